From an optimization exercise on the open Yosys and OpenROAD flow, aimed at small area, a short achievable clock period and few clock cycles per item; shortcuts taken in it are not production practice. At most, simulation tests tie the RTL to the original design; equivalence was not proved. Order is by start time. A run may have started before the one above it ended, and the first run may already hold edits. The series may have gaps, and a smaller design here may also do less where the tests do not look. Only the layout flow was run in runs 2 to 6, 20 and 21; the RTL was not checked for function there. No activity file was given, so power comes from the tool's default toggle rates.

==> design.v <==
`default_nettype none
package cisr_pkg;
    localparam int NUM_LANES     = 4;
    localparam int NUM_ROWS      = 6;
    localparam int IN_FIFO_DEPTH = 4;
    localparam int OUT_CREDITS   = 4;
    localparam int ACC_BYTES     = 4;
    localparam int RESULT_BYTES  = NUM_ROWS * ACC_BYTES;
    localparam int FIFO_PTR_W    = $clog2(IN_FIFO_DEPTH);
    localparam int VALUE_W   = 16;
    localparam int COL_W     = 8;
    localparam int LEN_W     = 8;
    localparam int ROW_W     = 3;
    localparam int ACC_W     = 32;
    localparam int LANE_W    = VALUE_W + COL_W;
    localparam int GROUP_W   = NUM_LANES * LANE_W;
    localparam int RESULT_W  = NUM_ROWS * ACC_W;
    localparam int LANE_IDX_W = $clog2(NUM_LANES);
    localparam int BYTE_IDX_W = $clog2(RESULT_BYTES);
    localparam int CREDIT_W   = $clog2(OUT_CREDITS + 1);
    localparam logic [COL_W-1:0] COL_PAD = 8'hff;
endpackage
`default_nettype wire
`timescale 1ns/10ps
`default_nettype none
module credit_fifo #(
    parameter int WIDTH = 8
) (
    input  logic             clk,
    input  logic             rst_l,
    input  logic             in_valid,
    input  logic [WIDTH-1:0] in_data,
    input  logic             pop,
    output logic             not_empty,
    output logic [2:0]       level,
    output logic [WIDTH-1:0] head,
    output logic             credit
);
    logic [WIDTH-1:0]      mem [cisr_pkg::IN_FIFO_DEPTH];
    logic [cisr_pkg::FIFO_PTR_W-1:0] wr_ptr;
    logic [cisr_pkg::FIFO_PTR_W-1:0] rd_ptr;
    logic                  push_ok;
    logic                  pop_ok;
    assign push_ok   = in_valid && (level != 3'(cisr_pkg::IN_FIFO_DEPTH));
    assign pop_ok    = pop && not_empty;
    assign not_empty = (level != 3'd0);
    assign head      = mem[rd_ptr];
    always_ff @(posedge clk) begin
        if (push_ok) begin
            mem[wr_ptr] <= in_data;
        end
    end
    always_ff @(posedge clk or negedge rst_l) begin
        if (!rst_l) begin
            wr_ptr <= '0;
            rd_ptr <= '0;
            level  <= '0;
            credit <= 1'b0;
        end else begin
            if (push_ok) begin
                wr_ptr <= wr_ptr + 1'b1;
            end
            if (pop_ok) begin
                rd_ptr <= rd_ptr + 1'b1;
            end
            level  <= level + 3'(push_ok) - 3'(pop_ok);
            credit <= pop_ok;
        end
    end
endmodule
`default_nettype wire
`timescale 1ns/10ps
`default_nettype none
module cisr_row_decoder (
    input  logic                                      clk,
    input  logic                                      rst_l,
    input  logic [cisr_pkg::LEN_W-1:0]                len_head,
    input  logic [2:0]                                len_level,
    output logic                                      len_pop,
    input  logic [cisr_pkg::GROUP_W-1:0]              grp_head,
    input  logic                                      grp_not_empty,
    output logic                                      grp_pop,
    input  logic                                      hold,
    output logic [cisr_pkg::NUM_LANES-1:0]            dec_lane_valid,
    output logic [cisr_pkg::NUM_LANES*cisr_pkg::VALUE_W-1:0] dec_value,
    output logic [cisr_pkg::NUM_LANES*cisr_pkg::ROW_W-1:0]   dec_row,
    output logic                                      dec_last,
    output logic                                      dec_valid
);
    localparam int NL = cisr_pkg::NUM_LANES;
    localparam int LW = cisr_pkg::LEN_W;
    localparam int RW = cisr_pkg::ROW_W;
    localparam int VW = cisr_pkg::VALUE_W;
    localparam int CW = cisr_pkg::COL_W;
    localparam int PW = cisr_pkg::LANE_W;
    logic [NL*LW-1:0] rem;
    logic [NL*RW-1:0] cur_row;
    logic [RW-1:0]    next_row;
    logic [NL-1:0]    pad;
    logic [NL-1:0]    need;
    logic [NL*LW-1:0] eff_rem;
    logic [NL*RW-1:0] eff_row;
    logic [NL*LW-1:0] rem_after;
    logic [2:0]       need_cnt;
    logic [cisr_pkg::LANE_IDX_W-1:0] first_need;
    logic             found;
    logic             all_zero;
    logic [RW-1:0]    rows_next;
    logic             last_grp;
    always_comb begin
        need_cnt   = '0;
        first_need = '0;
        found      = 1'b0;
        for (int i = 0; i < NL; i++) begin
            pad[i]  = (grp_head[i*PW +: CW] == cisr_pkg::COL_PAD);
            need[i] = grp_not_empty && !hold && !pad[i] && (rem[i*LW +: LW] == '0);
            if (need[i]) begin
                need_cnt = need_cnt + 3'd1;
                if (!found) begin
                    first_need = i[cisr_pkg::LANE_IDX_W-1:0];
                    found      = 1'b1;
                end
            end
        end
        len_pop = found && (len_level != 3'd0);
        grp_pop = grp_not_empty && !hold && ((need_cnt == 3'd0) || ((need_cnt == 3'd1) && len_pop));
        for (int i = 0; i < NL; i++) begin
            eff_rem[i*LW +: LW] = rem[i*LW +: LW];
            eff_row[i*RW +: RW] = cur_row[i*RW +: RW];
            if (len_pop && (first_need == i[cisr_pkg::LANE_IDX_W-1:0])) begin
                eff_rem[i*LW +: LW] = len_head;
                eff_row[i*RW +: RW] = next_row;
            end
            rem_after[i*LW +: LW] = eff_rem[i*LW +: LW];
            if (grp_pop && !pad[i]) begin
                rem_after[i*LW +: LW] = eff_rem[i*LW +: LW] - 1'b1;
            end
        end
        rows_next = next_row + {{(RW-1){1'b0}}, len_pop};
        all_zero = (rem_after == '0);
        last_grp = grp_pop && (rows_next == RW'(cisr_pkg::NUM_ROWS)) && all_zero;
    end
    always_ff @(posedge clk or negedge rst_l) begin
        if (!rst_l) begin
            rem            <= '0;
            cur_row        <= '0;
            next_row       <= '0;
            dec_lane_valid <= '0;
            dec_value      <= '0;
            dec_row        <= '0;
            dec_last       <= 1'b0;
            dec_valid      <= 1'b0;
        end else begin
            rem     <= rem_after;
            cur_row <= eff_row;
            dec_row <= eff_row;
            for (int i = 0; i < NL; i++) begin
                dec_lane_valid[i]       <= grp_pop && !pad[i];
                dec_value[i*VW +: VW]   <= grp_head[i*PW+CW +: VW];
            end
            next_row  <= last_grp ? '0 : rows_next;
            dec_last  <= last_grp;
            dec_valid <= grp_pop;
        end
    end
endmodule
`default_nettype wire
`timescale 1ns/10ps
`default_nettype none
module row_accumulator (
    input  logic                                             clk,
    input  logic                                             rst_l,
    input  logic [cisr_pkg::NUM_LANES-1:0]                   dec_lane_valid,
    input  logic [cisr_pkg::NUM_LANES*cisr_pkg::VALUE_W-1:0] dec_value,
    input  logic [cisr_pkg::NUM_LANES*cisr_pkg::ROW_W-1:0]   dec_row,
    input  logic                                             dec_last,
    input  logic                                             dec_valid,
    input  logic                                             capture,
    output logic [cisr_pkg::RESULT_W-1:0]                    sums,
    output logic                                             result_ready,
    output logic                                             hold
);
    localparam int NL = cisr_pkg::NUM_LANES;
    localparam int NR = cisr_pkg::NUM_ROWS;
    localparam int AW = cisr_pkg::ACC_W;
    localparam int VW = cisr_pkg::VALUE_W;
    localparam int RW = cisr_pkg::ROW_W;
    logic [cisr_pkg::RESULT_W-1:0] sums_next;
    logic        fin_q;
    always_comb begin
        for (int r = 0; r < NR; r++) begin
            sums_next[r*AW +: AW] = capture ? {AW{1'b0}} : sums[r*AW +: AW];
            for (int i = 0; i < NL; i++) begin
                if (dec_valid && dec_lane_valid[i] && (dec_row[i*RW +: RW] == r[RW-1:0])) begin
                    sums_next[r*AW +: AW] = sums_next[r*AW +: AW]
                        + {{(AW-VW){dec_value[i*VW+VW-1]}}, dec_value[i*VW +: VW]};
                end
            end
        end
    end
    assign hold = (dec_valid && dec_last) || fin_q || (result_ready && !capture);
    always_ff @(posedge clk or negedge rst_l) begin
        if (!rst_l) begin
            sums         <= '0;
            fin_q        <= 1'b0;
            result_ready <= 1'b0;
        end else begin
            sums  <= sums_next;
            fin_q <= dec_valid && dec_last;
            if (fin_q) begin
                result_ready <= 1'b1;
            end else if (capture) begin
                result_ready <= 1'b0;
            end
        end
    end
endmodule
`default_nettype wire
`timescale 1ns/10ps
`default_nettype none
module result_serializer (
    input  logic        clk,
    input  logic        rst_l,
    input  logic [cisr_pkg::RESULT_W-1:0] sums,
    input  logic        result_ready,
    output logic        capture,
    output logic        out_valid,
    output logic [7:0]  out_byte,
    input  logic        out_credit
);
    typedef enum logic {
        SER_IDLE,
        SER_SEND
    } ser_state_t;
    ser_state_t  state;
    logic [cisr_pkg::BYTE_IDX_W-1:0] byte_idx;
    logic [cisr_pkg::CREDIT_W-1:0]   credits;
    logic [cisr_pkg::RESULT_W-1:0]   snap;
    logic [cisr_pkg::RESULT_BYTES*8-1:0] snap_bits;
    assign capture   = (state == SER_IDLE) && result_ready;
    assign snap_bits = snap;
    assign out_byte  = snap_bits[{byte_idx, 3'b000} +: 8];
    assign out_valid = (state == SER_SEND) && (credits != '0);
    always_ff @(posedge clk) begin
        if (capture) begin
            snap <= sums;
        end
    end
    always_ff @(posedge clk or negedge rst_l) begin
        if (!rst_l) begin
            state    <= SER_IDLE;
            byte_idx <= '0;
            credits  <= cisr_pkg::CREDIT_W'(cisr_pkg::OUT_CREDITS);
        end else begin
            credits <= credits + {{(cisr_pkg::CREDIT_W-1){1'b0}}, out_credit}
                       - {{(cisr_pkg::CREDIT_W-1){1'b0}}, out_valid};
            case (state)
                SER_IDLE: begin
                    if (capture) begin
                        state <= SER_SEND;
                    end
                end
                SER_SEND: begin
                    if (out_valid) begin
                        if (byte_idx == cisr_pkg::BYTE_IDX_W'(cisr_pkg::RESULT_BYTES - 1)) begin
                            state    <= SER_IDLE;
                            byte_idx <= '0;
                        end else begin
                            byte_idx <= byte_idx + 1'b1;
                        end
                    end
                end
                default: begin
                    state <= SER_IDLE;
                end
            endcase
        end
    end
endmodule
`default_nettype wire
`timescale 1ns/10ps
`default_nettype none
module spmv_top (
    input  logic        clk,
    input  logic        rst_l,
    input  logic        row_len_valid,
    input  logic [7:0]  row_len,
    output logic        row_len_credit,
    input  logic        grp_valid,
    input  logic [95:0] grp,
    output logic        grp_credit,
    output logic        out_valid,
    output logic [7:0]  out_byte,
    input  logic        out_credit
);
    logic [cisr_pkg::LEN_W-1:0] len_head;
    logic [2:0]  len_level;
    logic        len_pop;
    logic [cisr_pkg::GROUP_W-1:0] grp_head;
    logic        grp_not_empty;
    logic        grp_pop;
    logic [cisr_pkg::NUM_LANES-1:0]                   dec_lane_valid;
    logic [cisr_pkg::NUM_LANES*cisr_pkg::VALUE_W-1:0] dec_value;
    logic [cisr_pkg::NUM_LANES*cisr_pkg::ROW_W-1:0]   dec_row;
    logic        dec_last;
    logic        dec_valid;
    logic [cisr_pkg::RESULT_W-1:0] sums;
    logic        result_ready;
    logic        capture;
    logic        hold;
    credit_fifo #(.WIDTH(cisr_pkg::LEN_W)) i_len_fifo (
        .clk, .rst_l,
        .in_valid (row_len_valid), .in_data (row_len),
        .pop      (len_pop),       .not_empty (),
        .level    (len_level),     .head (len_head),
        .credit   (row_len_credit)
    );
    credit_fifo #(.WIDTH(cisr_pkg::GROUP_W)) i_grp_fifo (
        .clk, .rst_l,
        .in_valid (grp_valid), .in_data (grp),
        .pop      (grp_pop),   .not_empty (grp_not_empty),
        .level    (),          .head (grp_head),
        .credit   (grp_credit)
    );
    cisr_row_decoder i_decoder (
        .clk, .rst_l,
        .len_head, .len_level, .len_pop,
        .grp_head, .grp_not_empty, .grp_pop, .hold,
        .dec_lane_valid, .dec_value, .dec_row, .dec_last, .dec_valid
    );
    row_accumulator i_accum (
        .clk, .rst_l,
        .dec_lane_valid, .dec_value, .dec_row, .dec_last, .dec_valid,
        .capture, .sums, .result_ready,
        .hold
    );
    result_serializer i_serializer (
        .clk, .rst_l, .sums, .result_ready, .capture,
        .out_valid, .out_byte, .out_credit
    );
endmodule
`default_nettype wire
==> run.sh <==
#!/bin/bash
# synth_recipe.tcl (not shown) runs the flow's synth.tcl, then flattens the netlist and writes it again
# the make line also repeats each setting of config.mk as NAME=value (left out here)
make -C /OpenROAD-flow-scripts/flow DESIGN_CONFIG=/design/flow/config.mk WORK_HOME=/design/flow/orfs CLKGATE_MAP_FILE= SYNTH_SCRIPT=/design/flow/synth_recipe.tcl finish
==> config.mk <==
export PLATFORM = sky130hd
export DESIGN_NAME = spmv_top
export DESIGN_NICKNAME = spmv_top
export VERILOG_FILES = /design/flow/design.v
export SDC_FILE = /design/flow/constraint.sdc
export NUM_CORES = 4
export LEC_CHECK = 0
export CAP_MARGIN = 20
export CORE_MARGIN = 2
export CORE_UTILIZATION = 40
export SLEW_MARGIN = 20
==> constraint.sdc <==
create_clock -name core_clock -period 10.0 [get_ports {clk}]
set_input_delay 2.0000 -clock core_clock [delete_from_list [all_inputs] [get_ports {clk}]]
set_output_delay 2.0000 -clock core_clock [all_outputs]
set_load 0.01 [all_outputs]
==> results of run 1 <==
-- placed cells by master, fill, tap and decap left out, drive strengths merged, types with 22 or more instances in the layout --
master | synthesis | layout
fa | 27 | 27
inv | 317 | 324
o31ai | 72 | 72
o21a | 96 | 96
a21boi | 27 | 27
nand4 | 88 | 88
nor3 | 140 | 140
a21o | 290 | 290
nand3b | 29 | 29
nand3 | 124 | 124
nand2 | 700 | 700
dfrtp | 335 | 335
buf | 37 | 158
nor2b | 78 | 78
ha | 806 | 806
a31oi | 84 | 84
o21ai | 548 | 548
nor2 | 635 | 635
and2 | 175 | 175
mux2 | 257 | 257
and3 | 59 | 59
or2 | 41 | 41
a21oi | 716 | 716
mux2i | 58 | 58
clkdlybuf4s50 | 0 | 118
o211ai | 48 | 48
clkinv | 2 | 36
nand2b | 94 | 94
a211oi | 82 | 82
nor4 | 28 | 28
mux4 | 130 | 130
edfxtp | 608 | 608
xor2 | 262 | 262
xnor2 | 430 | 430
or3 | 55 | 55
a31o | 22 | 22
a211o | 28 | 28
o21bai | 98 | 98
clkbuf | 190 | 139
-- critical path, delay by kind of cell (launching register included) --
family	cells	cell delay, ps
fa+ha+maj	6	1860
xor+xnor	5	760
simple gates	11	1540
buf+inv	4	550
compound gates	22	4160
flops	1	410
-- layout make-up --
type                       instances  share of cell area [%]
antenna                            7                  0.0203
sequential                       944                    31.0
inverter                         319                    1.40
tap                             2526                    3.67
multi-input combinational       6588                    56.8
clock inverter                    60                   0.978
timing repair buffer             277                    2.86
clock buffer                     138                    3.29
-- sequential cells by signal, indices dropped and copies added (netlist names), 3 cells and up --
signal,cells
i_decoder.dec_value,64
i_serializer.snap,192
i_decoder.dec_lane_valid,4
i_accum.sums,192
i_len_fifo.mem,32
i_serializer.credits,3
i_decoder.rem,32
i_grp_fifo.level,3
i_grp_fifo.mem,384
i_serializer.byte_idx,5
i_decoder.next_row,3
i_len_fifo.level,3
i_decoder.cur_row,12
-- cells by family after synthesis --
kind of cell | share of synthesized area [%]
compound gates | 18.4
xor+xnor | 7.96
fa+ha+maj | 13.9
buf+inv | 2.67
flops | 34.5
mux | 8.29
simple gates | 14.2
-- layer usage --
| metal | up-vias | wire length (microns) | track usage (%) |
|---|---|---|---|
| li1 | 30229 | - | - |
| met1 | 30987 | 108000 | 32.7 |
| met2 | 1997 | 110000 | 38.9 |
| met3 | 395 | 16600 | 3.58 |
| met4 | 16 | 10700 | 9.99 |
| met5 | - | 102 | 0 |
-- worst paths after layout --
check | end | depth (start not counted) | from
setup / recovery | i_accum.sums[127]$_DFF_PN0_ | 48 | i_serializer.state$_DFF_PN0_
hold / removal | i_serializer.snap[26]$_DFFE_PP_ | 0 | i_accum.sums[26]$_DFF_PN0_
setup reg to reg | i_accum.sums[127]$_DFF_PN0_ | 48 | i_serializer.state$_DFF_PN0_
hold reg to reg | i_serializer.snap[26]$_DFFE_PP_ | 0 | i_accum.sums[26]$_DFF_PN0_
max in group asynchronous | i_decoder.dec_value[15]$_DFF_PN0_ | 3 | rst_l
min in group asynchronous | i_len_fifo.wr_ptr[0]$_DFFE_PN0P_ | 1 | rst_l
-- through the flow --
| stage | hold slack [ps] | instances | worst slack [ps] | instance area [sq um] | util, % |
|---|---|---|---|---|---|
| after floorplan | 417 | 8078 | 11.5 | 77300 | - |
| after global placement | 421 | 10646 | 287 | 82100 | 42.7 |
| after detailed placement | 434 | 10646 | 112 | 82100 | 42.7 |
| after CTS | 390 | 10844 | 128 | 85700 | 44.6 |
| after global routing | 406 | 10852 | 10.1 | 86100 | 44.8 |
| final | 388 | 10859 | 562 | 86100 | 44.8 |
-- what timing repair did --
action                                  CTS  global route
resized for setup                         0            62
setup buffers                             0             6
endpoints found under the setup margin    0            27
hold endpoints to repair                  0             0
==> flow_summary.json, run 1 <==
{
  "start_kind": "register",
  "clock_skew_ps": 97.1,
  "ys.flop_type": "edfxtp_1",
  "crit_type": "reg2reg",
  "fp.dieW_microns": 444,
  "drv_slew": 0,
  "finalCritPeriodShare_pct": 94.4,
  "numCtsBuffers": 104,
  "netlist.top_cell.by_area": "edfxtp_1",
  "dp_hpwl_microns": 183000,
  "grt_start_max_net_pins": 92,
  "worst_path_most_repeated_cell": "a21o_1",
  "via_per_inst": 5.86,
  "rsz0062_at_grt": "no",
  "start_util_pct": 40.2,
  "root_buffer": "clkbuf_16",
  "firstDrtPassIters": 6,
  "tns_ps": 0,
  "ios": 120,
  "ys_types": 96,
  "holdBufCountCts": 0,
  "drive_gt1_share_pct": 10.5,
  "final_hold_viol_count": 0,
  "crit_arrival_ps": 10020,
  "cts.sinks": 944,
  "fill_cells": 18099,
  "synth_top_area_share_pct": 23.6,
  "die_area_sq_um": 197000,
  "synth_nets": 9020,
  "die_y_microns": 444,
  "worst_pin_slew_ps": 1170,
  "worstPathRequired_ps": 10590,
  "grt_pass1_vias": 61274,
  "clkTransAtPathRegs_ps": 60,
  "hold_class": "reg2reg",
  "seqCellArea_sq_um": 26700,
  "nets": 9176,
  "regToRegSetupSlack_ps": 560,
  "yosys_warnings": 5,
  "grt_overflow": 0,
  "path_max_fanout": 10,
  "cap_viol_max_count": 0,
  "gp_congestion": 0.952,
  "postRouteAntennaNets": 0,
  "synth_common_cells": "ha_1 (806), a21oi_1 (716), nand2_1 (699)",
  "cts_tree": "done",
  "setup_viol": 0,
  "yosysMostFrequentCell": "ha_1",
  "clock_latency_ps": 780,
  "drcViolationCount": 0,
  "relSlewSlack_pct": 22.1,
  "clk_path_buf_depth": 3,
  "vias": 63624,
  "ys_ff_latch": 944,
  "htreeDepth": 3,
  "syn-cell-area_sq_um": 77300,
  "drtIter0Drc": 5542,
  "wirelength_microns": 245000,
  "critPathCaptureType": "register",
  "multi_input_area_sq_um": 48900,
  "numPortBuffers": 119,
  "area_delta_synth_final_pct": 11.4,
  "synth_edf_count": 608,
  "ys_seq_area_share_pct": 34.5,
  "timing.fmax_mhz": 106,
  "grt_pass1_wl_microns": 369000,
  "netlist_top_cells_area": "edfxtp_1 (24%), ha_1 (13%), dfrtp_1 (11%)",
  "antenna_found_initial": 12,
  "postSynth.asyncResetShare_pct": 35.6,
  "postSynthCellCount": 8078,
  "avgSynthCellArea_sq_um": 9.57,
  "rows": 161,
  "routedWlPerCell_microns": 22.6,
  "period_minus_slack_ps": 9440,
  "core_sq_um": 192000,
  "grt_util_all_layers_pct": 24.2,
  "slowest_stage": "dfrtp_1",
  "status": "finished clean",
  "slowest_delay_ps": 410
}
Testbench counts, summed over its fixed seeds: cycles 9,728, items 384.
Power of run 1 is left out: the tool's default activity adds up to more than one toggle a clock period on the data nets, which glitch-free logic cannot reach.
==> run 2: changes to the inputs <==
==> design.v (replaced) <==
`default_nettype none
package cisr_pkg;
    localparam int NUM_LANES     = 4;
    localparam int NUM_ROWS      = 6;
    localparam int IN_FIFO_DEPTH = 4;
    localparam int OUT_CREDITS   = 4;
    localparam int FIFO_PTR_W    = $clog2(IN_FIFO_DEPTH);
    localparam int VALUE_W   = 16;
    localparam int COL_W     = 8;
    localparam int LEN_W     = 8;
    localparam int SUM_W     = 24;
    localparam int LANE_W    = VALUE_W + COL_W;
    localparam int GROUP_W   = NUM_LANES * LANE_W;
    localparam int QLANE_W   = VALUE_W + 1;
    localparam int QGROUP_W  = NUM_LANES * QLANE_W;
    localparam int NUM_SLOTS = 8;
    localparam int SLOT_W    = $clog2(NUM_SLOTS);
    localparam int CREDIT_W  = $clog2(OUT_CREDITS + 1);
    localparam logic [COL_W-1:0] COL_PAD = 8'hff;
endpackage
`default_nettype wire
`timescale 1ns/10ps
`default_nettype none
module credit_fifo #(
    parameter int WIDTH = 8
) (
    input  logic             clk,
    input  logic             rst_l,
    input  logic             in_valid,
    input  logic [WIDTH-1:0] in_data,
    input  logic             pop,
    output logic             not_empty,
    output logic [WIDTH-1:0] head,
    output logic             credit
);
    localparam int PW = cisr_pkg::FIFO_PTR_W;
    logic [WIDTH-1:0] mem [cisr_pkg::IN_FIFO_DEPTH];
    logic [PW-1:0]    wr_ptr;
    logic [PW-1:0]    rd_ptr;
    logic [PW:0]      level;
    assign not_empty = (level != '0);
    assign head      = mem[rd_ptr];
    always_ff @(posedge clk) begin
        if (in_valid) begin
            mem[wr_ptr] <= in_data;
        end
    end
    always_ff @(posedge clk or negedge rst_l) begin
        if (!rst_l) begin
            wr_ptr <= '0;
            rd_ptr <= '0;
            level  <= '0;
            credit <= 1'b0;
        end else begin
            if (in_valid) begin
                wr_ptr <= wr_ptr + 1'b1;
            end
            if (pop) begin
                rd_ptr <= rd_ptr + 1'b1;
            end
            level  <= level + (PW+1)'(in_valid) - (PW+1)'(pop);
            credit <= pop;
        end
    end
endmodule
`default_nettype wire
`timescale 1ns/10ps
`default_nettype none
module cisr_row_decoder (
    input  logic                                  clk,
    input  logic                                  rst_l,
    input  logic [cisr_pkg::LEN_W-1:0]            len_head,
    input  logic                                  len_not_empty,
    output logic                                  len_pop,
    input  logic [cisr_pkg::QGROUP_W-1:0]         grp_head,
    input  logic                                  grp_not_empty,
    output logic                                  grp_pop,
    input  logic [cisr_pkg::SLOT_W-1:0]           alloc_slot,
    input  logic                                  slot_free,
    output logic                                  xfer_valid,
    output logic [cisr_pkg::SLOT_W-1:0]           xfer_slot,
    output logic [cisr_pkg::SUM_W-1:0]            xfer_sum
);
    localparam int NL = cisr_pkg::NUM_LANES;
    localparam int LW = cisr_pkg::LEN_W;
    localparam int SW = cisr_pkg::SLOT_W;
    localparam int VW = cisr_pkg::VALUE_W;
    localparam int AW = cisr_pkg::SUM_W;
    localparam int QW = cisr_pkg::QLANE_W;
    logic [LW-1:0] cnt  [NL];
    logic [SW-1:0] slot [NL];
    logic [AW-1:0] acc  [NL];
    logic [NL-1:0] fresh;
    logic [NL-1:0] pend;
    logic [NL-1:0] live;
    logic [NL-1:0] need;
    logic [NL-1:0] first;
    logic [NL-1:0] xsel;
    logic [NL-1:0] hand;
    logic [NL-1:0] take;
    logic          handout;
    logic          more;
    logic [LW-1:0] eff_cnt [NL];
    always_comb begin
        for (int i = 0; i < NL; i++) begin
            live[i] = !grp_head[i*QW];
            need[i] = grp_not_empty && live[i] && (cnt[i] == '0);
        end
        first = need & ~(need - 1'b1);
        more  = |(need & ~first);
        xsel  = pend & ~(pend - 1'b1);
        handout = (need != '0) && len_not_empty && slot_free && ((first & pend & ~xsel) == '0);
        hand    = handout ? first : '0;
        len_pop = handout;
        grp_pop = grp_not_empty && !more && ((need == '0) || handout);
        take    = grp_pop ? live : '0;
        for (int i = 0; i < NL; i++) begin
            eff_cnt[i] = hand[i] ? len_head : cnt[i];
        end
    end
    always_comb begin
        xfer_valid = (pend != '0);
        xfer_slot  = '0;
        xfer_sum   = '0;
        for (int i = 0; i < NL; i++) begin
            if (xsel[i]) begin
                xfer_slot = slot[i];
                xfer_sum  = acc[i];
            end
        end
    end
    always_ff @(posedge clk or negedge rst_l) begin
        if (!rst_l) begin
            for (int i = 0; i < NL; i++) begin
                cnt[i]  <= '0;
                slot[i] <= '0;
            end
            fresh <= '0;
            pend  <= '0;
        end else begin
            for (int i = 0; i < NL; i++) begin
                cnt[i] <= take[i] ? eff_cnt[i] - 1'b1 : eff_cnt[i];
                if (hand[i]) begin
                    slot[i] <= alloc_slot;
                end
            end
            fresh <= (fresh | hand) & ~take;
            pend  <= (pend & ~xsel) | (take & {
                (eff_cnt[3] == LW'(1)), (eff_cnt[2] == LW'(1)),
                (eff_cnt[1] == LW'(1)), (eff_cnt[0] == LW'(1))});
        end
    end
    always_ff @(posedge clk) begin
        for (int i = 0; i < NL; i++) begin
            if (take[i]) begin
                acc[i] <= ((fresh[i] || hand[i]) ? '0 : acc[i])
                          + {{(AW-VW){grp_head[i*QW+VW]}}, grp_head[i*QW+1 +: VW]};
            end
        end
    end
endmodule
`default_nettype wire
`timescale 1ns/10ps
`default_nettype none
module row_accumulator (
    input  logic                        clk,
    input  logic                        rst_l,
    input  logic                        alloc,
    output logic [cisr_pkg::SLOT_W-1:0] alloc_slot,
    output logic                        slot_free,
    input  logic                        xfer_valid,
    input  logic [cisr_pkg::SLOT_W-1:0] xfer_slot,
    input  logic [cisr_pkg::SUM_W-1:0]  xfer_sum,
    output logic                        head_done,
    output logic [cisr_pkg::SUM_W-1:0]  head_sum,
    input  logic                        release_head
);
    localparam int NS = cisr_pkg::NUM_SLOTS;
    localparam int SW = cisr_pkg::SLOT_W;
    logic [cisr_pkg::SUM_W-1:0] sums [NS];
    logic [NS-1:0]              done;
    logic [SW:0]                alloc_ptr;
    logic [SW:0]                out_ptr;
    assign alloc_slot = alloc_ptr[SW-1:0];
    assign slot_free  = (alloc_ptr[SW-1:0] != out_ptr[SW-1:0]) || (alloc_ptr[SW] == out_ptr[SW]);
    assign head_done  = done[out_ptr[SW-1:0]];
    assign head_sum   = sums[out_ptr[SW-1:0]];
    always_ff @(posedge clk) begin
        if (xfer_valid) begin
            sums[xfer_slot] <= xfer_sum;
        end
    end
    always_ff @(posedge clk or negedge rst_l) begin
        if (!rst_l) begin
            done      <= '0;
            alloc_ptr <= '0;
            out_ptr   <= '0;
        end else begin
            if (alloc) begin
                alloc_ptr <= alloc_ptr + 1'b1;
            end
            if (release_head) begin
                out_ptr <= out_ptr + 1'b1;
            end
            for (int s = 0; s < NS; s++) begin
                if (xfer_valid && (xfer_slot == SW'(s))) begin
                    done[s] <= 1'b1;
                end else if (release_head && (out_ptr[SW-1:0] == SW'(s))) begin
                    done[s] <= 1'b0;
                end
            end
        end
    end
endmodule
`default_nettype wire
`timescale 1ns/10ps
`default_nettype none
module result_serializer (
    input  logic                       clk,
    input  logic                       rst_l,
    input  logic                       head_done,
    input  logic [cisr_pkg::SUM_W-1:0] head_sum,
    output logic                       release_head,
    output logic                       out_valid,
    output logic [7:0]                 out_byte,
    input  logic                       out_credit
);
    logic [cisr_pkg::CREDIT_W-1:0] credits;
    logic [1:0] byte_idx;
    logic       send;
    logic [7:0] next_byte;
    assign send         = head_done && ((credits != '0) || out_credit);
    assign release_head = send && (byte_idx == 2'd3);
    always_comb begin
        case (byte_idx)
            2'd0:    next_byte = head_sum[7:0];
            2'd1:    next_byte = head_sum[15:8];
            2'd2:    next_byte = head_sum[23:16];
            default: next_byte = {8{head_sum[23]}};
        endcase
    end
    always_ff @(posedge clk) begin
        out_byte <= next_byte;
    end
    always_ff @(posedge clk or negedge rst_l) begin
        if (!rst_l) begin
            credits   <= cisr_pkg::CREDIT_W'(cisr_pkg::OUT_CREDITS);
            byte_idx  <= '0;
            out_valid <= 1'b0;
        end else begin
            credits   <= credits + cisr_pkg::CREDIT_W'(out_credit) - cisr_pkg::CREDIT_W'(send);
            out_valid <= send;
            if (send) begin
                byte_idx <= byte_idx + 1'b1;
            end
        end
    end
endmodule
`default_nettype wire
`timescale 1ns/10ps
`default_nettype none
module spmv_top (
    input  logic        clk,
    input  logic        rst_l,
    input  logic        row_len_valid,
    input  logic [7:0]  row_len,
    output logic        row_len_credit,
    input  logic        grp_valid,
    input  logic [95:0] grp,
    output logic        grp_credit,
    output logic        out_valid,
    output logic [7:0]  out_byte,
    input  logic        out_credit
);
    localparam int NL = cisr_pkg::NUM_LANES;
    localparam int QW = cisr_pkg::QLANE_W;
    localparam int PW = cisr_pkg::LANE_W;
    localparam int CW = cisr_pkg::COL_W;
    localparam int VW = cisr_pkg::VALUE_W;
    logic [cisr_pkg::LEN_W-1:0]    len_head;
    logic                          len_not_empty;
    logic                          len_pop;
    logic [cisr_pkg::QGROUP_W-1:0] grp_in;
    logic [cisr_pkg::QGROUP_W-1:0] grp_head;
    logic                          grp_not_empty;
    logic                          grp_pop;
    logic [cisr_pkg::SLOT_W-1:0]   alloc_slot;
    logic                          slot_free;
    logic                          xfer_valid;
    logic [cisr_pkg::SLOT_W-1:0]   xfer_slot;
    logic [cisr_pkg::SUM_W-1:0]    xfer_sum;
    logic                          head_done;
    logic [cisr_pkg::SUM_W-1:0]    head_sum;
    logic                          release_head;
    always_comb begin
        for (int i = 0; i < NL; i++) begin
            grp_in[i*QW]         = (grp[i*PW +: CW] == cisr_pkg::COL_PAD);
            grp_in[i*QW+1 +: VW] = grp[i*PW+CW +: VW];
        end
    end
    credit_fifo #(.WIDTH(cisr_pkg::LEN_W)) i_len_fifo (
        .clk, .rst_l,
        .in_valid  (row_len_valid), .in_data (row_len),
        .pop       (len_pop),       .not_empty (len_not_empty),
        .head      (len_head),      .credit (row_len_credit)
    );
    credit_fifo #(.WIDTH(cisr_pkg::QGROUP_W)) i_grp_fifo (
        .clk, .rst_l,
        .in_valid  (grp_valid),     .in_data (grp_in),
        .pop       (grp_pop),       .not_empty (grp_not_empty),
        .head      (grp_head),      .credit (grp_credit)
    );
    cisr_row_decoder i_decoder (
        .clk, .rst_l,
        .len_head, .len_not_empty, .len_pop,
        .grp_head, .grp_not_empty, .grp_pop,
        .alloc_slot, .slot_free,
        .xfer_valid, .xfer_slot, .xfer_sum
    );
    row_accumulator i_slots (
        .clk, .rst_l,
        .alloc (len_pop), .alloc_slot, .slot_free,
        .xfer_valid, .xfer_slot, .xfer_sum,
        .head_done, .head_sum, .release_head
    );
    result_serializer i_serializer (
        .clk, .rst_l, .head_done, .head_sum, .release_head,
        .out_valid, .out_byte, .out_credit
    );
endmodule
`default_nettype wire
==> flow_summary.json, run 2 <==
{
  "drcViolationCount": 0,
  "setup_viol": 0,
  "clock_latency_ps": 620,
  "clkTransAtPathRegs_ps": 60,
  "antenna_found_initial": 0,
  "syn-cell-area_sq_um": 31700,
  "finalCritPeriodShare_pct": 61.8,
  "cts_resized": 0,
  "gp_congestion": 0.886,
  "final_cell_mix": "edfxtp_1 (592), nand2_1 (149), mux4_2 (126), ha_1 (126), clkdlybuf4s50_1 (118)",
  "path_cells": "mux4_2, nor4_1, nand2_1, nor4b_2, buf_4, nor2_1, buf_4, and2_1, ha_1, fa_1, a211oi_1, o21bai_1, a31o_2, a221o_1, a21oi_1, a211oi_1, a211o_1, a21oi_1, xnor2_1",
  "synth_top_area_share_pct": 56.1,
  "synth_common_cells": "edfxtp_1 (592), nand2_1 (149), ha_1 (126), mux4_2 (126), nor2_1 (117)",
  "rsz0062_at_grt": "no",
  "fp.dieW_microns": 285,
  "yosys_warnings": 10,
  "period_minus_slack_ps": 6180,
  "synth_nets": 2340,
  "crit_arrival_ps": 6550,
  "fin_area_sq_um": 36600,
  "netlist_top_cells_area": "edfxtp_1 (56%), mux4_2 (9.0%), dfrtp_1 (7.0%)",
  "start_kind": "register",
  "grt_pass1_vias": 18893,
  "holdBufCountCts": 0,
  "status": "finished clean",
  "rows": 103,
  "ys_seq_area_share_pct": 63.8,
  "slowest_stage": "dfrtp_4",
  "ys_types": 81,
  "dp_hpwl_microns": 45000,
  "dp_slack_ps": 3780,
  "postSynth.asyncResetShare_pct": 13.0,
  "cts.sinks": 690,
  "timing.hold.ws_ps": 484,
  "wirelength_microns": 68600,
  "avgSynthCellArea_sq_um": 15.1,
  "r2r_cells": 19,
  "ys.flop_type": "edfxtp_1",
  "via_per_inst": 5.40,
  "largest_reg_flops": 272,
  "slowest_delay_ps": 870,
  "numCtsBuffers": 75,
  "routedWlPerCell_microns": 20.4,
  "firstDrtPassIters": 5,
  "worst_slack_ps": 3820,
  "crit_type": "reg2reg",
  "grt_pass1_wl_microns": 107000,
  "start_util_pct": 40.2,
  "yosysMostFrequentCell": "edfxtp_1",
  "drtIter0Drc": 1268,
  "timing.fmax_mhz": 162,
  "numPortBuffers": 119,
  "worst_pin_slew_ps": 999,
  "reg_top3": "i_grp_fifo.mem: 272 flops, i_slots.sums: 192 flops, i_decoder.acc: 96 flops",
  "grt_start_max_net_pins": 76,
  "critPathCapture": "i_decoder.acc[3][22]$_DFFE_PP_",
  "area_delta_synth_final_pct": 15.7,
  "crit_family": "compound AO/OA/AOI/OAI gates",
  "vias": 18173,
  "r2r_start": "i_grp_fifo.rd_ptr[0]$_DFFE_PN0P_",
  "critPathCaptureType": "register",
  "postCtsSetupBuffers": 0,
  "postSynthCellCount": 2098,
  "final_common_cell": "edfxtp_1",
  "nets": 2496,
  "cts_tree": "done",
  "drive_gt1_share_pct": 14.0,
  "max_flop_register": "i_grp_fifo.mem",
  "r2r_end": "i_decoder.acc[3][22]$_DFFE_PP_",
  "grt_util_all_layers_pct": 16.9,
  "die_area_sq_um": 81400,
  "tns_ps": 0,
  "root_buffer": "clkbuf_16",
  "grt_overflow": 0,
  "crit_start": "i_grp_fifo.rd_ptr[0]$_DFFE_PN0P_",
  "place_area_sq_um": 34200,
  "hold_class": "reg2reg",
  "relSlewSlack_pct": 33.4,
  "path_buf_inv": 2,
  "drv_slew": 0,
  "final_hold_viol_count": 0,
  "ys_ff_latch": 690,
  "postRouteAntennaNets": 0,
  "cp.depth": 19,
  "htreeDepth": 3,
  "die_y_microns": 285,
  "ios": 120,
  "core_sq_um": 78700,
  "clock_skew_ps": 24.0,
  "regToRegSetupSlack_ps": 3820,
  "cap_viol_max_count": 0,
  "path_max_fanout": 34,
  "clk_path_buf_depth": 3,
  "worstPathRequired_ps": 10370,
  "synth_edf_count": 592,
  "netlist.top_cell.by_area": "edfxtp_1"
}
run 2: changes by cell type in the layout (fill, tap and decap cells not counted), sizes merged, moves of 127 or more:
cell	previous run	this run
ha	806	126
a21oi	716	112
nand2	700	150
nor2	635	117
o21ai	548	46
xnor2	430	86
inv	324	49
a21o	290	39
dfrtp	335	89
mux2	257	15
xor2	262	39
buf	158	31
run 2: worst register-to-register path, cell delays in order, from the launching register on:
cell and delay [ps]:
dfrtp_4 870, mux4_2 620, nor4_1 610, nand2_1 200, nor4b_2 280, buf_4 250, nor2_1 70, buf_4 220
and2_1 200, ha_1 220, fa_1 480, a211oi_1 250, o21bai_1 130, a31o_2 270, a221o_1 370, a21oi_1 190
a211oi_1 160, a211o_1 290, a21oi_1 180, xnor2_1 80
run 2: worst min-delay path by stage:
stage                     cells after the start  slack [ps]                          end                        start
final                                         1         480  i_slots.done[2]$_DFFE_PN0P_  i_slots.done[2]$_DFFE_PN0P_
after global routing                          1         490  i_slots.done[1]$_DFFE_PN0P_  i_slots.done[1]$_DFFE_PN0P_
after floorplan                               1         440  i_slots.done[2]$_DFFE_PN0P_  i_slots.done[2]$_DFFE_PN0P_
after global placement                        1         450  i_slots.done[1]$_DFFE_PN0P_  i_slots.done[1]$_DFFE_PN0P_
after CTS                                     1         480  i_slots.done[0]$_DFFE_PN0P_  i_slots.done[0]$_DFFE_PN0P_
after detailed placement                      1         460  i_slots.done[0]$_DFFE_PN0P_  i_slots.done[0]$_DFFE_PN0P_
run 2: cell families (layout without fill, tap and decap cells):
family	Yosys count	after routing	share of synthesized area, %
flip-flops	690	690	63.8
XOR/XNOR	125	125	3.46
other	0	2	0
multiplexers	147	147	9.68
AND/OR/NAND/NOR	534	534	8.54
adder cells (fa/ha/maj)	133	133	5.42
buffers and inverters	116	329	1.43
AO/OA/AOI/OAI	353	353	7.71
run 2: area by class of cell:
class | count | area, sq um
Clock inverter | 41 | 359
Tap cell | 1050 | 1310
Multi-Input combinational cell | 1292 | 11100
Timing Repair Buffer | 149 | 1430
Fill cell | 6676 | 42100
Inverter | 46 | 173
Antenna cell | 2 | 5.00
Sequential cell | 690 | 20200
Clock buffer | 93 | 2050
run 2: through the flow:
stage / util (%) / cells
6_report: 46.5 / 3363
2_1_floorplan: - / 2098
4_1_cts: 46.5 / 3360
3_5_place_dp: 43.4 / 3226
3_3_place_gp: 43.4 / 3225
5_1_grt: 46.5 / 3361
run 2: routing by layer:
layer  routed length, microns  vias up  global-route usage (%)
met5                        0        -                       0
met4                     1930        0                    5.17
met2                    33100      400                    27.9
met3                     2800      112                    2.65
met1                    30800     9227                    23.1
li1                         -     8434                       -
Power of run 2 is not shown: the default activity estimate is doubtful for this run.
==> run 3: changes to the inputs <==
--- a/design.v
+++ b/design.v
@@ -15,3 +15,3 @@
     localparam int QGROUP_W  = NUM_LANES * QLANE_W;
-    localparam int NUM_SLOTS = 8;
+    localparam int NUM_SLOTS = 6;
     localparam int SLOT_W    = $clog2(NUM_SLOTS);
@@ -35,12 +35,24 @@
 );
-    localparam int PW = cisr_pkg::FIFO_PTR_W;
-    logic [WIDTH-1:0] mem [cisr_pkg::IN_FIFO_DEPTH];
-    logic [PW-1:0]    wr_ptr;
-    logic [PW-1:0]    rd_ptr;
-    logic [PW:0]      level;
-    assign not_empty = (level != '0);
-    assign head      = mem[rd_ptr];
+    localparam int D = cisr_pkg::IN_FIFO_DEPTH;
+    logic [WIDTH-1:0] mem [D];
+    logic [D-1:0]     vld;
+    logic [D-1:0]     vld_after;
+    logic [D-1:0]     load_in;
+    logic [D-1:0]     load_sh;
+    assign not_empty = vld[0];
+    assign head      = mem[0];
+    always_comb begin
+        vld_after = pop ? (vld >> 1) : vld;
+        for (int i = 0; i < D; i++) begin
+            load_sh[i] = pop && (i < D-1) && vld[(i+1) % D];
+            load_in[i] = in_valid && !vld_after[i] && ((i == 0) || vld_after[(i+D-1) % D]);
+        end
+    end
     always_ff @(posedge clk) begin
-        if (in_valid) begin
-            mem[wr_ptr] <= in_data;
+        for (int i = 0; i < D; i++) begin
+            if (load_sh[i]) begin
+                mem[i] <= mem[(i+1) % D];
+            end else if (load_in[i]) begin
+                mem[i] <= in_data;
+            end
         end
@@ -49,14 +61,6 @@
         if (!rst_l) begin
-            wr_ptr <= '0;
-            rd_ptr <= '0;
-            level  <= '0;
+            vld    <= '0;
             credit <= 1'b0;
         end else begin
-            if (in_valid) begin
-                wr_ptr <= wr_ptr + 1'b1;
-            end
-            if (pop) begin
-                rd_ptr <= rd_ptr + 1'b1;
-            end
-            level  <= level + (PW+1)'(in_valid) - (PW+1)'(pop);
+            vld    <= vld_after | load_in;
             credit <= pop;
@@ -78,3 +82,4 @@
     input  logic [cisr_pkg::SLOT_W-1:0]           alloc_slot,
-    input  logic                                  slot_free,
+    input  logic                                  alloc_phase,
+    input  logic [cisr_pkg::NUM_SLOTS-1:0]        slot_phase,
     output logic                                  xfer_valid,
@@ -91,3 +96,8 @@
     logic [SW-1:0] slot [NL];
-    logic [AW-1:0] acc  [NL];
+    logic [NL-1:0] phase;
+    logic [NL-1:0] ready;
+    localparam int LO = AW / 2;
+    logic [LO-1:0]    acc_lo [NL];
+    logic [AW-LO-1:0] acc_hi [NL];
+    logic [NL-1:0]    acc_c;
     logic [NL-1:0] fresh;
@@ -110,7 +120,10 @@
         more  = |(need & ~first);
-        xsel  = pend & ~(pend - 1'b1);
-        handout = (need != '0) && len_not_empty && slot_free && ((first & pend & ~xsel) == '0);
+        for (int i = 0; i < NL; i++) begin
+            ready[i] = pend[i] && (slot_phase[slot[i]] == phase[i]);
+        end
+        xsel  = ready & ~(ready - 1'b1);
+        handout = (need != '0) && len_not_empty && ((first & pend & ~xsel) == '0);
         hand    = handout ? first : '0;
         len_pop = handout;
-        grp_pop = grp_not_empty && !more && ((need == '0) || handout);
+        grp_pop = grp_not_empty && !more && ((need == '0) || (handout && ((first & pend) == '0)));
         take    = grp_pop ? live : '0;
@@ -121,3 +134,3 @@
     always_comb begin
-        xfer_valid = (pend != '0);
+        xfer_valid = (ready != '0);
         xfer_slot  = '0;
@@ -127,3 +140,3 @@
                 xfer_slot = slot[i];
-                xfer_sum  = acc[i];
+                xfer_sum  = {acc_hi[i] + (AW-LO)'(acc_c[i]), acc_lo[i]};
             end
@@ -137,3 +150,4 @@
             end
-            fresh <= '0;
+            phase <= '0;
+            fresh <= '1;
             pend  <= '0;
@@ -143,6 +157,7 @@
                 if (hand[i]) begin
-                    slot[i] <= alloc_slot;
+                    slot[i]  <= alloc_slot;
+                    phase[i] <= alloc_phase;
                 end
             end
-            fresh <= (fresh | hand) & ~take;
+            fresh <= (fresh | xsel) & ~take;
             pend  <= (pend & ~xsel) | (take & {
@@ -155,4 +170,7 @@
             if (take[i]) begin
-                acc[i] <= ((fresh[i] || hand[i]) ? '0 : acc[i])
-                          + {{(AW-VW){grp_head[i*QW+VW]}}, grp_head[i*QW+1 +: VW]};
+                {acc_c[i], acc_lo[i]} <= {1'b0, (fresh[i] ? '0 : acc_lo[i])}
+                                         + {1'b0, grp_head[i*QW+1 +: LO]};
+                acc_hi[i] <= (fresh[i] ? '0 : acc_hi[i])
+                             + {{(AW-VW){grp_head[i*QW+VW]}}, grp_head[i*QW+1+LO +: VW-LO]}
+                             + (AW-LO)'(fresh[i] ? 1'b0 : acc_c[i]);
             end
@@ -169,3 +187,4 @@
     output logic [cisr_pkg::SLOT_W-1:0] alloc_slot,
-    output logic                        slot_free,
+    output logic                        alloc_phase,
+    output logic [cisr_pkg::NUM_SLOTS-1:0] slot_phase,
     input  logic                        xfer_valid,
@@ -181,8 +200,9 @@
     logic [NS-1:0]              done;
-    logic [SW:0]                alloc_ptr;
-    logic [SW:0]                out_ptr;
-    assign alloc_slot = alloc_ptr[SW-1:0];
-    assign slot_free  = (alloc_ptr[SW-1:0] != out_ptr[SW-1:0]) || (alloc_ptr[SW] == out_ptr[SW]);
-    assign head_done  = done[out_ptr[SW-1:0]];
-    assign head_sum   = sums[out_ptr[SW-1:0]];
+    logic [SW-1:0]              alloc_ptr;
+    logic [SW-1:0]              out_ptr;
+    logic                       aphase;
+    assign alloc_slot = alloc_ptr;
+    assign alloc_phase = aphase;
+    assign head_done  = done[out_ptr];
+    assign head_sum   = sums[out_ptr];
     always_ff @(posedge clk) begin
@@ -197,8 +217,13 @@
             out_ptr   <= '0;
+            aphase     <= 1'b0;
+            slot_phase <= '0;
         end else begin
             if (alloc) begin
-                alloc_ptr <= alloc_ptr + 1'b1;
+                alloc_ptr <= (alloc_ptr == SW'(NS-1)) ? '0 : alloc_ptr + 1'b1;
+                if (alloc_ptr == SW'(NS-1)) begin
+                    aphase <= !aphase;
+                end
             end
             if (release_head) begin
-                out_ptr <= out_ptr + 1'b1;
+                out_ptr <= (out_ptr == SW'(NS-1)) ? '0 : out_ptr + 1'b1;
             end
@@ -207,4 +232,5 @@
                     done[s] <= 1'b1;
-                end else if (release_head && (out_ptr[SW-1:0] == SW'(s))) begin
-                    done[s] <= 1'b0;
+                end else if (release_head && (out_ptr == SW'(s))) begin
+                    done[s]       <= 1'b0;
+                    slot_phase[s] <= !slot_phase[s];
                 end
@@ -287,3 +313,4 @@
     logic [cisr_pkg::SLOT_W-1:0]   alloc_slot;
-    logic                          slot_free;
+    logic                          alloc_phase;
+    logic [cisr_pkg::NUM_SLOTS-1:0] slot_phase;
     logic                          xfer_valid;
@@ -316,3 +343,3 @@
         .grp_head, .grp_not_empty, .grp_pop,
-        .alloc_slot, .slot_free,
+        .alloc_slot, .alloc_phase, .slot_phase,
         .xfer_valid, .xfer_slot, .xfer_sum
@@ -321,3 +348,3 @@
         .clk, .rst_l,
-        .alloc (len_pop), .alloc_slot, .slot_free,
+        .alloc (len_pop), .alloc_slot, .alloc_phase, .slot_phase,
         .xfer_valid, .xfer_slot, .xfer_sum,
==> flow_summary.json, run 3 <==
{
  "start_util_pct": 40.5,
  "firstDrtPassIters": 5,
  "power.share.clock_pct": 23.7,
  "status": "finished clean",
  "postCtsSetupBuffers": 0,
  "final_common_cell": "edfxtp_1",
  "netlist_top_cells_area": "edfxtp_1 (51%), mux2_2 (7.6%), dfrtp_1 (6.7%)",
  "switchingPower_w": 0.00397,
  "numCtsBuffers": 75,
  "die_y_microns": 287,
  "rows": 103,
  "grt_util_all_layers_pct": 17.7,
  "hold_class": "reg2reg",
  "power.density_nw_per_um2": 314,
  "rsz0062_at_grt": "no",
  "grt_start_max_net_pins": 69,
  "dp.cells": 3434,
  "routedWlPerCell_microns": 20.3,
  "avgSynthCellArea_sq_um": 13.8,
  "clk_path_buf_depth": 3,
  "grt_pass1_vias": 19858,
  "p_comb_share_pct": 36.4,
  "seqPwrFrac_pct": 39.9,
  "ys_types": 81,
  "final_hold_viol_count": 0,
  "numPortBuffers": 119,
  "worstPathRequired_ps": 10250,
  "drv_slew": 0,
  "largest_reg_flops": 272,
  "gp_congestion": 0.858,
  "crit_type": "reg2reg",
  "ys_seq_area_share_pct": 59.1,
  "cts_tree": "done",
  "root_buffer": "clkbuf_16",
  "vias": 19446,
  "relSlewSlack_pct": 26.5,
  "yosysMostFrequentCell": "edfxtp_1",
  "synth_edf_count": 548,
  "cap_viol_max_count": 0,
  "crit_arrival_ps": 5440,
  "reg_top3": "i_grp_fifo.mem: 272 flops, i_slots.sums: 144 flops",
  "clkTransAtPathRegs_ps": 60,
  "final_cell_mix": "edfxtp_1 (548), mux2_2 (215), clkdlybuf4s50_1 (118)",
  "drcViolationCount": 0,
  "nets": 2696,
  "postSynthCellCount": 2322,
  "ys_ff_latch": 647,
  "core_sq_um": 79000,
  "p_sw_share_pct": 34.3,
  "yosys_warnings": 13,
  "ios": 120,
  "setup_viol": 0,
  "max_flop_register": "i_grp_fifo.mem",
  "synth_common_cells": "edfxtp_1 (548), mux2_2 (215), nor2_1 (120)",
  "finalCritPeriodShare_pct": 51.9,
  "syn-cell-area_sq_um": 32000,
  "dp_hpwl_microns": 48400,
  "grt_pass1_wl_microns": 113000,
  "wirelength_microns": 72400,
  "synth_top_area_share_pct": 51.5,
  "postRouteAntennaNets": 0,
  "clock_skew_ps": 29.2,
  "antenna_found_initial": 0,
  "timing.fmax_mhz": 193,
  "worst_pin_slew_ps": 1090,
  "critPathCaptureType": "register",
  "leakagePower_nw": 13.4,
  "grt_overflow": 0,
  "clock_latency_ps": 620,
  "htreeDepth": 3,
  "netlist.top_cell.by_area": "edfxtp_1",
  "ir_drop_mv": 0.157,
  "timing.hold.ws_ps": 473,
  "period_minus_slack_ps": 5190,
  "drive_gt1_share_pct": 18.6,
  "final_cells": 3569,
  "holdBufCountCts": 0,
  "die_area_sq_um": 82200,
  "area_delta_synth_final_pct": 15.3,
  "path_max_fanout": 53,
  "tns_ps": 0,
  "synth_nets": 2556,
  "internal-power_w": 0.00760,
  "ys.flop_type": "edfxtp_1",
  "cts_resized": 0,
  "via_per_inst": 5.45,
  "drtIter0Drc": 1360,
  "fp.dieW_microns": 287,
  "cts.sinks": 647,
  "start_kind": "register",
  "postSynth.asyncResetShare_pct": 14.1
}
-- run 3: changes by cell type after synthesis, sizes merged, moves of 49 or more --
cell and delta:
nor2b +88, and2 -92, inv +49, mux2 +248
mux4 -100, nand2 -54
-- run 3: power by group through the flow --
stage	Combinational (W)	Clock, W	Sequential, W
6_report	0.00421	0.00274	0.00461
5_1_grt	0.00469	0.00291	0.00470
3_5_place_dp	0.00421	0	0.00467
2_1_floorplan	0.00320	0	0.00445
4_1_cts	0.00425	0.00281	0.00462
3_3_place_gp	0.00407	0	0.00465
-- run 3: cells by family (layout without fill, tap and decap cells) --
group | Yosys count | after routing | synth area share (%)
AO/OA/AOI/OAI | 394 | 394 | 8.52
flip-flops | 647 | 647 | 59.1
AND/OR/NAND/NOR | 521 | 521 | 8.41
multiplexers | 318 | 318 | 12.6
buffers and inverters | 177 | 373 | 2.36
XOR/XNOR | 140 | 140 | 3.84
other | 0 | 1 | 0
adder cells (fa/ha/maj) | 125 | 125 | 5.20
-- run 3: final timing paths --
kind | start | to | slack [ps] | cells past startpoint
min in group asynchronous | rst_l | i_len_fifo.vld[3]$_DFF_PN0_ | 1380 | 1
worst max register to register | i_decoder.cnt[0][3]$_DFF_PN0_ | i_grp_fifo.mem[3][66]$_DFFE_PP_ | 4810 | 11
worst min register to register | i_slots.done[4]$_DFFE_PN0P_ | i_slots.done[4]$_DFFE_PN0P_ | 470 | 1
worst max-delay path | i_decoder.cnt[0][3]$_DFF_PN0_ | i_grp_fifo.mem[3][66]$_DFFE_PP_ | 4810 | 11
worst min-delay path | i_slots.done[4]$_DFFE_PN0P_ | i_slots.done[4]$_DFFE_PN0P_ | 470 | 1
max in group asynchronous | rst_l | i_slots.out_ptr[1]$_DFFE_PN0P_ | 7430 | 2
-- run 3: cell type report --
type | count | area [sq um]
Antenna cell | 1 | 2.50
Clock buffer | 93 | 1970
Clock inverter | 40 | 470
Fill cell | 6899 | 42100
Inverter | 95 | 357
Multi-Input combinational cell | 1498 | 12500
Sequential cell | 647 | 18900
Tap cell | 1050 | 1310
Timing Repair Buffer | 145 | 1400
-- run 3: through the flow --
stage	cell area [sq um]	total power (W)	setup slack, ps	util, %
final	36900	0.0116	4810	46.7
after global routing	36900	0.0123	4630	46.7
after CTS	36800	0.0117	4690	46.6
after detailed placement	34400	0.00888	4790	43.5
after global placement	34400	0.00872	4780	43.5
after floorplan	32000	0.00766	3390	-
-- run 3: critical path: stages (launching register included) --
cell,delay (ps)
dfrtp_1,410
or4_4,590
or4b_1,750
o211ai_1,170
o211ai_1,140
o211a_1,160
and3_1,330
nor2_8,340
inv_2,230
or3_1,410
a21oi_4,510
buf_4,650
-- run 3: layer usage --
metal | GRT usage [%] | vias up | wire length [microns]
met3 | 2.69 | 126 | 3330
li1 | - | 9090 | -
met1 | 23.3 | 9772 | 31900
met4 | 6.36 | 0 | 2270
met2 | 29.8 | 458 | 34900
met5 | 0 | - | 0
==> run 4: changes to the inputs <==
--- a/design.v
+++ b/design.v
@@ -11,2 +11,4 @@
     localparam int SUM_W     = 24;
+    localparam int SUM_LO_W  = 12;
+    localparam int PSUM_W    = SUM_W + 1;
     localparam int LANE_W    = VALUE_W + COL_W;
@@ -86,3 +88,3 @@
     output logic [cisr_pkg::SLOT_W-1:0]           xfer_slot,
-    output logic [cisr_pkg::SUM_W-1:0]            xfer_sum
+    output logic [cisr_pkg::PSUM_W-1:0]           xfer_sum
 );
@@ -93,11 +95,12 @@
     localparam int AW = cisr_pkg::SUM_W;
+    localparam int LO = cisr_pkg::SUM_LO_W;
+    localparam int HI = AW - LO;
     localparam int QW = cisr_pkg::QLANE_W;
     logic [LW-1:0] cnt  [NL];
+    logic [NL-1:0] cz;
     logic [SW-1:0] slot [NL];
     logic [NL-1:0] phase;
-    logic [NL-1:0] ready;
-    localparam int LO = AW / 2;
-    logic [LO-1:0]    acc_lo [NL];
-    logic [AW-LO-1:0] acc_hi [NL];
-    logic [NL-1:0]    acc_c;
+    logic [LO-1:0] acc_lo [NL];
+    logic [HI-1:0] acc_hi [NL];
+    logic [NL-1:0] acc_c;
     logic [NL-1:0] fresh;
@@ -107,2 +110,3 @@
     logic [NL-1:0] first;
+    logic [NL-1:0] ready;
     logic [NL-1:0] xsel;
@@ -113,2 +117,4 @@
     logic [LW-1:0] eff_cnt [NL];
+    logic [NL-1:0] eff_one;
+    logic [NL-1:0] eff_zero;
     always_comb begin
@@ -116,3 +122,3 @@
             live[i] = !grp_head[i*QW];
-            need[i] = grp_not_empty && live[i] && (cnt[i] == '0);
+            need[i] = grp_not_empty && live[i] && cz[i];
         end
@@ -127,6 +133,9 @@
         len_pop = handout;
-        grp_pop = grp_not_empty && !more && ((need == '0) || (handout && ((first & pend) == '0)));
+        grp_pop = grp_not_empty && ((need == '0) ||
+                  (!more && len_not_empty && ((first & pend) == '0)));
         take    = grp_pop ? live : '0;
         for (int i = 0; i < NL; i++) begin
-            eff_cnt[i] = hand[i] ? len_head : cnt[i];
+            eff_cnt[i]  = hand[i] ? len_head : cnt[i];
+            eff_one[i]  = hand[i] ? (len_head == LW'(1)) : (cnt[i] == LW'(1));
+            eff_zero[i] = hand[i] ? 1'b0 : cz[i];
         end
@@ -140,3 +149,3 @@
                 xfer_slot = slot[i];
-                xfer_sum  = {acc_hi[i] + (AW-LO)'(acc_c[i]), acc_lo[i]};
+                xfer_sum  = {acc_c[i], acc_hi[i], acc_lo[i]};
             end
@@ -150,2 +159,3 @@
             end
+            cz    <= '1;
             phase <= '0;
@@ -161,6 +171,5 @@
             end
+            cz    <= (take & eff_one) | (~take & eff_zero);
             fresh <= (fresh | xsel) & ~take;
-            pend  <= (pend & ~xsel) | (take & {
-                (eff_cnt[3] == LW'(1)), (eff_cnt[2] == LW'(1)),
-                (eff_cnt[1] == LW'(1)), (eff_cnt[0] == LW'(1))});
+            pend  <= (pend & ~xsel) | (take & eff_one);
         end
@@ -174,3 +183,3 @@
                              + {{(AW-VW){grp_head[i*QW+VW]}}, grp_head[i*QW+1+LO +: VW-LO]}
-                             + (AW-LO)'(fresh[i] ? 1'b0 : acc_c[i]);
+                             + HI'(fresh[i] ? 1'b0 : acc_c[i]);
             end
@@ -191,5 +200,5 @@
     input  logic [cisr_pkg::SLOT_W-1:0] xfer_slot,
-    input  logic [cisr_pkg::SUM_W-1:0]  xfer_sum,
+    input  logic [cisr_pkg::PSUM_W-1:0] xfer_sum,
     output logic                        head_done,
-    output logic [cisr_pkg::SUM_W-1:0]  head_sum,
+    output logic [cisr_pkg::PSUM_W-1:0] head_sum,
     input  logic                        release_head
@@ -198,3 +207,3 @@
     localparam int SW = cisr_pkg::SLOT_W;
-    logic [cisr_pkg::SUM_W-1:0] sums [NS];
+    logic [cisr_pkg::PSUM_W-1:0] sums [NS];
     logic [NS-1:0]              done;
@@ -244,11 +253,13 @@
 module result_serializer (
-    input  logic                       clk,
-    input  logic                       rst_l,
-    input  logic                       head_done,
-    input  logic [cisr_pkg::SUM_W-1:0] head_sum,
-    output logic                       release_head,
-    output logic                       out_valid,
-    output logic [7:0]                 out_byte,
-    input  logic                       out_credit
+    input  logic                        clk,
+    input  logic                        rst_l,
+    input  logic                        head_done,
+    input  logic [cisr_pkg::PSUM_W-1:0] head_sum,
+    output logic                        release_head,
+    output logic                        out_valid,
+    output logic [7:0]                  out_byte,
+    input  logic                        out_credit
 );
+    localparam int AW = cisr_pkg::SUM_W;
+    localparam int LO = cisr_pkg::SUM_LO_W;
     logic [cisr_pkg::CREDIT_W-1:0] credits;
@@ -256,3 +267,7 @@
     logic       send;
-    logic [7:0] next_byte;
+    logic [7:0] raw;
+    logic [7:0] addend;
+    logic [8:0] res;
+    logic       carry;
+    logic       sign;
     assign send         = head_done && ((credits != '0) || out_credit);
@@ -260,11 +275,17 @@
     always_comb begin
+        raw    = '0;
+        addend = '0;
         case (byte_idx)
-            2'd0:    next_byte = head_sum[7:0];
-            2'd1:    next_byte = head_sum[15:8];
-            2'd2:    next_byte = head_sum[23:16];
-            default: next_byte = {8{head_sum[23]}};
+            2'd0: raw = head_sum[7:0];
+            2'd1: begin
+                raw    = head_sum[15:8];
+                addend = 8'(head_sum[AW]) << (LO - 8);
+            end
+            2'd2: raw = head_sum[23:16];
+            default: raw = '0;
         endcase
+        res = {1'b0, raw} + {1'b0, addend} + 9'(carry);
     end
     always_ff @(posedge clk) begin
-        out_byte <= next_byte;
+        out_byte <= (byte_idx == 2'd3) ? {8{sign}} : res[7:0];
     end
@@ -275,2 +296,4 @@
             out_valid <= 1'b0;
+            carry     <= 1'b0;
+            sign      <= 1'b0;
         end else begin
@@ -280,2 +303,4 @@
                 byte_idx <= byte_idx + 1'b1;
+                carry    <= (byte_idx == 2'd1) && res[8];
+                sign     <= res[7];
             end
@@ -317,5 +342,5 @@
     logic [cisr_pkg::SLOT_W-1:0]   xfer_slot;
-    logic [cisr_pkg::SUM_W-1:0]    xfer_sum;
+    logic [cisr_pkg::PSUM_W-1:0]   xfer_sum;
     logic                          head_done;
-    logic [cisr_pkg::SUM_W-1:0]    head_sum;
+    logic [cisr_pkg::PSUM_W-1:0]   head_sum;
     logic                          release_head;
==> flow_summary.json, run 4 <==
{
  "status": "finished clean",
  "cts_tree": "done",
  "ir_drop_mv": 0.155,
  "crit_family": "multiplexers",
  "period_minus_slack_ps": 4670,
  "grt_pass1_wl_microns": 108000,
  "ys_types": 79,
  "synth_top_area_share_pct": 52.8,
  "dp_slack_ps": 5310,
  "fp.dieW_microns": 285,
  "die_area_sq_um": 81100,
  "postRouteAntennaNets": 0,
  "worst_slack_ps": 5330,
  "min-delay-start": "i_slots.done[3]$_DFFE_PN0P_",
  "antenna_found_initial": 0,
  "via_per_inst": 5.25,
  "cts.sinks": 659,
  "slowest_delay_ps": 920,
  "yosysMostFrequentCell": "edfxtp_1",
  "nets": 2718,
  "vias": 18869,
  "ys.flop_type": "edfxtp_1",
  "tns_ps": 0,
  "drcViolationCount": 0,
  "final_cell_mix": "edfxtp_1 (554), nand2_1 (280), mux2_2 (184)",
  "path_buf_inv": 2,
  "power_w": 0.0109,
  "clk_path_buf_depth": 3,
  "cap_viol_max_count": 0,
  "rsz0062_at_grt": "no",
  "regToRegSetupSlack_ps": 5330,
  "root_buffer": "clkbuf_16",
  "netlist.top_cell.by_area": "edfxtp_1",
  "leakagePower_nw": 13.4,
  "area_delta_synth_final_pct": 14.9,
  "crit_arrival_ps": 4900,
  "r2r_end": "i_len_fifo.mem[0][7]$_DFFE_PP_",
  "grt_overflow": 0,
  "setup_viol": 0,
  "reg_top3": "i_grp_fifo.mem: 272 flops, i_slots.sums: 150 flops",
  "clock_skew_ps": 28.6,
  "die_y_microns": 285,
  "grt_util_all_layers_pct": 16.7,
  "postCtsSetupBuffers": 0,
  "drive_gt1_share_pct": 16.0,
  "syn-cell-area_sq_um": 31500,
  "ys_ff_latch": 659,
  "diodes": 0,
  "ios": 120,
  "netlist_top_cells_area": "edfxtp_1 (53%), dfrtp_1 (7.0%), mux2_2 (6.6%)",
  "core_sq_um": 77700,
  "gp_congestion": 0.842,
  "finalCritPeriodShare_pct": 46.7,
  "drv_slew": 0,
  "timing.fmax_mhz": 214,
  "wirelength_microns": 67300,
  "postSynth.asyncResetShare_pct": 14.7,
  "r2r_start": "i_decoder.slot[1][0]$_DFFE_PN0P_",
  "dp_hpwl_microns": 45500,
  "drtIter0Drc": 1361,
  "holdPathStages": 1,
  "numPortBuffers": 119,
  "crit_type": "reg2reg",
  "holdBufCountCts": 0,
  "slowest_stage": "a21boi_0",
  "r2r_cells": 10,
  "worst_pin_slew_ps": 1110,
  "relSlewSlack_pct": 25.0,
  "avgSynthCellArea_sq_um": 13.3,
  "worstPathRequired_ps": 10230,
  "final_hold_viol_count": 0,
  "largest_reg_flops": 272,
  "htreeDepth": 3,
  "start_kind": "register",
  "hold_class": "reg2reg",
  "rows": 102,
  "power.density_nw_per_um2": 300,
  "path_max_fanout": 30,
  "yosys_warnings": 13,
  "max_flop_register": "i_grp_fifo.mem",
  "grt_start_max_net_pins": 69,
  "critPathCaptureType": "register",
  "path_cells": "mux4_2, mux2i_4, mux2_2, nor4_4, buf_4, and3b_1, nand2b_4, clkinv_2, nand2_2, a21boi_0",
  "clock_latency_ps": 620,
  "cts_resized": 0,
  "firstDrtPassIters": 5,
  "synth_common_cells": "edfxtp_1 (554), nand2_1 (285), mux2_2 (184)",
  "synth_edf_count": 554,
  "routedWlPerCell_microns": 18.7,
  "timing.hold.ws_ps": 478,
  "start_util_pct": 40.6,
  "grt_pass1_vias": 19349,
  "numCtsBuffers": 75,
  "postSynthCellCount": 2367,
  "whs_endpoint": "i_slots.done[3]$_DFFE_PN0P_",
  "clkTransAtPathRegs_ps": 60,
  "synth_nets": 2591,
  "ys_seq_area_share_pct": 61.0,
  "final_common_cell": "edfxtp_1"
}
-- run 4: changes by cell type after synthesis, moves of 10 or more --
cell | before | now
mux2_2 | 215 | 184
a211oi_1 | 17 | 0
ha_1 | 112 | 102
and3_1 | 22 | 8
inv_1 | 93 | 72
mux2_4 | 48 | 15
nor2b_1 | 100 | 111
a22oi_1 | 37 | 54
o31ai_1 | 11 | 0
nand2_1 | 96 | 285
nand3_1 | 48 | 30
clkbuf_1 | 51 | 64
-- run 4: metal layers --
metal  GRT usage (%)  vias to the layer above  part of all wire [%]
met5               0                        -                     0
met1            23.1                     9404                    46
met2            26.6                      408                    47
met3            2.97                      120                   4.2
met4            6.14                        0                   3.0
li1                -                     8937                     -
-- run 4: final cells by class --
class | count | area [sq um]
fillers | 6808 | 41500
flip-flops and latches | 659 | 19200
multi-input cells | 1534 | 11600
clock buffers | 94 | 1990
repair buffers | 147 | 1400
well taps | 1040 | 1300
clock inverters | 41 | 369
inverters | 77 | 290
-- run 4: cells by family (layout without fill, tap and decap cells) --
family / count (synthesis) / after routing / synth area share, %
AOI/OAI and AO/OA: 318 / 318 / 6.70
and+or+nand+nor: 696 / 696 / 10.6
buffers and inverters: 174 / 359 / 2.28
DFF: 659 / 659 / 61.0
muxes: 269 / 269 / 10.8
adders and majority gates: 115 / 115 / 4.87
xor gates and xnor gates: 136 / 136 / 3.78
-- run 4: metrics by stage --
step / cells / instance area, sq um / utilization [%]
2_1_floorplan: 2367 / 31500 / -
3_3_place_gp: 3456 / 33900 / 43.6
3_5_place_dp: 3456 / 33900 / 43.6
4_1_cts: 3591 / 36200 / 46.6
5_1_grt: 3592 / 36200 / 46.6
6_report: 3592 / 36200 / 46.6
-- run 4: how the worst max path moves through the flow --
stage                     slack, ps                             end  cells past startpoint                              from
after CTS                      5320  i_len_fifo.mem[0][7]$_DFFE_PP_                     10  i_decoder.slot[0][0]$_DFFE_PN0N_
after floorplan                4040  i_grp_fifo.mem[0][0]$_DFFE_PP_                     11       i_grp_fifo.vld[0]$_DFF_PN0_
after global placement         5520  i_len_fifo.mem[2][0]$_DFFE_PP_                     10  i_decoder.slot[1][0]$_DFFE_PN0P_
final                          5330  i_len_fifo.mem[0][7]$_DFFE_PP_                     10  i_decoder.slot[1][0]$_DFFE_PN0P_
after global routing           5070   i_decoder.cnt[3][6]$_DFF_PN0_                     13  i_decoder.slot[0][0]$_DFFE_PN0N_
after detailed placement       5310  i_len_fifo.mem[2][1]$_DFFE_PP_                     10  i_decoder.slot[1][0]$_DFFE_PN0P_
-- run 4: report_power, final --
group / switching, W / internal, W / total, W
logic: 0.00205 / 0.00168 / 0.00373
clock network: 0.00109 / 0.00154 / 0.00263
registers: 0.000403 / 0.00409 / 0.00449
-- run 4: worst register-to-register path: stages (launching register included) --
cell and delay (ps):
dfrtp_1 420, mux4_2 560, mux2i_4 210, mux2_2 620
nor4_4 450, buf_4 390, and3b_1 240, nand2b_4 190
clkinv_2 140, nand2_2 160, a21boi_0 920
==> run 5: changes to the inputs <==
--- a/config.mk
+++ b/config.mk
@@ -7,2 +7,3 @@
 export LEC_CHECK = 0
+export ABC_CLOCK_PERIOD_IN_PS = 3000
 export CAP_MARGIN = 20
@@ -10,2 +11,3 @@
 export CORE_UTILIZATION = 40
+export SETUP_SLACK_MARGIN = 5
 export SLEW_MARGIN = 20
==> flow_summary.json, run 5 <==
{
  "final_common_cell": "edfxtp_1",
  "nets": 2718,
  "area_delta_synth_final_pct": 14.8,
  "die_y_microns": 285,
  "grt_start_max_net_pins": 71,
  "syn-cell-area_sq_um": 31500,
  "rsz0062_at_grt": "no",
  "relSlewSlack_pct": 24.0,
  "holdPathStages": 1,
  "root_buffer": "clkbuf_16",
  "holdBufCountCts": 0,
  "tns_ps": 0,
  "start_kind": "register",
  "synth_nets": 2591,
  "cts_tree": "done",
  "routedWlPerCell_microns": 18.7,
  "clock_skew_ps": 21.4,
  "worst_pin_slew_ps": 1130,
  "avgSynthCellArea_sq_um": 13.3,
  "diodes": 0,
  "clock_latency_ps": 610,
  "period_minus_slack_ps": 4510,
  "regToRegSetupSlack_ps": 5490,
  "grt_util_all_layers_pct": 16.7,
  "leakagePower_nw": 13.4,
  "gp_congestion": 0.807,
  "ys_types": 79,
  "p_comb_share_pct": 34.9,
  "netlist.top_cell.by_area": "edfxtp_1",
  "postSynth.asyncResetShare_pct": 14.7,
  "vias": 18713,
  "finalCritPeriodShare_pct": 45.1,
  "r2r_start": "i_decoder.slot[0][0]$_DFFE_PN0N_",
  "drtIter0Drc": 1177,
  "largest_reg_flops": 272,
  "antenna_found_initial": 0,
  "power.share.clock_pct": 24.0,
  "power.density_nw_per_um2": 299,
  "wirelength_microns": 67300,
  "netlist_top_cells_area": "edfxtp_1 (53%), dfrtp_1 (7.0%), mux2_2 (6.6%)",
  "critPathCaptureType": "register",
  "htreeDepth": 3,
  "p_sw_share_pct": 32.8,
  "synth_common_cells": "edfxtp_1 (554), nand2_1 (285), mux2_2 (184)",
  "ir_drop_mv": 0.148,
  "postRouteAntennaNets": 0,
  "dp_hpwl_microns": 45200,
  "hold_class": "reg2reg",
  "core_sq_um": 77700,
  "ios": 120,
  "rows": 102,
  "crit_arrival_ps": 4980,
  "place_area_sq_um": 33900,
  "drcViolationCount": 0,
  "timing.fmax_mhz": 221,
  "setup_viol": 0,
  "via_per_inst": 5.21,
  "internal-power_w": 0.00728,
  "clk_path_buf_depth": 3,
  "ys_seq_area_share_pct": 61.0,
  "cts.sinks": 659,
  "grt_overflow": 0,
  "r2r_cells": 12,
  "path_max_fanout": 61,
  "clkTransAtPathRegs_ps": 60,
  "die_area_sq_um": 81100,
  "grt_pass1_vias": 19195,
  "switchingPower_w": 0.00355,
  "ys_ff_latch": 659,
  "yosys_warnings": 13,
  "critPathCapture": "i_decoder.cnt[2][4]$_DFF_PN0_",
  "ys.flop_type": "edfxtp_1",
  "status": "finished clean",
  "fin_area_sq_um": 36200,
  "cap_viol_max_count": 0,
  "fp.dieW_microns": 285,
  "worstPathRequired_ps": 10460,
  "r2r_end": "i_decoder.cnt[2][4]$_DFF_PN0_",
  "drive_gt1_share_pct": 16.0,
  "final_cell_mix": "edfxtp_1 (554), nand2_1 (280), mux2_2 (184)",
  "cts_resized": 0,
  "yosysMostFrequentCell": "edfxtp_1",
  "crit_type": "reg2reg",
  "start_util_pct": 40.6,
  "seqPwrFrac_pct": 41.1,
  "numPortBuffers": 119,
  "grt_pass1_wl_microns": 108000,
  "reg_top3": "i_grp_fifo.mem: 272 flops, i_slots.sums: 150 flops",
  "max_flop_register": "i_grp_fifo.mem",
  "numCtsBuffers": 73,
  "crit_start": "i_decoder.slot[0][0]$_DFFE_PN0N_",
  "drv_slew": 0,
  "fin_util_pct": 46.6,
  "synth_top_area_share_pct": 52.8,
  "postSynthCellCount": 2367,
  "synth_edf_count": 554,
  "final_hold_viol_count": 0,
  "firstDrtPassIters": 5,
  "postCtsSetupBuffers": 0
}
## run 5: cell count changes in the layout (fill, tap and decap cells not counted), sizes merged
cell	before	now
buf	28	29
clkbuf	95	90
bufinv	5	6
clkinvlp	1	2
inv	77	79
## run 5: logic make-up (layout without fill, tap and decap cells)
family / after synthesis / count (layout) / synth area share (%)
XOR/XNOR: 136 / 136 / 3.78
buffers and inverters: 174 / 359 / 2.28
AO/OA/AOI/OAI: 318 / 318 / 6.70
AND/OR/NAND/NOR: 696 / 696 / 10.6
adder cells (fa/ha/maj): 115 / 115 / 4.87
multiplexers: 269 / 269 / 10.8
flip-flops: 659 / 659 / 61.0
## run 5: worst min path at each step
stage | to | slack (ps) | start
after floorplan | i_slots.done[5]$_DFFE_PN0P_ | 450 | i_slots.done[5]$_DFFE_PN0P_
after global placement | i_slots.done[1]$_DFFE_PN0P_ | 460 | i_slots.done[1]$_DFFE_PN0P_
after detailed placement | i_slots.done[1]$_DFFE_PN0P_ | 470 | i_slots.done[1]$_DFFE_PN0P_
after CTS | i_slots.done[1]$_DFFE_PN0P_ | 480 | i_slots.done[1]$_DFFE_PN0P_
after global routing | i_slots.done[0]$_DFFE_PN0P_ | 510 | i_slots.done[0]$_DFFE_PN0P_
final | i_slots.done[1]$_DFFE_PN0P_ | 480 | i_slots.done[1]$_DFFE_PN0P_
## run 5: cell type report
| type | count | area [sq um] |
|---|---|---|
| clock inverter | 45 | 408 |
| multi-input combinational | 1534 | 11700 |
| timing repair buffer | 149 | 1410 |
| inverter | 77 | 290 |
| fill | 6801 | 41500 |
| tap | 1040 | 1300 |
| sequential | 659 | 19200 |
| clock buffer | 88 | 1880 |
## run 5: routing by layer
metal | GRT usage, % | up-vias | share of wire [%] | wire length [microns]
met5 | 0 | - | 0 | 0
met4 | 4.95 | 0 | 2.1 | 1400
met3 | 2.42 | 100 | 4.2 | 2850
met2 | 27.0 | 369 | 47 | 31500
met1 | 23.3 | 9318 | 47 | 31500
li1 | - | 8926 | - | -
## run 5: critical path: stages (launching register included)
cell and delay, ps:
dfrtp_1 430, mux4_2 560, mux2i_4 230, mux2_4 550
o211a_1 340, nor4_4 370, and3_1 750, mux2i_1 350
ha_1 230, nand2_1 110, nor3_1 190, xnor2_1 140
mux2i_1 90
## run 5: per-stage QoR
stage	hold WS (ps)	std cells	worst slack [ps]	power (W)
after global placement	464	3457	5610	0.00814
after CTS	484	3590	5430	0.0109
final	478	3592	5490	0.0108
after floorplan	450	2367	5520	0.00729
after global routing	508	3592	5140	0.0116
after detailed placement	471	3457	5440	0.00830
## run 5: power by group through the flow
stage               Combinational, W  Clock [W]  Sequential [W]
floorplan                    0.00293          0         0.00437
global placement             0.00365          0         0.00449
detailed placement           0.00379          0         0.00451
CTS                          0.00382    0.00267         0.00446
global route                 0.00426    0.00278         0.00453
finish                       0.00378    0.00260         0.00445
==> run 6: changes to the inputs <==
--- a/design.v
+++ b/design.v
@@ -116,3 +116,3 @@
     logic          more;
-    logic [LW-1:0] eff_cnt [NL];
+    logic [LW-1:0] cnt_next [NL];
     logic [NL-1:0] eff_one;
@@ -130,10 +130,10 @@
         xsel  = ready & ~(ready - 1'b1);
-        handout = (need != '0) && len_not_empty && ((first & pend & ~xsel) == '0);
+        handout = (need != '0) && len_not_empty && ((first & pend) == '0);
         hand    = handout ? first : '0;
         len_pop = handout;
-        grp_pop = grp_not_empty && ((need == '0) ||
-                  (!more && len_not_empty && ((first & pend) == '0)));
+        grp_pop = grp_not_empty && ((need == '0) || (!more && handout));
         take    = grp_pop ? live : '0;
         for (int i = 0; i < NL; i++) begin
-            eff_cnt[i]  = hand[i] ? len_head : cnt[i];
+            cnt_next[i] = hand[i] ? (take[i] ? len_head - 1'b1 : len_head)
+                                  : (take[i] ? cnt[i] - 1'b1 : cnt[i]);
             eff_one[i]  = hand[i] ? (len_head == LW'(1)) : (cnt[i] == LW'(1));
@@ -165,3 +165,3 @@
             for (int i = 0; i < NL; i++) begin
-                cnt[i] <= take[i] ? eff_cnt[i] - 1'b1 : eff_cnt[i];
+                cnt[i] <= cnt_next[i];
                 if (hand[i]) begin
==> flow_summary.json, run 6 <==
{
  "status": "finished clean",
  "grt_start_max_net_pins": 70,
  "cts_tree": "done",
  "synth_edf_count": 554,
  "min-delay-start": "i_slots.done[0]$_DFFE_PN0P_",
  "via_per_inst": 5.41,
  "diodes": 0,
  "relSlewSlack_pct": 22.6,
  "postCtsSetupBuffers": 0,
  "clock_skew_ps": 22.0,
  "ys_types": 85,
  "timing.hold.ws_ps": 479,
  "grt_overflow": 0,
  "wirelength_microns": 70700,
  "regToRegSetupSlack_ps": 5380,
  "rsz0062_at_grt": "no",
  "ys.flop_type": "edfxtp_1",
  "avgSynthCellArea_sq_um": 13.7,
  "path_max_fanout": 48,
  "path_buf_inv": 3,
  "hold_class": "reg2reg",
  "netlist.top_cell.by_area": "edfxtp_1",
  "nets": 2701,
  "crit_start": "i_grp_fifo.vld[0]$_DFF_PN0_",
  "htreeDepth": 3,
  "wl_met1_microns": 31300,
  "holdBufCountCts": 0,
  "grt_util_all_layers_pct": 17.3,
  "worst_path_most_repeated_cell": "buf_4",
  "max_flop_register": "i_grp_fifo.mem",
  "met2_length_microns": 33600,
  "clk_path_buf_depth": 3,
  "clock_latency_ps": 620,
  "vias": 19379,
  "start_kind": "register",
  "rows": 103,
  "final_cell_mix": "edfxtp_1 (554), mux2_2 (209), nand2_1 (129)",
  "cts.sinks": 659,
  "ys_seq_area_share_pct": 60.0,
  "fin_area_sq_um": 36800,
  "period_minus_slack_ps": 4620,
  "critPathCaptureType": "register",
  "crit_family": "simple AND/OR/NAND/NOR gates",
  "die_area_sq_um": 82400,
  "gp_congestion": 0.847,
  "drtIter0Drc": 1317,
  "r2r_start": "i_grp_fifo.vld[0]$_DFF_PN0_",
  "die_y_microns": 287,
  "highest_layer": "met4",
  "timing.fmax_mhz": 217,
  "ys_ff_latch": 659,
  "path_cells": "nor2b_1, nand3_1, o2111ai_4, inv_2, maj3_2, a32o_1, buf_4, nand2_1, and3_2, buf_4",
  "place_area_sq_um": 34400,
  "worstPathRequired_ps": 10250,
  "crit_type": "reg2reg",
  "numPortBuffers": 119,
  "netlist_top_cells_area": "edfxtp_1 (52%), mux2_2 (7.3%), dfrtp_1 (6.9%)",
  "numCtsBuffers": 75,
  "drive_gt1_share_pct": 17.0,
  "fin_util_pct": 46.5,
  "ios": 120,
  "slowest_stage": "dfrtp_1",
  "largest_reg_flops": 272,
  "final_common_cell": "edfxtp_1",
  "yosysMostFrequentCell": "edfxtp_1",
  "postRouteAntennaNets": 0,
  "setup_viol": 0,
  "synth_top_area_share_pct": 51.9,
  "worst_pin_slew_ps": 1150,
  "fp.dieW_microns": 287,
  "slowest_delay_ps": 720,
  "tns_ps": 0,
  "clkTransAtPathRegs_ps": 60,
  "cap_viol_max_count": 0,
  "grt_pass1_vias": 19911,
  "antenna_found_initial": 1,
  "syn-cell-area_sq_um": 32100,
  "routedWlPerCell_microns": 19.7,
  "dp_hpwl_microns": 46800,
  "final_hold_viol_count": 0,
  "finalCritPeriodShare_pct": 46.2,
  "postSynth.asyncResetShare_pct": 14.7,
  "drv_slew": 0,
  "yosys_warnings": 13,
  "firstDrtPassIters": 5,
  "area_delta_synth_final_pct": 14.8,
  "root_buffer": "clkbuf_16",
  "synth_common_cells": "edfxtp_1 (554), mux2_2 (209), nand2_1 (129)",
  "crit_arrival_ps": 4870,
  "reg_top3": "i_grp_fifo.mem: 272 flops, i_slots.sums: 150 flops",
  "core_sq_um": 79100,
  "synth_nets": 2568,
  "start_util_pct": 40.5,
  "grt_pass1_wl_microns": 112000,
  "postSynthCellCount": 2338,
  "drcViolationCount": 0,
  "met3_length_microns": 3540,
  "cts_resized": 0
}
run 6: final timing paths:
kind | to | depth (start not counted)
worst max register to register | i_grp_fifo.mem[1][65]$_DFFE_PP_ | 10
max in group asynchronous | i_decoder.slot[3][1]$_DFFE_PN0P_ | 2
worst min register to register | i_slots.done[0]$_DFFE_PN0P_ | 1
worst min-delay path | i_slots.done[0]$_DFFE_PN0P_ | 1
min in group asynchronous | i_decoder.cnt[0][7]$_DFFE_PN0P_ | 1
worst max-delay path | i_grp_fifo.mem[1][65]$_DFFE_PP_ | 10
run 6: cells by family (layout without fill, tap and decap cells):
group                      after synthesis  count (layout)  synth area share [%]
buffers and inverters                  186             378                  2.59
xor gates and xnor gates               123             123                  3.36
DFF                                    659             659                  60.0
AOI/OAI and AO/OA                      355             355                  7.48
and+or+nand+nor                        578             578                  9.47
muxes                                  315             315                  12.0
adders and majority gates              122             122                  5.06
run 6: per-layer routing:
layer / GRT usage, % / vias up
li1: - / 9066
met1: 23.0 / 9729
met2: 28.2 / 463
met3: 2.94 / 121
met4: 6.45 / 0
met5: 0 / -
run 6: area by class of cell:
class / count / area, sq um
multi-input cells: 1493 / 12100
flip-flops and latches: 659 / 19200
clock buffers: 93 / 1980
repair buffers: 148 / 1410
inverters: 94 / 355
well taps: 1050 / 1310
clock inverters: 43 / 410
fillers: 7022 / 42300
run 6: metrics by stage:
stage | cells | setup WS, ps
global placement | 3444 | 5360
finish | 3580 | 5380
floorplan | 2338 | 3980
global route | 3580 | 5070
detailed placement | 3444 | 5240
CTS | 3580 | 5230
Power of run 6 is not shown: the default activity estimate is doubtful for this run.
==> run 7: changes to the inputs <==
--- a/design.v
+++ b/design.v
@@ -15,4 +15,2 @@
     localparam int GROUP_W   = NUM_LANES * LANE_W;
-    localparam int QLANE_W   = VALUE_W + 1;
-    localparam int QGROUP_W  = NUM_LANES * QLANE_W;
     localparam int NUM_SLOTS = 6;
@@ -37,2 +35,43 @@
 );
+    localparam int PW = cisr_pkg::FIFO_PTR_W;
+    logic [WIDTH-1:0] mem [cisr_pkg::IN_FIFO_DEPTH];
+    logic [PW-1:0]    wr_ptr;
+    logic [PW-1:0]    rd_ptr;
+    logic [PW:0]      level;
+    assign not_empty = (level != '0);
+    assign head      = mem[rd_ptr];
+    always_ff @(posedge clk) begin
+        if (in_valid) begin
+            mem[wr_ptr] <= in_data;
+        end
+    end
+    always_ff @(posedge clk or negedge rst_l) begin
+        if (!rst_l) begin
+            wr_ptr <= '0;
+            rd_ptr <= '0;
+            level  <= '0;
+            credit <= 1'b0;
+        end else begin
+            if (in_valid) begin
+                wr_ptr <= wr_ptr + 1'b1;
+            end
+            if (pop) begin
+                rd_ptr <= rd_ptr + 1'b1;
+            end
+            level  <= level + (PW+1)'(in_valid) - (PW+1)'(pop);
+            credit <= pop;
+        end
+    end
+endmodule
+module shift_fifo #(
+    parameter int WIDTH = 4
+) (
+    input  logic             clk,
+    input  logic             rst_l,
+    input  logic             in_valid,
+    input  logic [WIDTH-1:0] in_data,
+    input  logic             pop,
+    output logic             not_empty,
+    output logic [WIDTH-1:0] head
+);
     localparam int D = cisr_pkg::IN_FIFO_DEPTH;
@@ -63,7 +102,5 @@
         if (!rst_l) begin
-            vld    <= '0;
-            credit <= 1'b0;
+            vld <= '0;
         end else begin
-            vld    <= vld_after | load_in;
-            credit <= pop;
+            vld <= vld_after | load_in;
         end
@@ -80,3 +117,4 @@
     output logic                                  len_pop,
-    input  logic [cisr_pkg::QGROUP_W-1:0]         grp_head,
+    input  logic [cisr_pkg::NUM_LANES*cisr_pkg::VALUE_W-1:0] grp_val,
+    input  logic [cisr_pkg::NUM_LANES-1:0]        grp_pad,
     input  logic                                  grp_not_empty,
@@ -97,3 +135,2 @@
     localparam int HI = AW - LO;
-    localparam int QW = cisr_pkg::QLANE_W;
     logic [LW-1:0] cnt  [NL];
@@ -121,3 +158,3 @@
         for (int i = 0; i < NL; i++) begin
-            live[i] = !grp_head[i*QW];
+            live[i] = !grp_pad[i];
             need[i] = grp_not_empty && live[i] && cz[i];
@@ -180,5 +217,5 @@
                 {acc_c[i], acc_lo[i]} <= {1'b0, (fresh[i] ? '0 : acc_lo[i])}
-                                         + {1'b0, grp_head[i*QW+1 +: LO]};
+                                         + {1'b0, grp_val[i*VW +: LO]};
                 acc_hi[i] <= (fresh[i] ? '0 : acc_hi[i])
-                             + {{(AW-VW){grp_head[i*QW+VW]}}, grp_head[i*QW+1+LO +: VW-LO]}
+                             + {{(AW-VW){grp_val[i*VW+VW-1]}}, grp_val[i*VW+LO +: VW-LO]}
                              + HI'(fresh[i] ? 1'b0 : acc_c[i]);
@@ -326,3 +363,2 @@
     localparam int NL = cisr_pkg::NUM_LANES;
-    localparam int QW = cisr_pkg::QLANE_W;
     localparam int PW = cisr_pkg::LANE_W;
@@ -333,4 +369,6 @@
     logic                          len_pop;
-    logic [cisr_pkg::QGROUP_W-1:0] grp_in;
-    logic [cisr_pkg::QGROUP_W-1:0] grp_head;
+    logic [NL*VW-1:0]              grp_val_in;
+    logic [NL-1:0]                 grp_pad_in;
+    logic [NL*VW-1:0]              grp_val;
+    logic [NL-1:0]                 grp_pad;
     logic                          grp_not_empty;
@@ -348,4 +386,4 @@
         for (int i = 0; i < NL; i++) begin
-            grp_in[i*QW]         = (grp[i*PW +: CW] == cisr_pkg::COL_PAD);
-            grp_in[i*QW+1 +: VW] = grp[i*PW+CW +: VW];
+            grp_pad_in[i]          = (grp[i*PW +: CW] == cisr_pkg::COL_PAD);
+            grp_val_in[i*VW +: VW] = grp[i*PW+CW +: VW];
         end
@@ -358,7 +396,13 @@
     );
-    credit_fifo #(.WIDTH(cisr_pkg::QGROUP_W)) i_grp_fifo (
+    credit_fifo #(.WIDTH(NL*VW)) i_grp_fifo (
+        .clk, .rst_l,
+        .in_valid  (grp_valid),     .in_data (grp_val_in),
+        .pop       (grp_pop),       .not_empty (),
+        .head      (grp_val),       .credit (grp_credit)
+    );
+    shift_fifo #(.WIDTH(NL)) i_pad_fifo (
         .clk, .rst_l,
-        .in_valid  (grp_valid),     .in_data (grp_in),
+        .in_valid  (grp_valid),     .in_data (grp_pad_in),
         .pop       (grp_pop),       .not_empty (grp_not_empty),
-        .head      (grp_head),      .credit (grp_credit)
+        .head      (grp_pad)
     );
@@ -367,3 +411,3 @@
         .len_head, .len_not_empty, .len_pop,
-        .grp_head, .grp_not_empty, .grp_pop,
+        .grp_val, .grp_pad, .grp_not_empty, .grp_pop,
         .alloc_slot, .alloc_phase, .slot_phase,
==> flow_summary.json, run 7 <==
{
  "status": "finished clean",
  "gp_congestion": 0.815,
  "synth_top_area_share_pct": 53.4,
  "postSynth.asyncResetShare_pct": 15.6,
  "path_buf_inv": 3,
  "cts_tree": "done",
  "crit_family": "compound AO/OA/AOI/OAI gates",
  "yosys_warnings": 13,
  "rows": 102,
  "whs_endpoint": "i_decoder.cz[1]$_DFF_PN1_",
  "cap_viol_max_count": 0,
  "grt_util_all_layers_pct": 16.7,
  "reg_top3": "i_grp_fifo.mem: 256 flops, i_slots.sums: 150 flops",
  "clock_latency_ps": 620,
  "grt_pass1_wl_microns": 105000,
  "fin_util_pct": 46.3,
  "relSlewSlack_pct": 22.0,
  "postCtsSetupBuffers": 0,
  "nets": 2510,
  "slowest_delay_ps": 870,
  "grt_overflow": 0,
  "die_area_sq_um": 80100,
  "firstDrtPassIters": 5,
  "final_cell_mix": "edfxtp_1 (554), nor2_1 (130), ha_1 (118), clkdlybuf4s50_1 (118), mux4_2 (103)",
  "vias": 17778,
  "syn-cell-area_sq_um": 31100,
  "core_sq_um": 77300,
  "final_cells": 3369,
  "synth_edf_count": 554,
  "postRouteAntennaNets": 0,
  "fill_cells": 6805,
  "path_cells": "buf_6, mux4_2, inv_1, fa_1, inv_1, fa_1, a21o_1, a21oi_1, o21bai_1, a21oi_1, o21bai_1, a21oi_1, o21bai_1, a21oi_1, xnor2_1",
  "fp.dieW_microns": 283,
  "numCtsBuffers": 74,
  "netlist.top_cell.by_area": "edfxtp_1",
  "yosysMostFrequentCell": "edfxtp_1",
  "rsz0062_at_grt": "no",
  "drtIter0Drc": 1020,
  "drcViolationCount": 0,
  "start_util_pct": 40.3,
  "start_kind": "register",
  "synth_common_cells": "edfxtp_1 (554), nor2_1 (130), ha_1 (118)",
  "dp.cells": 3233,
  "largest_reg_flops": 256,
  "postSynthCellCount": 2132,
  "antenna_found_initial": 0,
  "final_common_cell": "edfxtp_1",
  "htreeDepth": 3,
  "grt_start_max_net_pins": 65,
  "crit_arrival_ps": 4810,
  "worstPathRequired_ps": 10360,
  "worst_path_most_repeated_cell": "a21oi_1",
  "r2r_cells": 15,
  "worst_pin_slew_ps": 1160,
  "holdPathStages": 2,
  "ios": 120,
  "die_y_microns": 283,
  "routedWlPerCell_microns": 19.8,
  "synth_nets": 2373,
  "ys_ff_latch": 666,
  "r2r_end": "i_decoder.acc_hi[0][10]$_DFFE_PN_",
  "cp.depth": 15,
  "ys_types": 90,
  "min-delay-start": "i_decoder.cz[1]$_DFF_PN1_",
  "max_flop_register": "i_grp_fifo.mem",
  "setup_viol": 0,
  "numPortBuffers": 119,
  "r2r_start": "i_grp_fifo.rd_ptr[0]$_DFFE_PN0P_",
  "wirelength_microns": 66600,
  "dp_hpwl_microns": 43600,
  "regToRegSetupSlack_ps": 5560,
  "clkTransAtPathRegs_ps": 60,
  "area_delta_synth_final_pct": 15.0,
  "avgSynthCellArea_sq_um": 14.6,
  "grt_pass1_vias": 18784,
  "tns_ps": 0,
  "ys.flop_type": "edfxtp_1",
  "final_hold_viol_count": 0,
  "ys_seq_area_share_pct": 62.3,
  "crit_type": "reg2reg",
  "finalCritPeriodShare_pct": 44.4,
  "drv_slew": 0,
  "path_max_fanout": 34,
  "clock_skew_ps": 25.0,
  "root_buffer": "clkbuf_16",
  "netlist_top_cells_area": "edfxtp_1 (53%), dfrtp_1 (7.6%), mux4_2 (7.4%)",
  "timing.fmax_mhz": 225,
  "clk_path_buf_depth": 3,
  "hold_class": "reg2reg",
  "cts.sinks": 666,
  "critPathCaptureType": "register",
  "seqCellArea_sq_um": 19400,
  "slowest_stage": "dfrtp_4",
  "multi_input_area_sq_um": 11000,
  "period_minus_slack_ps": 4440,
  "drive_gt1_share_pct": 13.8,
  "via_per_inst": 5.28
}
==> run 7: cell count changes in the layout (fill, tap and decap cells not counted), sizes merged, moves of 15 or more <==
cell and delta:
xor2 +33, mux2 -201, nor2 +27, nand2 -47
xnor2 -15, a21oi +15, nor3 -15, mux4 +72
mux2i -15
==> run 7: tightest hold or removal path, cell delays in order, from the launching register on <==
cell and delay, ps:
dfstp_2 370, nand2_1 50, nand2_1 50
==> run 7: logic make-up after synthesis <==
kind of cell / after synthesis / synth area share (%)
flops: 666 / 62.3
fa+ha+maj: 132 / 5.64
simple gates: 479 / 8.13
xor+xnor: 141 / 3.96
compound gates: 359 / 7.70
mux: 171 / 9.84
buf+inv: 184 / 2.40
==> run 7: what timing repair did <==
action / CTS / global route
endpoints found under the hold margin: 0 / 0
setup endpoints to repair: 0 / 4
gates resized for setup: 0 / 1
hold buffers: 0 / 0
==> run 7: stage by stage <==
step	setup slack, ps	hold slack [ps]	instance area (sq um)
floorplan	5530	436	31100
global placement	5310	447	33500
detailed placement	5250	461	33500
CTS	5240	476	35800
global route	5090	485	35800
finish	5560	470	35800
==> run 7: cell type report <==
class	instances	area share, %
Sequential cell	666	54.2
Multi-Input combinational cell	1282	30.8
Clock buffer	95	5.44
Timing Repair Buffer	140	3.77
Tap cell	1040	3.63
Inverter	105	1.10
Clock inverter	40	1.07
Antenna cell	1	0.00699
==> run 7: worst max-delay path by stage <==
stage / startpoint / to / slack, ps
after global routing: i_grp_fifo.rd_ptr[0]$_DFFE_PN0P_ / i_decoder.acc_hi[0][10]$_DFFE_PN_ / 5090
final: i_grp_fifo.rd_ptr[0]$_DFFE_PN0P_ / i_decoder.acc_hi[0][10]$_DFFE_PN_ / 5560
after global placement: i_grp_fifo.rd_ptr[0]$_DFFE_PN0P_ / i_decoder.acc_hi[0][10]$_DFFE_PN_ / 5310
after detailed placement: i_grp_fifo.rd_ptr[0]$_DFFE_PN0P_ / i_decoder.acc_hi[0][10]$_DFFE_PN_ / 5250
after floorplan: i_decoder.slot[1][0]$_DFFE_PN0P_ / i_slots.sums[3][0]$_DFFE_PP_ / 5530
after CTS: i_grp_fifo.rd_ptr[0]$_DFFE_PN0P_ / i_decoder.acc_hi[0][10]$_DFFE_PN_ / 5240
==> run 7: metal layers <==
metal | share of wire [%] | vias to the layer above | routed length [microns] | GRT usage [%]
met5 | 0 | - | 0 | 0
met4 | 2.7 | 0 | 1830 | 5.99
met3 | 4.5 | 100 | 3010 | 2.46
met2 | 49 | 410 | 32600 | 28.3
met1 | 44 | 8935 | 29200 | 22.0
li1 | - | 8333 | - | -
Testbench counts for the RTL of run 7, summed over its fixed seeds: cycles 9,365, items 384.
Power of run 7 is not shown: the default activity estimate is doubtful for this run.
==> run 8: changes to the inputs <==
--- a/config.mk
+++ b/config.mk
@@ -10,3 +10,6 @@
 export CORE_MARGIN = 2
-export CORE_UTILIZATION = 40
+export CORE_UTILIZATION = 65
+export CTS_BUF_LIST = sky130_fd_sc_hd__clkbuf_8
+export CTS_CLUSTER_DIAMETER = 50
+export CTS_CLUSTER_SIZE = 20
 export SETUP_SLACK_MARGIN = 5
==> flow_summary.json, run 8 <==
{
  "synth-compound-area-share_pct": 7.70,
  "cap_viol_max_count": 0,
  "grt_pass1_vias": 18173,
  "met3_length_microns": 3070,
  "fill_cells": 3152,
  "die_area_sq_um": 49700,
  "drv_slew": 0,
  "r2r_cells": 15,
  "synth_common_cells": "edfxtp_1 (554), nor2_1 (130), ha_1 (118)",
  "antenna_found_initial": 2,
  "grt_overflow": 0,
  "yosys_warnings": 13,
  "worstPathRequired_ps": 10440,
  "synth_edf_count": 554,
  "postRouteAntennaNets": 0,
  "r2r_start": "i_grp_fifo.rd_ptr[0]$_DFFE_PN0P_",
  "gp_congestion": 0.852,
  "dp_slack_ps": 5230,
  "finalCritPeriodShare_pct": 45.0,
  "avgSynthCellArea_sq_um": 14.6,
  "ys_seq_area_share_pct": 62.3,
  "hold_class": "reg2reg",
  "clkTransAtPathRegs_ps": 110,
  "crit_start": "i_grp_fifo.rd_ptr[0]$_DFFE_PN0P_",
  "path_max_fanout": 39,
  "numPortBuffers": 119,
  "dp_hpwl_microns": 41300,
  "synth_nets": 2373,
  "firstDrtPassIters": 8,
  "core_sq_um": 47500,
  "die_y_microns": 223,
  "grt_util_all_layers_pct": 25.8,
  "htreeDepth": 2,
  "largest_reg_flops": 256,
  "crit_arrival_ps": 4930,
  "nets": 2490,
  "cts_tree": "done",
  "postSynthCellCount": 2132,
  "max_flop_register": "i_grp_fifo.mem",
  "cts.sinks": 666,
  "postSynth.asyncResetShare_pct": 15.6,
  "final_cell_mix": "edfxtp_1 (554), nor2_1 (130), ha_1 (118), clkdlybuf4s50_1 (118), inv_1 (107)",
  "slowest_stage": "dfrtp_4",
  "fp.dieW_microns": 223,
  "regToRegSetupSlack_ps": 5500,
  "met2_length_microns": 30500,
  "ios": 120,
  "worst_pin_slew_ps": 1180,
  "timing.fmax_mhz": 222,
  "rows": 80,
  "final_hold_viol_count": 0,
  "period_minus_slack_ps": 4500,
  "start_util_pct": 65.5,
  "routedWlPerCell_microns": 21.5,
  "path_cells": "buf_6, mux4_2, inv_1, fa_1, inv_1, fa_1, a21o_1, a21oi_1, o21bai_1, a21oi_1, o21bai_1, a21oi_1, o21bai_1, a21oi_1, xnor2_1",
  "final_common_cell": "edfxtp_1",
  "clk_path_buf_depth": 3,
  "wirelength_microns": 62400,
  "crit_type": "reg2reg",
  "r2r_end": "i_decoder.acc_hi[0][10]$_DFFE_PN_",
  "reg_top3": "i_grp_fifo.mem: 256 flops, i_slots.sums: 150 flops",
  "clock_skew_ps": 27.3,
  "vias": 17717,
  "worst_slack_ps": 5500,
  "drive_gt1_share_pct": 13.6,
  "wl_met1_microns": 27200,
  "grt_start_max_net_pins": 75,
  "postCtsSetupBuffers": 0,
  "status": "finished clean",
  "numCtsBuffers": 54,
  "grt_pass1_wl_microns": 99000,
  "yosys.area_share.xor_xnor_pct": 3.96,
  "drtIter0Drc": 1373,
  "yosysMostFrequentCell": "edfxtp_1",
  "synth_comb_area_leader": "multiplexers",
  "ys_types": 90,
  "via_per_inst": 6.09,
  "highest_layer": "met5",
  "setup_viol": 0,
  "start_kind": "register",
  "area_delta_synth_final_pct": 9.88,
  "syn-cell-area_sq_um": 31100,
  "slowest_delay_ps": 800,
  "relSlewSlack_pct": 20.5,
  "drcViolationCount": 0,
  "netlist_top_cells_area": "edfxtp_1 (53%), dfrtp_1 (7.6%), mux4_2 (7.4%)",
  "synth_fa_ha_area_share_pct": 5.64,
  "rsz0062_at_grt": "no",
  "fin_util_pct": 72.0,
  "synth-simple-area-share_pct": 8.13,
  "root_buffer": "clkbuf_8",
  "ys.flop_type": "edfxtp_1",
  "critPathCapture": "i_decoder.acc_hi[0][10]$_DFFE_PN_",
  "worst_path_most_repeated_cell": "a21oi_1",
  "tns_ps": 0,
  "synth_top_area_share_pct": 53.4,
  "netlist.top_cell.by_area": "edfxtp_1",
  "synthMuxAreaShare_pct": 9.84,
  "critPathCaptureType": "register",
  "ys_ff_latch": 666,
  "clock_latency_ps": 690
}
## run 8: changes by cell type in the layout (fill, tap and decap cells not counted), sizes merged
cell and change:
clkinv -14, inv +13, bufinv +1, clkbuf -38
clkinvlp +1
## run 8: cell families after synthesis
family,Yosys count
buffers and inverters,184
XOR/XNOR,141
AND/OR/NAND/NOR,479
multiplexers,171
adder cells (fa/ha/maj),132
AO/OA/AOI/OAI,359
flip-flops,666
## run 8: layout make-up
class                      instances  area (sq um)  area share (%)
sequential                       666         19400            56.7
multi-input combinational       1282         11000            32.2
timing repair buffer             140          1350            3.94
clock buffer                      57           785            2.29
tap                              615           769            2.25
clock inverter                    41           483            1.41
inverter                         105           395            1.16
antenna                            1          2.50         0.00731
## run 8: metal layers
metal | vias to the layer above | global-route usage, %
li1 | 8253 | -
met3 | 94 | 3.52
met2 | 441 | 43.1
met1 | 8927 | 35.8
met5 | - | 0
met4 | 2 | 7.86
## run 8: repair_timing
item	in CTS	in global routing
gates resized for setup	0	1
endpoints found under the setup margin	0	3
hold buffers	0	0
## run 8: per-stage QoR
stage,hold WS (ps),instances,cell area [sq um]
2_1_floorplan,436,2132,31100
3_3_place_gp,447,2808,33000
3_5_place_dp,452,2808,33000
4_1_cts,467,2906,34200
5_1_grt,485,2906,34200
6_report,462,2907,34200
## run 8: critical path: cells and delay by family, from the launching register on
family                   cells  cell delay, ps
flip-flops                   1             800
XOR/XNOR                     1              80
AO/OA/AOI/OAI                8            1400
adder cells (fa/ha/maj)      2             650
buffers and inverters        3             670
multiplexers                 1             570
## run 8: worst min path at each step
stage,from,endpoint,slack (ps),cells after the start
floorplan,i_decoder.cz[1]$_DFF_PN1_,i_decoder.cz[1]$_DFF_PN1_,440,2
global placement,i_decoder.cz[1]$_DFF_PN1_,i_decoder.cz[1]$_DFF_PN1_,450,2
detailed placement,i_decoder.cz[1]$_DFF_PN1_,i_decoder.cz[1]$_DFF_PN1_,450,2
CTS,i_decoder.cz[1]$_DFF_PN1_,i_decoder.cz[1]$_DFF_PN1_,470,2
global route,i_decoder.cz[1]$_DFF_PN1_,i_decoder.cz[1]$_DFF_PN1_,480,2
finish,i_decoder.cz[1]$_DFF_PN1_,i_decoder.cz[1]$_DFF_PN1_,460,2
Power of run 8 is not shown: the default activity estimate is doubtful for this run.
==> run 9: changes to the inputs <==
==> flow/run.sh (new file) <==
#!/bin/bash
set -euo pipefail
bash standard.sh SETUP_SLACK_MARGIN=6.5 finish > make_finish.log 2>&1
==> standard.sh (new file) <==
#!/bin/bash
# synth_recipe.tcl (not shown) runs the flow's synth.tcl, then flattens the netlist and writes it again
# the make line also repeats each setting of config.mk as NAME=value (left out here)
make -C /OpenROAD-flow-scripts/flow DESIGN_CONFIG=/design/flow/config.mk WORK_HOME=/design/flow/orfs CLKGATE_MAP_FILE= SYNTH_SCRIPT=/design/flow/synth_recipe.tcl "${@:-finish}"
removed: run.sh
==> flow_summary.json, run 9 <==
{
  "synth_common_cells": "edfxtp_1 (554), nor2_1 (130), ha_1 (118)",
  "die_y_microns": 223,
  "core_sq_um": 47500,
  "root_buffer": "clkbuf_8",
  "status": "finished clean",
  "dp.cells": 2802,
  "postSynthCellCount": 2132,
  "drcViolationCount": 0,
  "synth_fa_ha_area_share_pct": 5.64,
  "final_hold_viol_count": 0,
  "start_kind": "register",
  "synth-simple-area-share_pct": 8.13,
  "crit_type": "reg2reg",
  "ys_seq_area_share_pct": 62.3,
  "synth_top_area_share_pct": 53.4,
  "reg_top3": "i_grp_fifo.mem: 256 flops, i_slots.sums: 150 flops",
  "slowest_delay_ps": 500,
  "postSynth.asyncResetShare_pct": 15.6,
  "clock_latency_ps": 710,
  "drtIter0Drc": 1637,
  "clkTransAtPathRegs_ps": 110,
  "hold_class": "reg2reg",
  "postRouteAntennaNets": 0,
  "path_max_fanout": 8,
  "synth_nets": 2373,
  "period_minus_slack_ps": 3530,
  "worst_slack_ps": 6470,
  "slowest_stage": "dfrtp_4",
  "largest_reg_flops": 256,
  "clk_path_buf_depth": 3,
  "grt_overflow": 0,
  "vias": 18312,
  "dp_slack_ps": 5330,
  "yosys_warnings": 13,
  "firstDrtPassIters": 5,
  "synth-compound-area-share_pct": 7.70,
  "cap_viol_max_count": 0,
  "tns_ps": 0,
  "via_per_inst": 6.13,
  "grt_pass1_wl_microns": 102000,
  "critPathCaptureType": "register",
  "finalCritPeriodShare_pct": 35.3,
  "timing.hold.ws_ps": 461,
  "nets": 2568,
  "ys_ff_latch": 666,
  "rows": 80,
  "fp.dieW_microns": 223,
  "ys_types": 90,
  "cts_tree": "done",
  "path_cells": "buf_16, mux4_2, inv_1, fa_1, inv_1, fa_1, a21o_1, a21oi_2, o21bai_1, a21oi_2, o21bai_1, a21oi_2, o21bai_1, a21oi_1, xnor2_1",
  "numPortBuffers": 119,
  "htreeDepth": 2,
  "start_util_pct": 65.5,
  "crit_arrival_ps": 4000,
  "synth_comb_area_leader": "multiplexers",
  "routedWlPerCell_microns": 22.3,
  "cts.sinks": 666,
  "clock_skew_ps": 38.8,
  "wirelength_microns": 66700,
  "worst_pin_slew_ps": 971,
  "area_delta_synth_final_pct": 14.6,
  "final_cell_mix": "edfxtp_1 (554), nor2_1 (128), clkdlybuf4s50_1 (106)",
  "grt_util_all_layers_pct": 26.7,
  "yosysMostFrequentCell": "edfxtp_1",
  "syn-cell-area_sq_um": 31100,
  "synth_edf_count": 554,
  "timing.fmax_mhz": 284,
  "synthMuxAreaShare_pct": 9.84,
  "die_area_sq_um": 49700,
  "antenna_found_initial": 1,
  "drv_slew": 0,
  "gp_congestion": 0.840,
  "grt_pass1_vias": 18399,
  "drive_gt1_share_pct": 21.6,
  "netlist.top_cell.by_area": "edfxtp_1",
  "avgSynthCellArea_sq_um": 14.6,
  "setup_viol": 0,
  "rsz0062_at_grt": "yes",
  "ios": 120,
  "final_common_cell": "edfxtp_1",
  "max_flop_register": "i_grp_fifo.mem",
  "netlist_top_cells_area": "edfxtp_1 (53%), dfrtp_1 (7.6%), mux4_2 (7.4%)",
  "dp_hpwl_microns": 41000,
  "grt_start_max_net_pins": 65,
  "numCtsBuffers": 54,
  "ys.flop_type": "edfxtp_1",
  "final_cells": 2987,
  "worstPathRequired_ps": 10480,
  "relSlewSlack_pct": 35.3,
  "yosys.area_share.xor_xnor_pct": 3.96
}
[run 9: cells by family after synthesis]
group                    after synthesis
AO/OA/AOI/OAI                        359
XOR/XNOR                             141
adder cells (fa/ha/maj)              132
buffers and inverters                184
flip-flops                           666
multiplexers                         171
AND/OR/NAND/NOR                      479
[run 9: worst paths after layout]
path	startpoint	endpoint	slack [ps]	cells past startpoint
setup / recovery	i_grp_fifo.rd_ptr[0]$_DFFE_PN0P_	i_decoder.acc_hi[0][10]$_DFFE_PN_	6470	15
hold / removal	i_decoder.cz[1]$_DFF_PN1_	i_decoder.cz[1]$_DFF_PN1_	460	2
setup reg to reg	i_grp_fifo.rd_ptr[0]$_DFFE_PN0P_	i_decoder.acc_hi[0][10]$_DFFE_PN_	6470	15
hold reg to reg	i_decoder.cz[1]$_DFF_PN1_	i_decoder.cz[1]$_DFF_PN1_	460	2
max in group asynchronous	rst_l	i_grp_fifo.rd_ptr[1]$_DFFE_PN0P_	7440	2
min in group asynchronous	rst_l	i_decoder.cnt[2][3]$_DFFE_PN0P_	1350	1
[run 9: area by class of cell]
class	count	area, sq um
antenna	1	2.50
clock buffer	56	771
clock inverter	44	508
fill	2993	11800
inverter	105	407
multi-input combinational	1287	11700
sequential	666	19400
tap	615	769
timing repair buffer	213	2140
[run 9: timing repair]
item | 4_1_cts | 5_1_grt
setup buffers | 17 | 57
hold buffers | 0 | 0
setup endpoints to repair | 444 | 371
pin swaps | 9 | 80
cloned | 4 | 6
resized for setup | 99 | 127
[run 9: stage by stage]
step | util, % | area (sq um)
global placement | 69.4 | 33000
CTS | 73.0 | 34700
global route | 75.1 | 35700
floorplan | - | 31300
finish | 75.1 | 35700
detailed placement | 69.4 | 33000
[run 9: worst max-delay path: cells and delay by family, from the launching register on]
family | cells | cell delay (ps)
muxes | 1 | 490
AOI/OAI and AO/OA | 8 | 1230
DFF | 1 | 500
xor gates and xnor gates | 1 | 80
buffers and inverters | 3 | 320
adders and majority gates | 2 | 670
[run 9: layer usage]
| metal | GRT usage (%) | share of wire, % |
|---|---|---|
| met3 | 4.02 | 6.4 |
| met2 | 44.5 | 49 |
| met5 | 0 | 0.024 |
| met1 | 36.8 | 42 |
| met4 | 8.49 | 2.8 |
Power of run 9 is not shown: the default activity estimate is doubtful for this run.
==> run 10: changes to the inputs <==
==> flow/run.sh (replaced) <==
#!/bin/bash
set -euo pipefail
bash standard.sh SETUP_SLACK_MARGIN=7 finish > make_finish.log 2>&1
==> flow_summary.json, run 10 <==
{
  "status": "finished clean",
  "wirelength_microns": 77600,
  "numCtsBuffers": 56,
  "clock_skew_ps": 67.2,
  "clkTransAtPathRegs_ps": 100,
  "synth_nets": 2373,
  "fill_cells": 2537,
  "grt_overflow": 0,
  "setup_viol": 0,
  "drtIter0Drc": 1777,
  "cts.sinks": 666,
  "grt_pass1_wl_microns": 114000,
  "numPortBuffers": 119,
  "ys.flop_type": "edfxtp_1",
  "use_met3_pct": 4.02,
  "die_y_microns": 223,
  "ys_types": 90,
  "worst_path_most_repeated_cell": "buf_4",
  "dp_hpwl_microns": 41100,
  "critPathCaptureType": "register",
  "r2r_cells": 11,
  "final_cell_mix": "edfxtp_1 (554), buf_4 (167), nor2_1 (114)",
  "synth_edf_count": 554,
  "postRouteAntennaNets": 0,
  "root_buffer": "clkbuf_8",
  "grt_pass1_vias": 19758,
  "busiest_layer": "met2",
  "postSynthCellCount": 2132,
  "worst_pin_slew_ps": 800,
  "drcViolationCount": 0,
  "holdBufCountCts": 0,
  "worstPathRequired_ps": 10430,
  "clock_latency_ps": 740,
  "path_cells": "mux4_2, nor2b_4, a21oi_4, mux2_4, nor4_4, buf_4, nand2_4, a2111oi_4, buf_4, buf_8, buf_12",
  "holdPathStages": 2,
  "min-delay-start": "i_decoder.cz[1]$_DFF_PN1_",
  "area_delta_synth_final_pct": 23.2,
  "htreeDepth": 2,
  "yosysMostFrequentCell": "edfxtp_1",
  "whs_endpoint": "i_decoder.cz[1]$_DFF_PN1_",
  "routedWlPerCell_microns": 24.6,
  "netlist.top_cell.by_area": "edfxtp_1",
  "r2r_start": "i_slots.slot_phase[5]$_DFFE_PN0P_",
  "synth_top_area_share_pct": 53.4,
  "antenna_found_initial": 3,
  "grt_util_all_layers_pct": 30.3,
  "cap_viol_max_count": 0,
  "max_flop_register": "i_grp_fifo.mem",
  "cts_tree": "done",
  "nets": 2743,
  "regToRegSetupSlack_ps": 6520,
  "path_max_fanout": 7,
  "rsz0062_at_grt": "yes",
  "vias": 19804,
  "finalCritPeriodShare_pct": 34.8,
  "timing.hold.ws_ps": 472,
  "start_util_pct": 65.5,
  "hold_class": "reg2reg",
  "yosys_warnings": 13,
  "drv_slew": 0,
  "relSlewSlack_pct": 46.6,
  "clk_path_buf_depth": 3,
  "postSynth.asyncResetShare_pct": 15.6,
  "ios": 120,
  "avgSynthCellArea_sq_um": 14.6,
  "path_buf_inv": 4,
  "syn-cell-area_sq_um": 31100,
  "reg_top3": "i_grp_fifo.mem: 256 flops, i_slots.sums: 150 flops",
  "drive_gt1_share_pct": 32.0,
  "slowest_delay_ps": 500,
  "grt_start_max_net_pins": 57,
  "rows": 80,
  "via_per_inst": 6.27,
  "final_hold_viol_count": 0,
  "ys_ff_latch": 666,
  "core_sq_um": 47500,
  "fp.dieW_microns": 223,
  "netlist_top_cells_area": "edfxtp_1 (53%), dfrtp_1 (7.6%), mux4_2 (7.4%)",
  "die_area_sq_um": 49700,
  "crit_arrival_ps": 3910,
  "largest_reg_flops": 256,
  "timing.fmax_mhz": 287,
  "tns_ps": 0,
  "met1_usage_pct": 41.0,
  "ys_seq_area_share_pct": 62.3,
  "crit_type": "reg2reg",
  "use_met2_pct": 51.1,
  "firstDrtPassIters": 6,
  "crit_family": "multiplexers",
  "final_common_cell": "edfxtp_1",
  "r2r_end": "i_slots.sums[2][6]$_DFFE_PP_",
  "period_minus_slack_ps": 3480,
  "synth_common_cells": "edfxtp_1 (554), nor2_1 (130), ha_1 (118)",
  "gp_congestion": 0.859,
  "start_kind": "register",
  "slowest_stage": "mux4_2"
}
-- run 10: what timing repair did --
| action | in CTS | in global routing |
|---|---|---|
| setup endpoints to repair | 862 | 427 |
| cloned | 32 | 6 |
| gates resized for setup | 284 | 130 |
| pin swaps | 109 | 97 |
| setup buffers | 133 | 85 |
-- run 10: worst register-to-register path, stage by stage (launching register included) --
cell and delay, ps:
dfrtp_2 460, mux4_2 500, nor2b_4 150, a21oi_4 190, mux2_4 360, nor4_4 360, buf_4 190, nand2_4 60
a2111oi_4 450, buf_4 190, buf_8 130, buf_12 160
-- run 10: kinds of logic after synthesis --
kind of cell / count (synthesis) / synth area share [%]
XOR/XNOR: 141 / 3.96
multiplexers: 171 / 9.84
AO/OA/AOI/OAI: 359 / 7.70
AND/OR/NAND/NOR: 479 / 8.13
adder cells (fa/ha/maj): 132 / 5.64
flip-flops: 666 / 62.3
buffers and inverters: 184 / 2.40
-- run 10: metrics by stage --
step                cell area [sq um]  util (%)  setup slack (ps)  instances
floorplan                       31700         -              6480       2132
global placement                33300      70.0              5620       2803
detailed placement              33300      70.0              5550       2803
CTS                             37100      77.9              6650       3069
global route                    38400      80.7              6480       3161
finish                          38400      80.7              6520       3161
-- run 10: worst max-delay path by stage --
stage	from	endpoint	slack, ps	depth (start not counted)
finish	i_slots.slot_phase[5]$_DFFE_PN0P_	i_slots.sums[2][6]$_DFFE_PP_	6520	11
global route	i_slots.slot_phase[0]$_DFFE_PN0P_	i_slots.slot_phase[2]$_DFFE_PN0P_	6480	13
CTS	i_grp_fifo.rd_ptr[0]$_DFFE_PN0P_	i_decoder.acc_hi[0][10]$_DFFE_PN_	6650	15
detailed placement	out_credit	i_serializer.credits[2]$_DFF_PN1_	5550	10
global placement	out_credit	i_serializer.credits[2]$_DFF_PN1_	5620	10
floorplan	out_credit	i_serializer.credits[2]$_DFF_PN1_	6480	10
-- run 10: routing by layer --
metal / share of wire (%) / routed length (microns)
met5: 0.033 / 26
met4: 4.1 / 3220
met3: 6.8 / 5310
met2: 49 / 38200
met1: 40 / 30800
-- run 10: cell type report --
type / count / area (sq um) / share of cell area [%]
flip-flops and latches: 666 / 19400 / 50.6
multi-input cells: 1295 / 12400 / 32.4
repair buffers: 377 / 4060 / 10.6
clock buffers: 57 / 785 / 2.04
well taps: 615 / 769 / 2.00
clock inverters: 44 / 473 / 1.23
inverters: 105 / 417 / 1.09
repair inverters: 1 / 8.76 / 0.0228
diodes: 1 / 2.50 / 0.00652
Power of run 10 is not shown: the default activity estimate is doubtful for this run.
==> run 11: changes to the inputs <==
--- a/config.mk
+++ b/config.mk
@@ -7,3 +7,3 @@
 export LEC_CHECK = 0
-export ABC_CLOCK_PERIOD_IN_PS = 3000
+export ABC_AREA = 1
 export CAP_MARGIN = 20
@@ -14,3 +14,2 @@
 export CTS_CLUSTER_SIZE = 20
-export SETUP_SLACK_MARGIN = 5
 export SLEW_MARGIN = 20
==> flow_summary.json, run 11 <==
{
  "status": "finished clean",
  "die_area_sq_um": 50500,
  "numPortBuffers": 119,
  "area_delta_synth_final_pct": 18.2,
  "synth-compound-area-share_pct": 10.3,
  "drv_slew": 0,
  "holdBufCountCts": 0,
  "drtIter0Drc": 2607,
  "gp_congestion": 0.889,
  "yosys.area_share.xor_xnor_pct": 3.26,
  "syn-cell-area_sq_um": 31700,
  "final_common_cell": "edfxtp_1",
  "largest_reg_flops": 256,
  "netlist_top_cells_area": "edfxtp_1 (53%), dfrtp_1 (7.5%), nand2_1 (6.6%)",
  "final_cell_mix": "edfxtp_1 (554), nand2_1 (538), nor2_1 (311)",
  "crit_type": "reg2out",
  "hold_class": "reg2reg",
  "clock_skew_ps": 40.7,
  "yosys_warnings": 13,
  "cap_viol_max_count": 0,
  "vias": 23535,
  "grt_start_max_net_pins": 65,
  "timing.fmax_mhz": 310,
  "drive_gt1_share_pct": 16.0,
  "die_y_microns": 225,
  "netlist.top_cell.by_area": "edfxtp_1",
  "path_cells": "buf_2",
  "period_minus_slack_ps": 3220,
  "postRouteAntennaNets": 0,
  "synth_top_area_share_pct": 52.5,
  "grt_pass1_vias": 22208,
  "fill_cells": 3048,
  "clock_latency_ps": 730,
  "path_max_fanout": 1,
  "max_flop_register": "i_grp_fifo.mem",
  "start_kind": "register",
  "ys_ff_latch": 666,
  "slowest_delay_ps": 380,
  "via_per_inst": 6.03,
  "antenna_found_initial": 1,
  "rsz0062_at_grt": "yes",
  "tns_ps": 0,
  "worstPathRequired_ps": 8000,
  "grt_util_all_layers_pct": 31.2,
  "ys_seq_area_share_pct": 61.3,
  "numCtsBuffers": 55,
  "finalCritPeriodShare_pct": 32.2,
  "firstDrtPassIters": 6,
  "routedWlPerCell_microns": 21.0,
  "synth_nets": 3252,
  "final_hold_viol_count": 0,
  "ios": 120,
  "cts_tree": "done",
  "path_buf_inv": 1,
  "cts.sinks": 666,
  "synthMuxAreaShare_pct": 0,
  "synth_fa_ha_area_share_pct": 5.55,
  "htreeDepth": 2,
  "setup_viol": 0,
  "grt_pass1_wl_microns": 121000,
  "grt_overflow": 0,
  "rows": 80,
  "relSlewSlack_pct": 47.6,
  "yosysMostFrequentCell": "nand2_1",
  "worst_pin_slew_ps": 778,
  "nets": 3478,
  "dp_hpwl_microns": 48100,
  "clkTransAtPathRegs_ps": 100,
  "synth_edf_count": 554,
  "synth-simple-area-share_pct": 14.6,
  "core_sq_um": 47900,
  "slowest_stage": "dfrtp_1",
  "postSynthCellCount": 3011,
  "root_buffer": "clkbuf_8",
  "ys_types": 58,
  "reg_top3": "i_grp_fifo.mem: 256 flops, i_slots.sums: 150 flops",
  "postSynth.asyncResetShare_pct": 15.6,
  "synth_comb_area_leader": "simple AND/OR/NAND/NOR gates",
  "fp.dieW_microns": 225,
  "avgSynthCellArea_sq_um": 10.5,
  "clk_path_buf_depth": 3,
  "crit_family": "flip-flops",
  "ys.flop_type": "edfxtp_1",
  "wirelength_microns": 82000,
  "crit_arrival_ps": 1220,
  "start_util_pct": 66.0,
  "synth_common_cells": "nand2_1 (558), edfxtp_1 (554), nor2_1 (320)",
  "critPathCaptureType": "output pin",
  "drcViolationCount": 0
}
==> run 11: final timing paths <==
path / cells after the start / to / start / slack, ps
setup / recovery: 1 / row_len_credit / i_len_fifo.credit$_DFF_PN0_ / 6780
max in group asynchronous: 2 / i_grp_fifo.rd_ptr[0]$_DFFE_PN0P_ / rst_l / 7400
hold / removal: 2 / i_slots.slot_phase[0]$_DFFE_PN0P_ / i_slots.slot_phase[0]$_DFFE_PN0P_ / 480
hold reg to reg: 2 / i_slots.slot_phase[0]$_DFFE_PN0P_ / i_slots.slot_phase[0]$_DFFE_PN0P_ / 480
min in group asynchronous: 1 / i_decoder.cnt[2][6]$_DFFE_PN0P_ / rst_l / 1310
setup reg to reg: 17 / i_decoder.acc_lo[2][11]$_DFFE_PN_ / i_grp_fifo.rd_ptr[0]$_DFFE_PN0P_ / 6850
==> run 11: cells by family after synthesis <==
| kind of cell | Yosys count |
|---|---|
| XOR/XNOR | 118 |
| AND/OR/NAND/NOR | 1105 |
| flip-flops | 666 |
| AO/OA/AOI/OAI | 578 |
| buffers and inverters | 412 |
| adder cells (fa/ha/maj) | 132 |
==> run 11: worst reg2reg max path, stage by stage, from the launching register on <==
cell and delay (ps):
dfrtp_4 520, buf_6 170, buf_16 170, o21ai_0 230, o22ai_2 120, ha_1 360, a21oi_2 200, o21ai_1 100
a21o_1 190, nand2_1 70, nand2_1 60, nand2_1 70, nand2_1 70, nand2_1 60, inv_1 50, o21ai_0 180
nand2_1 120, xor2_1 170
==> run 11: what timing repair did <==
item                                    in CTS  in global routing
setup buffers                               43                 60
pin swaps                                   29                 85
cloned                                      13                 12
hold endpoints to repair                     0                  0
resized for setup                          188                217
endpoints found under the setup margin     715                513
==> run 11: metal layers <==
layer,global-route usage (%),share of wire [%],vias up
li1,-,-,10863
met1,41.4,38,11344
met2,52.4,49,1122
met3,4.94,8.7,206
met4,11.5,4.1,0
met5,0,0,-
==> run 11: stage by stage <==
step | hold slack, ps | worst slack, ps | std cells | utilization (%) | cell area (sq um)
after floorplan | 441 | 6360 | 3011 | - | 31800
after global placement | 453 | 5340 | 3667 | 69.8 | 33500
after detailed placement | 463 | 5250 | 3667 | 69.8 | 33500
after CTS | 483 | 6730 | 3826 | 74.9 | 35900
after global routing | 506 | 6660 | 3899 | 78.0 | 37400
final | 483 | 6780 | 3900 | 78.0 | 37400
==> run 11: final cells by class <==
class	instances	area (sq um)	area share, %
diodes	2	5.00	0.0134
clock buffers	56	771	2.06
clock inverters	47	564	1.51
inverters	314	1350	3.60
multi-input cells	1934	11700	31.1
flip-flops and latches	666	19400	51.9
well taps	615	769	2.06
repair buffers	259	2790	7.45
repair inverters	7	86.3	0.231
Power of run 11 is not shown: the default activity estimate is doubtful for this run.
==> run 12: changes to the inputs <==
==> flow/run.sh (replaced) <==
#!/bin/bash
set -euo pipefail
bash standard.sh SETUP_SLACK_MARGIN=6.0 finish > make_finish.log 2>&1
--- a/config.mk
+++ b/config.mk
@@ -7,3 +7,3 @@
 export LEC_CHECK = 0
-export ABC_AREA = 1
+export ABC_CLOCK_PERIOD_IN_PS = 3000
 export CAP_MARGIN = 20
@@ -14,2 +14,3 @@
 export CTS_CLUSTER_SIZE = 20
+export SETUP_SLACK_MARGIN = 5
 export SLEW_MARGIN = 20
==> flow_summary.json, run 12 <==
{
  "ys_seq_area_share_pct": 62.3,
  "fp.dieW_microns": 223,
  "netlist_top_cells_area": "edfxtp_1 (53%), dfrtp_1 (7.6%), mux4_2 (7.4%)",
  "ys_types": 90,
  "antenna_found_initial": 4,
  "dp_hpwl_microns": 41100,
  "ios": 120,
  "tns_ps": 0,
  "clock_skew_ps": 30.9,
  "syn-cell-area_sq_um": 31100,
  "grt_pass1_wl_microns": 100000,
  "grt_overflow": 0,
  "worst_path_most_repeated_cell": "a21oi_1",
  "crit_arrival_ps": 4280,
  "max_flop_register": "i_grp_fifo.mem",
  "path_cells": "buf_16, mux4_2, inv_1, fa_1, inv_1, fa_1, a21o_1, a21oi_1, o21bai_1, a21oi_1, o21bai_1, a21oi_1, o21bai_1, a21oi_1, xnor2_1",
  "multi_input_area_sq_um": 11100,
  "rsz0062_at_grt": "yes",
  "numPortBuffers": 119,
  "firstDrtPassIters": 6,
  "drive_gt1_share_pct": 14.2,
  "postRouteAntennaNets": 0,
  "path_buf_inv": 3,
  "drcViolationCount": 0,
  "rows": 80,
  "drv_slew": 0,
  "cap_viol_max_count": 0,
  "crit_family": "compound AO/OA/AOI/OAI gates",
  "yosys_warnings": 13,
  "worst_pin_slew_ps": 1050,
  "timing.fmax_mhz": 262,
  "largest_reg_flops": 256,
  "final_hold_viol_count": 0,
  "fill_cells": 3079,
  "clock_latency_ps": 720,
  "crit_type": "reg2reg",
  "ys_ff_latch": 666,
  "numCtsBuffers": 55,
  "regToRegSetupSlack_ps": 6190,
  "start_kind": "register",
  "via_per_inst": 6.13,
  "cts.sinks": 666,
  "seqCellArea_sq_um": 19400,
  "clk_path_buf_depth": 3,
  "drtIter0Drc": 1556,
  "nets": 2497,
  "clkTransAtPathRegs_ps": 120,
  "netlist.top_cell.by_area": "edfxtp_1",
  "grt_util_all_layers_pct": 26.0,
  "synth_common_cells": "edfxtp_1 (554), nor2_1 (130), ha_1 (118)",
  "synth_nets": 2373,
  "cts_tree": "done",
  "root_buffer": "clkbuf_8",
  "postSynthCellCount": 2132,
  "final_cell_mix": "edfxtp_1 (554), nor2_1 (130), ha_1 (118), clkdlybuf4s50_1 (118), inv_1 (105)",
  "hold_class": "reg2reg",
  "htreeDepth": 2,
  "slowest_stage": "dfrtp_4",
  "setup_viol": 0,
  "reg_top3": "i_grp_fifo.mem: 256 flops, i_slots.sums: 150 flops",
  "timing.hold.ws_ps": 471,
  "synth_top_area_share_pct": 53.4,
  "holdBufCountCts": 0,
  "die_y_microns": 223,
  "start_util_pct": 65.5,
  "status": "finished clean",
  "synth_edf_count": 554,
  "slowest_delay_ps": 540,
  "period_minus_slack_ps": 3810,
  "final_common_cell": "edfxtp_1",
  "grt_pass1_vias": 18241,
  "vias": 17871,
  "path_max_fanout": 21,
  "critPathCaptureType": "register",
  "yosysMostFrequentCell": "edfxtp_1",
  "wirelength_microns": 63500,
  "die_area_sq_um": 49700,
  "worstPathRequired_ps": 10470,
  "area_delta_synth_final_pct": 10.4,
  "avgSynthCellArea_sq_um": 14.6,
  "finalCritPeriodShare_pct": 38.1,
  "grt_start_max_net_pins": 65,
  "ys.flop_type": "edfxtp_1",
  "relSlewSlack_pct": 29.1,
  "routedWlPerCell_microns": 21.8,
  "core_sq_um": 47500,
  "gp_congestion": 0.835,
  "postSynth.asyncResetShare_pct": 15.6
}
==> run 12: final cells by class <==
class	instances	share of cell area, %
inverter	105	1.15
antenna	1	0.00728
multi-input combinational	1282	32.2
timing repair buffer	146	4.22
sequential	666	56.5
tap	615	2.24
clock inverter	43	1.39
clock buffer	59	2.36
==> run 12: worst reg2reg max path, cell delays in order (launching register included) <==
cell      delay, ps
dfrtp_4         540
buf_16          240
mux4_2          540
inv_1            90
fa_1            210
inv_1            80
fa_1            450
a21o_1          180
a21oi_1         220
o21bai_1        100
a21oi_1         230
o21bai_1         90
a21oi_1         240
o21bai_1         90
a21oi_1         180
xnor2_1          80
==> run 12: worst paths after layout <==
path / startpoint / end / cells after the start
max: i_grp_fifo.rd_ptr[0]$_DFFE_PN0P_ / i_decoder.acc_hi[0][10]$_DFFE_PN_ / 15
min: i_decoder.cz[1]$_DFF_PN1_ / i_decoder.cz[1]$_DFF_PN1_ / 2
max reg2reg: i_grp_fifo.rd_ptr[0]$_DFFE_PN0P_ / i_decoder.acc_hi[0][10]$_DFFE_PN_ / 15
min reg2reg: i_decoder.cz[1]$_DFF_PN1_ / i_decoder.cz[1]$_DFF_PN1_ / 2
max in group asynchronous: rst_l / i_grp_fifo.rd_ptr[1]$_DFFE_PN0P_ / 2
min in group asynchronous: rst_l / i_decoder.cnt[2][3]$_DFFE_PN0P_ / 1
==> run 12: what timing repair did <==
action                                  CTS  global route
gates cloned                              0             1
pin swaps                                 0             0
endpoints found under the setup margin  137            42
gates resized for setup                  14             9
hold endpoints to repair                  0             0
setup buffers                             3             3
==> run 12: metal layers <==
metal	share of wire, %	vias to the layer above	track usage, %
met5	0.044	-	0
met4	2.2	4	6.58
li1	-	8268	-
met2	49	447	43.9
met1	43	9040	36.1
met3	5.1	112	4.02
==> run 12: stage by stage <==
step	instances	worst slack, ps	utilization [%]	cell area (sq um)
after global placement	2806	5310	69.3	32900
after detailed placement	2806	5240	69.3	32900
after global routing	2917	5930	72.3	34400
final	2917	6190	72.3	34400
after floorplan	2132	6050	-	31200
after CTS	2911	6010	72.1	34300
==> run 12: kinds of logic after synthesis <==
group / synth area share, %
AOI/OAI and AO/OA: 7.70
xor gates and xnor gates: 3.96
adders and majority gates: 5.64
buffers and inverters: 2.40
DFF: 62.3
muxes: 9.84
and+or+nand+nor: 8.13
Power of run 12 is not shown: the default activity estimate is doubtful for this run.
==> run 13: changes to the inputs <==
==> flow/run.sh (replaced) <==
#!/bin/bash
set -euo pipefail
bash standard.sh SETUP_SLACK_MARGIN=6.5 finish > make_finish.log 2>&1
--- a/config.mk
+++ b/config.mk
@@ -7,3 +7,3 @@
 export LEC_CHECK = 0
-export ABC_CLOCK_PERIOD_IN_PS = 3000
+export ABC_AREA = 1
 export CAP_MARGIN = 20
@@ -12,5 +12,4 @@
 export CTS_BUF_LIST = sky130_fd_sc_hd__clkbuf_8
-export CTS_CLUSTER_DIAMETER = 50
-export CTS_CLUSTER_SIZE = 20
-export SETUP_SLACK_MARGIN = 5
+export CTS_CLUSTER_DIAMETER = 40
+export CTS_CLUSTER_SIZE = 16
 export SLEW_MARGIN = 20
==> flow_summary.json, run 13 <==
{
  "cts.sinks": 666,
  "netlist.top_cell.by_area": "edfxtp_1",
  "drv_slew": 0,
  "numPortBuffers": 119,
  "largest_reg_flops": 256,
  "gp_congestion": 0.887,
  "path_max_fanout": 22,
  "synth-simple-area-share_pct": 14.6,
  "clock_skew_ps": 35.4,
  "vias": 22694,
  "dp.cells": 3666,
  "die_y_microns": 225,
  "numCtsBuffers": 86,
  "clk_path_buf_depth": 3,
  "routedWlPerCell_microns": 19.7,
  "ys_types": 58,
  "finalCritPeriodShare_pct": 34.2,
  "start_util_pct": 66.0,
  "root_buffer": "clkbuf_8",
  "grt_overflow": 0,
  "yosys_warnings": 13,
  "fp.dieW_microns": 225,
  "crit_arrival_ps": 3660,
  "final_common_cell": "edfxtp_1",
  "worst_pin_slew_ps": 1260,
  "slowest_delay_ps": 560,
  "clock_latency_ps": 700,
  "worst_path_most_repeated_cell": "nand2_1",
  "worst_slack_ps": 6580,
  "path_cells": "inv_1, nand2_1, nand3_1, nand2_1, nand2_1, nand2_1, nand2_1, nand3_4, nand2_4, inv_1, a221oi_1, o21ai_0",
  "crit_type": "reg2reg",
  "period_minus_slack_ps": 3420,
  "synth_fa_ha_area_share_pct": 5.55,
  "core_sq_um": 47900,
  "postSynthCellCount": 3011,
  "netlist_top_cells_area": "edfxtp_1 (53%), dfrtp_1 (7.5%), nand2_1 (6.6%)",
  "critPathCaptureType": "register",
  "postRouteAntennaNets": 0,
  "dp_slack_ps": 5590,
  "ir_drop_mv": 0.182,
  "ys_seq_area_share_pct": 61.3,
  "synth_top_area_share_pct": 52.5,
  "postSynth.asyncResetShare_pct": 15.6,
  "wirelength_microns": 75800,
  "final_hold_viol_count": 0,
  "status": "finished clean",
  "synth-compound-area-share_pct": 10.3,
  "ys_ff_latch": 666,
  "max_flop_register": "i_grp_fifo.mem",
  "grt_start_max_net_pins": 77,
  "nets": 3405,
  "rsz0062_at_grt": "no",
  "path_buf_inv": 2,
  "slowest_stage": "o21ai_0",
  "ios": 120,
  "grt_pass1_vias": 21950,
  "rows": 80,
  "start_kind": "register",
  "timing.hold.ws_ps": 475,
  "leakagePower_nw": 14.4,
  "ys.flop_type": "edfxtp_1",
  "final_cell_mix": "edfxtp_1 (554), nand2_1 (552), nor2_1 (320)",
  "avgSynthCellArea_sq_um": 10.5,
  "grt_util_all_layers_pct": 29.8,
  "worstPathRequired_ps": 10240,
  "synthMuxAreaShare_pct": 0,
  "area_delta_synth_final_pct": 13.4,
  "drive_gt1_share_pct": 8.96,
  "synth_common_cells": "nand2_1 (558), edfxtp_1 (554), nor2_1 (320)",
  "final_cells": 3851,
  "grt_pass1_wl_microns": 116000,
  "drcViolationCount": 0,
  "firstDrtPassIters": 6,
  "diodes": 0,
  "die_area_sq_um": 50500,
  "relSlewSlack_pct": 15.0,
  "antenna_found_initial": 2,
  "synth_nets": 3252,
  "cap_viol_max_count": 0,
  "synth_edf_count": 554,
  "hold_class": "reg2reg",
  "syn-cell-area_sq_um": 31700,
  "drtIter0Drc": 1929,
  "htreeDepth": 3,
  "yosysMostFrequentCell": "nand2_1",
  "tns_ps": 0,
  "yosys.area_share.xor_xnor_pct": 3.26,
  "dp_hpwl_microns": 47900,
  "synth_comb_area_leader": "simple AND/OR/NAND/NOR gates",
  "fill_cells": 3286,
  "power.density_nw_per_um2": 344,
  "reg_top3": "i_grp_fifo.mem: 256 flops, i_slots.sums: 150 flops",
  "via_per_inst": 5.89,
  "crit_family": "simple AND/OR/NAND/NOR gates",
  "cts_tree": "done",
  "setup_viol": 0,
  "clkTransAtPathRegs_ps": 80,
  "timing.fmax_mhz": 292
}
[run 13: worst paths after layout]
| path | depth (start not counted) | slack, ps | to | start |
|---|---|---|---|---|
| worst min register to register | 2 | 480 | i_slots.slot_phase[3]$_DFFE_PN0P_ | i_slots.slot_phase[3]$_DFFE_PN0P_ |
| worst min-delay path | 2 | 480 | i_slots.slot_phase[3]$_DFFE_PN0P_ | i_slots.slot_phase[3]$_DFFE_PN0P_ |
| worst max-delay path | 12 | 6580 | i_slots.sums[1][4]$_DFFE_PP_ | i_slots.slot_phase[3]$_DFFE_PN0P_ |
| worst max register to register | 12 | 6580 | i_slots.sums[1][4]$_DFFE_PP_ | i_slots.slot_phase[3]$_DFFE_PN0P_ |
| max in group asynchronous | 2 | 7410 | i_decoder.slot[3][2]$_DFFE_PN0P_ | rst_l |
| min in group asynchronous | 1 | 1260 | i_len_fifo.rd_ptr[1]$_DFFE_PN0N_ | rst_l |
[run 13: final cells by class]
class,instances,area (sq um),share of cell area [%]
sequential,666,19400,54.1
timing repair inverter,3,23.8,0.0662
clock buffer,87,1200,3.34
timing repair buffer,159,1670,4.65
inverter,314,1250,3.47
tap,615,769,2.14
multi-input combinational,1934,10800,30.0
clock inverter,73,795,2.21
[run 13: worst reg2reg max path, stage by stage, from the launching register on]
cell and delay, ps:
dfrtp_1 380, inv_1 150, nand2_1 80, nand3_1 90
nand2_1 70, nand2_1 90, nand2_1 50, nand2_1 260
nand3_4 220, nand2_4 300, inv_1 270, a221oi_1 440
o21ai_0 560
[run 13: metal layers]
layer	track usage (%)	wire length, microns	vias to the layer above
met5	0	27	-
met4	12.2	2930	4
met3	4.14	4630	173
met2	50.4	36900	837
met1	39.0	31300	10945
li1	-	-	10735
[run 13: cells by family (layout without fill, tap and decap cells)]
kind of cell / after synthesis / in the layout
AND/OR/NAND/NOR: 1105 / 1106
AO/OA/AOI/OAI: 578 / 578
XOR/XNOR: 118 / 118
adder cells (fa/ha/maj): 132 / 132
buffers and inverters: 412 / 636
flip-flops: 666 / 666
[run 13: where the power goes]
part           switching (W)  total [W]  internal [W]
Clock                0.00117    0.00227       0.00110
Sequential          0.000288    0.00433       0.00404
Combinational        0.00368    0.00574       0.00206
Total                0.00513     0.0123       0.00720
[run 13: through the flow]
stage                     area, sq um  utilization (%)  total power, W
after CTS                       35600             74.3          0.0122
final                           35900             74.9          0.0123
after floorplan                 31800                -         0.00840
after detailed placement        33400             69.7         0.00984
after global routing            35900             74.9          0.0132
after global placement          33400             69.7         0.00962
[run 13: what timing repair did]
item	in CTS	in global routing
cloned	3	6
resized for setup	42	24
endpoints found under the setup margin	488	202
endpoints found under the hold margin	0	0
setup buffers	2	14
pin swaps	0	1
hold buffers	0	0
==> run 14: changes to the inputs <==
==> flow/run.sh (replaced) <==
#!/bin/bash
set -euo pipefail
bash standard.sh SETUP_SLACK_MARGIN=7 finish > make_finish.log 2>&1
==> flow_summary.json, run 14 <==
{
  "rows": 80,
  "grt_pass1_vias": 22866,
  "relSlewSlack_pct": 47.7,
  "dp_hpwl_microns": 48100,
  "final_cell_mix": "edfxtp_1 (554), nand2_1 (537), nor2_1 (309)",
  "path_cells": "buf_2",
  "htreeDepth": 3,
  "syn-cell-area_sq_um": 31700,
  "synth_common_cells": "nand2_1 (558), edfxtp_1 (554), nor2_1 (320)",
  "ys_seq_area_share_pct": 61.3,
  "firstDrtPassIters": 6,
  "regToRegSetupSlack_ps": 6920,
  "synth_edf_count": 554,
  "drtIter0Drc": 2686,
  "grt_pass1_wl_microns": 123000,
  "core_sq_um": 47900,
  "start_kind": "register",
  "hold_class": "reg2reg",
  "postSynthCellCount": 3011,
  "ys_ff_latch": 666,
  "worstPathRequired_ps": 8000,
  "r2r_end": "i_decoder.acc_c[1]$_DFFE_PN_",
  "final_common_cell": "edfxtp_1",
  "reg_top3": "i_grp_fifo.mem: 256 flops, i_slots.sums: 150 flops",
  "synth_top_area_share_pct": 52.5,
  "path_max_fanout": 1,
  "fp.dieW_microns": 225,
  "clock_skew_ps": 37.3,
  "die_area_sq_um": 50500,
  "ys.flop_type": "edfxtp_1",
  "dp_slack_ps": 5250,
  "drive_gt1_share_pct": 17.1,
  "routedWlPerCell_microns": 20.9,
  "root_buffer": "clkbuf_8",
  "timing.fmax_mhz": 308,
  "path_buf_inv": 1,
  "period_minus_slack_ps": 3250,
  "grt_start_max_net_pins": 65,
  "slowest_stage": "dfrtp_1",
  "wirelength_microns": 82700,
  "final_hold_viol_count": 0,
  "crit_type": "reg2out",
  "ios": 120,
  "avgSynthCellArea_sq_um": 10.5,
  "largest_reg_flops": 256,
  "area_delta_synth_final_pct": 19.9,
  "netlist.top_cell.by_area": "edfxtp_1",
  "drcViolationCount": 0,
  "grt_util_all_layers_pct": 31.9,
  "synth_nets": 3252,
  "r2r_start": "i_grp_fifo.rd_ptr[0]$_DFFE_PN0P_",
  "ys_types": 58,
  "gp_congestion": 0.889,
  "yosys_warnings": 13,
  "clk_path_buf_depth": 3,
  "slowest_delay_ps": 380,
  "antenna_found_initial": 1,
  "finalCritPeriodShare_pct": 32.5,
  "nets": 3506,
  "clkTransAtPathRegs_ps": 90,
  "grt_overflow": 0,
  "crit_family": "flip-flops",
  "worst_slack_ps": 6750,
  "status": "finished clean",
  "cts.sinks": 666,
  "die_y_microns": 225,
  "crit_start": "i_len_fifo.credit$_DFF_PN0_",
  "postSynth.asyncResetShare_pct": 15.6,
  "critPathCapture": "row_len_credit",
  "holdBufCountCts": 0,
  "critPathCaptureType": "output pin",
  "r2r_cells": 12,
  "numPortBuffers": 119,
  "fin_area_sq_um": 38000,
  "cts_tree": "done",
  "drv_slew": 0,
  "via_per_inst": 6.01,
  "start_util_pct": 66.0,
  "tns_ps": 0,
  "vias": 23804,
  "yosysMostFrequentCell": "nand2_1",
  "place_area_sq_um": 33500,
  "setup_viol": 0,
  "max_flop_register": "i_grp_fifo.mem",
  "cap_viol_max_count": 0,
  "netlist_top_cells_area": "edfxtp_1 (53%), dfrtp_1 (7.5%), nand2_1 (6.6%)",
  "numCtsBuffers": 90,
  "crit_arrival_ps": 1250,
  "fin_util_pct": 79.2,
  "worst_pin_slew_ps": 776,
  "clock_latency_ps": 740,
  "postRouteAntennaNets": 0,
  "cp.depth": 1,
  "rsz0062_at_grt": "yes"
}
==> run 14: cell counts after synthesis <==
No cell type changed its count.
==> run 14: area by class of cell <==
cell class | instances | area (sq um)
Sequential cell | 666 | 19400
Multi-Input combinational cell | 1934 | 11500
Fill cell | 2938 | 9980
Timing Repair Buffer | 254 | 2720
Inverter | 314 | 1340
Clock buffer | 95 | 1310
Clock inverter | 75 | 795
Tap cell | 615 | 769
Timing Repair inverter | 5 | 63.8
Antenna cell | 1 | 2.50
==> run 14: cells by family after synthesis <==
family                   after synthesis  synth area share [%]
adder cells (fa/ha/maj)              132                  5.55
AND/OR/NAND/NOR                     1105                  14.6
AO/OA/AOI/OAI                        578                  10.3
XOR/XNOR                             118                  3.26
buffers and inverters                412                  5.05
flip-flops                           666                  61.3
==> run 14: per-stage QoR <==
stage | hold slack, ps | std cells
after detailed placement | 463 | 3667
after global routing | 502 | 3959
after CTS | 478 | 3895
after global placement | 453 | 3667
after floorplan | 441 | 3011
final | 479 | 3959
==> run 14: worst reg2reg max path, cell delays in order, from the launching register on <==
cell	delay [ps]
dfrtp_4	530
buf_6	170
buf_8	170
o21ai_0	270
o22ai_2	140
ha_2	350
a21oi_2	240
o21ai_4	110
nand2_1	90
o211ai_1	140
a31oi_2	330
o21bai_1	110
a21o_1	170
==> run 14: worst min-delay path by stage <==
| stage | endpoint | cells after the start | start |
|---|---|---|---|
| 2_1_floorplan | i_slots.slot_phase[0]$_DFFE_PN0P_ | 2 | i_slots.slot_phase[0]$_DFFE_PN0P_ |
| 3_3_place_gp | i_slots.slot_phase[4]$_DFFE_PN0P_ | 2 | i_slots.slot_phase[4]$_DFFE_PN0P_ |
| 3_5_place_dp | i_slots.slot_phase[1]$_DFFE_PN0P_ | 2 | i_slots.slot_phase[1]$_DFFE_PN0P_ |
| 4_1_cts | i_slots.slot_phase[1]$_DFFE_PN0P_ | 2 | i_slots.slot_phase[1]$_DFFE_PN0P_ |
| 5_1_grt | i_slots.slot_phase[1]$_DFFE_PN0P_ | 2 | i_slots.slot_phase[1]$_DFFE_PN0P_ |
| 6_report | i_decoder.cz[1]$_DFF_PN1_ | 2 | i_decoder.cz[1]$_DFF_PN1_ |
==> run 14: repair_timing <==
item	in CTS	in global routing
gates cloned	14	7
endpoints found under the setup margin	713	521
pin swaps	26	81
setup buffers	44	56
gates resized for setup	169	223
==> run 14: per-layer routing <==
layer	vias up	wire (microns)	track usage, %
li1	10961	-	-
met1	11481	32000	41.8
met2	1090	40000	52.9
met3	272	6570	5.60
met4	0	4090	13.9
met5	-	0	0
Power of run 14 is not shown: the default activity estimate is doubtful for this run.
==> run 15: changes to the inputs <==
==> flow/run.sh (replaced) <==
#!/bin/bash
set -euo pipefail
bash standard.sh SETUP_SLACK_MARGIN=7.5 finish > make_finish.log 2>&1
==> flow_summary.json, run 15 <==
{
  "status": "aborted with a tool error",
  "lastStage": "5_1_grt",
  "stop_error": "[ERROR GRT-0232] Routing congestion too high. Check the congestion heatmap in the GUI.",
  "start_util_pct": 66.0,
  "grt_start_max_net_pins": 65,
  "ys_types": 58,
  "ys_ff_latch": 666,
  "synth_nets": 3252,
  "clk_path_buf_depth": 3,
  "syn-cell-area_sq_um": 31700,
  "numPortBuffers": 119,
  "gp_congestion": 0.892,
  "netlist.top_cell.by_area": "edfxtp_1",
  "grt_util_all_layers_pct": 69.3,
  "yosys_warnings": 13,
  "htreeDepth": 3,
  "dp_hpwl_microns": 47800,
  "fp.dieW_microns": 225,
  "worstEndpointGrtRepair": "out_valid",
  "synth_top_area_share_pct": 52.5,
  "grt_overflow": 7,
  "netlist_top_cells_area": "edfxtp_1 (53%), dfrtp_1 (7.5%), nand2_1 (6.6%)",
  "die_y_microns": 225,
  "root_buffer": "clkbuf_8",
  "numCtsBuffers": 91,
  "postSynth.asyncResetShare_pct": 15.6,
  "dp.cells": 3662,
  "rows": 80,
  "endpoint_type": "output port",
  "yosysMostFrequentCell": "nand2_1",
  "ys_seq_area_share_pct": 61.3,
  "synth_edf_count": 554,
  "holdBufCountCts": 0,
  "ys.flop_type": "edfxtp_1",
  "postSynthCellCount": 3011,
  "cts.sinks": 666,
  "place_area_sq_um": 33800,
  "ios": 120,
  "avgSynthCellArea_sq_um": 10.5,
  "synth_common_cells": "nand2_1 (558), edfxtp_1 (554), nor2_1 (320)"
}
==> run 15: cell counts after synthesis <==
No cell type changed its count.
==> run 15: kinds of logic after synthesis <==
logic type	count (synthesis)	synth area share [%]
AOI/OAI and AO/OA	578	10.3
xor gates and xnor gates	118	3.26
adders and majority gates	132	5.55
buffers and inverters	412	5.05
DFF	666	61.3
and+or+nand+nor	1105	14.6
==> run 15: worst min path at each step <==
stage	endpoint	slack [ps]	cells past startpoint
CTS	i_decoder.cz[3]$_DFF_PN1_	480	2
global placement	i_slots.slot_phase[1]$_DFFE_PN0P_	450	2
floorplan	i_slots.slot_phase[2]$_DFFE_PN0P_	440	2
detailed placement	i_slots.slot_phase[2]$_DFFE_PN0P_	460	2
==> run 15: what timing repair did <==
item                                    in CTS
pin swaps                                  230
resized for setup                          712
cloned                                      47
setup buffers                              254
endpoints found under the setup margin     947
==> run 15: per-layer routing <==
metal	GRT overflow	track usage [%]
met3	1	47.8
met5	0	18.1
met4	3	71.1
met1	0	69.2
met2	3	90.2
==> run 15: through the flow <==
step                setup WS (ps)  hold slack, ps
floorplan                    6360             441
global placement             5640             453
detailed placement           5610             460
CTS                          6770             482
==> run 16: changes to the inputs <==
--- a/design.v
+++ b/design.v
@@ -124,2 +124,3 @@
     input  logic [cisr_pkg::NUM_SLOTS-1:0]        slot_phase,
+    input  logic [cisr_pkg::NUM_SLOTS-1:0]        slot_phase_next,
     output logic                                  xfer_valid,
@@ -148,2 +149,5 @@
     logic [NL-1:0] ready;
+    logic [NL-1:0] pend_next;
+    logic [SW-1:0] slot_next [NL];
+    logic [NL-1:0] phase_next;
     logic [NL-1:0] xsel;
@@ -163,7 +167,4 @@
         more  = |(need & ~first);
-        for (int i = 0; i < NL; i++) begin
-            ready[i] = pend[i] && (slot_phase[slot[i]] == phase[i]);
-        end
         xsel  = ready & ~(ready - 1'b1);
-        handout = (need != '0) && len_not_empty && ((first & pend) == '0);
+        handout = (need != '0) && len_not_empty && ((first & pend & ~xsel) == '0);
         hand    = handout ? first : '0;
@@ -179,2 +180,11 @@
     end
+    logic [NL-1:0] ready_next;
+    always_comb begin
+        pend_next = (pend & ~xsel) | (take & eff_one);
+        for (int i = 0; i < NL; i++) begin
+            slot_next[i]  = hand[i] ? alloc_slot : slot[i];
+            phase_next[i] = hand[i] ? alloc_phase : phase[i];
+            ready_next[i] = (slot_phase_next[slot_next[i]] == phase_next[i]);
+        end
+    end
     always_comb begin
@@ -198,2 +208,3 @@
             phase <= '0;
+            ready <= '0;
             fresh <= '1;
@@ -203,10 +214,9 @@
                 cnt[i] <= cnt_next[i];
-                if (hand[i]) begin
-                    slot[i]  <= alloc_slot;
-                    phase[i] <= alloc_phase;
-                end
+                slot[i] <= slot_next[i];
             end
+            phase <= phase_next;
+            ready <= pend_next & ready_next;
             cz    <= (take & eff_one) | (~take & eff_zero);
             fresh <= (fresh | xsel) & ~take;
-            pend  <= (pend & ~xsel) | (take & eff_one);
+            pend  <= pend_next;
         end
@@ -216,7 +226,7 @@
             if (take[i]) begin
-                {acc_c[i], acc_lo[i]} <= {1'b0, (fresh[i] ? '0 : acc_lo[i])}
+                {acc_c[i], acc_lo[i]} <= {1'b0, ((fresh[i] || xsel[i]) ? '0 : acc_lo[i])}
                                          + {1'b0, grp_val[i*VW +: LO]};
-                acc_hi[i] <= (fresh[i] ? '0 : acc_hi[i])
+                acc_hi[i] <= ((fresh[i] || xsel[i]) ? '0 : acc_hi[i])
                              + {{(AW-VW){grp_val[i*VW+VW-1]}}, grp_val[i*VW+LO +: VW-LO]}
-                             + HI'(fresh[i] ? 1'b0 : acc_c[i]);
+                             + HI'((fresh[i] || xsel[i]) ? 1'b0 : acc_c[i]);
             end
@@ -235,2 +245,3 @@
     output logic [cisr_pkg::NUM_SLOTS-1:0] slot_phase,
+    output logic [cisr_pkg::NUM_SLOTS-1:0] slot_phase_next,
     input  logic                        xfer_valid,
@@ -252,2 +263,7 @@
     assign head_done  = done[out_ptr];
+    always_comb begin
+        for (int s = 0; s < NS; s++) begin
+            slot_phase_next[s] = slot_phase[s] ^ (release_head && (out_ptr == SW'(s)));
+        end
+    end
     assign head_sum   = sums[out_ptr];
@@ -279,6 +295,6 @@
                 end else if (release_head && (out_ptr == SW'(s))) begin
-                    done[s]       <= 1'b0;
-                    slot_phase[s] <= !slot_phase[s];
+                    done[s] <= 1'b0;
                 end
             end
+            slot_phase <= slot_phase_next;
         end
@@ -378,2 +394,3 @@
     logic [cisr_pkg::NUM_SLOTS-1:0] slot_phase;
+    logic [cisr_pkg::NUM_SLOTS-1:0] slot_phase_next;
     logic                          xfer_valid;
@@ -412,3 +429,3 @@
         .grp_val, .grp_pad, .grp_not_empty, .grp_pop,
-        .alloc_slot, .alloc_phase, .slot_phase,
+        .alloc_slot, .alloc_phase, .slot_phase, .slot_phase_next,
         .xfer_valid, .xfer_slot, .xfer_sum
@@ -417,3 +434,3 @@
         .clk, .rst_l,
-        .alloc (len_pop), .alloc_slot, .alloc_phase, .slot_phase,
+        .alloc (len_pop), .alloc_slot, .alloc_phase, .slot_phase, .slot_phase_next,
         .xfer_valid, .xfer_slot, .xfer_sum,
==> flow/run.sh (replaced) <==
#!/bin/bash
set -euo pipefail
bash standard.sh SETUP_SLACK_MARGIN=7 finish > make_finish.log 2>&1
--- a/config.mk
+++ b/config.mk
@@ -12,4 +12,4 @@
 export CTS_BUF_LIST = sky130_fd_sc_hd__clkbuf_8
-export CTS_CLUSTER_DIAMETER = 40
-export CTS_CLUSTER_SIZE = 16
+export CTS_CLUSTER_DIAMETER = 45
+export CTS_CLUSTER_SIZE = 18
 export SLEW_MARGIN = 20
==> flow_summary.json, run 16 <==
{
  "status": "finished clean",
  "die_area_sq_um": 50500,
  "drv_slew": 0,
  "cap_viol_max_count": 0,
  "holdPathStages": 2,
  "start_kind": "register",
  "crit_arrival_ps": 3780,
  "ios": 120,
  "gp_congestion": 0.884,
  "routedWlPerCell_microns": 23.7,
  "htreeDepth": 3,
  "clk_path_buf_depth": 3,
  "crit_type": "reg2reg",
  "reg_top3": "i_grp_fifo.mem: 256 flops, i_slots.sums: 150 flops",
  "path_max_fanout": 8,
  "numPortBuffers": 119,
  "tns_ps": 0,
  "holdBufCountCts": 0,
  "final_cell_mix": "edfxtp_1 (554), nand2_1 (463), nor2_1 (322)",
  "relSlewSlack_pct": 16.1,
  "syn-cell-area_sq_um": 31700,
  "fp.dieW_microns": 225,
  "r2r_start": "i_grp_fifo.rd_ptr[0]$_DFFE_PN0P_",
  "ys_seq_area_share_pct": 61.6,
  "yosys_warnings": 14,
  "r2r_end": "i_decoder.acc_c[2]$_DFFE_PN_",
  "synth_nets": 3222,
  "wirelength_microns": 95600,
  "avgSynthCellArea_sq_um": 10.6,
  "die_y_microns": 225,
  "area_delta_synth_final_pct": 26.0,
  "whs_endpoint": "i_decoder.cz[0]$_DFF_PN1_",
  "synth_edf_count": 554,
  "grt_util_all_layers_pct": 33.0,
  "worst_pin_slew_ps": 1250,
  "drive_gt1_share_pct": 23.4,
  "cts_tree": "done",
  "final_common_cell": "edfxtp_1",
  "via_per_inst": 6.29,
  "regToRegSetupSlack_ps": 6690,
  "setup_viol": 0,
  "netlist.top_cell.by_area": "edfxtp_1",
  "postSynthCellCount": 2981,
  "ys.flop_type": "edfxtp_1",
  "grt_pass1_wl_microns": 128000,
  "postRouteAntennaNets": 0,
  "clock_latency_ps": 740,
  "clock_skew_ps": 53.6,
  "final_hold_viol_count": 0,
  "ys_ff_latch": 670,
  "timing.fmax_mhz": 303,
  "vias": 25350,
  "max_flop_register": "i_grp_fifo.mem",
  "largest_reg_flops": 256,
  "period_minus_slack_ps": 3310,
  "crit_start": "i_grp_fifo.rd_ptr[0]$_DFFE_PN0P_",
  "cts.sinks": 670,
  "drtIter0Drc": 3130,
  "critPathCaptureType": "register",
  "rsz0062_at_grt": "yes",
  "postSynth.asyncResetShare_pct": 16.1,
  "clkTransAtPathRegs_ps": 100,
  "min-delay-start": "i_decoder.cz[0]$_DFF_PN1_",
  "firstDrtPassIters": 6,
  "synth_common_cells": "edfxtp_1 (554), nand2_1 (512), nor2_1 (375)",
  "start_util_pct": 66.0,
  "rows": 80,
  "finalCritPeriodShare_pct": 33.1,
  "grt_pass1_vias": 23499,
  "core_sq_um": 47900,
  "nets": 3595,
  "synth_top_area_share_pct": 52.5,
  "yosysMostFrequentCell": "edfxtp_1",
  "dp_hpwl_microns": 47900,
  "numCtsBuffers": 72,
  "root_buffer": "clkbuf_8",
  "grt_start_max_net_pins": 65,
  "drcViolationCount": 0,
  "r2r_cells": 16,
  "grt_overflow": 0,
  "worstPathRequired_ps": 10470,
  "ys_types": 58,
  "hold_class": "reg2reg",
  "antenna_found_initial": 0,
  "netlist_top_cells_area": "edfxtp_1 (53%), dfrtp_1 (7.8%), nand2_1 (6.1%)"
}
-- run 16: changes by cell type after synthesis, sizes merged, moves of 12 or more --
cell / delta
nand3: -19
o22ai: +13
nor2: +48
buf: +12
nand2: -57
mux2: +12
inv: -27
-- run 16: timing repair --
item                       in CTS  in global routing
setup endpoints to repair     853                440
gates cloned                   24                 20
setup buffers                 117                108
pin swaps                      72                141
gates resized for setup       271                320
-- run 16: worst max path at each step --
stage	cells past startpoint	endpoint	slack [ps]
after floorplan	3	i_grp_fifo.mem[0][0]$_DFFE_PP_	6490
after global routing	15	i_decoder.acc_hi[2][11]$_DFFE_PN_	6580
after CTS	1	grp_credit	6710
final	16	i_decoder.acc_c[2]$_DFFE_PN_	6690
after detailed placement	15	i_decoder.acc_hi[2][10]$_DFFE_PN_	5200
after global placement	15	i_decoder.acc_hi[2][10]$_DFFE_PN_	5330
-- run 16: final cells by class --
type / count / area, sq um
flip-flops and latches: 670 / 19500
clock buffers: 75 / 1030
clock inverters: 57 / 681
diodes: 1 / 2.50
multi-input cells: 1933 / 12500
repair buffers: 383 / 4080
fillers: 2558 / 8050
well taps: 615 / 769
repair inverters: 10 / 91.3
inverters: 284 / 1210
-- run 16: cells by family after synthesis --
| family | count (synthesis) | share of synthesized area (%) |
|---|---|---|
| and+or+nand+nor | 1079 | 14.0 |
| DFF | 670 | 61.6 |
| AOI/OAI and AO/OA | 578 | 10.3 |
| buffers and inverters | 391 | 4.79 |
| adders and majority gates | 132 | 5.55 |
| xor gates and xnor gates | 118 | 3.26 |
| muxes | 13 | 0.458 |
-- run 16: routing by layer --
metal / up-vias / track usage [%] / wire length (microns)
li1: 11102 / - / -
met1: 12204 / 43.1 / 34200
met2: 1647 / 56.8 / 46400
met3: 397 / 4.27 / 9510
met4: 0 / 12.6 / 5460
met5: - / 0 / 0
-- run 16: worst max-delay path, cell delays in order, from the launching register on --
cell and delay (ps):
dfrtp_4 590, clkinv_16 120, bufbuf_16 300, nor2_1 140
o22ai_1 130, ha_2 230, fa_2 420, nand3_1 80
nand2_1 130, a21oi_2 210, o21ai_2 90, nand2_1 60
nand2_1 100, nand3_1 100, nand2_1 120, a21oi_2 160
o21bai_1 80
-- run 16: through the flow --
| step | instances | util, % | cell area (sq um) | hold slack [ps] | setup WS (ps) |
|---|---|---|---|---|---|
| final | 4028 | 83.2 | 39900 | 485 | 6690 |
| after global routing | 4027 | 83.2 | 39900 | 507 | 6580 |
| after CTS | 3899 | 77.9 | 37400 | 486 | 6710 |
| after detailed placement | 3626 | 69.8 | 33500 | 463 | 5200 |
| after global placement | 3626 | 69.8 | 33500 | 463 | 5330 |
| after floorplan | 2981 | - | 31900 | 442 | 6490 |
Testbench counts for the RTL of run 16, summed over its fixed seeds: cycles 9,318, items 384.
Power of run 16 is not shown: the default activity estimate is doubtful for this run.
==> run 17: changes to the inputs <==
==> flow/run.sh (replaced) <==
#!/bin/bash
set -euo pipefail
bash standard.sh SETUP_SLACK_MARGIN=6.75 finish > make_finish.log 2>&1
==> flow_summary.json, run 17 <==
{
  "status": "finished clean",
  "area_delta_synth_final_pct": 15.5,
  "drive_gt1_share_pct": 12.5,
  "place_area_sq_um": 33400,
  "numCtsBuffers": 75,
  "critPathCaptureType": "register",
  "gp_congestion": 0.906,
  "start_kind": "register",
  "max_flop_register": "i_grp_fifo.mem",
  "clkTransAtPathRegs_ps": 90,
  "path_max_fanout": 11,
  "clock_skew_ps": 26.2,
  "ys.flop_type": "edfxtp_1",
  "period_minus_slack_ps": 3250,
  "final_common_cell": "edfxtp_1",
  "postRouteAntennaNets": 0,
  "postSynthCellCount": 2981,
  "synth_top_area_share_pct": 52.5,
  "cap_viol_max_count": 0,
  "reg_top3": "i_grp_fifo.mem: 256 flops, i_slots.sums: 150 flops",
  "cts_tree": "done",
  "yosys_warnings": 14,
  "met1_usage_pct": 39.1,
  "syn-cell-area_sq_um": 31700,
  "hold_class": "reg2reg",
  "netlist_top_cells_area": "edfxtp_1 (53%), dfrtp_1 (7.8%), nand2_1 (6.1%)",
  "worst_pin_slew_ps": 1160,
  "yosysMostFrequentCell": "edfxtp_1",
  "fin_util_pct": 76.3,
  "cts.sinks": 670,
  "htreeDepth": 3,
  "timing.fmax_mhz": 308,
  "antenna_found_initial": 0,
  "via_per_inst": 5.96,
  "final_cell_mix": "edfxtp_1 (554), nand2_1 (502), nor2_1 (361)",
  "drtIter0Drc": 2230,
  "largest_reg_flops": 256,
  "routedWlPerCell_microns": 20.3,
  "crit_arrival_ps": 3710,
  "vias": 23046,
  "dp_hpwl_microns": 46600,
  "fill_cells": 3183,
  "ys_ff_latch": 670,
  "drcViolationCount": 0,
  "wirelength_microns": 78500,
  "crit_type": "reg2reg",
  "clk_path_buf_depth": 3,
  "nets": 3428,
  "rsz0062_at_grt": "yes",
  "grt_overflow": 0,
  "drv_slew": 0,
  "fp.dieW_microns": 225,
  "rows": 80,
  "grt_pass1_wl_microns": 119000,
  "diodes": 0,
  "netlist.top_cell.by_area": "edfxtp_1",
  "tns_ps": 0,
  "grt_start_max_net_pins": 80,
  "use_met2_pct": 51.8,
  "firstDrtPassIters": 5,
  "postSynth.asyncResetShare_pct": 16.1,
  "ios": 120,
  "grt_util_all_layers_pct": 30.5,
  "start_util_pct": 66.0,
  "clock_latency_ps": 700,
  "finalCritPeriodShare_pct": 32.5,
  "fin_area_sq_um": 36600,
  "relSlewSlack_pct": 22.2,
  "ys_seq_area_share_pct": 61.6,
  "die_y_microns": 225,
  "avgSynthCellArea_sq_um": 10.6,
  "busiest_layer": "met2",
  "synth_common_cells": "edfxtp_1 (554), nand2_1 (512), nor2_1 (375)",
  "grt_pass1_vias": 22379,
  "core_sq_um": 47900,
  "die_area_sq_um": 50500,
  "root_buffer": "clkbuf_8",
  "ys_types": 58,
  "synth_edf_count": 554,
  "use_met3_pct": 4.85,
  "numPortBuffers": 119,
  "final_hold_viol_count": 0,
  "setup_viol": 0,
  "synth_nets": 3222,
  "worstPathRequired_ps": 10460
}
run 17: cell counts after synthesis:
Identical to the previous run, type by type.
run 17: layout make-up:
type                    instances  area (sq um)  share of cell area (%)
clock buffers                  79          1090                    2.97
clock inverters                60           627                    1.71
repair buffers                220          2190                    5.99
flip-flops and latches        670         19500                    53.4
multi-input cells            1928         11200                    30.5
well taps                     615           769                    2.10
inverters                     284          1180                    3.23
repair inverters                8          55.1                   0.150
run 17: timing repair:
| action | in CTS | in global routing |
|---|---|---|
| setup endpoints to repair | 701 | 228 |
| gates resized for setup | 122 | 82 |
| setup buffers | 31 | 47 |
| hold buffers | 0 | 0 |
| pin swaps | 10 | 28 |
| cloned | 14 | 8 |
run 17: worst paths after layout:
path | from | to | slack [ps] | cells past startpoint
setup / recovery | i_grp_fifo.rd_ptr[0]$_DFFE_PN0P_ | i_decoder.acc_c[3]$_DFFE_PP_ | 6750 | 17
hold / removal | i_decoder.cz[0]$_DFF_PN1_ | i_decoder.cz[0]$_DFF_PN1_ | 490 | 2
setup reg to reg | i_grp_fifo.rd_ptr[0]$_DFFE_PN0P_ | i_decoder.acc_c[3]$_DFFE_PP_ | 6750 | 17
hold reg to reg | i_decoder.cz[0]$_DFF_PN1_ | i_decoder.cz[0]$_DFF_PN1_ | 490 | 2
max in group asynchronous | rst_l | i_decoder.ready[0]$_DFF_PN0_ | 7620 | 2
min in group asynchronous | rst_l | i_decoder.cnt[3][1]$_DFFE_PN0P_ | 1250 | 1
run 17: logic make-up (layout without fill, tap and decap cells):
kind of cell,count (synthesis),in the layout,synth area share [%]
AOI/OAI and AO/OA,578,578,10.3
xor gates and xnor gates,118,118,3.26
adders and majority gates,132,132,5.55
buffers and inverters,391,651,4.79
DFF,670,670,61.6
muxes,13,13,0.458
and+or+nand+nor,1079,1087,14.0
run 17: layer usage:
metal,wire length (microns),up-vias,share of wire [%]
met2,38600,971,49
met1,31000,11098,39
met4,3360,0,4.3
li1,-,10768,-
met3,5550,209,7.1
met5,0,-,0
run 17: metrics by stage:
step / setup WS (ps) / instances / hold WS, ps
2_1_floorplan: 6490 / 2981 / 442
3_3_place_gp: 5510 / 3625 / 461
3_5_place_dp: 5430 / 3625 / 475
4_1_cts: 6570 / 3809 / 489
5_1_grt: 6550 / 3864 / 514
6_report: 6750 / 3864 / 489
run 17: worst max-delay path, stage by stage, from the launching register on:
cell,delay [ps]
dfrtp_4,520
buf_4,190
inv_6,110
clkbuf_16,180
buf_4,130
nor2_1,40
o22ai_1,280
ha_1,350
a21oi_1,180
nand2_1,100
nand2_1,60
nand2_1,60
a21oi_2,150
o21ai_0,140
a21oi_1,200
o21bai_1,120
a21oi_1,140
o21bai_1,70
Power of run 17 is not shown: the default activity estimate is doubtful for this run.
==> run 18: changes to the inputs <==
--- a/config.mk
+++ b/config.mk
@@ -10,3 +10,3 @@
 export CORE_MARGIN = 2
-export CORE_UTILIZATION = 65
+export CORE_UTILIZATION = 75
 export CTS_BUF_LIST = sky130_fd_sc_hd__clkbuf_8
==> flow_summary.json, run 18 <==
{
  "status": "finished clean",
  "ys_types": 58,
  "drv_slew": 0,
  "critPathCaptureType": "register",
  "ios": 120,
  "worst_pin_slew_ps": 1100,
  "drcViolationCount": 0,
  "regToRegSetupSlack_ps": 6560,
  "start_kind": "register",
  "crit_family": "compound AO/OA/AOI/OAI gates",
  "synth-simple-area-share_pct": 14.0,
  "whs_endpoint": "i_decoder.cz[0]$_DFF_PN1_",
  "start_util_pct": 75.7,
  "holdBufCountCts": 0,
  "grt_pass1_wl_microns": 129000,
  "cts_tree": "done",
  "rsz0062_at_grt": "yes",
  "vias": 25160,
  "r2r_start": "i_grp_fifo.rd_ptr[1]$_DFFE_PN0P_",
  "synth_edf_count": 554,
  "period_minus_slack_ps": 3440,
  "r2r_end": "i_decoder.acc_lo[2][11]$_DFFE_PN_",
  "path_max_fanout": 8,
  "postSynthCellCount": 2981,
  "numPortBuffers": 119,
  "syn-cell-area_sq_um": 31700,
  "largest_reg_flops": 256,
  "synth_top_area_share_pct": 52.5,
  "synth_nets": 3222,
  "path_cells": "buf_12, clkinvlp_4, buf_6, buf_6, buf_16, o21ai_0, o22ai_2, ha_4, a21oi_1, nand2_1, a21oi_2, o21ai_2, a21oi_1, nor2_1, nor2_1, xor2_1",
  "crit_type": "reg2reg",
  "dp_hpwl_microns": 48200,
  "yosys_warnings": 14,
  "antenna_found_initial": 4,
  "grt_overflow": 0,
  "clock_latency_ps": 740,
  "netlist.top_cell.by_area": "edfxtp_1",
  "postRouteAntennaNets": 0,
  "max_flop_register": "i_grp_fifo.mem",
  "crit_arrival_ps": 3940,
  "ys_ff_latch": 670,
  "die_y_microns": 209,
  "nets": 3447,
  "wirelength_microns": 92400,
  "numCtsBuffers": 61,
  "cap_viol_max_count": 0,
  "netlist_top_cells_area": "edfxtp_1 (53%), dfrtp_1 (7.8%), nand2_1 (6.1%)",
  "finalCritPeriodShare_pct": 34.4,
  "slowest_delay_ps": 450,
  "clock_skew_ps": 37.9,
  "tns_ps": 0,
  "yosys.area_share.xor_xnor_pct": 3.26,
  "path_buf_inv": 5,
  "synth_common_cells": "edfxtp_1 (554), nand2_1 (512), nor2_1 (375)",
  "r2r_cells": 16,
  "timing.fmax_mhz": 290,
  "htreeDepth": 2,
  "clk_path_buf_depth": 3,
  "grt_start_max_net_pins": 67,
  "min-delay-start": "i_decoder.cz[0]$_DFF_PN1_",
  "slowest_stage": "dfrtp_2",
  "synth-compound-area-share_pct": 10.3,
  "postSynth.asyncResetShare_pct": 16.1,
  "rows": 75,
  "dp.cells": 3551,
  "fp.dieW_microns": 209,
  "routedWlPerCell_microns": 24.3,
  "avgSynthCellArea_sq_um": 10.6,
  "yosysMostFrequentCell": "edfxtp_1",
  "fin_util_pct": 88.1,
  "ys_seq_area_share_pct": 61.6,
  "area_delta_synth_final_pct": 16.5,
  "relSlewSlack_pct": 26.2,
  "final_hold_viol_count": 0,
  "drive_gt1_share_pct": 14.7,
  "die_area_sq_um": 43900,
  "core_sq_um": 41900,
  "reg_top3": "i_grp_fifo.mem: 256 flops, i_slots.sums: 150 flops",
  "grt_util_all_layers_pct": 38.6,
  "gp_congestion": 0.907,
  "grt_pass1_vias": 23786,
  "hold_class": "reg2reg",
  "drtIter0Drc": 3946,
  "synthMuxAreaShare_pct": 0.458,
  "root_buffer": "clkbuf_8",
  "firstDrtPassIters": 8,
  "clkTransAtPathRegs_ps": 100,
  "final_cell_mix": "edfxtp_1 (554), nand2_1 (491), nor2_1 (356)",
  "worstPathRequired_ps": 10490,
  "final_cells": 3797,
  "synth_comb_area_leader": "simple AND/OR/NAND/NOR gates",
  "final_common_cell": "edfxtp_1",
  "setup_viol": 0,
  "ys.flop_type": "edfxtp_1",
  "fill_cells": 1864,
  "via_per_inst": 6.63,
  "cts.sinks": 670,
  "synth_fa_ha_area_share_pct": 5.55,
  "holdPathStages": 2
}
==> run 18: cell types whose count changed in the layout (fill, tap and decap cells not counted), moves of 7 or more <==
cell and change:
clkbuf_8 -12, clkinv_8 -7, nand2_2 +11, a21oi_2 +13, o21ai_2 +9, buf_4 +24, nand2_1 -11, a21oi_1 -13
nor2_2 +7
==> run 18: logic make-up (layout without fill, tap and decap cells) <==
kind of cell | after synthesis | count (layout)
simple gates | 1079 | 1087
buf+inv | 391 | 659
mux | 13 | 13
other cells | 0 | 1
flops | 670 | 670
compound gates | 578 | 578
xor+xnor | 118 | 118
fa+ha+maj | 132 | 132
==> run 18: worst max path at each step <==
| stage | start | depth (start not counted) | end |
|---|---|---|---|
| 6_report | i_grp_fifo.rd_ptr[1]$_DFFE_PN0P_ | 16 | i_decoder.acc_lo[2][11]$_DFFE_PN_ |
| 5_1_grt | i_grp_fifo.rd_ptr[0]$_DFFE_PN0P_ | 14 | i_decoder.acc_hi[3][11]$_DFFE_PP_ |
| 4_1_cts | i_grp_fifo.rd_ptr[0]$_DFFE_PN0P_ | 14 | i_decoder.acc_hi[3][10]$_DFFE_PP_ |
| 3_5_place_dp | i_grp_fifo.rd_ptr[0]$_DFFE_PN0P_ | 13 | i_decoder.acc_hi[3][11]$_DFFE_PP_ |
| 3_3_place_gp | i_grp_fifo.rd_ptr[0]$_DFFE_PN0P_ | 16 | i_decoder.acc_hi[2][10]$_DFFE_PN_ |
| 2_1_floorplan | grp_valid | 3 | i_grp_fifo.mem[0][0]$_DFFE_PP_ |
==> run 18: worst min-delay path, stage by stage, from the launching register on <==
cell and delay (ps):
dfstp_2 390, nand2_1 60, nand2_1 50
==> run 18: through the flow <==
step           worst slack [ps]  hold WS, ps  instance area, sq um
2_1_floorplan              6490          442                 31800
3_3_place_gp               5450          459                 33300
3_5_place_dp               5290          471                 33300
4_1_cts                    6660          486                 36000
5_1_grt                    6500          495                 36900
6_report                   6560          489                 36900
==> run 18: area by class of cell <==
| type | count | area, sq um | share of cell area [%] |
|---|---|---|---|
| clock buffer | 67 | 922 | 2.50 |
| sequential | 670 | 19500 | 52.9 |
| inverter | 284 | 1180 | 3.19 |
| timing repair buffer | 252 | 2600 | 7.05 |
| clock inverter | 47 | 544 | 1.48 |
| multi-input combinational | 1928 | 11400 | 30.9 |
| antenna | 1 | 2.50 | 0.00678 |
| timing repair inverter | 9 | 63.8 | 0.173 |
| tap | 539 | 674 | 1.83 |
==> run 18: layer usage <==
layer / track usage [%] / vias up / part of all wire [%]
li1: - / 10789 / -
met2: 64.6 / 1991 / 47
met1: 47.5 / 11887 / 33
met5: 0.111 / - / 0.028
met3: 6.94 / 489 / 13
met4: 23.2 / 4 / 7.1
==> run 18: repair_timing <==
action	in CTS	in global routing
setup endpoints to repair	709	426
pin swaps	33	68
gates resized for setup	147	134
setup buffers	48	52
gates cloned	24	6
Power of run 18 is not shown: the default activity estimate is doubtful for this run.
==> run 19: changes to the inputs <==
--- a/config.mk
+++ b/config.mk
@@ -7,6 +7,5 @@
 export LEC_CHECK = 0
-export ABC_AREA = 1
 export CAP_MARGIN = 20
 export CORE_MARGIN = 2
-export CORE_UTILIZATION = 75
+export CORE_UTILIZATION = 65
 export CTS_BUF_LIST = sky130_fd_sc_hd__clkbuf_8
==> flow_summary.json, run 19 <==
{
  "status": "finished clean",
  "drtIter0Drc": 1992,
  "vias": 20518,
  "gp_congestion": 0.875,
  "netlist.top_cell.by_area": "edfxtp_1",
  "ys_types": 89,
  "max_flop_register": "i_grp_fifo.mem",
  "postSynthCellCount": 2182,
  "via_per_inst": 6.33,
  "crit_arrival_ps": 4110,
  "met1_usage_pct": 42.1,
  "ios": 120,
  "ys_seq_area_share_pct": 61.8,
  "worst_slack_ps": 6320,
  "area_delta_synth_final_pct": 23.3,
  "final_cell_mix": "edfxtp_1 (554), buf_4 (171), nor2_1 (118)",
  "grt_pass1_vias": 20306,
  "finalCritPeriodShare_pct": 36.8,
  "tns_ps": 0,
  "clkTransAtPathRegs_ps": 110,
  "yosysMostFrequentCell": "edfxtp_1",
  "clock_latency_ps": 700,
  "numPortBuffers": 119,
  "grt_util_all_layers_pct": 30.5,
  "fp.dieW_microns": 224,
  "place_area_sq_um": 33700,
  "synth_common_cells": "edfxtp_1 (554), nor2_1 (133), ha_1 (118)",
  "seqCellArea_sq_um": 19500,
  "numCtsBuffers": 72,
  "grt_pass1_wl_microns": 116000,
  "firstDrtPassIters": 5,
  "timing.fmax_mhz": 272,
  "avgSynthCellArea_sq_um": 14.5,
  "reg_top3": "i_grp_fifo.mem: 256 flops, i_slots.sums: 150 flops",
  "ys_ff_latch": 670,
  "yosys_warnings": 14,
  "fill_cells": 2594,
  "worstPathRequired_ps": 10420,
  "core_sq_um": 47800,
  "grt_overflow": 0,
  "root_buffer": "clkbuf_8",
  "cts.sinks": 670,
  "rsz0062_at_grt": "yes",
  "final_common_cell": "edfxtp_1",
  "start_kind": "register",
  "drcViolationCount": 0,
  "dp_hpwl_microns": 44200,
  "critPathCaptureType": "register",
  "rows": 80,
  "ys.flop_type": "edfxtp_1",
  "busiest_layer": "met2",
  "dp_slack_ps": 5510,
  "use_met2_pct": 49.9,
  "hold_class": "reg2reg",
  "htreeDepth": 3,
  "cap_viol_max_count": 0,
  "wirelength_microns": 78800,
  "die_area_sq_um": 50300,
  "relSlewSlack_pct": 23.2,
  "use_met3_pct": 5.46,
  "synth_top_area_share_pct": 52.7,
  "period_minus_slack_ps": 3680,
  "postSynth.asyncResetShare_pct": 16.1,
  "drv_slew": 0,
  "clock_skew_ps": 49.6,
  "path_max_fanout": 4,
  "netlist_top_cells_area": "edfxtp_1 (53%), dfrtp_1 (7.9%), mux4_2 (7.1%)",
  "setup_viol": 0,
  "multi_input_area_sq_um": 12800,
  "worst_pin_slew_ps": 1140,
  "timing.hold.ws_ps": 479,
  "crit_type": "reg2reg",
  "synth_nets": 2423,
  "start_util_pct": 66.0,
  "nets": 2810,
  "final_hold_viol_count": 0,
  "die_y_microns": 224,
  "antenna_found_initial": 4,
  "routedWlPerCell_microns": 24.3,
  "largest_reg_flops": 256,
  "syn-cell-area_sq_um": 31600,
  "synth_edf_count": 554,
  "fin_area_sq_um": 38900,
  "grt_start_max_net_pins": 65,
  "clk_path_buf_depth": 3,
  "cts_tree": "done",
  "drive_gt1_share_pct": 31.1,
  "postRouteAntennaNets": 0
}
-- run 19: cell count changes in the layout (fill, tap and decap cells not counted), sizes merged, moves of 78 or more --
cell / delta
buf: +126
a21oi: -79
o22ai: -78
nor2: -240
o21ai: -164
nand3: -82
nand2: -434
inv: -187
mux4: +99
and2: +102
-- run 19: worst paths after layout --
| check | slack (ps) | start | cells after the start | end |
|---|---|---|---|---|
| max | 6320 | i_decoder.ready[0]$_DFF_PN0_ | 16 | i_decoder.acc_hi[3][10]$_DFFE_PP_ |
| min | 480 | i_serializer.credits[1]$_DFF_PN0_ | 1 | i_serializer.credits[2]$_DFF_PN1_ |
| min reg2reg | 480 | i_serializer.credits[1]$_DFF_PN0_ | 1 | i_serializer.credits[2]$_DFF_PN1_ |
| min in group asynchronous | 1370 | rst_l | 1 | i_serializer.credits[0]$_DFF_PN0_ |
| max in group asynchronous | 7410 | rst_l | 2 | i_len_fifo.rd_ptr[0]$_DFFE_PN0N_ |
| max reg2reg | 6320 | i_decoder.ready[0]$_DFF_PN0_ | 16 | i_decoder.acc_hi[3][10]$_DFFE_PP_ |
-- run 19: logic make-up after synthesis --
group | synth area share, %
adders and majority gates | 5.57
and+or+nand+nor | 8.72
AOI/OAI and AO/OA | 7.96
DFF | 61.8
xor gates and xnor gates | 3.88
muxes | 9.96
buffers and inverters | 2.09
-- run 19: metal layers --
| layer | part of all wire [%] | routed length (microns) |
|---|---|---|
| met1 | 40 | 31400 |
| met2 | 49 | 39000 |
| met3 | 7.2 | 5660 |
| met4 | 3.4 | 2720 |
| met5 | 0.016 | 13 |
-- run 19: worst max-delay path, stage by stage (launching register included) --
cell and delay [ps]:
dfrtp_2 430, buf_12 130, nor4b_4 280, buf_6 160, nor2_4 40, buf_6 120
and2_4 160, fa_2 390, fa_2 430, a21o_1 190, a21oi_2 170, o21bai_1 110
a21oi_2 160, o21bai_1 120, a21oi_2 160, nor4bb_1 70, or3_1 310
-- run 19: what timing repair did --
item | CTS | global route
hold buffers | 0 | 0
setup buffers | 144 | 79
resized for setup | 213 | 158
pin swaps | 133 | 138
endpoints found under the setup margin | 658 | 439
gates cloned | 20 | 4
-- run 19: per-stage QoR --
| stage | instances | utilization, % |
|---|---|---|
| finish | 3243 | 81.3 |
| global route | 3243 | 81.3 |
| CTS | 3158 | 78.3 |
| detailed placement | 2862 | 70.3 |
| global placement | 2861 | 70.3 |
| floorplan | 2182 | - |
-- run 19: area by class of cell --
class / instances / area share [%]
sequential: 670 / 50.2
multi-input combinational: 1356 / 32.8
timing repair buffer: 375 / 9.68
clock buffer: 80 / 2.83
tap: 615 / 1.98
clock inverter: 52 / 1.55
inverter: 93 / 0.939
timing repair inverter: 1 / 0.0193
antenna: 1 / 0.00643
Power of run 19 is not shown: the default activity estimate is doubtful for this run.
==> run 20: changes to the inputs <==
--- a/design.v
+++ b/design.v
@@ -15,4 +15,4 @@
     localparam int GROUP_W   = NUM_LANES * LANE_W;
-    localparam int NUM_SLOTS = 6;
-    localparam int SLOT_W    = $clog2(NUM_SLOTS);
+    localparam int NUM_SLOTS = 3;
+    localparam int TAG_W     = 3;
     localparam int CREDIT_W  = $clog2(OUT_CREDITS + 1);
@@ -43,3 +43,3 @@
     always_ff @(posedge clk) begin
-        if (in_valid) begin
+        if (level != (PW+1)'(cisr_pkg::IN_FIFO_DEPTH)) begin
             mem[wr_ptr] <= in_data;
@@ -121,8 +121,9 @@
     output logic                                  grp_pop,
-    input  logic [cisr_pkg::SLOT_W-1:0]           alloc_slot,
-    input  logic                                  alloc_phase,
-    input  logic [cisr_pkg::NUM_SLOTS-1:0]        slot_phase,
-    input  logic [cisr_pkg::NUM_SLOTS-1:0]        slot_phase_next,
+    output logic [cisr_pkg::NUM_LANES-1:0]        lane_done,
+    output logic [cisr_pkg::NUM_LANES*cisr_pkg::TAG_W-1:0]  lane_tag,
+    output logic [cisr_pkg::NUM_LANES*cisr_pkg::PSUM_W-1:0] lane_sum,
+    input  logic [cisr_pkg::NUM_LANES-1:0]        lane_release,
+    input  logic                                  slot_free,
     output logic                                  xfer_valid,
-    output logic [cisr_pkg::SLOT_W-1:0]           xfer_slot,
+    output logic [cisr_pkg::TAG_W-1:0]            xfer_tag,
     output logic [cisr_pkg::PSUM_W-1:0]           xfer_sum
@@ -131,5 +132,6 @@
     localparam int LW = cisr_pkg::LEN_W;
-    localparam int SW = cisr_pkg::SLOT_W;
+    localparam int TW = cisr_pkg::TAG_W;
     localparam int VW = cisr_pkg::VALUE_W;
     localparam int AW = cisr_pkg::SUM_W;
+    localparam int PW = cisr_pkg::PSUM_W;
     localparam int LO = cisr_pkg::SUM_LO_W;
@@ -138,4 +140,4 @@
     logic [NL-1:0] cz;
-    logic [SW-1:0] slot [NL];
-    logic [NL-1:0] phase;
+    logic [TW-1:0] tag  [NL];
+    logic [TW-1:0] next_tag;
     logic [LO-1:0] acc_lo [NL];
@@ -148,7 +150,4 @@
     logic [NL-1:0] first;
-    logic [NL-1:0] ready;
-    logic [NL-1:0] pend_next;
-    logic [SW-1:0] slot_next [NL];
-    logic [NL-1:0] phase_next;
     logic [NL-1:0] xsel;
+    logic [NL-1:0] leave;
     logic [NL-1:0] hand;
@@ -167,4 +166,5 @@
         more  = |(need & ~first);
-        xsel  = ready & ~(ready - 1'b1);
-        handout = (need != '0) && len_not_empty && ((first & pend & ~xsel) == '0);
+        xsel  = slot_free ? (pend & ~(pend - 1'b1)) : '0;
+        leave = xsel;
+        handout = (need != '0) && len_not_empty && ((first & pend & ~leave) == '0);
         hand    = handout ? first : '0;
@@ -180,19 +180,13 @@
     end
-    logic [NL-1:0] ready_next;
     always_comb begin
-        pend_next = (pend & ~xsel) | (take & eff_one);
-        for (int i = 0; i < NL; i++) begin
-            slot_next[i]  = hand[i] ? alloc_slot : slot[i];
-            phase_next[i] = hand[i] ? alloc_phase : phase[i];
-            ready_next[i] = (slot_phase_next[slot_next[i]] == phase_next[i]);
-        end
-    end
-    always_comb begin
-        xfer_valid = (ready != '0);
-        xfer_slot  = '0;
+        lane_done  = pend;
+        xfer_valid = (xsel != '0);
+        xfer_tag   = '0;
         xfer_sum   = '0;
         for (int i = 0; i < NL; i++) begin
+            lane_tag[i*TW +: TW] = tag[i];
+            lane_sum[i*PW +: PW] = {acc_c[i], acc_hi[i], acc_lo[i]};
             if (xsel[i]) begin
-                xfer_slot = slot[i];
-                xfer_sum  = {acc_c[i], acc_hi[i], acc_lo[i]};
+                xfer_tag = tag[i];
+                xfer_sum = {acc_c[i], acc_hi[i], acc_lo[i]};
             end
@@ -203,10 +197,9 @@
             for (int i = 0; i < NL; i++) begin
-                cnt[i]  <= '0;
-                slot[i] <= '0;
+                cnt[i] <= '0;
+                tag[i] <= '0;
             end
-            cz    <= '1;
-            phase <= '0;
-            ready <= '0;
-            fresh <= '1;
-            pend  <= '0;
+            next_tag <= '0;
+            cz       <= '1;
+            fresh    <= '1;
+            pend     <= '0;
         end else begin
@@ -214,9 +207,12 @@
                 cnt[i] <= cnt_next[i];
-                slot[i] <= slot_next[i];
+                if (hand[i]) begin
+                    tag[i] <= next_tag;
+                end
+            end
+            if (handout) begin
+                next_tag <= next_tag + 1'b1;
             end
-            phase <= phase_next;
-            ready <= pend_next & ready_next;
             cz    <= (take & eff_one) | (~take & eff_zero);
-            fresh <= (fresh | xsel) & ~take;
-            pend  <= pend_next;
+            fresh <= (fresh | leave | (pend & lane_release)) & ~take;
+            pend  <= (pend & ~leave & ~lane_release) | (take & eff_one);
         end
@@ -226,7 +222,7 @@
             if (take[i]) begin
-                {acc_c[i], acc_lo[i]} <= {1'b0, ((fresh[i] || xsel[i]) ? '0 : acc_lo[i])}
+                {acc_c[i], acc_lo[i]} <= {1'b0, ((fresh[i] || leave[i]) ? '0 : acc_lo[i])}
                                          + {1'b0, grp_val[i*VW +: LO]};
-                acc_hi[i] <= ((fresh[i] || xsel[i]) ? '0 : acc_hi[i])
+                acc_hi[i] <= ((fresh[i] || leave[i]) ? '0 : acc_hi[i])
                              + {{(AW-VW){grp_val[i*VW+VW-1]}}, grp_val[i*VW+LO +: VW-LO]}
-                             + HI'((fresh[i] || xsel[i]) ? 1'b0 : acc_c[i]);
+                             + HI'((fresh[i] || leave[i]) ? 1'b0 : acc_c[i]);
             end
@@ -241,9 +237,9 @@
     input  logic                        rst_l,
-    input  logic                        alloc,
-    output logic [cisr_pkg::SLOT_W-1:0] alloc_slot,
-    output logic                        alloc_phase,
-    output logic [cisr_pkg::NUM_SLOTS-1:0] slot_phase,
-    output logic [cisr_pkg::NUM_SLOTS-1:0] slot_phase_next,
+    input  logic [cisr_pkg::NUM_LANES-1:0]                   lane_done,
+    input  logic [cisr_pkg::NUM_LANES*cisr_pkg::TAG_W-1:0]   lane_tag,
+    input  logic [cisr_pkg::NUM_LANES*cisr_pkg::PSUM_W-1:0]  lane_sum,
+    output logic [cisr_pkg::NUM_LANES-1:0]                   lane_release,
+    output logic                        slot_free,
     input  logic                        xfer_valid,
-    input  logic [cisr_pkg::SLOT_W-1:0] xfer_slot,
+    input  logic [cisr_pkg::TAG_W-1:0]  xfer_tag,
     input  logic [cisr_pkg::PSUM_W-1:0] xfer_sum,
@@ -254,20 +250,39 @@
     localparam int NS = cisr_pkg::NUM_SLOTS;
-    localparam int SW = cisr_pkg::SLOT_W;
-    logic [cisr_pkg::PSUM_W-1:0] sums [NS];
-    logic [NS-1:0]              done;
-    logic [SW-1:0]              alloc_ptr;
-    logic [SW-1:0]              out_ptr;
-    logic                       aphase;
-    assign alloc_slot = alloc_ptr;
-    assign alloc_phase = aphase;
-    assign head_done  = done[out_ptr];
+    localparam int NL = cisr_pkg::NUM_LANES;
+    localparam int TW = cisr_pkg::TAG_W;
+    localparam int PW = cisr_pkg::PSUM_W;
+    logic [PW-1:0] sums [NS];
+    logic [TW-1:0] tags [NS];
+    logic [NS-1:0] full;
+    logic [TW-1:0] out_tag;
+    logic [NS-1:0] free_sel;
+    logic [NS-1:0] slot_hit;
+    logic [NL-1:0] lane_hit;
+    logic          keep;
     always_comb begin
+        free_sel  = ~full & ~(~full - 1'b1);
+        slot_free = (full != '1);
+        head_sum  = '0;
         for (int s = 0; s < NS; s++) begin
-            slot_phase_next[s] = slot_phase[s] ^ (release_head && (out_ptr == SW'(s)));
+            slot_hit[s] = full[s] && (tags[s] == out_tag);
+            if (slot_hit[s]) begin
+                head_sum = head_sum | sums[s];
+            end
         end
+        for (int i = 0; i < NL; i++) begin
+            lane_hit[i] = lane_done[i] && (lane_tag[i*TW +: TW] == out_tag);
+            if (lane_hit[i]) begin
+                head_sum = head_sum | lane_sum[i*PW +: PW];
+            end
+        end
+        head_done    = (slot_hit != '0) || (lane_hit != '0);
+        lane_release = release_head ? lane_hit : '0;
+        keep = !(release_head && (xfer_tag == out_tag));
     end
-    assign head_sum   = sums[out_ptr];
     always_ff @(posedge clk) begin
-        if (xfer_valid) begin
-            sums[xfer_slot] <= xfer_sum;
+        for (int s = 0; s < NS; s++) begin
+            if (xfer_valid && free_sel[s]) begin
+                sums[s] <= xfer_sum;
+                tags[s] <= xfer_tag;
+            end
         end
@@ -276,25 +291,10 @@
         if (!rst_l) begin
-            done      <= '0;
-            alloc_ptr <= '0;
-            out_ptr   <= '0;
-            aphase     <= 1'b0;
-            slot_phase <= '0;
+            full    <= '0;
+            out_tag <= '0;
         end else begin
-            if (alloc) begin
-                alloc_ptr <= (alloc_ptr == SW'(NS-1)) ? '0 : alloc_ptr + 1'b1;
-                if (alloc_ptr == SW'(NS-1)) begin
-                    aphase <= !aphase;
-                end
-            end
             if (release_head) begin
-                out_ptr <= (out_ptr == SW'(NS-1)) ? '0 : out_ptr + 1'b1;
-            end
-            for (int s = 0; s < NS; s++) begin
-                if (xfer_valid && (xfer_slot == SW'(s))) begin
-                    done[s] <= 1'b1;
-                end else if (release_head && (out_ptr == SW'(s))) begin
-                    done[s] <= 1'b0;
-                end
+                out_tag <= out_tag + 1'b1;
             end
-            slot_phase <= slot_phase_next;
+            full <= (full & ~(release_head ? slot_hit : '0))
+                    | ((xfer_valid && keep) ? free_sel : '0);
         end
@@ -391,8 +391,9 @@
     logic                          grp_pop;
-    logic [cisr_pkg::SLOT_W-1:0]   alloc_slot;
-    logic                          alloc_phase;
-    logic [cisr_pkg::NUM_SLOTS-1:0] slot_phase;
-    logic [cisr_pkg::NUM_SLOTS-1:0] slot_phase_next;
+    logic [NL-1:0]                 lane_done;
+    logic [NL*cisr_pkg::TAG_W-1:0] lane_tag;
+    logic [NL*cisr_pkg::PSUM_W-1:0] lane_sum;
+    logic [NL-1:0]                 lane_release;
+    logic                          slot_free;
     logic                          xfer_valid;
-    logic [cisr_pkg::SLOT_W-1:0]   xfer_slot;
+    logic [cisr_pkg::TAG_W-1:0]    xfer_tag;
     logic [cisr_pkg::PSUM_W-1:0]   xfer_sum;
@@ -429,4 +430,4 @@
         .grp_val, .grp_pad, .grp_not_empty, .grp_pop,
-        .alloc_slot, .alloc_phase, .slot_phase, .slot_phase_next,
-        .xfer_valid, .xfer_slot, .xfer_sum
+        .lane_done, .lane_tag, .lane_sum, .lane_release,
+        .slot_free, .xfer_valid, .xfer_tag, .xfer_sum
     );
@@ -434,4 +435,4 @@
         .clk, .rst_l,
-        .alloc (len_pop), .alloc_slot, .alloc_phase, .slot_phase, .slot_phase_next,
-        .xfer_valid, .xfer_slot, .xfer_sum,
+        .lane_done, .lane_tag, .lane_sum, .lane_release,
+        .slot_free, .xfer_valid, .xfer_tag, .xfer_sum,
         .head_done, .head_sum, .release_head
--- a/config.mk
+++ b/config.mk
@@ -7,2 +7,3 @@
 export LEC_CHECK = 0
+export ABC_AREA = 1
 export CAP_MARGIN = 20
==> flow_summary.json, run 20 <==
{
  "status": "finished clean",
  "drtIter0Drc": 2679,
  "grt_util_all_layers_pct": 34.3,
  "r2r_start": "i_slots.full[0]$_DFF_PN0_",
  "yosys_warnings": 15,
  "holdBufCountCts": 0,
  "start_util_pct": 65.4,
  "final_cell_mix": "edfxtp_1 (488), nand2_1 (423), nor2_1 (358)",
  "dp.cells": 3574,
  "hold_class": "reg2reg",
  "netlist.top_cell.by_area": "edfxtp_1",
  "cts_tree": "done",
  "timing.hold.ws_ps": 478,
  "postSynth.asyncResetShare_pct": 15.8,
  "tns_ps": 0,
  "drive_gt1_share_pct": 16.0,
  "worst_path_most_repeated_cell": "nor2_1",
  "clk_path_buf_depth": 3,
  "clock_skew_ps": 44.3,
  "numCtsBuffers": 70,
  "area_delta_synth_final_pct": 18.9,
  "ir_drop_mv": 0.231,
  "netlist_top_cells_area": "edfxtp_1 (50%), dfrtp_1 (7.1%), nand2_1 (5.6%)",
  "cp.depth": 20,
  "firstDrtPassIters": 6,
  "leakagePower_nw": 14.3,
  "grt_pass1_vias": 22098,
  "avgSynthCellArea_sq_um": 10.0,
  "postRouteAntennaNets": 0,
  "path_max_fanout": 5,
  "postSynthCellCount": 2933,
  "routedWlPerCell_microns": 21.7,
  "via_per_inst": 6.02,
  "critPathCaptureType": "register",
  "min-delay-start": "i_decoder.cz[2]$_DFF_PN1_",
  "ys.flop_type": "edfxtp_1",
  "power_w": 0.0121,
  "dp_slack_ps": 4850,
  "grt_pass1_wl_microns": 123000,
  "worst_slack_ps": 6660,
  "antenna_found_initial": 0,
  "yosysMostFrequentCell": "edfxtp_1",
  "final_hold_viol_count": 0,
  "finalCritPeriodShare_pct": 33.4,
  "relSlewSlack_pct": 32.9,
  "worst_pin_slew_ps": 1010,
  "cts.sinks": 589,
  "wirelength_microns": 83200,
  "slowest_delay_ps": 430,
  "regToRegSetupSlack_ps": 6660,
  "numPortBuffers": 119,
  "fill_cells": 3025,
  "holdPathStages": 2,
  "crit_family": "simple AND/OR/NAND/NOR gates",
  "timing.fmax_mhz": 299,
  "synth_nets": 3178,
  "final_common_cell": "edfxtp_1",
  "crit_arrival_ps": 3770,
  "ios": 120,
  "largest_reg_flops": 256,
  "drcViolationCount": 0,
  "worstPathRequired_ps": 10430,
  "reg_top3": "i_grp_fifo.mem: 256 flops, i_slots.sums: 75 flops",
  "synth_edf_count": 488,
  "crit_type": "reg2reg",
  "gp_congestion": 0.936,
  "nets": 3425,
  "whs_endpoint": "i_decoder.cz[2]$_DFF_PN1_",
  "power.density_nw_per_um2": 346,
  "rsz0062_at_grt": "yes",
  "cap_viol_max_count": 0,
  "synth_top_area_share_pct": 49.7,
  "setup_viol": 0,
  "start_kind": "register",
  "vias": 23095,
  "r2r_cells": 20,
  "clock_latency_ps": 700,
  "drv_slew": 0,
  "period_minus_slack_ps": 3340,
  "ys_ff_latch": 589,
  "slowest_stage": "dfrtp_2",
  "ys_seq_area_share_pct": 58.2,
  "core_sq_um": 45100,
  "max_flop_register": "i_grp_fifo.mem",
  "path_buf_inv": 3,
  "rows": 78,
  "r2r_end": "i_decoder.acc_hi[3][10]$_DFFE_PP_",
  "syn-cell-area_sq_um": 29500,
  "clkTransAtPathRegs_ps": 90,
  "grt_start_max_net_pins": 65,
  "fp.dieW_microns": 217,
  "path_cells": "nand3_4, inv_4, nor3_4, clkinvlp_4, nand2_8, nor2_4, fa_2, inv_2, fa_2, nor2_1, a211oi_2, o21ai_2, nand2_1, nand2_1, a21oi_2, nor2_1, nor2_1, nor2_1, nor2_1, xnor2_1",
  "final_cells": 3838,
  "ys_types": 52,
  "die_area_sq_um": 47100,
  "die_y_microns": 217,
  "htreeDepth": 3,
  "dp_hpwl_microns": 51400,
  "grt_overflow": 0,
  "synth_common_cells": "edfxtp_1 (488), nand2_1 (442), nor2_1 (382)",
  "root_buffer": "clkbuf_8"
}
run 20: cell count changes in the layout (fill, tap and decap cells not counted), sizes merged, moves of 110 or more:
| cell | before | now |
|---|---|---|
| buf | 263 | 153 |
| nand2 | 85 | 457 |
| nand3 | 32 | 186 |
| inv | 108 | 324 |
| nor2 | 144 | 396 |
| o21ai | 97 | 262 |
run 20: repair_timing:
action / CTS / global route
setup buffers: 60 / 57
setup endpoints to repair: 279 / 121
endpoints found under the hold margin: 0 / 0
resized for setup: 173 / 142
pin swaps: 29 / 62
gates cloned: 10 / 7
run 20: through the flow:
stage	cell area (sq um)	utilization (%)
3_5_place_dp	31300	69.3
6_report	35000	77.7
3_3_place_gp	31300	69.3
4_1_cts	34000	75.4
5_1_grt	35000	77.7
2_1_floorplan	29500	-
run 20: cell type report:
cell class	instances	area [sq um]	area share, %
Clock inverter	58	603	1.72
Sequential cell	589	17200	49.0
Inverter	317	1280	3.66
Multi-Input combinational cell	1923	11500	32.8
Timing Repair Buffer	273	2700	7.70
Tap cell	600	751	2.14
Antenna cell	1	2.50	0.00714
Timing Repair inverter	6	60.1	0.171
Clock buffer	71	977	2.79
run 20: logic make-up after synthesis:
family / Yosys count / share of synthesized area (%)
flops: 589 / 58.2
compound gates: 558 / 10.4
buf+inv: 423 / 5.55
fa+ha+maj: 136 / 6.16
simple gates: 1091 / 15.6
xor+xnor: 136 / 4.04
run 20: layer usage:
metal,up-vias,part of all wire (%),global-route usage (%)
met1,11044,40,46.8
met4,0,4.4,12.7
met3,258,10,6.95
met2,1226,46,55.0
met5,-,0,0
li1,10567,-,-
run 20: worst max path at each step:
stage | start | endpoint
detailed placement | i_grp_fifo.rd_ptr[0]$_DFFE_PN0P_ | i_decoder.acc_hi[3][9]$_DFFE_PP_
finish | i_slots.full[0]$_DFF_PN0_ | i_decoder.acc_hi[3][10]$_DFFE_PP_
floorplan | i_grp_fifo.wr_ptr[0]$_DFFE_PN0P_ | i_grp_fifo.mem[2][0]$_DFFE_PP_
global route | i_slots.full[2]$_DFF_PN0_ | i_decoder.acc_hi[0][10]$_DFFE_PP_
global placement | i_grp_fifo.rd_ptr[0]$_DFFE_PN0P_ | i_decoder.acc_hi[3][9]$_DFFE_PP_
CTS | i_decoder.pend[0]$_DFF_PN0_ | i_decoder.acc_hi[3][10]$_DFFE_PP_
run 20: power by group:
part	internal, W	switching [W]	leakage (nW)
combinational	0.00227	0.00371	7.81
clock	0.000919	0.000980	0.808
sequential	0.00390	0.000357	5.69
total	0.00708	0.00505	14.3
run 20: worst reg2reg max path: cells and delay by family (launching register included):
kind | cells | cell delay (ps)
and+or+nand+nor | 11 | 1080
adders and majority gates | 2 | 640
AOI/OAI and AO/OA | 3 | 440
DFF | 1 | 430
buffers and inverters | 3 | 420
xor gates and xnor gates | 1 | 80
==> run 21: changes to the inputs <==
--- a/design.v
+++ b/design.v
@@ -196,6 +196,2 @@
         if (!rst_l) begin
-            for (int i = 0; i < NL; i++) begin
-                cnt[i] <= '0;
-                tag[i] <= '0;
-            end
             next_tag <= '0;
@@ -205,8 +201,2 @@
         end else begin
-            for (int i = 0; i < NL; i++) begin
-                cnt[i] <= cnt_next[i];
-                if (hand[i]) begin
-                    tag[i] <= next_tag;
-                end
-            end
             if (handout) begin
@@ -218,2 +208,10 @@
         end
+    end
+    always_ff @(posedge clk) begin
+        for (int i = 0; i < NL; i++) begin
+            cnt[i] <= cnt_next[i];
+            if (hand[i]) begin
+                tag[i] <= next_tag;
+            end
+        end
     end
==> flow_summary.json, run 21 <==
{
  "grt_pass1_vias": 21651,
  "timing.fmax_mhz": 299,
  "hold_class": "reg2reg",
  "cts_tree": "done",
  "wirelength_microns": 84200,
  "largest_reg_flops": 256,
  "synth_nets": 3062,
  "synth_common_cells": "edfxtp_1 (532), nand2_1 (427), nor2_1 (350)",
  "via_per_inst": 6.12,
  "crit_arrival_ps": 3760,
  "routedWlPerCell_microns": 22.6,
  "ys_seq_area_share_pct": 59.6,
  "path_max_fanout": 8,
  "fin_area_sq_um": 35100,
  "period_minus_slack_ps": 3350,
  "finalCritPeriodShare_pct": 33.5,
  "gp_congestion": 0.943,
  "diodes": 0,
  "final_hold_viol_count": 0,
  "drv_slew": 0,
  "postSynth.asyncResetShare_pct": 8.32,
  "rows": 77,
  "nets": 3329,
  "clk_path_buf_depth": 3,
  "syn-cell-area_sq_um": 29200,
  "worst_pin_slew_ps": 1010,
  "status": "finished clean",
  "drtIter0Drc": 2906,
  "root_buffer": "clkbuf_8",
  "rsz0062_at_grt": "yes",
  "cts.sinks": 589,
  "relSlewSlack_pct": 33.0,
  "reg_top3": "i_grp_fifo.mem: 256 flops, i_slots.sums: 75 flops",
  "numCtsBuffers": 66,
  "critPathCaptureType": "register",
  "postSynthCellCount": 2817,
  "clock_latency_ps": 690,
  "timing.hold.ws_ps": 478,
  "max_flop_register": "i_grp_fifo.mem",
  "final_common_cell": "edfxtp_1",
  "setup_viol": 0,
  "die_y_microns": 216,
  "grt_util_all_layers_pct": 34.6,
  "numPortBuffers": 119,
  "yosysMostFrequentCell": "edfxtp_1",
  "yosys_warnings": 15,
  "worstPathRequired_ps": 10410,
  "vias": 22809,
  "antenna_found_initial": 0,
  "synth_edf_count": 532,
  "drcViolationCount": 0,
  "start_kind": "register",
  "place_area_sq_um": 31000,
  "grt_overflow": 0,
  "dp_hpwl_microns": 51600,
  "firstDrtPassIters": 7,
  "tns_ps": 0,
  "final_cell_mix": "edfxtp_1 (532), nand2_1 (416), nor2_1 (328)",
  "clkTransAtPathRegs_ps": 80,
  "netlist.top_cell.by_area": "edfxtp_1",
  "die_area_sq_um": 46600,
  "ys_ff_latch": 589,
  "core_sq_um": 44200,
  "ios": 120,
  "area_delta_synth_final_pct": 20.5,
  "htreeDepth": 3,
  "avgSynthCellArea_sq_um": 10.4,
  "synth_top_area_share_pct": 54.8,
  "ys.flop_type": "edfxtp_1",
  "fp.dieW_microns": 216,
  "start_util_pct": 65.9,
  "clock_skew_ps": 50.5,
  "grt_pass1_wl_microns": 122000,
  "netlist_top_cells_area": "edfxtp_1 (55%), nand2_1 (5.5%), ha_1 (5.2%)",
  "postRouteAntennaNets": 0,
  "drive_gt1_share_pct": 16.5,
  "fill_cells": 2730,
  "cap_viol_max_count": 0,
  "crit_type": "reg2reg",
  "ys_types": 55,
  "grt_start_max_net_pins": 65
}
==> run 21: cell count changes in the layout (fill, tap and decap cells not counted), moves of 9 or more <==
cell and delta:
bufbuf_16 +11, nand3_1 -33, o21ai_1 +17, clkinvlp_4 -9
nor2_1 -30, a21oi_1 -10, dfrtp_1 -43, o21ai_0 -16
edfxtp_1 +44, buf_4 +14, xor2_1 -13
==> run 21: cells by family (layout without fill, tap and decap cells) <==
group | after synthesis | in the layout | synth area share, %
and+or+nand+nor | 1024 | 1025 | 14.8
DFF | 589 | 589 | 59.6
AOI/OAI and AO/OA | 540 | 540 | 10.2
buffers and inverters | 398 | 718 | 5.35
adders and majority gates | 136 | 136 | 6.22
xor gates and xnor gates | 129 | 129 | 3.87
muxes | 1 | 1 | 0.0386
==> run 21: per-stage QoR <==
stage	util, %	worst slack, ps	cells
after detailed placement	70.0	4960	3460
after global routing	79.4	6480	3730
after global placement	70.0	5070	3460
after floorplan	-	6200	2817
final	79.4	6650	3730
after CTS	76.5	6700	3638
==> run 21: what timing repair did <==
action,CTS,global route
endpoints found under the setup margin,308,98
setup buffers,42,86
hold buffers,0,0
cloned,14,6
pin swaps,25,73
gates resized for setup,168,138
==> run 21: layer usage <==
layer / vias up / global-route usage, % / wire (microns)
met4: 0 / 16.1 / 4280
met1: 10945 / 45.3 / 31300
met2: 1292 / 55.6 / 39800
met3: 294 / 7.51 / 8860
met5: - / 0 / 0
li1: 10278 / - / -
==> run 21: final timing paths <==
path | start | end | slack [ps] | cells after the start
min reg2reg | i_decoder.cz[3]$_DFF_PN1_ | i_decoder.cz[3]$_DFF_PN1_ | 480 | 2
max reg2reg | i_slots.full[2]$_DFF_PN0_ | i_decoder.acc_hi[3][10]$_DFFE_PP_ | 6650 | 18
min in group asynchronous | rst_l | i_serializer.credits[1]$_DFF_PN0_ | 1470 | 2
max | i_slots.full[2]$_DFF_PN0_ | i_decoder.acc_hi[3][10]$_DFFE_PP_ | 6650 | 18
max in group asynchronous | rst_l | i_grp_fifo.rd_ptr[0]$_DFFE_PN0P_ | 7980 | 2
min | i_decoder.cz[3]$_DFF_PN1_ | i_decoder.cz[3]$_DFF_PN1_ | 480 | 2
==> run 21: cell type report <==
cell class / count / area (sq um) / share of cell area, %
Clock inverter: 46 / 520 / 1.48
Clock buffer: 76 / 1050 / 2.98
Tap cell: 592 / 741 / 2.11
Sequential cell: 589 / 17400 / 49.5
Multi-Input combinational cell: 1831 / 11100 / 31.6
Inverter: 296 / 1180 / 3.35
Timing Repair inverter: 3 / 40.0 / 0.114
Timing Repair Buffer: 297 / 3130 / 8.92
==> run 21: critical path: stages (launching register included) <==
cell     delay, ps
dfrtp_1        420
nand3_4        150
buf_12         160
nand4_1        100
buf_4          140
buf_12         120
nand2_8         70
nor2_1         190
fa_2           240
inv_1           60
fa_2           420
o21ai_2        180
a21o_1         170
a21oi_2         80
o21ai_1        190
a21oi_1        100
nor2_1         110
nor2_1          50
xor2_1         140
Power of run 21 is not shown: the default activity estimate is doubtful for this run.

afterwards: timing with drivers on the ports:
In the flow no input, the clock included, has a driving cell. The finished layouts below were timed again as built, in two steps.
Step 1 assumes that a clkbuf_16 drives the clock port and a buf_2 every other input.
Step 2 moves the port delays by t, midway between the first and last clock arrival at a register: inputs arrive t later, outputs are due t later. That takes back most of the time a late clock gives input paths.
a / b / c = ideal ports / drivers / drivers and shift; a / b = the first two.
| run | t (ns) | setup slack, ns | worst hold slack (ns) | worst data-port slew with drivers (ns) | cell pins on the clock port's net |
|---|---|---|---|---|---|
| run 1 | 0.813 | 0.562 / 0.562 / 0.562 | 0.388 / 0.388 / 0.388 | 0.10 | 1 |
| run 2 | 0.667 | 3.825 / 3.825 / 3.825 | 0.484 / 0.484 / 0.484 | 0.06 | 1 |
| run 3 | 0.665 | 4.806 / 4.806 / 4.806 | 0.473 / 0.473 / 0.473 | 0.06 | 1 |
| run 4 | 0.669 | 5.327 / 5.327 / 5.327 | 0.478 / 0.478 / 0.478 | 0.04 | 1 |
| run 5 | 0.662 | 5.485 / 5.485 / 5.485 | 0.478 / 0.478 / 0.478 | 0.05 | 1 |
| run 6 | 0.675 | 5.384 / 5.384 / 5.354 | 0.479 / 0.479 / 0.479 | 0.07 | 1 |
| run 7 | 0.673 | 5.555 / 5.555 / 5.555 | 0.470 / 0.470 / 0.470 | 0.09 | 1 |
| run 8 | 0.728 | 5.503 / 5.503 / 5.171 | 0.462 / 0.462 / 0.462 | 0.07 | 1 |
| run 9 | 0.738 | 6.474 / 6.474 / 5.988 | 0.461 / 0.461 / 0.461 | 0.08 | 1 |
| run 10 | 0.761 | 6.517 / 6.517 / 6.376 | 0.472 / 0.472 / 0.472 | 0.09 | 1 |
| run 11 | 0.766 | 6.776 / 6.716 / 6.233 | 0.483 / 0.483 / 0.483 | 0.08 | 1 |
| run 12 | 0.754 | 6.187 / 6.187 / 5.583 | 0.471 / 0.471 / 0.471 | 0.10 | 1 |
| run 13 | 0.736 | 6.581 / 6.581 / 5.869 | 0.475 / 0.475 / 0.475 | 0.07 | 1 |
| run 14 | 0.782 | 6.751 / 6.686 / 6.210 | 0.479 / 0.479 / 0.479 | 0.07 | 1 |
| run 16 | 0.770 | 6.695 / 6.695 / 6.341 | 0.485 / 0.485 / 0.485 | 0.08 | 1 |
| run 17 | 0.744 | 6.752 / 6.743 / 6.126 | 0.489 / 0.489 / 0.489 | 0.06 | 1 |
| run 18 | 0.775 | 6.556 / 6.556 / 6.130 | 0.489 / 0.489 / 0.489 | 0.06 | 1 |
| run 19 | 0.740 | 6.317 / 6.317 / 5.909 | 0.479 / 0.479 / 0.479 | 0.07 | 1 |
| run 20 | 0.729 | 6.655 / 6.655 / 6.192 | 0.478 / 0.478 / 0.478 | 0.09 | 1 |
| run 21 | 0.724 | 6.651 / 6.651 / 6.163 | 0.478 / 0.478 / 0.478 | 0.07 | 1 |
After both steps every run listed still meets setup and hold. The setup slack of run 13, which loses most, moves by 0.000 ns with the drivers and by -0.712 ns with both steps.
